Background: an optimization exercise with open tools, aiming at small area. Do not read the settings as production practice. Where RTL was checked, it was by simulation tests only, not by an equivalence proof against the original. Runs are listed by start time; runs that overlapped did not see each other's results, and the first one shown may already differ from the original design. Not every run is shown, and edits may drop behaviour that the tests do not exercise. Function not checked in runs 14 to 17: the RTL went through the layout flow alone. Power is estimated from default activity; no workload was simulated.

==> design.v <==
`default_nettype none
package hdc_pkg;
  localparam int unsigned HV_DIM     = 128;
  localparam int unsigned IM_ADDR_W  = 10;
  localparam int unsigned SET_W      = 3;
  localparam int unsigned INDEX_W    = 7;
  localparam int unsigned SEED_W     = 32;
  localparam int unsigned NUM_SETS   = 8;
  localparam int unsigned BUND_CNT_W = 8;
  localparam logic [SEED_W-1:0] CIM_BASE_SEED = 32'd621635317;
  localparam logic [NUM_SETS*SEED_W-1:0] ORTHO_SEEDS = {
    32'd2535149661,
    32'd2525737372,
    32'd4032445525,
    32'd811160829,
    32'd2850820469,
    32'd3074702788,
    32'd2391206478,
    32'd1103779247
  };
  typedef logic [HV_DIM-1:0] hv_t;
  typedef struct packed {
    logic [SET_W-1:0]   set;
    logic [INDEX_W-1:0] index;
  } im_item_t;
  typedef struct packed {
    logic [IM_ADDR_W-1:0] level;
  } im_level_t;
  typedef union packed {
    im_item_t  item;
    im_level_t level;
  } im_addr_u;
  typedef struct packed {
    logic     valid;
    logic     last;
    logic     cim_a;
    logic     cim_b;
    im_addr_u addr_a;
    im_addr_u addr_b;
  } enc_req_t;
  typedef struct packed {
    logic valid;
    hv_t  hv;
  } im_beat_t;
endpackage
`default_nettype wire
`default_nettype none
module item_mem_port (
  input  logic              clk_i,
  input  logic              arst_n_i,
  input  logic              valid_i,
  input  logic              cim_i,
  input  hdc_pkg::im_addr_u addr_i,
  output hdc_pkg::im_beat_t beat_o
);
  logic [hdc_pkg::SEED_W-1:0]   ortho_seed;
  hdc_pkg::hv_t                 ortho_base;
  logic [2*hdc_pkg::HV_DIM-1:0] ortho_dbl;
  hdc_pkg::hv_t                 ortho_hv;
  assign ortho_seed = hdc_pkg::ORTHO_SEEDS[addr_i.item.set*hdc_pkg::SEED_W +: hdc_pkg::SEED_W];
  assign ortho_base = {(hdc_pkg::HV_DIM / hdc_pkg::SEED_W){ortho_seed}};
  assign ortho_dbl = {ortho_base, ortho_base} << addr_i.item.index;
  assign ortho_hv  = ortho_dbl[2*hdc_pkg::HV_DIM-1 -: hdc_pkg::HV_DIM];
  hdc_pkg::hv_t                  cim_base;
  logic [hdc_pkg::IM_ADDR_W-1:0] flip_cnt;
  hdc_pkg::hv_t                  flip_mask;
  hdc_pkg::hv_t                  cim_hv;
  assign cim_base = {(hdc_pkg::HV_DIM / hdc_pkg::SEED_W){hdc_pkg::CIM_BASE_SEED}};
  assign flip_cnt  = addr_i.level.level >> 3;
  assign flip_mask = ~(hdc_pkg::hv_t'('1) << flip_cnt);
  assign cim_hv    = cim_base ^ flip_mask;
  hdc_pkg::hv_t hv_d;
  hdc_pkg::hv_t hv_q;
  logic         valid_q;
  assign hv_d = cim_i ? cim_hv : ortho_hv;
  always_ff @(posedge clk_i or negedge arst_n_i) begin
    if (!arst_n_i) begin
      valid_q <= 1'b0;
    end else begin
      valid_q <= valid_i;
    end
  end
  always_ff @(posedge clk_i) begin
    if (valid_i) begin
      hv_q <= hv_d;
    end
  end
  assign beat_o.valid = valid_q;
  assign beat_o.hv    = hv_q;
endmodule
`default_nettype wire
`default_nettype none
module hv_bundler (
  input  logic              clk_i,
  input  logic              arst_n_i,
  input  logic              valid_i,
  input  logic              last_i,
  input  hdc_pkg::im_beat_t im_a_i,
  input  hdc_pkg::im_beat_t im_b_i,
  output hdc_pkg::hv_t      qhv_o,
  output logic              qhv_valid_o
);
  logic valid_q;
  logic last_q;
  logic acc_en;
  logic close;
  always_ff @(posedge clk_i or negedge arst_n_i) begin
    if (!arst_n_i) begin
      valid_q <= 1'b0;
      last_q  <= 1'b0;
    end else begin
      valid_q <= valid_i;
      last_q  <= last_i;
    end
  end
  assign acc_en = valid_q;
  assign close  = valid_q & last_q;
  hdc_pkg::hv_t                                           bound;
  logic [hdc_pkg::HV_DIM-1:0][hdc_pkg::BUND_CNT_W-1:0]    cnt_q;
  logic [hdc_pkg::HV_DIM-1:0][hdc_pkg::BUND_CNT_W-1:0]    cnt_d;
  logic [hdc_pkg::BUND_CNT_W-1:0]                         beat_q;
  logic [hdc_pkg::BUND_CNT_W-1:0]                         beat_d;
  hdc_pkg::hv_t                                           qhv_d;
  assign bound  = im_a_i.hv ^ im_b_i.hv;
  assign beat_d = beat_q + {{(hdc_pkg::BUND_CNT_W-1){1'b0}}, 1'b1};
  always_comb begin
    for (int i = 0; i < hdc_pkg::HV_DIM; i++) begin
      cnt_d[i] = cnt_q[i] + {{(hdc_pkg::BUND_CNT_W-1){1'b0}}, bound[i]};
      qhv_d[i] = {cnt_d[i], 1'b0} > {1'b0, beat_d};
    end
  end
  always_ff @(posedge clk_i or negedge arst_n_i) begin
    if (!arst_n_i) begin
      cnt_q  <= '0;
      beat_q <= '0;
    end else if (close) begin
      cnt_q  <= '0;
      beat_q <= '0;
    end else if (acc_en) begin
      cnt_q  <= cnt_d;
      beat_q <= beat_d;
    end
  end
  hdc_pkg::hv_t qhv_q;
  logic         qhv_valid_q;
  always_ff @(posedge clk_i or negedge arst_n_i) begin
    if (!arst_n_i) begin
      qhv_valid_q <= 1'b0;
    end else begin
      qhv_valid_q <= close;
    end
  end
  always_ff @(posedge clk_i) begin
    if (close) begin
      qhv_q <= qhv_d;
    end
  end
  assign qhv_o       = qhv_q;
  assign qhv_valid_o = qhv_valid_q;
endmodule
`default_nettype wire
`default_nettype none
module hdc_encoder_top (
  input  logic              clk_i,
  input  logic              arst_n_i,
  input  logic              req_valid_i,
  input  logic              req_last_i,
  input  logic              req_cim_a_i,
  input  logic              req_cim_b_i,
  input  logic [9:0]        req_addr_a_i,
  input  logic [9:0]        req_addr_b_i,
  output logic [127:0]      qhv_o,
  output logic              qhv_valid_o
);
  hdc_pkg::enc_req_t req_i;
  assign req_i.valid  = req_valid_i;
  assign req_i.last   = req_last_i;
  assign req_i.cim_a  = req_cim_a_i;
  assign req_i.cim_b  = req_cim_b_i;
  assign req_i.addr_a = req_addr_a_i;
  assign req_i.addr_b = req_addr_b_i;
  hdc_pkg::im_beat_t im_a;
  hdc_pkg::im_beat_t im_b;
  item_mem_port u_im_a (
    .clk_i    ( clk_i        ),
    .arst_n_i ( arst_n_i     ),
    .valid_i  ( req_i.valid  ),
    .cim_i    ( req_i.cim_a  ),
    .addr_i   ( req_i.addr_a ),
    .beat_o   ( im_a         )
  );
  item_mem_port u_im_b (
    .clk_i    ( clk_i        ),
    .arst_n_i ( arst_n_i     ),
    .valid_i  ( req_i.valid  ),
    .cim_i    ( req_i.cim_b  ),
    .addr_i   ( req_i.addr_b ),
    .beat_o   ( im_b         )
  );
  hv_bundler u_bundler (
    .clk_i       ( clk_i       ),
    .arst_n_i    ( arst_n_i    ),
    .valid_i     ( req_i.valid ),
    .last_i      ( req_i.last  ),
    .im_a_i      ( im_a        ),
    .im_b_i      ( im_b        ),
    .qhv_o       ( qhv_o       ),
    .qhv_valid_o ( qhv_valid_o )
  );
endmodule
`default_nettype wire
==> run.sh <==
#!/bin/bash
# synth_recipe.tcl (not shown) runs the flow's synth.tcl, then flattens the netlist and writes it again
# the make line also repeats each setting of config.mk as NAME=value (left out here)
make -C /OpenROAD-flow-scripts/flow DESIGN_CONFIG=/design/flow/config.mk WORK_HOME=/design/flow/orfs CLKGATE_MAP_FILE= SYNTH_SCRIPT=/design/flow/synth_recipe.tcl finish
==> config.mk <==
export PLATFORM = sky130hd
export DESIGN_NAME = hdc_encoder_top
export DESIGN_NICKNAME = hdc_encoder_top
export VERILOG_FILES = /design/flow/design.v
export SDC_FILE = /design/flow/constraint.sdc
export NUM_CORES = 4
export LEC_CHECK = 0
export CAP_MARGIN = 20
export CORE_MARGIN = 2
export CORE_UTILIZATION = 40
export PLACE_DENSITY = 0.6
export SLEW_MARGIN = 20
==> constraint.sdc <==
create_clock -name core_clock -period 5.0 [get_ports {clk_i}]
set_input_delay 1.0000 -clock core_clock [delete_from_list [all_inputs] [get_ports {clk_i}]]
set_output_delay 1.0000 -clock core_clock [all_outputs]
set_load 0.01 [all_outputs]
==> key figures, run 1 <==
Power and ir drop
  • Total power: 37.80 mW
  • Power density over the cells: 345.8 nW/um^2
  • Leakage power: 47.84 nW
  • VDD IR-drop max: 300.2 uV

Setup path
  • Highest cell delay on the worst timing path: 0.64 ns
  • Critical Path Fanout Max: 17
  • Type of origin of the critical path: primary input
  • Capturing element type of the critical path: flip-flop
  • Cell occurring most often along the worst timing path: o21ai_0
  • Cell breakdown of the critical path: clkdlybuf4s50_1, clkinv_1, ha_1, nor2b_1, o21ai_0, a22o_1, mux4_2, a32oi_1, o21ai_0
  • Req. time, crit path: 5.56 ns
  • CP max-delay cell: ha_1
  • Critical path type: in -> reg
  • Arrival time of data at the critical path endpoint: 4.52 ns

Route
  • Met1 wire length: 137400 microns
  • Count of routing violations after the opening detailed-route iteration: 6990
  • 1st-pass router iterations: 6
  • Met3 layer wire length in the routed design: 20260 microns
  • Top layer reached by signal wires: met5
  • Average detailed-routed wire length per instance: 22.62 microns
  • Vias post-DR: 80886
  • Remaining design rule violation count: 0
  • DRT Wirelength: 308700 microns
  • Amount of wire on met2 after detailed routing: 139100 microns
  • Number of nets still failing antenna checks after routing: 0
  • Vias per Instance: 5.926

Run
  • Max-cap violations: 0

Logic synthesis
  • Yosys cell types: 94
  • Synth top area cells: dfrtp_1, ha_1, edfxtp_1
  • Leading cell type by number of instances after synthesis: nand2_1
  • Fraction of the yosys area taken by sequential cells: 38.12%
  • Most area-hungry cell type in the Yosys netlist: dfrtp_1
  • Asr flop ratio synth: 72.94%
  • Area of the mapped netlist: 98190 sq um
  • Number of instances in the synthesized netlist: 10362
  • Portion of synthesized cell area occupied by the leading cell type: 26.38%
  • Post-synth top cells: nand2_1, ha_1, dfrtp_1, o21ai_0, xnor2_1
  • Primary flip-flop cell chosen by synthesis mapping: dfrtp_1
  • #FFs+latches synth: 1419
  • Average footprint of a synthesized cell: 9.476 sq um
  • Synthesis Warnings: 2
  • EDFF count, synth: 384

Final layout
  • Core Util, Final: 44.86%
  • Ratio of cells with drive above 1 in the final layout: 5.524%
  • Area used by sequential logic in the layout: 37440 sq um
  • Post-synthesis to final-layout area growth: 11.31%
  • Footprint of the multi-input gates: 58000 sq um
  • Fill cell instance count of the final layout: 22960
  • Post-layout net count: 11492

Floorplan
  • DIE WIDTH: 499.5 microns
  • Full die area: 249500 sq um
  • I/O pin count: 155
  • Core area: 243700 sq um
  • Initial core utilization: 40.30%
  • Die Y-Extent: 499.5 microns
  • Row cnt: 181

Clock tree
  • TritonCTS Buffers: 173
  • Clock root buffer: clkbuf_16
  • Clock transition at the registers of the reported paths: 0.06 ns
  • Source-to-sink clock delay at the later pin of the worst-skew pair: 0.85 ns
  • Post-CTS Repair Setup Buffers: 0
  • CTS H-Tree Depth: 4
  • CTS Hold Bufs: 0
  • Clock sinks: 1419
  • Clock tree from TritonCTS: done
  • Maximum count of clock buffers along a single path: 3
  • Cells resized by post-CTS repair: 0

Place
  • Post-placement setup slack: 0.2189 ns
  • Final weighted congestion in routability-driven placement: 0.9762
  • Input/output buffers: 154
  • HPWL Detailed: 205600 microns

STA
  • Count of final hold-check violations: 0
  • Setup WS post-layout: 1.040 ns
  • Minimum clock period: 3.960 ns
  • Total count of max-transition violations in the final report: 0
  • Final cycle utilization of the critical path: 79.21%
  • Slew of the pin with the lowest slew margin: 1.239 ns
  • RSZ-0062 raised after global routing: no
  • Maximum operating frequency: 252.5 MHz
  • Final Skew: 0.06100 ns
  • Count of endpoints failing setup in the final report: 0
  • Rel. slew slack: 17.11%
  • Setup tns final: 0 ns
  • Min Hold Slack: 0.1770 ns

Global route
  • Number of global-route vias before repair: 80101
  • Pin count of the biggest net entering global routing: 172
  • Number of antenna violations at the first check in global routing: 22
  • Global-route wire length before repair: 478000 microns
  • GRT overflow: 0
  • Global Route Usage Sum: 24.31%

Run status
  • Status: timing/DRC/antenna clean

Hold path
  • Class of the most critical hold timing path: in -> async
-- cells in the final DEF (no fill, tap or decap), drive strengths merged, types with 16 or more instances in the layout --
cell / instances
nor2b: 32
a211oi: 25
edfxtp: 384
xnor2: 597
and4: 35
xor2: 437
a21oi: 484
nor3: 160
nand2b: 41
o221ai: 16
nand2: 1240
nand3b: 134
dfrtp: 1035
clkinv: 56
o31ai: 225
a21o: 281
nand4: 387
o2bb2ai: 136
and3: 33
ha: 1171
nor4: 20
o211ai: 48
buf: 208
o21ai: 1062
a22o: 433
mux2i: 26
a22oi: 21
clkdlybuf4s50: 140
inv: 157
a31oi: 118
nor2: 467
or2: 35
and2: 16
clkbuf: 253
nand3: 307
-- final timing paths --
| path | start | end | slack (ns) | cells past startpoint |
|---|---|---|---|---|
| max | req_addr_b_i[7] | u_im_b.hv_q[92] | 1.04 | 9 |
| min | arst_n_i | u_bundler.cnt_q[39] | 0.18 | 1 |
| max reg2reg | u_bundler.beat_q[4] | u_bundler.qhv_q[42] | 1.28 | 9 |
| min reg2reg | u_bundler.cnt_q[15] | u_bundler.cnt_q[15] | 0.51 | 1 |
| max in group asynchronous | arst_n_i | u_bundler.cnt_q[580] | 3.44 | 2 |
| min in group core_clock | u_bundler.cnt_q[15] | u_bundler.cnt_q[15] | 0.51 | 1 |
-- through the flow --
| stage | instance area [sq um] | cells |
|---|---|---|
| floorplan | 98310 | 10362 |
| global placement | 103500 | 13321 |
| detailed placement | 103500 | 13322 |
| CTS | 109300 | 13648 |
| global route | 109300 | 13650 |
| finish | 109300 | 13650 |
-- routing by layer --
metal	up-vias	GRT usage, %
met5	-	0
met3	568	4.507
met4	26	9.471
met2	2399	38.75
met1	39807	32.59
li1	38086	-
-- area by class of cell --
class | count | area share (%)
diodes | 2 | 0.004579
clock inverters | 73 | 0.7109
clock buffers | 253 | 4.582
multi-input cells | 8200 | 53.06
inverters | 153 | 0.5369
well taps | 3202 | 3.665
repair buffers | 348 | 3.185
flip-flops and latches | 1419 | 34.26
-- critical path: cells and delay by family --
family | cells | cell delay [ns]
simple gates | 1 | 0.44
compound gates | 4 | 1.24
fa+ha+maj | 1 | 0.64
buf+inv | 2 | 0.68
mux | 1 | 0.51
-- registers in the layout (all words and copies together), names as in the netlist --
register	cells
u_bundler.valid_q	1
u_bundler.beat_q	8
u_im_a.hv_q	128
u_bundler.last_q	1
u_bundler.cnt_q	1024
u_bundler.qhv_q	128
u_bundler.qhv_valid_q	1
u_im_b.hv_q	128
-- report_power, final --
| group | internal [mW] | total [mW] | switching [mW] |
|---|---|---|---|
| combinational | 4.47 | 10.7 | 6.23 |
| clock | 7.58 | 13.0 | 5.38 |
| sequential | 13.2 | 14.1 | 0.975 |
-- kinds of logic after synthesis --
| kind of cell | synth area share [%] |
|---|---|
| compound gates | 19.87 |
| fa+ha+maj | 14.92 |
| buf+inv | 2.986 |
| flops | 38.12 |
| xor+xnor | 9.223 |
| simple gates | 14.09 |
| mux | 0.7887 |
==> run 2: changes to the inputs <==
==> design.v (replaced) <==
`default_nettype none
package hdc_pkg;
  localparam int unsigned HV_DIM     = 128;
  localparam int unsigned IM_ADDR_W  = 10;
  localparam int unsigned SET_W      = 3;
  localparam int unsigned INDEX_W    = 7;
  localparam int unsigned SEED_W     = 32;
  localparam int unsigned NUM_SETS   = 8;
  localparam int unsigned BUND_CNT_W = 8;
  localparam logic [SEED_W-1:0] CIM_BASE_SEED = 32'd621635317;
  localparam logic [NUM_SETS*SEED_W-1:0] ORTHO_SEEDS = {
    32'd2535149661,
    32'd2525737372,
    32'd4032445525,
    32'd811160829,
    32'd2850820469,
    32'd3074702788,
    32'd2391206478,
    32'd1103779247
  };
  typedef logic [HV_DIM-1:0] hv_t;
  typedef struct packed {
    logic [SET_W-1:0]   set;
    logic [INDEX_W-1:0] index;
  } im_item_t;
  typedef struct packed {
    logic [IM_ADDR_W-1:0] level;
  } im_level_t;
  typedef union packed {
    im_item_t  item;
    im_level_t level;
  } im_addr_u;
  typedef struct packed {
    logic     valid;
    logic     last;
    logic     cim_a;
    logic     cim_b;
    im_addr_u addr_a;
    im_addr_u addr_b;
  } enc_req_t;
  typedef struct packed {
    logic valid;
    hv_t  hv;
  } im_beat_t;
endpackage
`default_nettype wire
`default_nettype none
module item_mem_port (
  input  logic        cim_i,
  input  logic [9:0]  addr_i,
  output logic [31:0] per_o,
  output logic [6:0]  flip_o
);
  logic [31:0] seed;
  logic [31:0] rot [6];
  assign seed   = cim_i ? hdc_pkg::CIM_BASE_SEED
                        : hdc_pkg::ORTHO_SEEDS[addr_i[9:7]*32 +: 32];
  assign rot[0] = seed;
  for (genvar k = 0; k < 5; k++) begin : g_rot
    assign rot[k+1] = (addr_i[k] & ~cim_i)
                    ? {rot[k][31-(1<<k):0], rot[k][31:32-(1<<k)]} : rot[k];
  end
  assign per_o  = rot[5];
  assign flip_o = cim_i ? addr_i[9:3] : 7'd0;
endmodule
`default_nettype wire
`default_nettype none
module hv_bundler (
  input  logic         clk_i,
  input  logic         arst_n_i,
  input  logic         valid_i,
  input  logic         last_i,
  input  logic [127:0] bound_i,
  output logic [127:0] qhv_o,
  output logic         qhv_valid_o
);
  logic       start_q;
  logic       qhv_valid_q;
  logic [7:0] beat_q;
  logic [127:0][7:0] cnt_q;
  always_ff @(posedge clk_i or negedge arst_n_i) begin
    if (!arst_n_i) begin
      start_q     <= 1'b1;
      qhv_valid_q <= 1'b0;
    end else begin
      qhv_valid_q <= valid_i & last_i;
      if (valid_i) start_q <= last_i;
    end
  end
  always_ff @(posedge clk_i) begin
    beat_q <= (start_q ? 8'd0 : beat_q) + {7'd0, valid_i};
    cnt_q <= cnt_d;
  end
  logic [127:0][7:0] cnt_d;
  logic [127:0][8:0] cy;
  always_comb begin
    for (int i = 0; i < 128; i++) begin
      cy[i][0] = bound_i[i];
      for (int k = 0; k < 8; k++)
        cy[i][k+1] = cy[i][k] & cnt_q[i][k];
      cnt_d[i][0] = bound_i[i] ^ (cnt_q[i][0] & ~start_q);
      for (int k = 1; k < 8; k++)
        cnt_d[i][k] = ~start_q & (cnt_q[i][k] ^ cy[i][k]);
    end
  end
  logic [6:0] hn;
  assign hn = ~beat_q[7:1];
  always_comb begin
    for (int i = 0; i < 128; i++) begin
      logic p, g;
      p = 1'b1;
      g = cnt_q[i][7];
      for (int k = 6; k >= 0; k--) begin
        g = g | (cnt_q[i][k] & hn[k] & p);
        p = p & (cnt_q[i][k] | hn[k]);
      end
      qhv_o[i] = g;
    end
  end
  assign qhv_valid_o = qhv_valid_q;
endmodule
`default_nettype wire
`default_nettype none
module hdc_encoder_top (
  input  logic              clk_i,
  input  logic              arst_n_i,
  input  logic              req_valid_i,
  input  logic              req_last_i,
  input  logic              req_cim_a_i,
  input  logic              req_cim_b_i,
  input  logic [9:0]        req_addr_a_i,
  input  logic [9:0]        req_addr_b_i,
  output logic [127:0]      qhv_o,
  output logic              qhv_valid_o
);
  logic       valid_q;
  logic       last_q;
  logic       cim_a_q, cim_b_q;
  logic [9:0] addr_a_q, addr_b_q;
  always_ff @(posedge clk_i or negedge arst_n_i) begin
    if (!arst_n_i) begin
      valid_q <= 1'b0;
    end else begin
      valid_q <= req_valid_i;
    end
  end
  always_ff @(posedge clk_i) begin
    last_q   <= req_last_i;
    cim_a_q  <= req_cim_a_i;
    cim_b_q  <= req_cim_b_i;
    addr_a_q <= req_addr_a_i;
    addr_b_q <= req_addr_b_i;
  end
  logic [31:0]  per_a, per_b, per;
  logic [6:0]   flip_a, flip_b, lo, hi;
  logic [127:0] lt_lo, lt_hi, bound;
  item_mem_port u_im_a (.cim_i(cim_a_q), .addr_i(addr_a_q), .per_o(per_a), .flip_o(flip_a));
  item_mem_port u_im_b (.cim_i(cim_b_q), .addr_i(addr_b_q), .per_o(per_b), .flip_o(flip_b));
  assign per = valid_q ? per_a ^ per_b : 32'd0;
  assign lo = (flip_a < flip_b) ? flip_a : flip_b;
  assign hi = (flip_a < flip_b) ? flip_b : flip_a;
  logic [7:0]  lo_gl, lo_ge, hi_gl, hi_ge;
  logic [15:0] lo_ll, hi_ll;
  always_comb begin
    for (int v = 0; v < 8; v++) begin
      lo_gl[v] = v < lo[6:4];
      lo_ge[v] = v == lo[6:4];
      hi_gl[v] = v < hi[6:4];
      hi_ge[v] = (v == hi[6:4]) & valid_q;
    end
    for (int v = 0; v < 16; v++) begin
      lo_ll[v] = v < lo[3:0];
      hi_ll[v] = v < hi[3:0];
    end
    for (int i = 0; i < 128; i++) begin
      lt_lo[i] = lo_gl[i/16] | (lo_ge[i/16] & lo_ll[i%16]);
      lt_hi[i] = (hi_gl[i/16] & valid_q) | (hi_ge[i/16] & hi_ll[i%16]);
      bound[i] = per[i % 32] ^ (lt_hi[i] & ~lt_lo[i]);
    end
  end
  hv_bundler u_bundler (
    .clk_i       ( clk_i       ),
    .arst_n_i    ( arst_n_i    ),
    .valid_i     ( valid_q     ),
    .last_i      ( last_q      ),
    .bound_i     ( bound       ),
    .qhv_o       ( qhv_o       ),
    .qhv_valid_o ( qhv_valid_o )
  );
endmodule
`default_nettype wire
--- a/config.mk
+++ b/config.mk
@@ -5,8 +5,9 @@
 export SDC_FILE = /design/flow/constraint.sdc
 export NUM_CORES = 4
 export LEC_CHECK = 0
+export ABC_AREA = 1
 export CAP_MARGIN = 20
 export CORE_MARGIN = 2
-export CORE_UTILIZATION = 40
-export PLACE_DENSITY = 0.6
+export CORE_UTILIZATION = 55
+export PLACE_DENSITY = 0.7
 export SLEW_MARGIN = 20
==> key figures, run 2 <==
Run
  • Max-cap violations: 0

STA
  • Min Hold Slack: 0.4519 ns
  • Count of endpoints failing setup in the final report: 0
  • Maximum operating frequency: 208.2 MHz
  • Final Skew: 0.05707 ns
  • Total count of max-transition violations in the final report: 0
  • Minimum clock period: 4.804 ns
  • Rel. slew slack: 22.97%
  • Count of final hold-check violations: 0
  • Slew of the pin with the lowest slew margin: 1.155 ns
  • Setup WS post-layout: 0.1964 ns
  • Final cycle utilization of the critical path: 96.07%

Clock tree
  • Clock transition at the registers of the reported paths: 0.06 ns
  • Maximum count of clock buffers along a single path: 3
  • TritonCTS Buffers: 110
  • Source-to-sink clock delay at the later pin of the worst-skew pair: 0.78 ns
  • CTS H-Tree Depth: 3
  • Clock root buffer: clkbuf_16
  • CTS Hold Bufs: 0
  • Clock sinks: 1058
  • Clock tree from TritonCTS: done

Hold path
  • Class of the most critical hold timing path: reg -> reg
  • Start point of the worst hold path: u_bundler.cnt_q[935]
  • Hold EP: u_bundler.cnt_q[935]
  • Worst hold path cell count: 1

Route
  • DRT Wirelength: 218100 microns
  • 1st-pass router iterations: 6
  • Remaining design rule violation count: 0
  • Count of routing violations after the opening detailed-route iteration: 6130
  • Number of nets still failing antenna checks after routing: 0
  • Vias per Instance: 5.654
  • Average detailed-routed wire length per instance: 19.45 microns
  • Vias post-DR: 63402

Logic synthesis
  • Area of the mapped netlist: 63960 sq um
  • Synthesis Warnings: 4
  • EDFF count, synth: 0
  • Leading cell type by number of instances after synthesis: nand2_1
  • #FFs+latches synth: 1058
  • Asr flop ratio synth: 0.2836%
  • Fraction of the yosys area taken by sequential cells: 33.14%
  • Number of instances in the synthesized netlist: 9278
  • Post-synth top cells: nand2_1, nor2_1, inv_1, nand3_1, dfxtp_1
  • Yosys cell types: 42
  • Synth top area cells: dfxtp_1, ha_1, nand2_1
  • Most area-hungry cell type in the Yosys netlist: dfxtp_1
  • Average footprint of a synthesized cell: 6.894 sq um
  • Portion of synthesized cell area occupied by the leading cell type: 33.02%
  • Primary flip-flop cell chosen by synthesis mapping: dfxtp_1

Final layout
  • Most common cell after layout, fill and taps aside: nand2_1
  • Commonest non-fill, non-tap cells in the layout: nand2_1, nor2_1, inv_1
  • Post-synthesis to final-layout area growth: 15.56%
  • Flip-flop count of the largest register after layout: 1024
  • Core Util, Final: 63.87%
  • Ratio of cells with drive above 1 in the final layout: 7.950%
  • Post-layout net count: 10407
  • Largest registers: u_bundler.cnt_q: 1024 flops, addr_a_q: 10 flops, addr_b_q: 10 flops
  • Largest register by flop count: u_bundler.cnt_q
  • Fill cell instance count of the final layout: 10042

Setup path
  • Worst reg2reg startpoint: addr_b_q[9]
  • Critical Path Fanout Max: 12
  • Highest cell delay on the worst timing path: 0.40 ns
  • Capturing element type of the critical path: flip-flop
  • Cell occurring most often along the worst timing path: nand2_1
  • Req. time, crit path: 5.58 ns
  • Arrival time of data at the critical path endpoint: 5.38 ns
  • CP max-delay cell: dfxtp_2
  • Length in cells of the worst reg-to-reg path: 28
  • Type of origin of the critical path: flip-flop
  • Critical path type: reg -> reg
  • Slack of the worst reg-to-reg path: 0.20 ns
  • Endpoint of the lowest-slack register-to-register path: u_bundler.cnt_q[134]

Global route
  • Global-route wire length before repair: 334200 microns
  • Number of global-route vias before repair: 59901
  • GRT overflow: 0
  • Pin count of the biggest net entering global routing: 223
  • Number of antenna violations at the first check in global routing: 5
  • Global Route Usage Sum: 35.66%

Power and ir drop
  • Leakage power: 37.64 nW
  • Power density over the cells: 393.5 nW/um^2
  • VDD IR-drop max: 343.6 uV
  • Total power: 29.09 mW

Floorplan
  • Die Y-Extent: 345.0 microns
  • I/O pin count: 155
  • Full die area: 119000 sq um
  • Core area: 115700 sq um
  • DIE WIDTH: 345.0 microns
  • Row cnt: 125
  • Initial core utilization: 55.27%

Run status
  • Status: timing/DRC/antenna clean

Place
  • Post-placement setup slack: 0.1596 ns
  • Final weighted congestion in routability-driven placement: 1.112
  • HPWL Detailed: 159500 microns
  • Input/output buffers: 154
## run 2: changes by cell type after synthesis, sizes merged, moves of 384 or more
cell,delta
dfrtp,-1033
xnor2,-596
nand2,+757
xor2,-433
ha,-386
a22o,-406
nor2,+902
edfxtp,-384
o21ai,-827
inv,+1035
nand3,+751
dfxtp,+1055
## run 2: worst max-delay path by stage
stage | start | to | depth (start not counted)
final | addr_b_q[9] | u_bundler.cnt_q[134] | 28
after global routing | addr_b_q[9] | u_bundler.cnt_q[95] | 29
after CTS | cim_a_q | u_bundler.cnt_q[735] | 26
after detailed placement | cim_a_q | u_bundler.cnt_q[735] | 26
after global placement | cim_a_q | u_bundler.cnt_q[735] | 26
after floorplan | cim_b_q | u_bundler.cnt_q[487] | 25
## run 2: kinds of logic (layout without fill, tap and decap cells)
logic type	Yosys count	in the layout	share of synthesized area [%]
adder cells (fa/ha/maj)	812	812	15.78
flip-flops	1058	1058	33.14
AND/OR/NAND/NOR	4574	4574	29.72
other	0	4	0
XOR/XNOR	5	5	0.06846
buffers and inverters	1620	2028	9.732
AO/OA/AOI/OAI	1209	1209	11.56
## run 2: where the power goes
group          internal, mW  leakage (nW)  switching (mW)
sequential             9.32          8.61           0.527
combinational          4.42          27.2            6.42
clock                  4.78          1.83            3.61
## run 2: per-layer routing
| metal | up-vias | share of wire [%] | GRT usage (%) |
|---|---|---|---|
| li1 | 31072 | - | - |
| met1 | 29748 | 42 | 45.54 |
| met2 | 2091 | 45 | 58.29 |
| met3 | 487 | 7.3 | 6.425 |
| met4 | 4 | 5.2 | 16.87 |
| met5 | - | 0.011 | 0 |
## run 2: area by class of cell
class                   count  area (sq um)  share of cell area, %
inverters                1193          4533                  6.133
multi-input cells        6600         36600                  49.51
well taps                1524          1907                  2.580
flip-flops and latches   1058         21210                  28.70
clock inverters            38         457.9                 0.6195
repair buffers            633          5943                  8.040
clock buffers             164          3256                  4.404
diodes                      4         10.01                0.01354
## run 2: worst max-delay path, delay by kind of cell (launching register included)
family / cells / cell delay (ns)
AOI/OAI and AO/OA: 1 / 0.13
adders and majority gates: 6 / 1.32
DFF: 1 / 0.40
buffers and inverters: 8 / 1.27
and+or+nand+nor: 13 / 1.51
## run 2: metrics by stage
stage,area (sq um),TNS [ns],instances
6_report,73920,0,11214
5_1_grt,73910,-0.0002971,11211
4_1_cts,73790,0,11205
3_5_place_dp,70070,0,11003
3_3_place_gp,70070,0,11003
2_1_floorplan,63960,0,9278
## run 2: what timing repair did
item                       in CTS  in global routing
hold endpoints to repair        0                  0
resized for setup               0                 28
setup buffers                   0                  5
setup endpoints to repair       0                 86
==> run 3: changes to the inputs <==
==> design.v (replaced) <==
`default_nettype none
package hdc_pkg;
  localparam int unsigned HV_DIM     = 128;
  localparam int unsigned IM_ADDR_W  = 10;
  localparam int unsigned SET_W      = 3;
  localparam int unsigned INDEX_W    = 7;
  localparam int unsigned SEED_W     = 32;
  localparam int unsigned NUM_SETS   = 8;
  localparam int unsigned BUND_CNT_W = 8;
  localparam logic [SEED_W-1:0] CIM_BASE_SEED = 32'd621635317;
  localparam logic [NUM_SETS*SEED_W-1:0] ORTHO_SEEDS = {
    32'd2535149661,
    32'd2525737372,
    32'd4032445525,
    32'd811160829,
    32'd2850820469,
    32'd3074702788,
    32'd2391206478,
    32'd1103779247
  };
endpackage
module hdc_nor2  (input wire a, input wire b, output wire y);                  assign y = ~(a | b);              endmodule
module hdc_and2  (input wire a, input wire b, output wire y);                  assign y = a & b;                 endmodule
module hdc_xor2  (input wire a, input wire b, output wire y);                  assign y = a ^ b;                 endmodule
module hdc_xnor2 (input wire a, input wire b, output wire y);                  assign y = ~(a ^ b);              endmodule
module hdc_o21ai (input wire a1, input wire a2, input wire b1, output wire y); assign y = ~((a1 | a2) & b1);     endmodule
module hdc_o21a  (input wire a1, input wire a2, input wire b1, output wire y); assign y = (a1 | a2) & b1;        endmodule
module hdc_mux2i (input wire a0, input wire a1, input wire s, output wire y);  assign y = ~(s ? a1 : a0);         endmodule
`default_nettype wire
`default_nettype none
module item_mem_port (
  input  logic        cim_i,
  input  logic [9:0]  addr_i,
  input  logic        inv_i,
  output logic [31:0] nrot_o
);
  logic [31:0] seed;
  logic [4:0]  sel;
  logic [31:0] st [6];
  assign seed  = (cim_i ? hdc_pkg::CIM_BASE_SEED
                        : hdc_pkg::ORTHO_SEEDS[addr_i[9:7]*32 +: 32]) ^ {32{inv_i}};
  assign sel   = addr_i[4:0] & {5{~cim_i}};
  assign st[0] = seed;
  for (genvar k = 0; k < 5; k++) begin : g_stage
    for (genvar j = 0; j < 32; j++) begin : g_bit
      hdc_mux2i u_mux (
        .a0 ( st[k][j]                   ),
        .a1 ( st[k][(j + 32 - (1 << k)) % 32] ),
        .s  ( sel[k]                     ),
        .y  ( st[k+1][j]                 )
      );
    end
  end
  assign nrot_o = st[5];
endmodule
`default_nettype wire
`default_nettype none
module hv_bundler (
  input  logic         clk_i,
  input  logic         arst_n_i,
  input  logic         valid_i,
  input  logic         last_i,
  input  logic [127:0] e_i,        
  output logic         par_o,      
  output logic [127:0] qhv_o,
  output logic         qhv_valid_o
);
  logic start_q;
  logic par_q;
  logic qhv_valid_q;
  logic [127:0][7:0] x_q;
  logic [127:0][7:0] x_d;
  always_ff @(posedge clk_i or negedge arst_n_i) begin
    if (!arst_n_i) begin
      start_q     <= 1'b1;
      par_q       <= 1'b0;
      qhv_valid_q <= 1'b0;
    end else begin
      qhv_valid_q <= valid_i & last_i;
      if (valid_i) begin
        start_q <= last_i;
        par_q   <= ~par_o;
      end
    end
  end
  assign par_o = par_q & ~start_q;
  logic nvalid, nstart;
  assign nvalid = ~valid_i;
  assign nstart = ~start_q;
  for (genvar i = 0; i < 128; i++) begin : g_pos
    logic [7:0] t;     
    logic [6:0] nm, u;
    logic       m7;
    assign t[0] = e_i[i];
    for (genvar k = 0; k < 7; k++) begin : g_bit
      hdc_nor2 u_nm (.a(x_q[i][k]), .b(start_q), .y(nm[k]));
      if (k % 2 == 0) begin : g_even
        hdc_nor2  u_u (.a(nvalid), .b(t[k]), .y(u[k]));
        hdc_o21ai u_t (.a1(x_q[i][k]), .a2(start_q), .b1(t[k]), .y(t[k+1]));
      end else begin : g_odd
        hdc_and2  u_u (.a(valid_i), .b(t[k]), .y(u[k]));
        hdc_nor2  u_t (.a(t[k]), .b(nm[k]), .y(t[k+1]));
      end
      hdc_xnor2 u_d (.a(nm[k]), .b(u[k]), .y(x_d[i][k]));
    end
    hdc_and2  u_m7 (.a(x_q[i][7]), .b(nstart), .y(m7));
    hdc_xnor2 u_d7 (.a(m7), .b(t[7]), .y(x_d[i][7]));
    assign qhv_o[i] = x_q[i][7];
  end
  always_ff @(posedge clk_i) begin
    x_q <= x_d;
  end
  assign qhv_valid_o = qhv_valid_q;
endmodule
`default_nettype wire
`default_nettype none
module hdc_encoder_top (
  input  logic              clk_i,
  input  logic              arst_n_i,
  input  logic              req_valid_i,
  input  logic              req_last_i,
  input  logic              req_cim_a_i,
  input  logic              req_cim_b_i,
  input  logic [9:0]        req_addr_a_i,
  input  logic [9:0]        req_addr_b_i,
  output logic [127:0]      qhv_o,
  output logic              qhv_valid_o
);
  logic       valid_q;
  logic       last_q;
  logic       cim_a_q, cim_b_q;
  logic [9:0] addr_a_q, addr_b_q;
  always_ff @(posedge clk_i or negedge arst_n_i) begin
    if (!arst_n_i) begin
      valid_q <= 1'b0;
    end else begin
      valid_q <= req_valid_i;
    end
  end
  always_ff @(posedge clk_i) begin
    last_q   <= req_last_i;
    cim_a_q  <= req_cim_a_i;
    cim_b_q  <= req_cim_b_i;
    addr_a_q <= req_addr_a_i;
    addr_b_q <= req_addr_b_i;
  end
  logic         par, nvalid;
  logic [31:0]  nrot_a, nrot_b, per_x, per;
  logic [6:0]   flip_a, flip_b, lo, hi;
  assign nvalid = ~valid_q;
  item_mem_port u_im_a (.cim_i(cim_a_q), .addr_i(addr_a_q), .inv_i(par),  .nrot_o(nrot_a));
  item_mem_port u_im_b (.cim_i(cim_b_q), .addr_i(addr_b_q), .inv_i(1'b0), .nrot_o(nrot_b));
  for (genvar j = 0; j < 32; j++) begin : g_per
    hdc_xnor2 u_x (.a(nrot_a[j]), .b(nrot_b[j]), .y(per_x[j]));
    hdc_nor2  u_v (.a(nvalid), .b(per_x[j]), .y(per[j]));
  end
  assign flip_a = cim_a_q ? addr_a_q[9:3] : 7'd0;
  assign flip_b = cim_b_q ? addr_b_q[9:3] : 7'd0;
  assign lo = (flip_a < flip_b) ? flip_a : flip_b;
  assign hi = (flip_a < flip_b) ? flip_b : flip_a;
  logic [7:0]  lo_gln, lo_gen, hi_gln, hi_gen;
  logic [15:0] lo_lln, hi_lln;
  always_comb begin
    for (int v = 0; v < 8; v++) begin
      lo_gln[v] = ~(v < lo[6:4]);
      lo_gen[v] = ~(v == lo[6:4]);
      hi_gln[v] = ~((v < hi[6:4]) & valid_q);
      hi_gen[v] = ~((v == hi[6:4]) & valid_q);
    end
    for (int v = 0; v < 16; v++) begin
      lo_lln[v] = ~(v < lo[3:0]);
      hi_lln[v] = ~(v < hi[3:0]);
    end
  end
  logic [127:0] lt_lo, nlt_hi, band, e;
  for (genvar i = 0; i < 128; i++) begin : g_bind
    hdc_o21ai u_lo (.a1(lo_gen[i/16]), .a2(lo_lln[i%16]), .b1(lo_gln[i/16]), .y(lt_lo[i]));
    hdc_o21a  u_hi (.a1(hi_gen[i/16]), .a2(hi_lln[i%16]), .b1(hi_gln[i/16]), .y(nlt_hi[i]));
    hdc_nor2  u_bd (.a(nlt_hi[i]), .b(lt_lo[i]), .y(band[i]));
    hdc_xor2  u_e  (.a(per[i % 32]), .b(band[i]), .y(e[i]));
  end
  hv_bundler u_bundler (
    .clk_i       ( clk_i       ),
    .arst_n_i    ( arst_n_i    ),
    .valid_i     ( valid_q     ),
    .last_i      ( last_q      ),
    .e_i         ( e           ),
    .par_o       ( par         ),
    .qhv_o       ( qhv_o       ),
    .qhv_valid_o ( qhv_valid_o )
  );
endmodule
`default_nettype wire
--- a/config.mk
+++ b/config.mk
@@ -5,9 +5,10 @@
 export SDC_FILE = /design/flow/constraint.sdc
 export NUM_CORES = 4
 export LEC_CHECK = 0
-export ABC_AREA = 1
+export ABC_AREA = 0
 export CAP_MARGIN = 20
 export CORE_MARGIN = 2
 export CORE_UTILIZATION = 55
 export PLACE_DENSITY = 0.7
 export SLEW_MARGIN = 20
+export SYNTH_HIERARCHICAL = 1
==> key figures, run 3 <==
Clock tree
  • Clock sinks: 1051
  • Clock tree from TritonCTS: done
  • TritonCTS Buffers: 107
  • CTS H-Tree Depth: 3
  • Clock transition at the registers of the reported paths: 0.07 ns
  • Clock root buffer: clkbuf_16
  • Maximum count of clock buffers along a single path: 3
  • Source-to-sink clock delay at the later pin of the worst-skew pair: 0.71 ns

Setup path
  • Endpoint of the lowest-slack register-to-register path: u_bundler.x_q[959]
  • Req. time, crit path: 5.58 ns
  • Arrival time of data at the critical path endpoint: 5.28 ns
  • Length in cells of the worst reg-to-reg path: 22
  • Cell breakdown of the critical path: and2_1, inv_1, ha_1, a21boi_1, o22ai_4, o31a_1, buf_12, buf_12, nor2_1, a21oi_1, buf_4, o21ai_1, nor2_1, xor2_1, o21ai_1, nor2_1, o21ai_1, nor2_1, o21ai_1, nor2_1, o21ai_1, xnor2_1
  • Type of origin of the critical path: flip-flop
  • CP max-delay cell: dfxtp_2
  • Critical path type: reg -> reg
  • Slack of the worst reg-to-reg path: 0.30 ns
  • Capturing element type of the critical path: flip-flop
  • Worst reg2reg startpoint: cim_b_q
  • Critical Path Fanout Max: 30
  • Highest cell delay on the worst timing path: 0.45 ns

Route
  • 1st-pass router iterations: 5
  • Average detailed-routed wire length per instance: 15.71 microns
  • Number of nets still failing antenna checks after routing: 0
  • DRT Wirelength: 127700 microns
  • Count of routing violations after the opening detailed-route iteration: 2741
  • Remaining design rule violation count: 0
  • Vias per Instance: 5.100
  • Vias post-DR: 41454

Final layout
  • Ratio of cells with drive above 1 in the final layout: 7.883%
  • Post-synthesis to final-layout area growth: 16.07%
  • Largest registers: u_bundler.x_q: 1024 flops, addr_a_q: 10 flops, addr_b_q: 10 flops
  • Layout Cell Area excl Fill: 61660 sq um
  • Antenna Diode Count: 0
  • Largest register by flop count: u_bundler.x_q
  • Post-layout net count: 6815
  • Flip-flop count of the largest register after layout: 1024
  • Commonest non-fill, non-tap cells in the layout: nor2_1, xnor2_1, dfxtp_1
  • Most common cell after layout, fill and taps aside: nor2_1

Floorplan
  • I/O pin count: 155
  • DIE WIDTH: 314.8 microns
  • Row cnt: 113
  • Initial core utilization: 55.75%
  • Core area: 95290 sq um
  • Full die area: 99090 sq um
  • Die Y-Extent: 314.8 microns

Global route
  • Global Route Usage Sum: 25.55%
  • Number of antenna violations at the first check in global routing: 1
  • Pin count of the biggest net entering global routing: 213
  • GRT overflow: 0
  • Global-route wire length before repair: 208000 microns
  • Number of global-route vias before repair: 39741

STA
  • Count of final hold-check violations: 0
  • Count of endpoints failing setup in the final report: 0
  • Final Skew: 0.05013 ns
  • Total count of max-transition violations in the final report: 0
  • Rel. slew slack: 27.34%
  • Slew of the pin with the lowest slew margin: 1.088 ns
  • Final cycle utilization of the critical path: 94.02%
  • Minimum clock period: 4.701 ns
  • Setup WS post-layout: 0.2991 ns
  • Maximum operating frequency: 212.7 MHz
  • Min Hold Slack: 0.4769 ns
  • RSZ-0062 raised after global routing: yes

Logic synthesis
  • Number of instances in the synthesized netlist: 6362
  • Average footprint of a synthesized cell: 8.350 sq um
  • Primary flip-flop cell chosen by synthesis mapping: dfxtp_1
  • Fraction of the yosys area taken by sequential cells: 39.65%
  • Most area-hungry cell type in the Yosys netlist: dfxtp_1
  • Post-synth top cells: nor2_1, xnor2_1, dfxtp_1, o21ai_1, and2_1
  • Portion of synthesized cell area occupied by the leading cell type: 39.46%
  • Leading cell type by number of instances after synthesis: nor2_1
  • Asr flop ratio synth: 0.3806%
  • Synthesis Warnings: 11
  • Yosys cell types: 56
  • EDFF count, synth: 0
  • Area of the mapped netlist: 53120 sq um
  • Synth top area cells: dfxtp_1, xnor2_1, nor2_1
  • #FFs+latches synth: 1051

Place
  • Post-placement setup slack: -0.03885 ns
  • Final weighted congestion in routability-driven placement: 0.9699
  • HPWL Detailed: 86210 microns
  • Input/output buffers: 154
  • Total placed instance area: 57890 sq um

Run status
  • Status: timing/DRC/antenna clean

Run
  • Max-cap violations: 0

Hold path
  • Worst hold path cell count: 1
  • Start point of the worst hold path: last_q
  • Class of the most critical hold timing path: reg -> reg
  • Hold EP: u_bundler.qhv_valid_q

Power and ir drop
  • VDD IR-drop max: 376.5 uV
  • Leakage power: 24.31 nW
  • Power density over the cells: 565.0 nW/um^2
  • Total power: 34.84 mW
run 3: cell count changes after synthesis, sizes merged, moves of 430 or more:
cell   before   now
o21ai     235   665
nor2     1369  1991
a21oi     551    44
nand2    1997    57
xnor2       1  1120
inv      1186    20
nand3    1058     6
ha        785    17
and2        0   520
run 3: routing by layer:
metal / vias up / track usage [%] / routed length (microns)
met4: 0 / 8.182 / 3965
li1: 21262 / - / -
met3: 199 / 3.052 / 4610
met1: 19316 / 35.72 / 62230
met5: - / 0 / 0
met2: 677 / 41.06 / 56920
run 3: per-module statistics from Yosys (local to each module, per instance), excerpt:
module,flops+latches,copies in the design,cells
hv_bundler,1027,1,1162
hdc_xnor2,0,1056,1
hdc_nor2,0,1952,1
hdc_o21ai,0,640,1
hdc_mux2i,0,320,1
hdc_encoder_top,24,1,254
hdc_o21a,0,128,1
run 3: layout make-up:
class                   count  area, sq um
fillers                  8179        33630
multi-input cells        5174        31340
flip-flops and latches   1051        21070
repair buffers            418         4010
clock buffers             162         3187
well taps                1265         1583
clock inverters            38        380.4
inverters                  20        91.34
run 3: cell families (layout without fill, tap and decap cells):
family,Yosys count,count (layout),synth area share [%]
other,2,49,0.01414
flip-flops,1051,1051,39.65
adder cells (fa/ha/maj),18,18,0.4216
buffers and inverters,184,638,2.388
AND/OR/NAND/NOR,2649,2649,21.56
multiplexers,335,335,6.336
XOR/XNOR,1248,1248,20.59
AO/OA/AOI/OAI,875,875,9.044
run 3: worst max-delay path by stage:
stage	slack [ns]	startpoint	endpoint
4_1_cts	0.11	addr_a_q[9]	u_bundler.x_q[631]
2_1_floorplan	-6.15	u_bundler.start_q	u_bundler.x_q[1007]
3_5_place_dp	-0.04	u_bundler.start_q	u_bundler.x_q[631]
5_1_grt	-0.02	addr_a_q[7]	u_bundler.x_q[135]
3_3_place_gp	-0.03	u_bundler.start_q	u_bundler.x_q[631]
6_report	0.30	cim_b_q	u_bundler.x_q[959]
run 3: stage by stage:
stage,setup TNS (ns),util [%],std cells
after floorplan,-5490.16,-,6409
after global placement,-0.02972,60.75,7914
after detailed placement,-0.03885,60.75,7914
after CTS,0,64.52,8116
after global routing,-0.02114,64.70,8128
final,0,64.70,8128
run 3: worst max-delay path, delay by kind of cell (launching register included):
family,cells,cell delay [ns]
AOI/OAI and AO/OA,9,1.73
and+or+nand+nor,6,0.97
buffers and inverters,4,0.67
xor gates and xnor gates,2,0.46
DFF,1,0.45
adders and majority gates,1,0.28
run 3: report_power, final:
group / switching (mW) / total (mW) / internal [mW]
clock: 3.41 / 8.03 / 4.62
sequential: 1.72 / 14.3 / 12.6
combinational: 6.55 / 12.5 / 5.98
run 3: timing repair:
item | CTS | global route
setup endpoints to repair | 1 | 44
hold buffers | 0 | 0
gates resized for setup | 0 | 15
gates cloned | 0 | 0
setup buffers | 2 | 11
pin swaps | 0 | 0
==> run 4: changes to the inputs <==
--- a/config.mk
+++ b/config.mk
@@ -6,9 +6,11 @@
 export NUM_CORES = 4
 export LEC_CHECK = 0
 export ABC_AREA = 0
-export CAP_MARGIN = 20
+export CAP_MARGIN = 0
 export CORE_MARGIN = 2
 export CORE_UTILIZATION = 55
+export CTS_BUF_LIST = sky130_fd_sc_hd__clkbuf_4 sky130_fd_sc_hd__clkbuf_8
+export CTS_CLUSTER_SIZE = 30
 export PLACE_DENSITY = 0.7
-export SLEW_MARGIN = 20
+export SLEW_MARGIN = 0
 export SYNTH_HIERARCHICAL = 1
==> key figures, run 4 <==
Clock tree
  • Clock root buffer: clkbuf_8
  • Clock transition at the registers of the reported paths: 0.06 ns
  • TritonCTS Buffers: 171
  • CTS Hold Bufs: 0
  • Source-to-sink clock delay at the later pin of the worst-skew pair: 0.87 ns
  • Clock sinks: 1051
  • Maximum count of clock buffers along a single path: 3
  • Clock tree from TritonCTS: done
  • CTS H-Tree Depth: 4

Place
  • Input/output buffers: 154
  • Total placed instance area: 57890 sq um
  • HPWL Detailed: 86210 microns
  • Number of placed cells counting well taps: 7914
  • Final weighted congestion in routability-driven placement: 0.9699

Logic synthesis
  • EDFF count, synth: 0
  • Leading cell type by number of instances after synthesis: nor2_1
  • Fraction of the yosys area taken by sequential cells: 39.65%
  • Area fraction in compound gates after synthesis: 9.044%
  • Dominant combinational cell family by area after synthesis: simple AND/OR/NAND/NOR gates
  • Primary flip-flop cell chosen by synthesis mapping: dfxtp_1
  • Number of instances in the synthesized netlist: 6362
  • Synthesis Warnings: 11
  • Simple-Gate Fraction of Synth Area: 21.56%
  • Area of the mapped netlist: 53120 sq um
  • Fraction of the mapped netlist area in adder cells: 0.4216%
  • Post-synth top cells: nor2_1, xnor2_1, dfxtp_1, o21ai_1, and2_1
  • Xor/xnor cell area share of the yosys netlist: 20.59%
  • Synth top area cells: dfxtp_1, xnor2_1, nor2_1
  • Portion of synthesized cell area occupied by the leading cell type: 39.46%
  • Multiplexer share of the synthesized area: 6.336%
  • Asr flop ratio synth: 0.3806%
  • Yosys cell types: 56
  • #FFs+latches synth: 1051
  • Average footprint of a synthesized cell: 8.350 sq um
  • Most area-hungry cell type in the Yosys netlist: dfxtp_1

Final layout
  • Ratio of cells with drive above 1 in the final layout: 9.533%
  • Post-synthesis to final-layout area growth: 16.15%
  • Most common cell after layout, fill and taps aside: nor2_1
  • Largest register by flop count: u_bundler.x_q
  • Fill cell instance count of the final layout: 8153
  • Post-layout net count: 6868
  • Layout Cell Area excl Fill: 61700 sq um
  • Flip-flop count of the largest register after layout: 1024
  • Largest registers: u_bundler.x_q: 1024 flops, addr_a_q: 10 flops, addr_b_q: 10 flops
  • Final instance count without filler cells: 8221
  • Commonest non-fill, non-tap cells in the layout: nor2_1, xnor2_1, dfxtp_1
  • Core Util, Final: 64.75%

Setup path
  • Length in cells of the worst reg-to-reg path: 23
  • Startpoint of the most critical setup path: addr_b_q[8]
  • Highest cell delay on the worst timing path: 0.43 ns
  • Worst reg2reg startpoint: addr_b_q[8]
  • Slack of the worst reg-to-reg path: 0.24 ns
  • Buffers and inverters on the worst path: 3
  • Cell occurring most often along the worst timing path: mux2i_1
  • Req. time, crit path: 5.73 ns
  • Number of gates on the worst path with buffers counted: 23
  • Critical Path Fanout Max: 5
  • Critical Path Sink: u_bundler.x_q[215]
  • Critical path type: reg -> reg
  • Type of origin of the critical path: flip-flop
  • CP max-delay cell: ha_2
  • Arrival time of data at the critical path endpoint: 5.48 ns
  • Cell breakdown of the critical path: inv_1, ha_2, nand2b_4, a21oi_1, xnor2_1, mux2i_1, mux2i_1, mux2i_1, mux2i_1, mux2i_1, buf_4, xnor2_1, nor2_2, buf_4, xor2_2, o21ai_1, nor2_1, o21ai_1, nor2_1, o21ai_1, nor2_1, o21ai_1, xnor2_1
  • Capturing element type of the critical path: flip-flop
  • CP top delay family: simple AND/OR/NAND/NOR gates
  • Endpoint of the lowest-slack register-to-register path: u_bundler.x_q[215]

Floorplan
  • I/O pin count: 155
  • Full die area: 99090 sq um
  • Initial core utilization: 55.75%
  • Core area: 95290 sq um
  • DIE WIDTH: 314.8 microns
  • Row cnt: 113
  • Die Y-Extent: 314.8 microns

Global route
  • GRT overflow: 0
  • Pin count of the biggest net entering global routing: 213
  • Global Route Usage Sum: 25.64%
  • Number of global-route vias before repair: 40137
  • Global-route wire length before repair: 207900 microns
  • Number of antenna violations at the first check in global routing: 2

Run status
  • Status: timing/DRC/antenna clean

STA
  • Rel. slew slack: 26.58%
  • Final Skew: 0.04697 ns
  • Final cycle utilization of the critical path: 95.16%
  • Count of final hold-check violations: 0
  • Maximum operating frequency: 210.2 MHz
  • Slew of the pin with the lowest slew margin: 1.099 ns
  • Total count of max-transition violations in the final report: 0
  • Minimum clock period: 4.758 ns
  • Count of endpoints failing setup in the final report: 0

Hold path
  • Class of the most critical hold timing path: in -> async

Route
  • DRT Wirelength: 127300 microns
  • Vias post-DR: 41776
  • Number of nets still failing antenna checks after routing: 0
  • Vias per Instance: 5.082
  • Average detailed-routed wire length per instance: 15.48 microns
  • Count of routing violations after the opening detailed-route iteration: 2601
  • Remaining design rule violation count: 0
  • 1st-pass router iterations: 6

Power and ir drop
  • Total power: 34.65 mW
  • Power density over the cells: 561.6 nW/um^2
  • Leakage power: 24.43 nW
  • VDD IR-drop max: 361.0 uV

Run
  • Max-cap violations: 0
## run 4: cell counts after synthesis
No cell type changed its count.
## run 4: power by group
part	total (mW)	switching (mW)	internal [mW]
sequential	14.3	1.70	12.6
clock	7.88	3.46	4.42
combinational	12.5	6.53	5.97
total	34.7	11.7	23.0
## run 4: modules after synthesis, one instance, submodules excluded, excerpt
| module | flip-flops and latches | copies in the design | cell area (sq um) | cells |
|---|---|---|---|---|
| hdc_mux2i | 0 | 320 | 10.01 | 1 |
| hdc_o21ai | 0 | 640 | 5.005 | 1 |
| hdc_xnor2 | 0 | 1056 | 8.758 | 1 |
| hdc_and2 | 0 | 512 | 6.256 | 1 |
| hdc_nor2 | 0 | 1952 | 3.754 | 1 |
| item_mem_port | 0 | 2 | 725.7 | 105 |
## run 4: metal layers
metal	wire length (microns)	part of all wire [%]	up-vias	track usage [%]
met4	3932	3.1	0	9.372
met3	5179	4.1	189	3.874
met2	56580	44	753	40.38
met5	0	0	-	0
li1	-	-	21378	-
met1	61590	48	19456	35.57
## run 4: per-stage QoR
step,hold WS (ns),setup slack (ns),TNS [ns]
6_report,0.3668,0.2422,0
5_1_grt,0.3262,-0.01041,-0.01048
4_1_cts,0.2750,0.09159,0
3_5_place_dp,0.4627,-0.03885,-0.03885
3_3_place_gp,0.4604,-0.02972,-0.02972
2_1_floorplan,0.4493,-6.148,-5490.16
## run 4: cell families (layout without fill, tap and decap cells)
kind of cell	Yosys count	count (layout)
compound gates	875	875
xor+xnor	1248	1248
fa+ha+maj	18	18
buf+inv	184	730
flops	1051	1051
mux	335	335
other cells	2	50
simple gates	2649	2649
## run 4: cell type report
| cell class | count | area, sq um | area share, % |
|---|---|---|---|
| antenna | 1 | 2.502 | 0.004056 |
| tap | 1265 | 1583 | 2.565 |
| inverter | 20 | 91.34 | 0.1480 |
| clock inverter | 33 | 341.6 | 0.5536 |
| clock buffer | 270 | 3334 | 5.404 |
| sequential | 1051 | 21070 | 34.15 |
| multi-input combinational | 5174 | 31360 | 50.82 |
| timing repair buffer | 407 | 3920 | 6.353 |
## run 4: worst min path at each step
stage          startpoint                     to  slack, ns
2_1_floorplan      last_q  u_bundler.qhv_valid_q       0.45
3_3_place_gp       last_q  u_bundler.qhv_valid_q       0.46
3_5_place_dp       last_q  u_bundler.qhv_valid_q       0.46
4_1_cts          arst_n_i                valid_q       0.27
5_1_grt          arst_n_i                valid_q       0.33
6_report         arst_n_i                valid_q       0.37
## run 4: timing repair
action	4_1_cts	5_1_grt
setup endpoints to repair	1	62
pin swaps	0	0
resized for setup	0	19
setup buffers	3	0
==> run 5: changes to the inputs <==
--- a/config.mk
+++ b/config.mk
@@ -8,9 +8,9 @@
 export ABC_AREA = 0
 export CAP_MARGIN = 0
 export CORE_MARGIN = 2
-export CORE_UTILIZATION = 55
-export CTS_BUF_LIST = sky130_fd_sc_hd__clkbuf_4 sky130_fd_sc_hd__clkbuf_8
-export CTS_CLUSTER_SIZE = 30
-export PLACE_DENSITY = 0.7
+export CORE_UTILIZATION = 65
+export CTS_BUF_LIST = sky130_fd_sc_hd__clkbuf_8
+export GPL_TIMING_DRIVEN = 0
+export PLACE_DENSITY = 0.8
 export SLEW_MARGIN = 0
 export SYNTH_HIERARCHICAL = 1
==> key figures, run 5 <==
Global route
  • Number of global-route vias before repair: 42373
  • Global-route wire length before repair: 206000 microns
  • Global Route Usage Sum: 29.26%
  • Number of antenna violations at the first check in global routing: 2
  • GRT overflow: 0
  • Pin count of the biggest net entering global routing: 157

Setup path
  • Type of origin of the critical path: flip-flop
  • Arrival time of data at the critical path endpoint: 5.60 ns
  • Cell occurring most often along the worst timing path: o21ai_1
  • Critical path type: reg -> reg
  • CP max-delay cell: mux2i_4
  • Req. time, crit path: 5.73 ns
  • Buffers and inverters on the worst path: 5
  • Length in cells of the worst reg-to-reg path: 22
  • Highest cell delay on the worst timing path: 0.43 ns
  • Number of gates on the worst path with buffers counted: 22
  • Cell breakdown of the critical path: buf_4, and2_4, inv_1, ha_1, nand4_1, o31ai_4, buf_8, mux2i_4, nand3_4, buf_4, o21a_1, nor2_2, xor2_2, buf_4, o21ai_1, nor2_1, o21ai_1, nor2_1, o21ai_1, nor2_1, o21ai_1, xnor2_1
  • Critical Path Fanout Max: 10
  • CP top delay family: simple AND/OR/NAND/NOR gates
  • Capturing element type of the critical path: flip-flop

Floorplan
  • I/O pin count: 155
  • Initial core utilization: 65.85%
  • Row cnt: 104
  • Full die area: 84030 sq um
  • Die Y-Extent: 289.9 microns
  • Core area: 80680 sq um
  • DIE WIDTH: 289.9 microns

Logic synthesis
  • Synthesis Warnings: 11
  • Leading cell type by number of instances after synthesis: nor2_1
  • Area of the mapped netlist: 53120 sq um
  • Yosys cell types: 56
  • Portion of synthesized cell area occupied by the leading cell type: 39.46%
  • Fraction of the yosys area taken by sequential cells: 39.65%
  • Average footprint of a synthesized cell: 8.350 sq um
  • Number of instances in the synthesized netlist: 6362
  • Primary flip-flop cell chosen by synthesis mapping: dfxtp_1
  • #FFs+latches synth: 1051
  • EDFF count, synth: 0
  • Most area-hungry cell type in the Yosys netlist: dfxtp_1
  • Post-synth top cells: nor2_1, xnor2_1, dfxtp_1, o21ai_1, and2_1
  • Asr flop ratio synth: 0.3806%
  • Synth top area cells: dfxtp_1, xnor2_1, nor2_1

Route
  • Remaining design rule violation count: 0
  • Average detailed-routed wire length per instance: 15.91 microns
  • Vias per Instance: 5.338
  • Vias post-DR: 42781
  • 1st-pass router iterations: 6
  • Count of routing violations after the opening detailed-route iteration: 2792
  • Number of nets still failing antenna checks after routing: 0
  • DRT Wirelength: 127500 microns

Final layout
  • Largest registers: u_bundler.x_q: 1024 flops, addr_a_q: 10 flops, addr_b_q: 10 flops
  • Core Util, Final: 77.52%
  • Post-synthesis to final-layout area growth: 17.73%
  • Most common cell after layout, fill and taps aside: nor2_1
  • Post-layout net count: 6872
  • Ratio of cells with drive above 1 in the final layout: 10.60%
  • Commonest non-fill, non-tap cells in the layout: nor2_1, xnor2_1, dfxtp_1
  • Flip-flop count of the largest register after layout: 1024
  • Largest register by flop count: u_bundler.x_q
  • Final instance count without filler cells: 8014

STA
  • Count of final hold-check violations: 0
  • Count of endpoints failing setup in the final report: 0
  • Total count of max-transition violations in the final report: 0
  • RSZ-0062 raised after global routing: yes
  • Setup tns final: 0 ns
  • Rel. slew slack: 46.45%
  • Maximum operating frequency: 205.0 MHz
  • Final Skew: 0.05468 ns
  • Final cycle utilization of the critical path: 97.57%
  • Minimum clock period: 4.879 ns
  • Setup WS post-layout: 0.1214 ns
  • Slew of the pin with the lowest slew margin: 0.7948 ns
  • Min Hold Slack: 0.3896 ns

Place
  • Number of placed cells counting well taps: 7662
  • Final weighted congestion in routability-driven placement: 0.9352
  • Post-placement setup slack: -1.124 ns
  • HPWL Detailed: 82700 microns
  • Input/output buffers: 154

Run status
  • Status: timing/DRC/antenna clean

Power and ir drop
  • Power density over the cells: 553.0 nW/um^2
  • VDD IR-drop max: 392.8 uV
  • Leakage power: 24.76 nW

Clock tree
  • CTS Hold Bufs: 0
  • Maximum count of clock buffers along a single path: 3
  • Clock transition at the registers of the reported paths: 0.06 ns
  • Clock root buffer: clkbuf_8
  • Clock tree from TritonCTS: done
  • TritonCTS Buffers: 165
  • Clock sinks: 1051
  • Source-to-sink clock delay at the later pin of the worst-skew pair: 0.86 ns
  • CTS H-Tree Depth: 4

Run
  • Max-cap violations: 0

Hold path
  • Class of the most critical hold timing path: in -> async
[run 5: cell counts after synthesis]
No cell type changed its count.
[run 5: cell families (layout without fill, tap and decap cells)]
logic type	Yosys count	after routing	synth area share, %
buffers and inverters	184	721	2.388
and+or+nand+nor	2649	2652	21.56
muxes	335	336	6.336
adders and majority gates	18	18	0.4216
xor gates and xnor gates	1248	1248	20.59
AOI/OAI and AO/OA	875	876	9.044
DFF	1051	1051	39.65
other	2	52	0.01414
[run 5: final timing paths]
kind,start,endpoint,slack [ns]
setup reg to reg,cim_b_q,u_bundler.x_q[199],0.12
hold reg to reg,last_q,u_bundler.qhv_valid_q,0.49
max in group asynchronous,arst_n_i,u_bundler.start_q,4.36
hold / removal,arst_n_i,valid_q,0.39
setup / recovery,cim_b_q,u_bundler.x_q[199],0.12
min in group core_clock,last_q,u_bundler.qhv_valid_q,0.49
[run 5: worst register-to-register path: stages, from the launching register on]
cell	delay, ns
dfxtp_4	0.42
buf_4	0.20
and2_4	0.24
inv_1	0.15
ha_1	0.35
nand4_1	0.22
o31ai_4	0.40
buf_8	0.21
mux2i_4	0.43
nand3_4	0.24
buf_4	0.23
o21a_1	0.17
nor2_2	0.14
xor2_2	0.14
buf_4	0.18
o21ai_1	0.10
nor2_1	0.14
o21ai_1	0.12
nor2_1	0.15
o21ai_1	0.11
nor2_1	0.17
o21ai_1	0.12
xnor2_1	0.13
[run 5: timing repair]
action	in CTS	in global routing
setup buffers	28	27
pin swaps	3	7
gates cloned	0	6
resized for setup	120	126
endpoints found under the setup margin	842	417
[run 5: where the power goes]
group,switching (mW),internal [mW],total [mW]
Combinational,6.86,6.23,13.1
Sequential,1.77,12.6,14.3
Clock,3.37,3.78,7.15
Total,12.0,22.6,34.6
[run 5: layer usage]
layer | part of all wire (%) | routed length, microns | vias to the layer above | GRT usage [%]
li1 | - | - | 21355 | -
met1 | 44 | 56280 | 20205 | 37.29
met2 | 48 | 61340 | 945 | 49.85
met3 | 4.8 | 6071 | 276 | 5.070
met4 | 3.0 | 3859 | 0 | 10.47
met5 | 0 | 0 | - | 0
[run 5: layout make-up]
type,instances,area (sq um)
antenna,3,7.507
buffer,163,1241
clock buffer,203,2794
clock inverter,86,491.7
fill,5619,18130
inverter,20,100.1
multi-input combinational,5179,32490
sequential,1051,21090
tap,1060,1326
timing repair buffer,249,2995
[run 5: metrics by stage]
step	total power [mW]	cell area [sq um]
3_5_place_dp	26.84	57450
5_1_grt	36.82	62540
2_1_floorplan	23.85	53560
3_3_place_gp	26.42	56420
6_report	34.58	62540
4_1_cts	34.43	61620
[run 5: Yosys stat by module, one instance, submodules excluded]
module	area (sq um)	cells inside	flops+latches
hdc_mux2i	10.01	1	0
hdc_nor2	3.754	1	0
hdc_and2	6.256	1	0
hdc_o21ai	5.005	1	0
hdc_xor2	8.758	1	0
hdc_encoder_top	1827	254	24
hdc_o21a	7.507	1	0
hdc_xnor2	8.758	1	0
item_mem_port	725.7	105	0
hv_bundler	21580	1162	1027
==> run 6: changes to the inputs <==
--- a/design.v
+++ b/design.v
@@ -30,16 +30,16 @@
 `default_nettype none
 module item_mem_port (
   input  logic        cim_i,
-  input  logic [9:0]  addr_i,
-  input  logic        inv_i,
+  input  logic [2:0]  set_i,
+  input  logic [4:0]  rot_i,      
   output logic [31:0] nrot_o
 );
   logic [31:0] seed;
   logic [4:0]  sel;
   logic [31:0] st [6];
   assign seed  = (cim_i ? hdc_pkg::CIM_BASE_SEED
-                        : hdc_pkg::ORTHO_SEEDS[addr_i[9:7]*32 +: 32]) ^ {32{inv_i}};
-  assign sel   = addr_i[4:0] & {5{~cim_i}};
+                        : hdc_pkg::ORTHO_SEEDS[set_i*32 +: 32]);
+  assign sel   = rot_i & {5{~cim_i}};
   assign st[0] = seed;
   for (genvar k = 0; k < 5; k++) begin : g_stage
     for (genvar j = 0; j < 32; j++) begin : g_bit
@@ -129,7 +129,14 @@
   logic       valid_q;
   logic       last_q;
   logic       cim_a_q, cim_b_q;
-  logic [9:0] addr_a_q, addr_b_q;
+  logic [2:0] set_a_q, set_b_q;
+  logic [4:0] rot_a_q, rot_b_q;
+  logic [6:0] lo_q, hi_q;
+  logic [6:0] flip_a, flip_b, lo_d, hi_d;
+  assign flip_a = req_cim_a_i ? req_addr_a_i[9:3] : 7'd0;
+  assign flip_b = req_cim_b_i ? req_addr_b_i[9:3] : 7'd0;
+  assign lo_d   = (flip_a < flip_b) ? flip_a : flip_b;
+  assign hi_d   = (flip_a < flip_b) ? flip_b : flip_a;
   always_ff @(posedge clk_i or negedge arst_n_i) begin
     if (!arst_n_i) begin
       valid_q <= 1'b0;
@@ -138,26 +145,29 @@
     end
   end
   always_ff @(posedge clk_i) begin
-    last_q   <= req_last_i;
-    cim_a_q  <= req_cim_a_i;
-    cim_b_q  <= req_cim_b_i;
-    addr_a_q <= req_addr_a_i;
-    addr_b_q <= req_addr_b_i;
+    last_q  <= req_last_i;
+    cim_a_q <= req_cim_a_i;
+    cim_b_q <= req_cim_b_i;
+    set_a_q <= req_addr_a_i[9:7];
+    set_b_q <= req_addr_b_i[9:7];
+    rot_a_q <= req_addr_a_i[4:0];
+    rot_b_q <= req_addr_b_i[4:0];
+    lo_q    <= lo_d;
+    hi_q    <= hi_d;
   end
   logic         par, nvalid;
-  logic [31:0]  nrot_a, nrot_b, per_x, per;
-  logic [6:0]   flip_a, flip_b, lo, hi;
+  logic [31:0]  nrot_a, nrot_b, per_x, per_p, per;
+  logic [6:0]   lo, hi;
   assign nvalid = ~valid_q;
-  item_mem_port u_im_a (.cim_i(cim_a_q), .addr_i(addr_a_q), .inv_i(par),  .nrot_o(nrot_a));
-  item_mem_port u_im_b (.cim_i(cim_b_q), .addr_i(addr_b_q), .inv_i(1'b0), .nrot_o(nrot_b));
+  item_mem_port u_im_a (.cim_i(cim_a_q), .set_i(set_a_q), .rot_i(rot_a_q), .nrot_o(nrot_a));
+  item_mem_port u_im_b (.cim_i(cim_b_q), .set_i(set_b_q), .rot_i(rot_b_q), .nrot_o(nrot_b));
   for (genvar j = 0; j < 32; j++) begin : g_per
     hdc_xnor2 u_x (.a(nrot_a[j]), .b(nrot_b[j]), .y(per_x[j]));
-    hdc_nor2  u_v (.a(nvalid), .b(per_x[j]), .y(per[j]));
-  end
-  assign flip_a = cim_a_q ? addr_a_q[9:3] : 7'd0;
-  assign flip_b = cim_b_q ? addr_b_q[9:3] : 7'd0;
-  assign lo = (flip_a < flip_b) ? flip_a : flip_b;
-  assign hi = (flip_a < flip_b) ? flip_b : flip_a;
+    hdc_xor2  u_p (.a(per_x[j]), .b(par), .y(per_p[j]));
+    hdc_nor2  u_v (.a(nvalid), .b(per_p[j]), .y(per[j]));
+  end
+  assign lo = lo_q;
+  assign hi = hi_q;
   logic [7:0]  lo_gln, lo_gen, hi_gln, hi_gen;
   logic [15:0] lo_lln, hi_lln;
   always_comb begin
==> config.mk (replaced) <==
export PLATFORM = sky130hd
export DESIGN_NAME = hdc_encoder_top
export DESIGN_NICKNAME = hdc_encoder_top
export VERILOG_FILES = /design/flow/design.v
export SDC_FILE = /design/flow/constraint.sdc
export NUM_CORES = 4
export LEC_CHECK = 0
export ABC_AREA = 0
export CAP_MARGIN = 20
export CORE_MARGIN = 2
export CORE_UTILIZATION = 55
export PLACE_DENSITY = 0.7
export SLEW_MARGIN = 20
export SYNTH_HIERARCHICAL = 1
==> key figures, run 6 <==
Clock tree
  • Clock sinks: 1061
  • Post-CTS Repair Setup Buffers: 0
  • Maximum count of clock buffers along a single path: 3
  • CTS H-Tree Depth: 3
  • CTS Hold Bufs: 0
  • Clock tree from TritonCTS: done
  • Clock transition at the registers of the reported paths: 0.06 ns
  • TritonCTS Buffers: 109
  • Clock root buffer: clkbuf_16
  • Cells resized by post-CTS repair: 0
  • Source-to-sink clock delay at the later pin of the worst-skew pair: 0.71 ns

Place
  • Final weighted congestion in routability-driven placement: 0.9073
  • Input/output buffers: 154
  • HPWL Detailed: 79570 microns

Final layout
  • Ratio of cells with drive above 1 in the final layout: 5.663%
  • Largest registers: u_bundler.x_q: 1024 flops, hi_q: 7 flops, lo_q: 7 flops
  • Commonest non-fill, non-tap cells in the layout: nor2_1, dfxtp_1, xnor2_1
  • Most common cell after layout, fill and taps aside: nor2_1
  • Largest register by flop count: u_bundler.x_q
  • Post-layout net count: 6578
  • Core Util, Final: 63.08%
  • Flip-flop count of the largest register after layout: 1024
  • Post-synthesis to final-layout area growth: 13.89%

STA
  • Final Skew: 0.04297 ns
  • Total count of max-transition violations in the final report: 0
  • Min Hold Slack: 0.4956 ns
  • Maximum operating frequency: 214.5 MHz
  • RSZ-0062 raised after global routing: yes
  • Count of final hold-check violations: 0
  • Minimum clock period: 4.661 ns
  • Final cycle utilization of the critical path: 93.23%
  • Slew of the pin with the lowest slew margin: 1.159 ns
  • Rel. slew slack: 22.07%
  • Count of endpoints failing setup in the final report: 0
  • Setup tns final: 0 ns

Setup path
  • Type of origin of the critical path: flip-flop
  • Critical Path Fanout Max: 7
  • Arrival time of data at the critical path endpoint: 5.23 ns
  • Length in cells of the worst reg-to-reg path: 22
  • Worst reg2reg startpoint: set_a_q[0]
  • Slack of the worst reg-to-reg path: 0.34 ns
  • Critical Path Sink: u_bundler.x_q[111]
  • Capturing element type of the critical path: flip-flop
  • Critical path type: reg -> reg
  • Endpoint of the lowest-slack register-to-register path: u_bundler.x_q[111]
  • Startpoint of the most critical setup path: set_a_q[0]
  • Req. time, crit path: 5.57 ns

Global route
  • Number of antenna violations at the first check in global routing: 1
  • Global Route Usage Sum: 24.15%
  • Pin count of the biggest net entering global routing: 219
  • Global-route wire length before repair: 197700 microns
  • GRT overflow: 0
  • Number of global-route vias before repair: 38820

Floorplan
  • I/O pin count: 155
  • Row cnt: 113
  • Full die area: 98030 sq um
  • Initial core utilization: 55.39%
  • Core area: 94870 sq um
  • Die Y-Extent: 313.1 microns
  • DIE WIDTH: 313.1 microns

Logic synthesis
  • Portion of synthesized cell area occupied by the leading cell type: 40.27%
  • Primary flip-flop cell chosen by synthesis mapping: dfxtp_1
  • Yosys cell types: 44
  • Area of the mapped netlist: 52550 sq um
  • Fraction of the yosys area taken by sequential cells: 40.46%
  • Synthesis Warnings: 11
  • EDFF count, synth: 0
  • Synth top area cells: dfxtp_1, xnor2_1, nor2_1
  • Number of instances in the synthesized netlist: 6236
  • Post-synth top cells: nor2_1, dfxtp_1, xnor2_1, o21ai_1, and2_1
  • Asr flop ratio synth: 0.3770%
  • Leading cell type by number of instances after synthesis: nor2_1
  • Average footprint of a synthesized cell: 8.427 sq um
  • Most area-hungry cell type in the Yosys netlist: dfxtp_1
  • #FFs+latches synth: 1061

Run
  • Max-cap violations: 0

Power and ir drop
  • Share of power burned in combinational logic: 33.6%
  • Fraction of power consumed by sequential logic: 42.3%
  • Switching power total: 11.10 mW
  • VDD IR-drop max: 344.1 uV
  • Part of the power in the clock network: 24.0%
  • Power density over the cells: 567.1 nW/um^2
  • Leakage power: 23.62 nW
  • Total power: 33.94 mW
  • Power Internal: 22.83 mW
  • Fraction of power spent switching nets: 32.72%

Route
  • DRT Wirelength: 119600 microns
  • Vias per Instance: 5.081
  • 1st-pass router iterations: 6
  • Average detailed-routed wire length per instance: 15.16 microns
  • Vias post-DR: 40095
  • Number of nets still failing antenna checks after routing: 0
  • Count of routing violations after the opening detailed-route iteration: 2719
  • Remaining design rule violation count: 0

Hold path
  • Class of the most critical hold timing path: reg -> reg

Run status
  • Status: timing/DRC/antenna clean
==> run 6: changes by cell type after synthesis, sizes merged, moves of 6 or more <==
cell,change
a31oi,-10
a21oi,-22
or2,+6
nand3,+9
nor2,-26
mux2i,+9
o21ai,-17
and3,-6
nand2,-23
xnor2,-64
xor2,+32
dfxtp,+10
buf,-13
mux2,-10
==> run 6: stage by stage <==
step	instances	setup slack, ns	instance area (sq um)
after floorplan	6285	-6.675	52740
after global placement	7685	0.3732	56070
after detailed placement	7685	0.3452	56070
after CTS	7886	0.2883	59690
after global routing	7889	-0.08400	59840
final	7891	0.3385	59850
==> run 6: kinds of logic (layout without fill, tap and decap cells) <==
group	Yosys count	after routing	share of synthesized area (%)
DFF	1061	1061	40.46
AOI/OAI and AO/OA	823	823	8.645
buffers and inverters	172	509	2.226
and+or+nand+nor	2607	2607	21.54
adders and majority gates	20	20	0.4762
other	3	56	0.02143
muxes	334	334	6.362
xor gates and xnor gates	1216	1216	20.27
==> run 6: Yosys stat by module (local to each module, per instance) <==
| module | cell area, sq um | times used |
|---|---|---|
| hdc_nor2 | 3.754 | 1952 |
| hdc_o21a | 7.507 | 128 |
| hdc_xnor2 | 8.758 | 1056 |
| hdc_xor2 | 8.758 | 160 |
| hdc_mux2i | 10.01 | 320 |
| hdc_o21ai | 5.005 | 640 |
| hdc_and2 | 6.256 | 512 |
| hdc_encoder_top | 1460 | 1 |
| item_mem_port | 481.7 | 2 |
| hv_bundler | 21580 | 1 |
==> run 6: final cells by class <==
class / count / area (sq um)
Clock buffer: 154 / 3171
Antenna cell: 4 / 10.01
Inverter: 20 / 85.08
Fill cell: 8164 / 35020
Timing Repair Buffer: 288 / 2758
Clock inverter: 47 / 451.7
Sequential cell: 1061 / 21270
Tap cell: 1265 / 1583
Multi-Input combinational cell: 5052 / 30520
==> run 6: worst min path at each step <==
stage / startpoint / to / depth (start not counted)
2_1_floorplan: last_q / u_bundler.qhv_valid_q / 1
3_3_place_gp: u_bundler.x_q[1] / u_bundler.x_q[1] / 2
3_5_place_dp: u_bundler.x_q[565] / u_bundler.x_q[565] / 2
4_1_cts: arst_n_i / valid_q / 1
5_1_grt: arst_n_i / valid_q / 1
6_report: u_bundler.x_q[445] / u_bundler.x_q[445] / 2
==> run 6: metal layers <==
layer	routed length [microns]	GRT usage, %
met3	4922	3.123
met1	57280	33.33
met4	3072	7.275
met5	0	0
met2	54370	39.43
==> run 6: power by group through the flow <==
stage                     Sequential [mW]  Combinational [mW]  Clock (mW)
final                                14.4                11.4        8.16
after detailed placement             14.5                11.3           0
after global routing                 14.8                12.7        8.70
after global placement               14.4                11.0           0
after CTS                            14.4                11.4        8.37
after floorplan                      14.2                9.16           0
==> run 6: worst max-delay path: stages (launching register included) <==
cell and delay, ns:
dfxtp_1 0.45, inv_1 0.14, ha_1 0.40, and2_1 0.19, o21bai_1 0.20, mux2i_2 0.14
mux2i_1 0.20, mux2i_1 0.13, mux2i_1 0.24, mux2i_1 0.19, xnor2_1 0.34, xor2_1 0.12
nor2_1 0.21, buf_12 0.16, xor2_2 0.27, o21ai_1 0.15, nor2_1 0.22, o21ai_1 0.12
nor2_1 0.16, o21ai_1 0.10, nor2_1 0.16, o21ai_1 0.10, xnor2_1 0.16
==> run 7: changes to the inputs <==
--- a/config.mk
+++ b/config.mk
@@ -9,6 +9,8 @@
 export CAP_MARGIN = 20
 export CORE_MARGIN = 2
 export CORE_UTILIZATION = 55
+export CTS_CLUSTER_DIAMETER = 80
+export CTS_CLUSTER_SIZE = 20
 export PLACE_DENSITY = 0.7
 export SLEW_MARGIN = 20
 export SYNTH_HIERARCHICAL = 1
==> key figures, run 7 <==
Final layout
  • Flip-flop count of the largest register after layout: 1024
  • Largest registers: u_bundler.x_q: 1024 flops, hi_q: 7 flops, lo_q: 7 flops
  • Most common cell after layout, fill and taps aside: nor2_1
  • Largest register by flop count: u_bundler.x_q
  • Final instance count without filler cells: 7775
  • Commonest non-fill, non-tap cells in the layout: nor2_1, dfxtp_1, xnor2_1
  • Post-layout net count: 6535
  • Post-synthesis to final-layout area growth: 10.64%
  • Ratio of cells with drive above 1 in the final layout: 4.211%

Logic synthesis
  • #FFs+latches synth: 1061
  • Portion of synthesized cell area occupied by the leading cell type: 40.27%
  • Average footprint of a synthesized cell: 8.427 sq um
  • Xor/xnor cell area share of the yosys netlist: 20.27%
  • Synthesis Warnings: 11
  • Yosys cell types: 44
  • Asr flop ratio synth: 0.3770%
  • Dominant combinational cell family by area after synthesis: simple AND/OR/NAND/NOR gates
  • Area fraction in compound gates after synthesis: 8.645%
  • Area of the mapped netlist: 52550 sq um
  • Leading cell type by number of instances after synthesis: nor2_1
  • Fraction of the yosys area taken by sequential cells: 40.46%
  • Multiplexer share of the synthesized area: 6.362%
  • Simple-Gate Fraction of Synth Area: 21.54%
  • Post-synth top cells: nor2_1, dfxtp_1, xnor2_1, o21ai_1, and2_1
  • Most area-hungry cell type in the Yosys netlist: dfxtp_1
  • Primary flip-flop cell chosen by synthesis mapping: dfxtp_1
  • Fraction of the mapped netlist area in adder cells: 0.4762%
  • EDFF count, synth: 0
  • Number of instances in the synthesized netlist: 6236
  • Synth top area cells: dfxtp_1, xnor2_1, nor2_1

STA
  • Maximum operating frequency: 214.9 MHz
  • Final Skew: 0.02424 ns
  • Total count of max-transition violations in the final report: 0
  • Slew of the pin with the lowest slew margin: 1.224 ns
  • Count of endpoints failing setup in the final report: 0
  • Rel. slew slack: 17.73%
  • Setup tns final: 0 ns
  • Minimum clock period: 4.653 ns
  • Count of final hold-check violations: 0
  • Final cycle utilization of the critical path: 93.06%
  • RSZ-0062 raised after global routing: yes

Route
  • Remaining design rule violation count: 0
  • Count of routing violations after the opening detailed-route iteration: 2956
  • Number of nets still failing antenna checks after routing: 0
  • Vias post-DR: 39559
  • Vias per Instance: 5.088
  • Average detailed-routed wire length per instance: 15.18 microns
  • DRT Wirelength: 118000 microns
  • 1st-pass router iterations: 6

Run
  • Max-cap violations: 0

Clock tree
  • Maximum count of clock buffers along a single path: 3
  • Clock tree from TritonCTS: done
  • CTS Hold Bufs: 0
  • Clock root buffer: clkbuf_16
  • Source-to-sink clock delay at the later pin of the worst-skew pair: 0.65 ns
  • Clock transition at the registers of the reported paths: 0.08 ns
  • Clock sinks: 1061
  • CTS H-Tree Depth: 3
  • TritonCTS Buffers: 66

Floorplan
  • Row cnt: 113
  • DIE WIDTH: 313.1 microns
  • Initial core utilization: 55.39%
  • Die Y-Extent: 313.1 microns
  • Core area: 94870 sq um
  • Full die area: 98030 sq um
  • I/O pin count: 155

Place
  • Final weighted congestion in routability-driven placement: 0.9073
  • HPWL Detailed: 79570 microns
  • Number of placed cells counting well taps: 7685
  • Input/output buffers: 154

Setup path
  • Type of origin of the critical path: flip-flop
  • Critical path type: reg -> reg
  • Capturing element type of the critical path: flip-flop
  • Req. time, crit path: 5.54 ns
  • Arrival time of data at the critical path endpoint: 5.19 ns
  • Critical Path Fanout Max: 7

Power and ir drop
  • Power density over the cells: 538.6 nW/um^2
  • VDD IR-drop max: 291.0 uV
  • Leakage power: 22.77 nW

Global route
  • Number of global-route vias before repair: 38243
  • GRT overflow: 0
  • Pin count of the biggest net entering global routing: 219
  • Number of antenna violations at the first check in global routing: 1
  • Global Route Usage Sum: 23.86%
  • Global-route wire length before repair: 195700 microns

Hold path
  • Class of the most critical hold timing path: reg -> reg

Run status
  • Status: timing/DRC/antenna clean
==> run 7: cell counts after synthesis <==
Identical to the previous run, type by type.
==> run 7: worst paths after layout <==
kind	startpoint	end	slack [ns]	cells after the start
max in group asynchronous	arst_n_i	u_bundler.start_q	4.17	1
worst min-delay path	u_bundler.x_q[941]	u_bundler.x_q[941]	0.50	2
min in group asynchronous	arst_n_i	u_bundler.qhv_valid_q	0.58	1
worst min register to register	u_bundler.x_q[941]	u_bundler.x_q[941]	0.50	2
worst max register to register	set_a_q[1]	u_bundler.x_q[903]	0.35	22
worst max-delay path	set_a_q[1]	u_bundler.x_q[903]	0.35	22
==> run 7: worst max-delay path, cell delays in order, from the launching register on <==
cell	delay (ns)
dfxtp_1	0.38
inv_1	0.18
ha_1	0.23
nor2b_1	0.31
a211oi_2	0.10
mux2i_1	0.35
mux2i_1	0.17
mux2i_1	0.21
mux2i_1	0.13
mux2i_1	0.30
xnor2_2	0.17
xor2_1	0.19
nor2_1	0.19
buf_4	0.18
xor2_1	0.31
o21ai_1	0.14
nor2_1	0.17
o21ai_1	0.10
nor2_1	0.18
o21ai_1	0.11
nor2_1	0.19
o21ai_1	0.11
xnor2_1	0.16
==> run 7: through the flow <==
stage                     worst slack [ns]  cell area [sq um]  util, %  power [mW]  hold WS [ns]
after global routing             -0.001858              58140    61.28       33.58        0.5081
final                               0.3471              58140    61.28       31.31        0.4990
after detailed placement            0.3452              56070    59.10       25.80        0.4856
after global placement              0.3732              56070    59.10       25.32        0.4792
after CTS                           0.3313              58020    61.16       31.52        0.5061
after floorplan                     -6.675              52740        -       23.40        0.4493
==> run 7: modules after synthesis, one instance, submodules excluded <==
module / times used / area [sq um] / cells inside / flops+latches
hv_bundler: 1 / 21580 / 1162 / 1027
hdc_encoder_top: 1 / 1460 / 166 / 34
item_mem_port: 2 / 481.7 / 70 / 0
hdc_mux2i: 320 / 10.01 / 1 / 0
hdc_xnor2: 1056 / 8.758 / 1 / 0
hdc_xor2: 160 / 8.758 / 1 / 0
hdc_o21a: 128 / 7.507 / 1 / 0
hdc_and2: 512 / 6.256 / 1 / 0
hdc_o21ai: 640 / 5.005 / 1 / 0
hdc_nor2: 1952 / 3.754 / 1 / 0
==> run 7: layout make-up <==
cell class                 count  area [sq um]
antenna                        3         7.507
clock buffer                  74          1765
clock inverter                12         182.7
fill                        8399         36730
inverter                      20         85.08
multi-input combinational   5052         30490
sequential                  1061         21270
tap                         1265          1583
timing repair buffer         288          2758
==> run 7: metal layers <==
| layer | global-route usage (%) | vias up | share of wire, % |
|---|---|---|---|
| met2 | 39.21 | 585 | 46 |
| met1 | 33.26 | 18436 | 49 |
| met3 | 2.819 | 149 | 3.7 |
| met5 | 0 | - | 0 |
| li1 | - | 20389 | - |
| met4 | 6.198 | 0 | 2.1 |
==> run 7: power breakdown <==
group | internal (mW) | switching (mW)
Clock | 2.70 | 2.88
Sequential | 12.6 | 1.73
Combinational | 5.43 | 5.96
==> run 7: cell families after synthesis <==
logic type / Yosys count
fa+ha+maj: 20
mux: 334
buf+inv: 172
flops: 1061
compound gates: 823
other cells: 3
simple gates: 2607
xor+xnor: 1216
==> run 7: timing repair <==
action / CTS / global route
setup buffers: 0 / 0
gates resized for setup: 0 / 22
setup endpoints to repair: 0 / 68
==> run 8: changes to the inputs <==
--- a/config.mk
+++ b/config.mk
@@ -9,8 +9,8 @@
 export CAP_MARGIN = 20
 export CORE_MARGIN = 2
 export CORE_UTILIZATION = 55
-export CTS_CLUSTER_DIAMETER = 80
-export CTS_CLUSTER_SIZE = 20
+export CTS_CLUSTER_DIAMETER = 100
+export CTS_CLUSTER_SIZE = 25
 export PLACE_DENSITY = 0.7
 export SLEW_MARGIN = 20
 export SYNTH_HIERARCHICAL = 1
==> key figures, run 8 <==
Route
  • Top layer reached by signal wires: met4
  • Met3 layer wire length in the routed design: 4654 microns
  • Vias per Instance: 5.085
  • Amount of wire on met2 after detailed routing: 52820 microns
  • 1st-pass router iterations: 6
  • Number of nets still failing antenna checks after routing: 0
  • Met1 wire length: 56870 microns
  • Count of routing violations after the opening detailed-route iteration: 2843
  • Vias post-DR: 39402
  • DRT Wirelength: 116900 microns
  • Average detailed-routed wire length per instance: 15.09 microns
  • Remaining design rule violation count: 0

Global route
  • Global-route wire length before repair: 194200 microns
  • Pin count of the biggest net entering global routing: 219
  • Global Route Usage Sum: 23.64%
  • Number of antenna violations at the first check in global routing: 1
  • Number of global-route vias before repair: 37949
  • GRT overflow: 0

Logic synthesis
  • Synthesis Warnings: 11
  • Average footprint of a synthesized cell: 8.427 sq um
  • Area of the mapped netlist: 52550 sq um
  • Most area-hungry cell type in the Yosys netlist: dfxtp_1
  • Synth top area cells: dfxtp_1, xnor2_1, nor2_1
  • Fraction of the yosys area taken by sequential cells: 40.46%
  • Number of instances in the synthesized netlist: 6236
  • Primary flip-flop cell chosen by synthesis mapping: dfxtp_1
  • Portion of synthesized cell area occupied by the leading cell type: 40.27%
  • Yosys cell types: 44
  • Asr flop ratio synth: 0.3770%
  • #FFs+latches synth: 1061
  • EDFF count, synth: 0
  • Leading cell type by number of instances after synthesis: nor2_1
  • Post-synth top cells: nor2_1, dfxtp_1, xnor2_1, o21ai_1, and2_1

STA
  • RSZ-0062 raised after global routing: yes
  • Total count of max-transition violations in the final report: 0
  • Setup tns final: 0 ns
  • Rel. slew slack: 21.23%
  • Maximum operating frequency: 213.7 MHz
  • Min Hold Slack: 0.5039 ns
  • Count of endpoints failing setup in the final report: 0
  • Final cycle utilization of the critical path: 93.61%
  • Count of final hold-check violations: 0
  • Slew of the pin with the lowest slew margin: 1.172 ns
  • Minimum clock period: 4.680 ns
  • Setup WS post-layout: 0.3197 ns
  • Final Skew: 0.04790 ns

Hold path
  • Worst hold path cell count: 2
  • Start point of the worst hold path: u_bundler.x_q[941]
  • Class of the most critical hold timing path: reg -> reg
  • Hold EP: u_bundler.x_q[941]

Setup path
  • Length in cells of the worst reg-to-reg path: 22
  • Endpoint of the lowest-slack register-to-register path: u_bundler.x_q[111]
  • Worst reg2reg startpoint: set_a_q[1]
  • Critical path type: reg -> reg
  • Critical Path Fanout Max: 7
  • Arrival time of data at the critical path endpoint: 5.24 ns
  • Req. time, crit path: 5.56 ns
  • Slack of the worst reg-to-reg path: 0.32 ns
  • Type of origin of the critical path: flip-flop
  • Capturing element type of the critical path: flip-flop

Final layout
  • Post-synthesis to final-layout area growth: 9.507%
  • Flip-flop count of the largest register after layout: 1024
  • Ratio of cells with drive above 1 in the final layout: 3.780%
  • Fill cell instance count of the final layout: 8468
  • Largest registers: u_bundler.x_q: 1024 flops, hi_q: 7 flops, lo_q: 7 flops
  • Post-layout net count: 6519
  • Most common cell after layout, fill and taps aside: nor2_1
  • Largest register by flop count: u_bundler.x_q
  • Core Util, Final: 60.66%
  • Commonest non-fill, non-tap cells in the layout: nor2_1, xnor2_1, dfxtp_1

Place
  • HPWL Detailed: 79570 microns
  • Post-placement setup slack: 0.3452 ns
  • Input/output buffers: 154
  • Final weighted congestion in routability-driven placement: 0.9073

Power and ir drop
  • Total power: 30.30 mW
  • VDD IR-drop max: 396.5 uV
  • Leakage power: 22.49 nW
  • Power density over the cells: 526.6 nW/um^2

Clock tree
  • Cells resized by post-CTS repair: 0
  • Clock tree from TritonCTS: done
  • Clock sinks: 1061
  • TritonCTS Buffers: 50
  • Maximum count of clock buffers along a single path: 3
  • CTS Hold Bufs: 0
  • Clock transition at the registers of the reported paths: 0.10 ns
  • Clock root buffer: clkbuf_16
  • Source-to-sink clock delay at the later pin of the worst-skew pair: 0.67 ns
  • CTS H-Tree Depth: 2
  • Post-CTS Repair Setup Buffers: 0

Run
  • Max-cap violations: 0

Floorplan
  • Die Y-Extent: 313.1 microns
  • Full die area: 98030 sq um
  • I/O pin count: 155
  • DIE WIDTH: 313.1 microns
  • Core area: 94870 sq um
  • Row cnt: 113
  • Initial core utilization: 55.39%

Run status
  • Status: timing/DRC/antenna clean
run 8: cell counts after synthesis:
Identical to the previous run, type by type.
run 8: per-layer routing:
metal / vias up / GRT usage [%]
met5: - / 0
met1: 18243 / 33.32
li1: 20353 / -
met4: 0 / 5.926
met3: 149 / 2.541
met2: 657 / 38.68
run 8: cell type report:
type,instances,area (sq um),area share (%)
antenna,3,7.507,0.01305
clock buffer,54,1297,2.255
clock inverter,6,86.33,0.1500
inverter,20,85.08,0.1479
multi-input combinational,5052,30460,52.92
sequential,1061,21270,36.97
tap,1265,1583,2.750
timing repair buffer,288,2758,4.792
run 8: cells by family (layout without fill, tap and decap cells):
family | after synthesis | after routing | synth area share, %
compound gates | 823 | 823 | 8.645
xor+xnor | 1216 | 1216 | 20.27
fa+ha+maj | 20 | 20 | 0.4762
buf+inv | 172 | 368 | 2.226
flops | 1061 | 1061 | 40.46
mux | 334 | 334 | 6.362
other cells | 3 | 55 | 0.02143
simple gates | 2607 | 2607 | 21.54
run 8: power breakdown:
part | total (mW) | internal, mW | switching, mW
Sequential | 14.3 | 12.6 | 1.72
Combinational | 11.4 | 5.43 | 5.94
Clock | 4.61 | 1.89 | 2.72
Total | 30.3 | 19.9 | 10.4
run 8: per-stage QoR:
step / cell area (sq um) / std cells
2_1_floorplan: 52740 / 6285
3_3_place_gp: 56070 / 7685
3_5_place_dp: 56070 / 7685
4_1_cts: 57460 / 7745
5_1_grt: 57540 / 7748
6_report: 57550 / 7749
run 8: critical path, stage by stage (launching register included):
cell and delay (ns):
dfxtp_1 0.46, inv_1 0.15, ha_2 0.42, and2_1 0.14, o21bai_1 0.09, mux2i_2 0.25
mux2i_1 0.15, mux2i_1 0.21, mux2i_1 0.14, mux2i_1 0.32, xnor2_1 0.18, xor2_1 0.19
nor2_1 0.21, buf_12 0.15, xor2_1 0.36, o21ai_1 0.17, nor2_1 0.21, o21ai_1 0.11
nor2_1 0.16, o21ai_1 0.10, nor2_1 0.16, o21ai_1 0.10, xnor2_1 0.16
run 8: modules after synthesis, one instance, submodules excluded, a selection:
module           times used  area (sq um)  cells inside
hdc_xor2                160         8.758             1
item_mem_port             2         481.7            70
hdc_and2                512         6.256             1
hdc_mux2i               320         10.01             1
hdc_nor2               1952         3.754             1
hdc_encoder_top           1          1460           166
hdc_xnor2              1056         8.758             1
hdc_o21ai               640         5.005             1
run 8: worst max path at each step:
stage,from,end,cells after the start,slack [ns]
2_1_floorplan,u_bundler.start_q,u_bundler.x_q[1014],12,-6.68
3_3_place_gp,set_b_q[1],u_bundler.x_q[111],22,0.37
3_5_place_dp,set_a_q[0],u_bundler.x_q[223],22,0.35
4_1_cts,set_a_q[0],u_bundler.x_q[223],22,0.33
5_1_grt,set_a_q[1],u_bundler.x_q[119],22,-0.008
6_report,set_a_q[1],u_bundler.x_q[111],22,0.32
==> run 9: changes to the inputs <==
--- a/config.mk
+++ b/config.mk
@@ -10,7 +10,7 @@
 export CORE_MARGIN = 2
 export CORE_UTILIZATION = 55
 export CTS_CLUSTER_DIAMETER = 100
-export CTS_CLUSTER_SIZE = 25
+export CTS_CLUSTER_SIZE = 32
 export PLACE_DENSITY = 0.7
 export SLEW_MARGIN = 20
 export SYNTH_HIERARCHICAL = 1
==> key figures, run 9 <==
Run status
  • Status: timing/DRC/antenna clean

Hold path
  • Hold EP: u_bundler.x_q[141]
  • Class of the most critical hold timing path: reg -> reg
  • Worst hold path cell count: 2
  • Start point of the worst hold path: u_bundler.x_q[141]

Logic synthesis
  • Fraction of the yosys area taken by sequential cells: 40.46%
  • Area of the mapped netlist: 52550 sq um
  • EDFF count, synth: 0
  • Post-synth top cells: nor2_1, dfxtp_1, xnor2_1, o21ai_1, and2_1
  • Synth top area cells: dfxtp_1, xnor2_1, nor2_1
  • Most area-hungry cell type in the Yosys netlist: dfxtp_1
  • Synthesis Warnings: 11
  • Yosys cell types: 44
  • Primary flip-flop cell chosen by synthesis mapping: dfxtp_1
  • Number of instances in the synthesized netlist: 6236
  • Leading cell type by number of instances after synthesis: nor2_1
  • #FFs+latches synth: 1061
  • Asr flop ratio synth: 0.3770%
  • Average footprint of a synthesized cell: 8.427 sq um
  • Portion of synthesized cell area occupied by the leading cell type: 40.27%

Route
  • Top layer reached by signal wires: met4
  • Remaining design rule violation count: 0
  • Met3 layer wire length in the routed design: 4221 microns
  • Vias post-DR: 39412
  • Met1 wire length: 57120 microns
  • 1st-pass router iterations: 6
  • Number of nets still failing antenna checks after routing: 0
  • Vias per Instance: 5.087
  • DRT Wirelength: 116800 microns
  • Amount of wire on met2 after detailed routing: 52900 microns
  • Count of routing violations after the opening detailed-route iteration: 2878
  • Average detailed-routed wire length per instance: 15.07 microns

Floorplan
  • Full die area: 98030 sq um
  • Core area: 94870 sq um
  • Die Y-Extent: 313.1 microns
  • DIE WIDTH: 313.1 microns
  • Row cnt: 113
  • Initial core utilization: 55.39%
  • I/O pin count: 155

Clock tree
  • Clock tree from TritonCTS: done
  • TritonCTS Buffers: 43
  • CTS H-Tree Depth: 2
  • Clock sinks: 1061
  • Maximum count of clock buffers along a single path: 3
  • Clock transition at the registers of the reported paths: 0.12 ns
  • Clock root buffer: clkbuf_16
  • Source-to-sink clock delay at the later pin of the worst-skew pair: 0.63 ns

Power and ir drop
  • VDD IR-drop max: 354.9 uV
  • Total power: 30.15 mW
  • Leakage power: 22.44 nW
  • Power density over the cells: 524.5 nW/um^2

STA
  • Slew of the pin with the lowest slew margin: 1.229 ns
  • Maximum operating frequency: 216.0 MHz
  • RSZ-0062 raised after global routing: no
  • Count of endpoints failing setup in the final report: 0
  • Final Skew: 0.04710 ns
  • Count of final hold-check violations: 0
  • Minimum clock period: 4.630 ns
  • Rel. slew slack: 17.36%
  • Total count of max-transition violations in the final report: 0
  • Final cycle utilization of the critical path: 92.60%

Final layout
  • Post-layout net count: 6512
  • Layout Cell Area excl Fill: 57490 sq um
  • Commonest non-fill, non-tap cells in the layout: nor2_1, xnor2_1, dfxtp_1
  • Ratio of cells with drive above 1 in the final layout: 3.797%
  • Flip-flop count of the largest register after layout: 1024
  • Most common cell after layout, fill and taps aside: nor2_1
  • Largest registers: u_bundler.x_q: 1024 flops, hi_q: 7 flops, lo_q: 7 flops
  • Fill cell instance count of the final layout: 8459
  • Core Util, Final: 60.60%
  • Final instance count without filler cells: 7748
  • Post-synthesis to final-layout area growth: 9.398%
  • Largest register by flop count: u_bundler.x_q

Run
  • Max-cap violations: 0

Setup path
  • Highest cell delay on the worst timing path: 0.42 ns
  • Arrival time of data at the critical path endpoint: 5.20 ns
  • Req. time, crit path: 5.57 ns
  • Critical Path Fanout Max: 7
  • Length in cells of the worst reg-to-reg path: 23
  • Cell occurring most often along the worst timing path: mux2i_1
  • Worst reg2reg startpoint: set_b_q[1]
  • Slack of the worst reg-to-reg path: 0.37 ns
  • Critical path type: reg -> reg
  • CP max-delay cell: dfxtp_2
  • Type of origin of the critical path: flip-flop
  • Cell breakdown of the critical path: inv_1, ha_1, nor2b_1, nor3_1, mux2i_1, mux2i_1, mux2i_1, mux2i_1, mux2i_1, xnor2_1, buf_4, xor2_1, nor2_1, buf_4, xor2_1, o21ai_1, nor2_1, o21ai_1, nor2_1, o21ai_1, nor2_1, o21ai_1, xnor2_1
  • Endpoint of the lowest-slack register-to-register path: u_bundler.x_q[279]
  • Capturing element type of the critical path: flip-flop

Place
  • Final weighted congestion in routability-driven placement: 0.9073
  • HPWL Detailed: 79570 microns
  • Number of placed cells counting well taps: 7685
  • Total placed instance area: 56070 sq um
  • Input/output buffers: 154

Global route
  • Global-route wire length before repair: 193800 microns
  • Number of antenna violations at the first check in global routing: 1
  • Pin count of the biggest net entering global routing: 219
  • GRT overflow: 0
  • Number of global-route vias before repair: 37926
  • Global Route Usage Sum: 23.54%
-- run 9: cell types whose count changed in the layout (fill, tap and decap cells not counted), moves of 2 or more --
cell       delta
inv_12        +2
inv_16        +2
xor2_2        +2
xor2_1        -2
clkbuf_16     -8
clkinv_2      +2
inv_8         -2
-- run 9: Yosys stat by module, one instance, submodules excluded --
module / cells inside / copies in the design / flip-flops and latches
item_mem_port: 70 / 2 / 0
hdc_o21a: 1 / 128 / 0
hdc_xor2: 1 / 160 / 0
hdc_o21ai: 1 / 640 / 0
hdc_encoder_top: 166 / 1 / 34
hdc_xnor2: 1 / 1056 / 0
hdc_mux2i: 1 / 320 / 0
hdc_and2: 1 / 512 / 0
hdc_nor2: 1 / 1952 / 0
hv_bundler: 1162 / 1 / 1027
-- run 9: kinds of logic (layout without fill, tap and decap cells) --
kind of cell / count (synthesis) / count (layout) / synth area share [%]
simple gates: 2607 / 2607 / 21.54
fa+ha+maj: 20 / 20 / 0.4762
other cells: 3 / 56 / 0.02143
buf+inv: 172 / 366 / 2.226
compound gates: 823 / 823 / 8.645
xor+xnor: 1216 / 1216 / 20.27
mux: 334 / 334 / 6.362
flops: 1061 / 1061 / 40.46
-- run 9: worst max-delay path: cells and delay by family, from the launching register on --
| kind | cells | cell delay (ns) |
|---|---|---|
| simple gates | 6 | 1.27 |
| flops | 1 | 0.42 |
| fa+ha+maj | 1 | 0.23 |
| buf+inv | 3 | 0.47 |
| mux | 5 | 1.01 |
| xor+xnor | 4 | 0.73 |
| compound gates | 4 | 0.43 |
-- run 9: layout make-up --
class | count | area [sq um] | area share (%)
multi-input cells | 5052 | 30470 | 53.01
flip-flops and latches | 1061 | 21270 | 37.00
repair buffers | 288 | 2758 | 4.797
well taps | 1265 | 1583 | 2.753
clock buffers | 45 | 1084 | 1.885
clock inverters | 13 | 222.7 | 0.3874
inverters | 20 | 85.08 | 0.1480
diodes | 4 | 10.01 | 0.01741
-- run 9: metal layers --
metal,global-route usage [%],vias to the layer above
li1,-,20342
met1,33.34,18344
met2,38.70,588
met3,2.316,138
met4,5.481,0
met5,0,-
-- run 9: how the worst max path moves through the flow --
stage	slack, ns	end	cells after the start	start
6_report	0.37	u_bundler.x_q[279]	23	set_b_q[1]
5_1_grt	0.002	u_bundler.x_q[119]	22	set_a_q[1]
4_1_cts	0.33	u_bundler.x_q[223]	22	set_a_q[0]
3_5_place_dp	0.35	u_bundler.x_q[223]	22	set_a_q[0]
3_3_place_gp	0.37	u_bundler.x_q[111]	22	set_b_q[1]
2_1_floorplan	-6.68	u_bundler.x_q[1014]	12	u_bundler.start_q
-- run 9: repair_timing --
| action | CTS | global route |
|---|---|---|
| hold buffers | 0 | 0 |
| resized for setup | 0 | 21 |
| endpoints found under the setup margin | 0 | 70 |
| setup buffers | 0 | 0 |
-- run 9: stage by stage --
stage	worst slack [ns]	hold slack, ns	TNS (ns)
floorplan	-6.675	0.4493	-6257.29
global placement	0.3732	0.4792	0
detailed placement	0.3452	0.4856	0
CTS	0.3315	0.5111	0
global route	0.002248	0.5147	0
finish	0.3699	0.5042	0
-- run 9: where the power goes --
group          total [mW]  leakage, nW  internal, mW  switching, mW
Combinational        11.4         12.9          5.43           5.94
Clock                4.47        0.634          1.71           2.76
Sequential           14.3         8.93          12.6           1.72
Total                30.2         22.4          19.7           10.4
==> run 10: changes to the inputs <==
--- a/design.v
+++ b/design.v
@@ -184,8 +184,13 @@
   end
   logic [127:0] lt_lo, nlt_hi, band, e;
   for (genvar i = 0; i < 128; i++) begin : g_bind
-    hdc_o21ai u_lo (.a1(lo_gen[i/16]), .a2(lo_lln[i%16]), .b1(lo_gln[i/16]), .y(lt_lo[i]));
-    hdc_o21a  u_hi (.a1(hi_gen[i/16]), .a2(hi_lln[i%16]), .b1(hi_gln[i/16]), .y(nlt_hi[i]));
+    if (i % 16 == 15) begin : g_top
+      assign lt_lo[i]  = ~lo_gln[i/16];
+      assign nlt_hi[i] = hi_gln[i/16];
+    end else begin : g_mid
+      hdc_o21ai u_lo (.a1(lo_gen[i/16]), .a2(lo_lln[i%16]), .b1(lo_gln[i/16]), .y(lt_lo[i]));
+      hdc_o21a  u_hi (.a1(hi_gen[i/16]), .a2(hi_lln[i%16]), .b1(hi_gln[i/16]), .y(nlt_hi[i]));
+    end
     hdc_nor2  u_bd (.a(nlt_hi[i]), .b(lt_lo[i]), .y(band[i]));
     hdc_xor2  u_e  (.a(per[i % 32]), .b(band[i]), .y(e[i]));
   end
--- a/config.mk
+++ b/config.mk
@@ -10,7 +10,7 @@
 export CORE_MARGIN = 2
 export CORE_UTILIZATION = 55
 export CTS_CLUSTER_DIAMETER = 100
-export CTS_CLUSTER_SIZE = 32
+export CTS_CLUSTER_SIZE = 25
 export PLACE_DENSITY = 0.7
 export SLEW_MARGIN = 20
 export SYNTH_HIERARCHICAL = 1
==> key figures, run 10 <==
Run status
  • Status: timing/DRC/antenna clean

Floorplan
  • Core area: 94730 sq um
  • Row cnt: 113
  • Die Y-Extent: 312.9 microns
  • DIE WIDTH: 312.9 microns
  • Initial core utilization: 55.40%
  • Full die area: 97900 sq um
  • I/O pin count: 155

Final layout
  • Post-layout net count: 6487
  • Core Util, Final: 60.70%
  • Ratio of cells with drive above 1 in the final layout: 3.967%
  • Most common cell after layout, fill and taps aside: nor2_1
  • Layout Cell Area excl Fill: 57500 sq um
  • Post-synthesis to final-layout area growth: 9.568%
  • Antenna Diode Count: 0
  • Commonest non-fill, non-tap cells in the layout: nor2_1, xnor2_1, dfxtp_1
  • Final instance count without filler cells: 7719
  • Fill cell instance count of the final layout: 8301
  • Largest register by flop count: u_bundler.x_q
  • Flip-flop count of the largest register after layout: 1024
  • Area used by sequential logic in the layout: 21280 sq um
  • Footprint of the multi-input gates: 30360 sq um
  • Largest registers: u_bundler.x_q: 1024 flops, hi_q: 7 flops, lo_q: 7 flops

Logic synthesis
  • Post-synth top cells: nor2_1, dfxtp_1, xnor2_1, o21ai_1, and2_1
  • EDFF count, synth: 0
  • Average footprint of a synthesized cell: 8.430 sq um
  • Most area-hungry cell type in the Yosys netlist: dfxtp_1
  • Number of instances in the synthesized netlist: 6225
  • Primary flip-flop cell chosen by synthesis mapping: dfxtp_1
  • Synthesis Warnings: 11
  • Yosys cell types: 45
  • Area of the mapped netlist: 52480 sq um
  • #FFs+latches synth: 1061
  • Leading cell type by number of instances after synthesis: nor2_1
  • Synth top area cells: dfxtp_1, xnor2_1, nor2_1
  • Portion of synthesized cell area occupied by the leading cell type: 40.32%
  • Asr flop ratio synth: 0.3770%
  • Fraction of the yosys area taken by sequential cells: 40.52%

Setup path
  • Critical path type: reg -> reg
  • Req. time, crit path: 5.54 ns
  • Critical Path Fanout Max: 7
  • Capturing element type of the critical path: flip-flop
  • Arrival time of data at the critical path endpoint: 5.19 ns
  • Type of origin of the critical path: flip-flop

Power and ir drop
  • Leakage power: 22.49 nW
  • Power Internal: 20.03 mW
  • Fraction of power consumed by sequential logic: 47.1%
  • Power density over the cells: 529.2 nW/um^2
  • VDD IR-drop max: 340.6 uV
  • Part of the power in the clock network: 15.5%
  • Share of power burned in combinational logic: 37.4%
  • Fraction of power spent switching nets: 34.18%
  • Switching power total: 10.40 mW

Run
  • Max-cap violations: 0

STA
  • Slew of the pin with the lowest slew margin: 1.137 ns
  • Count of final hold-check violations: 0
  • RSZ-0062 raised after global routing: no
  • Count of endpoints failing setup in the final report: 0
  • Final Skew: 0.03164 ns
  • Final cycle utilization of the critical path: 92.94%
  • Rel. slew slack: 23.61%
  • Maximum operating frequency: 215.2 MHz
  • Total count of max-transition violations in the final report: 0
  • Minimum clock period: 4.647 ns

Clock tree
  • CTS H-Tree Depth: 2
  • Source-to-sink clock delay at the later pin of the worst-skew pair: 0.66 ns
  • Maximum count of clock buffers along a single path: 3
  • Clock root buffer: clkbuf_16
  • Clock sinks: 1061
  • CTS Hold Bufs: 0
  • Clock transition at the registers of the reported paths: 0.10 ns
  • TritonCTS Buffers: 51
  • Clock tree from TritonCTS: done

Global route
  • Number of antenna violations at the first check in global routing: 0
  • Number of global-route vias before repair: 37615
  • Pin count of the biggest net entering global routing: 239
  • GRT overflow: 0
  • Global-route wire length before repair: 190700 microns
  • Global Route Usage Sum: 23.17%

Route
  • Vias per Instance: 5.074
  • 1st-pass router iterations: 5
  • DRT Wirelength: 115100 microns
  • Vias post-DR: 39170
  • Remaining design rule violation count: 0
  • Count of routing violations after the opening detailed-route iteration: 2593
  • Number of nets still failing antenna checks after routing: 0
  • Average detailed-routed wire length per instance: 14.91 microns

Place
  • HPWL Detailed: 77370 microns
  • Final weighted congestion in routability-driven placement: 0.9167
  • Total placed instance area: 55900 sq um
  • Number of placed cells counting well taps: 7653
  • Input/output buffers: 154

Hold path
  • Class of the most critical hold timing path: reg -> reg
## run 10: cell types whose count changed after synthesis, sizes merged, moves of 3 or more
cell   before  now
inv        20   25
nand2      34   37
nand3      15   11
o21a      128  120
o21ai     648  639
## run 10: routing by layer
layer | vias up | share of wire, % | track usage (%)
met1 | 18146 | 49 | 33.30
met2 | 603 | 45 | 37.64
li1 | 20280 | - | -
met5 | - | 0 | 0
met4 | 0 | 1.9 | 4.959
met3 | 141 | 3.8 | 2.395
## run 10: power by group through the flow
stage	registers, mW	clock network (mW)	logic [mW]
2_1_floorplan	14.2	0	9.14
3_3_place_gp	14.4	0	10.9
3_5_place_dp	14.5	0	11.3
4_1_cts	14.3	4.88	11.4
5_1_grt	14.8	5.17	12.7
6_report	14.3	4.73	11.4
## run 10: critical path, cell delays in order (launching register included)
cell,delay [ns]
dfxtp_2,0.40
inv_1,0.12
ha_1,0.38
and2_1,0.19
o21bai_1,0.22
mux2i_1,0.20
mux2i_1,0.30
mux2i_1,0.15
mux2i_1,0.23
mux2i_1,0.15
xnor2_1,0.32
xor2_1,0.12
nor2_2,0.22
xor2_1,0.29
buf_4,0.17
o21ai_1,0.10
nor2_1,0.19
o21ai_1,0.10
nor2_1,0.16
o21ai_1,0.10
nor2_1,0.16
o21ai_1,0.10
xnor2_1,0.15
## run 10: cell type report
| cell class | instances | area share, % |
|---|---|---|
| clock buffers | 54 | 2.276 |
| clock inverters | 12 | 0.2807 |
| inverters | 25 | 0.1850 |
| multi-input cells | 5020 | 52.80 |
| flip-flops and latches | 1061 | 37.00 |
| well taps | 1265 | 2.753 |
| repair buffers | 282 | 4.700 |
## run 10: path summary, 6_finish.rpt
kind,from,to,slack (ns),depth (start not counted)
max in group asynchronous,arst_n_i,u_bundler.start_q,4.22,1
setup / recovery,set_a_q[1],u_bundler.x_q[63],0.35,22
hold / removal,last_q,u_bundler.qhv_valid_q,0.48,1
setup reg to reg,set_a_q[1],u_bundler.x_q[63],0.35,22
hold reg to reg,last_q,u_bundler.qhv_valid_q,0.48,1
min in group asynchronous,arst_n_i,u_bundler.par_q,0.54,1
## run 10: per-module statistics from Yosys (local to each module, per instance)
module | cell area, sq um | cells inside | flops+latches
hdc_o21a | 7.507 | 1 | 0
hdc_mux2i | 10.01 | 1 | 0
hdc_nor2 | 3.754 | 1 | 0
hdc_o21ai | 5.005 | 1 | 0
hdc_and2 | 6.256 | 1 | 0
item_mem_port | 481.7 | 70 | 0
hdc_xnor2 | 8.758 | 1 | 0
hdc_xor2 | 8.758 | 1 | 0
hv_bundler | 21580 | 1162 | 1027
hdc_encoder_top | 1486 | 171 | 34
## run 10: timing repair
item / in CTS / in global routing
resized for setup: 0 / 30
setup buffers: 0 / 0
endpoints found under the setup margin: 0 / 130
## run 10: per-stage QoR
| stage | setup TNS [ns] | total power [mW] | setup slack, ns | hold slack, ns |
|---|---|---|---|---|
| floorplan | -6257.33 | 23.39 | -6.675 | 0.4493 |
| global placement | 0 | 25.30 | 0.2966 | 0.4559 |
| detailed placement | 0 | 25.79 | 0.2937 | 0.4546 |
| CTS | 0 | 30.60 | 0.2652 | 0.4798 |
| global route | 0 | 32.65 | 0.03451 | 0.4971 |
| finish | 0 | 30.42 | 0.3530 | 0.4780 |
## run 10: cells by family after synthesis
logic type | share of synthesized area [%]
multiplexers | 6.371
XOR/XNOR | 20.30
other | 0.02860
AO/OA/AOI/OAI | 8.500
AND/OR/NAND/NOR | 21.56
adder cells (fa/ha/maj) | 0.4769
buffers and inverters | 2.253
flip-flops | 40.52
==> run 11: changes to the inputs <==
==> flow/run.sh (new file) <==
#!/bin/bash
# Standard layout, with the port buffers made from the smallest buffer cell.
set -euo pipefail
bash standard.sh BUFFER_PORTS_ARGS="-buffer_cell sky130_fd_sc_hd__buf_1" finish > standard.log 2>&1
==> standard.sh (new file) <==
#!/bin/bash
# synth_recipe.tcl (not shown) runs the flow's synth.tcl, then flattens the netlist and writes it again
# the make line also repeats each setting of config.mk as NAME=value (left out here)
make -C /OpenROAD-flow-scripts/flow DESIGN_CONFIG=/design/flow/config.mk WORK_HOME=/design/flow/orfs CLKGATE_MAP_FILE= SYNTH_SCRIPT=/design/flow/synth_recipe.tcl "${@:-finish}"
removed: run.sh
==> key figures, run 11 <==
Global route
  • Number of global-route vias before repair: 37134
  • Global Route Usage Sum: 23.23%
  • Pin count of the biggest net entering global routing: 254
  • GRT overflow: 0
  • Number of antenna violations at the first check in global routing: 0
  • Global-route wire length before repair: 190200 microns

Route
  • DRT Wirelength: 115700 microns
  • 1st-pass router iterations: 6
  • Remaining design rule violation count: 0
  • Number of nets still failing antenna checks after routing: 0
  • Vias post-DR: 39248
  • Amount of wire on met2 after detailed routing: 52030 microns
  • Vias per Instance: 5.077
  • Top layer reached by signal wires: met4
  • Count of routing violations after the opening detailed-route iteration: 3033
  • Average detailed-routed wire length per instance: 14.96 microns
  • Met3 layer wire length in the routed design: 4272 microns
  • Met1 wire length: 57040 microns

STA
  • Setup WS post-layout: 0.3510 ns
  • Minimum clock period: 4.649 ns
  • Min Hold Slack: 0.1420 ns
  • Final Skew: 0.03808 ns
  • Rel. slew slack: 12.84%
  • Count of final hold-check violations: 0
  • Maximum operating frequency: 215.1 MHz
  • Total count of max-transition violations in the final report: 0
  • Slew of the pin with the lowest slew margin: 1.299 ns
  • RSZ-0062 raised after global routing: no
  • Count of endpoints failing setup in the final report: 0
  • Final cycle utilization of the critical path: 92.98%

Logic synthesis
  • Fraction of the yosys area taken by sequential cells: 40.52%
  • Average footprint of a synthesized cell: 8.430 sq um
  • Post-synth top cells: nor2_1, dfxtp_1, xnor2_1, o21ai_1, and2_1
  • Yosys cell types: 45
  • Synth top area cells: dfxtp_1, xnor2_1, nor2_1
  • Most area-hungry cell type in the Yosys netlist: dfxtp_1
  • Asr flop ratio synth: 0.3770%
  • Area of the mapped netlist: 52480 sq um
  • Synthesis Warnings: 11
  • #FFs+latches synth: 1061
  • EDFF count, synth: 0
  • Leading cell type by number of instances after synthesis: nor2_1
  • Number of instances in the synthesized netlist: 6225
  • Primary flip-flop cell chosen by synthesis mapping: dfxtp_1
  • Portion of synthesized cell area occupied by the leading cell type: 40.32%

Final layout
  • Layout Cell Area excl Fill: 56590 sq um
  • Post-layout net count: 6497
  • Ratio of cells with drive above 1 in the final layout: 3.790%
  • Largest registers: u_bundler.x_q: 1024 flops, hi_q: 7 flops, lo_q: 7 flops
  • Final instance count without filler cells: 7730
  • Most common cell after layout, fill and taps aside: nor2_1
  • Post-synthesis to final-layout area growth: 7.837%
  • Flip-flop count of the largest register after layout: 1024
  • Commonest non-fill, non-tap cells in the layout: nor2_1, xnor2_1, dfxtp_1
  • Largest register by flop count: u_bundler.x_q

Clock tree
  • Clock tree from TritonCTS: done
  • Post-CTS Repair Setup Buffers: 0
  • Clock sinks: 1061
  • Source-to-sink clock delay at the later pin of the worst-skew pair: 0.69 ns
  • Clock transition at the registers of the reported paths: 0.09 ns
  • TritonCTS Buffers: 52
  • Maximum count of clock buffers along a single path: 3
  • Clock root buffer: clkbuf_16
  • CTS H-Tree Depth: 2
  • CTS Hold Bufs: 0
  • Cells resized by post-CTS repair: 0

Setup path
  • Critical path type: reg -> reg
  • Critical Path Fanout Max: 5
  • Cell occurring most often along the worst timing path: mux2i_1
  • Capturing element type of the critical path: flip-flop
  • Cell breakdown of the critical path: inv_1, ha_1, and2_1, o21bai_1, mux2i_1, mux2i_1, mux2i_1, mux2i_1, mux2i_1, xnor2_1, xor2_1, nor2_1, buf_4, xor2_1, o21ai_1, nor2_1, o21ai_1, nor2_1, o21ai_1, nor2_1, o21ai_1, xnor2_1
  • Highest cell delay on the worst timing path: 0.39 ns
  • CP max-delay cell: mux2i_1
  • Type of origin of the critical path: flip-flop
  • Req. time, crit path: 5.60 ns
  • Arrival time of data at the critical path endpoint: 5.24 ns

Power and ir drop
  • VDD IR-drop max: 348.9 uV
  • Leakage power: 22.18 nW
  • Power density over the cells: 531.2 nW/um^2

Floorplan
  • Die Y-Extent: 312.9 microns
  • I/O pin count: 155
  • DIE WIDTH: 312.9 microns
  • Core area: 94730 sq um
  • Row cnt: 113
  • Initial core utilization: 55.40%
  • Full die area: 97900 sq um

Place
  • Post-placement setup slack: 0.3354 ns
  • Total placed instance area: 55000 sq um
  • Input/output buffers: 154
  • Final weighted congestion in routability-driven placement: 0.9228
  • Number of placed cells counting well taps: 7659
  • HPWL Detailed: 77610 microns

Hold path
  • Class of the most critical hold timing path: in -> async

Run
  • Max-cap violations: 0

Run status
  • Status: timing/DRC/antenna clean
## run 11: cell counts after synthesis
Identical to the previous run, type by type.
## run 11: routing by layer
metal	up-vias	GRT usage (%)
met1	18170	33.15
met2	607	37.80
met3	143	2.587
met5	-	0
met4	0	5.176
li1	20328	-
## run 11: per-module statistics from Yosys (local to each module, per instance)
module | flip-flops and latches | copies in the design
hdc_o21ai | 0 | 632
hdc_mux2i | 0 | 320
hdc_o21a | 0 | 120
hdc_xnor2 | 0 | 1056
hv_bundler | 1027 | 1
hdc_and2 | 0 | 512
item_mem_port | 0 | 2
hdc_xor2 | 0 | 160
hdc_encoder_top | 34 | 1
hdc_nor2 | 0 | 1952
## run 11: layout make-up
| cell class | count | area [sq um] |
|---|---|---|
| flip-flops and latches | 1061 | 21270 |
| clock buffers | 56 | 1369 |
| fillers | 8389 | 38140 |
| well taps | 1265 | 1583 |
| multi-input cells | 5020 | 30250 |
| diodes | 1 | 2.502 |
| clock inverters | 11 | 157.7 |
| inverters | 25 | 102.6 |
| repair buffers | 291 | 1849 |
## run 11: kinds of logic after synthesis
kind of cell | Yosys count | share of synthesized area [%]
compound gates | 809 | 8.500
xor+xnor | 1216 | 20.30
fa+ha+maj | 20 | 0.4769
buf+inv | 176 | 2.253
flops | 1061 | 40.52
mux | 334 | 6.371
other cells | 4 | 0.02860
simple gates | 2605 | 21.56
## run 11: worst paths after layout
path | endpoint | cells after the start | slack [ns] | startpoint
setup / recovery | u_bundler.x_q[751] | 22 | 0.35 | set_a_q[1]
hold / removal | u_bundler.par_q | 1 | 0.14 | arst_n_i
setup reg to reg | u_bundler.x_q[751] | 22 | 0.35 | set_a_q[1]
hold reg to reg | u_bundler.qhv_valid_q | 1 | 0.48 | last_q
max in group asynchronous | u_bundler.start_q | 1 | 4.61 | arst_n_i
min in group core_clock | rot_a_q[2] | 1 | 0.40 | req_addr_a_i[2]
## run 11: where the power goes
part	internal, mW	switching [mW]	leakage, nW
clock	2.01	2.81	0.737
combinational	5.03	5.93	12.5
sequential	12.6	1.68	8.93
## run 11: metrics by stage
step / setup TNS [ns] / power, mW / util, %
2_1_floorplan: -6257.33 / 23.39 / -
3_3_place_gp: 0 / 24.91 / 58.06
3_5_place_dp: 0 / 25.38 / 58.06
4_1_cts: 0 / 30.32 / 59.67
5_1_grt: 0 / 32.29 / 59.73
6_report: 0 / 30.06 / 59.74
## run 11: critical path, delay by kind of cell (launching register included)
kind	cells	cell delay, ns
AOI/OAI and AO/OA	5	0.68
DFF	1	0.34
buffers and inverters	2	0.28
adders and majority gates	1	0.38
muxes	5	1.09
and+or+nand+nor	5	0.93
xor gates and xnor gates	4	0.87
==> run 12: changes to the inputs <==
==> run.sh (new file) <==
#!/bin/bash
# synth_recipe.tcl (not shown) runs the flow's synth.tcl, then flattens the netlist and writes it again
# the make line also repeats each setting of config.mk as NAME=value (left out here)
make -C /OpenROAD-flow-scripts/flow DESIGN_CONFIG=/design/flow/config.mk WORK_HOME=/design/flow/orfs CLKGATE_MAP_FILE= SYNTH_SCRIPT=/design/flow/synth_recipe.tcl finish
--- a/config.mk
+++ b/config.mk
@@ -6,11 +6,11 @@
 export NUM_CORES = 4
 export LEC_CHECK = 0
 export ABC_AREA = 0
-export CAP_MARGIN = 20
+export CAP_MARGIN = 0
 export CORE_MARGIN = 2
 export CORE_UTILIZATION = 55
 export CTS_CLUSTER_DIAMETER = 100
 export CTS_CLUSTER_SIZE = 25
 export PLACE_DENSITY = 0.7
-export SLEW_MARGIN = 20
+export SLEW_MARGIN = 0
 export SYNTH_HIERARCHICAL = 1
removed: flow/run.sh
removed: standard.sh
==> key figures, run 12 <==
Route
  • 1st-pass router iterations: 5
  • DRT Wirelength: 115500 microns
  • Remaining design rule violation count: 0
  • Number of nets still failing antenna checks after routing: 0
  • Vias post-DR: 39233
  • Average detailed-routed wire length per instance: 14.97 microns
  • Vias per Instance: 5.085
  • Count of routing violations after the opening detailed-route iteration: 2813

Run status
  • Status: timing/DRC/antenna clean

Clock tree
  • Clock sinks: 1061
  • Clock tree from TritonCTS: done
  • Source-to-sink clock delay at the later pin of the worst-skew pair: 0.67 ns
  • Clock root buffer: clkbuf_16
  • CTS H-Tree Depth: 2
  • TritonCTS Buffers: 50
  • Clock transition at the registers of the reported paths: 0.10 ns
  • Maximum count of clock buffers along a single path: 3
  • Post-CTS Repair Setup Buffers: 0

Floorplan
  • Core area: 94730 sq um
  • I/O pin count: 155
  • DIE WIDTH: 312.9 microns
  • Full die area: 97900 sq um
  • Row cnt: 113
  • Initial core utilization: 55.40%
  • Die Y-Extent: 312.9 microns

Place
  • Input/output buffers: 154
  • Final weighted congestion in routability-driven placement: 0.9167
  • HPWL Detailed: 77670 microns

Global route
  • GRT overflow: 0
  • Pin count of the biggest net entering global routing: 239
  • Global Route met2 Usage: 38.14%
  • Number of antenna violations at the first check in global routing: 0
  • Global-route wire length before repair: 191900 microns
  • Global routing met3 resource utilization: 2.481%
  • Number of global-route vias before repair: 37865
  • Global Route Usage Sum: 23.33%
  • GR Layer Usage met1: 33.16%
  • Global routing's busiest layer: met2

STA
  • Maximum operating frequency: 215.8 MHz
  • Final cycle utilization of the critical path: 92.67%
  • Setup tns final: 0 ns
  • Count of endpoints failing setup in the final report: 0
  • Total count of max-transition violations in the final report: 0
  • Count of final hold-check violations: 0
  • Min Hold Slack: 0.4851 ns
  • Minimum clock period: 4.633 ns
  • Slew of the pin with the lowest slew margin: 1.347 ns
  • Final Skew: 0.02063 ns
  • Rel. slew slack: 9.584%

Logic synthesis
  • Area fraction in compound gates after synthesis: 8.500%
  • #FFs+latches synth: 1061
  • Number of instances in the synthesized netlist: 6225
  • Area of the mapped netlist: 52480 sq um
  • Synth top area cells: dfxtp_1, xnor2_1, nor2_1
  • Xor/xnor cell area share of the yosys netlist: 20.30%
  • Primary flip-flop cell chosen by synthesis mapping: dfxtp_1
  • Average footprint of a synthesized cell: 8.430 sq um
  • Synthesis Warnings: 11
  • EDFF count, synth: 0
  • Leading cell type by number of instances after synthesis: nor2_1
  • Most area-hungry cell type in the Yosys netlist: dfxtp_1
  • Fraction of the yosys area taken by sequential cells: 40.52%
  • Asr flop ratio synth: 0.3770%
  • Simple-Gate Fraction of Synth Area: 21.56%
  • Portion of synthesized cell area occupied by the leading cell type: 40.32%
  • Fraction of the mapped netlist area in adder cells: 0.4769%
  • Yosys cell types: 45
  • Multiplexer share of the synthesized area: 6.371%
  • Dominant combinational cell family by area after synthesis: simple AND/OR/NAND/NOR gates
  • Post-synth top cells: nor2_1, dfxtp_1, xnor2_1, o21ai_1, and2_1

Power and ir drop
  • Power density over the cells: 528.2 nW/um^2
  • Leakage power: 22.45 nW
  • VDD IR-drop max: 355.9 uV

Final layout
  • Core Util, Final: 60.56%
  • Most common cell after layout, fill and taps aside: nor2_1
  • Largest registers: u_bundler.x_q: 1024 flops, hi_q: 7 flops, lo_q: 7 flops
  • Post-layout net count: 6486
  • Largest register by flop count: u_bundler.x_q
  • Ratio of cells with drive above 1 in the final layout: 3.814%
  • Commonest non-fill, non-tap cells in the layout: nor2_1, xnor2_1, dfxtp_1
  • Flip-flop count of the largest register after layout: 1024
  • Post-synthesis to final-layout area growth: 9.321%
  • Antenna Diode Count: 0

Setup path
  • Number of gates on the worst path with buffers counted: 22
  • Arrival time of data at the critical path endpoint: 5.19 ns
  • Highest cell delay on the worst timing path: 0.42 ns
  • Cell occurring most often along the worst timing path: mux2i_1
  • Length in cells of the worst reg-to-reg path: 22
  • Req. time, crit path: 5.55 ns
  • Buffers and inverters on the worst path: 2
  • CP top delay family: XOR/XNOR gates
  • Critical Path Fanout Max: 7
  • Type of origin of the critical path: flip-flop
  • Cell breakdown of the critical path: inv_1, ha_1, nand2b_4, a21oi_1, mux2i_1, mux2i_1, mux2i_1, mux2i_1, mux2i_1, xnor2_1, xor2_1, nor2_2, xor2_1, buf_4, o21ai_1, nor2_1, o21ai_1, nor2_1, o21ai_1, nor2_1, o21ai_1, xnor2_1
  • CP max-delay cell: dfxtp_2
  • Capturing element type of the critical path: flip-flop
  • Critical path type: reg -> reg

Hold path
  • Worst hold path cell count: 1
  • Class of the most critical hold timing path: reg -> reg

Run
  • Max-cap violations: 0
[run 12: changes by cell type in the layout (fill, tap and decap cells not counted), moves of 3 or more]
cell	before	now
buf_1	154	0
buf_12	19	16
buf_4	116	112
clkbuf_16	54	51
clkdlybuf4s50_1	0	154
dfxtp_1	1054	1051
dfxtp_2	3	6
nor2_1	1963	1957
nor2_2	2	8
xnor2_1	1056	1052
xnor2_2	0	4
xor2_1	159	156
xor2_2	1	4
[run 12: where the power goes]
part	total [mW]	switching, mW	internal, mW
clock	4.61	2.73	1.87
sequential	14.3	1.73	12.6
combinational	11.4	5.92	5.45
total	30.3	10.4	19.9
[run 12: timing repair]
| item | in CTS | in global routing |
|---|---|---|
| resized for setup | 0 | 24 |
| endpoints found under the setup margin | 0 | 154 |
| hold buffers | 0 | 0 |
[run 12: cell families after synthesis]
group                    Yosys count
AO/OA/AOI/OAI                    809
other                              4
buffers and inverters            176
multiplexers                     334
adder cells (fa/ha/maj)           20
XOR/XNOR                        1216
AND/OR/NAND/NOR                 2605
flip-flops                      1061
[run 12: worst register-to-register path, stage by stage, from the launching register on]
cell,delay (ns)
dfxtp_2,0.42
inv_1,0.13
ha_1,0.42
nand2b_4,0.10
a21oi_1,0.21
mux2i_1,0.15
mux2i_1,0.24
mux2i_1,0.14
mux2i_1,0.25
mux2i_1,0.12
xnor2_1,0.40
xor2_1,0.14
nor2_2,0.30
xor2_1,0.26
buf_4,0.18
o21ai_1,0.08
nor2_1,0.19
o21ai_1,0.11
nor2_1,0.17
o21ai_1,0.10
nor2_1,0.14
o21ai_1,0.11
xnor2_1,0.16
[run 12: cell type report]
| cell class | count | area, sq um |
|---|---|---|
| inverter | 25 | 102.6 |
| sequential | 1061 | 21280 |
| clock inverter | 8 | 91.34 |
| clock buffer | 54 | 1287 |
| multi-input combinational | 5020 | 30320 |
| timing repair buffer | 282 | 2703 |
| fill | 8444 | 37360 |
| tap | 1265 | 1583 |
[run 12: through the flow]
stage	setup slack (ns)	area (sq um)	std cells	total power, mW
finish	0.3666	57370	7715	30.30
floorplan	-6.675	52600	6257	23.39
detailed placement	0.2679	55890	7653	25.80
CTS	0.2365	57270	7715	30.49
global placement	0.2966	55890	7653	25.30
global route	-0.02489	57370	7715	32.53
[run 12: modules after synthesis (local to each module, per instance)]
module	flip-flops and latches	cells	cell area (sq um)	times used
hdc_xor2	0	1	8.758	160
hdc_o21ai	0	1	5.005	632
hv_bundler	1027	1162	21580	1
item_mem_port	0	70	481.7	2
hdc_mux2i	0	1	10.01	320
hdc_nor2	0	1	3.754	1952
hdc_and2	0	1	6.256	512
hdc_encoder_top	34	171	1486	1
hdc_o21a	0	1	7.507	120
hdc_xnor2	0	1	8.758	1056
[run 12: final timing paths]
| path | start | to | slack, ns |
|---|---|---|---|
| setup / recovery | set_b_q[1] | u_bundler.x_q[327] | 0.37 |
| hold / removal | last_q | u_bundler.qhv_valid_q | 0.49 |
| max in group asynchronous | arst_n_i | u_bundler.start_q | 4.23 |
| min in group asynchronous | arst_n_i | valid_q | 0.53 |
| setup reg to reg | set_b_q[1] | u_bundler.x_q[327] | 0.37 |
| hold reg to reg | last_q | u_bundler.qhv_valid_q | 0.49 |
[run 12: routing by layer]
layer,up-vias,wire length [microns]
met1,18217,56660
met5,-,0
li1,20290,-
met2,590,52180
met3,136,4435
met4,0,2185
==> run 13: changes to the inputs <==
--- a/config.mk
+++ b/config.mk
@@ -9,8 +9,9 @@
 export CAP_MARGIN = 0
 export CORE_MARGIN = 2
 export CORE_UTILIZATION = 55
-export CTS_CLUSTER_DIAMETER = 100
-export CTS_CLUSTER_SIZE = 25
+export CTS_BUF_LIST = sky130_fd_sc_hd__clkbuf_8
+export CTS_CLUSTER_DIAMETER = 60
+export CTS_CLUSTER_SIZE = 16
 export PLACE_DENSITY = 0.7
 export SLEW_MARGIN = 0
 export SYNTH_HIERARCHICAL = 1
==> key figures, run 13 <==
STA
  • Maximum operating frequency: 213.7 MHz
  • Min Hold Slack: 0.4111 ns
  • Count of final hold-check violations: 0
  • Rel. slew slack: 16.09%
  • Minimum clock period: 4.680 ns
  • Setup tns final: 0 ns
  • Slew of the pin with the lowest slew margin: 1.250 ns
  • Count of endpoints failing setup in the final report: 0
  • Final cycle utilization of the critical path: 93.59%
  • Final Skew: 0.02904 ns
  • Setup WS post-layout: 0.3204 ns
  • Total count of max-transition violations in the final report: 0

Route
  • Vias per Instance: 5.079
  • Vias post-DR: 39570
  • 1st-pass router iterations: 6
  • Average detailed-routed wire length per instance: 14.91 microns
  • Remaining design rule violation count: 0
  • Count of routing violations after the opening detailed-route iteration: 2822
  • Number of nets still failing antenna checks after routing: 0
  • DRT Wirelength: 116200 microns

Final layout
  • Commonest non-fill, non-tap cells in the layout: nor2_1, xnor2_1, dfxtp_1
  • Most common cell after layout, fill and taps aside: nor2_1
  • Largest registers: u_bundler.x_q: 1024 flops, hi_q: 7 flops, lo_q: 7 flops
  • Core Util, Final: 60.97%
  • Post-synthesis to final-layout area growth: 10.05%
  • Flip-flop count of the largest register after layout: 1024
  • Ratio of cells with drive above 1 in the final layout: 4.845%
  • Fill cell instance count of the final layout: 8427
  • Post-layout net count: 6524
  • Largest register by flop count: u_bundler.x_q

Place
  • Final weighted congestion in routability-driven placement: 0.9167
  • Input/output buffers: 154
  • Post-placement setup slack: 0.2679 ns
  • HPWL Detailed: 77670 microns

Floorplan
  • DIE WIDTH: 312.9 microns
  • Core area: 94730 sq um
  • Full die area: 97900 sq um
  • Initial core utilization: 55.40%
  • Row cnt: 113
  • Die Y-Extent: 312.9 microns
  • I/O pin count: 155

Setup path
  • Capturing element type of the critical path: flip-flop
  • Worst reg2reg startpoint: set_a_q[1]
  • Cell occurring most often along the worst timing path: mux2i_1
  • Critical Path Sink: u_bundler.x_q[63]
  • CP top delay family: multiplexers
  • Cell breakdown of the critical path: inv_1, ha_1, and2_1, o21bai_1, mux2i_1, mux2i_1, mux2i_1, mux2i_1, mux2i_1, xnor2_1, xor2_1, nor2_2, xor2_1, buf_4, o21ai_1, nor2_1, o21ai_1, nor2_1, o21ai_1, nor2_1, o21ai_1, xnor2_1
  • Slack of the worst reg-to-reg path: 0.32 ns
  • Startpoint of the most critical setup path: set_a_q[1]
  • Endpoint of the lowest-slack register-to-register path: u_bundler.x_q[63]
  • Type of origin of the critical path: flip-flop
  • CP max-delay cell: dfxtp_2
  • Critical Path Fanout Max: 7
  • Buffers and inverters on the worst path: 2
  • Req. time, crit path: 5.65 ns
  • Arrival time of data at the critical path endpoint: 5.33 ns
  • Critical path type: reg -> reg
  • Length in cells of the worst reg-to-reg path: 22
  • Highest cell delay on the worst timing path: 0.40 ns
  • Number of gates on the worst path with buffers counted: 22

Clock tree
  • Clock sinks: 1061
  • CTS Hold Bufs: 0
  • Source-to-sink clock delay at the later pin of the worst-skew pair: 0.78 ns
  • Clock root buffer: clkbuf_8
  • CTS H-Tree Depth: 3
  • Maximum count of clock buffers along a single path: 3
  • Clock transition at the registers of the reported paths: 0.11 ns
  • Clock tree from TritonCTS: done
  • TritonCTS Buffers: 88

Logic synthesis
  • Yosys cell types: 45
  • Most area-hungry cell type in the Yosys netlist: dfxtp_1
  • Primary flip-flop cell chosen by synthesis mapping: dfxtp_1
  • Fraction of the yosys area taken by sequential cells: 40.52%
  • Average footprint of a synthesized cell: 8.430 sq um
  • Portion of synthesized cell area occupied by the leading cell type: 40.32%
  • #FFs+latches synth: 1061
  • Asr flop ratio synth: 0.3770%
  • EDFF count, synth: 0
  • Post-synth top cells: nor2_1, dfxtp_1, xnor2_1, o21ai_1, and2_1
  • Synthesis Warnings: 11
  • Number of instances in the synthesized netlist: 6225
  • Area of the mapped netlist: 52480 sq um
  • Synth top area cells: dfxtp_1, xnor2_1, nor2_1
  • Leading cell type by number of instances after synthesis: nor2_1

Power and ir drop
  • Fraction of power consumed by sequential logic: 46.5%
  • Fraction of power spent switching nets: 34.53%
  • Total power: 30.77 mW
  • Leakage power: 22.67 nW
  • Part of the power in the clock network: 16.5%
  • Share of power burned in combinational logic: 37.0%
  • Power Internal: 20.15 mW
  • VDD IR-drop max: 312.0 uV
  • Power density over the cells: 532.8 nW/um^2
  • Switching power total: 10.62 mW

Global route
  • Number of global-route vias before repair: 38172
  • Global routing met3 resource utilization: 3.216%
  • Global Route met2 Usage: 37.97%
  • GR Layer Usage met1: 33.26%
  • GRT overflow: 0
  • Global routing's busiest layer: met2
  • Global-route wire length before repair: 192900 microns
  • Number of antenna violations at the first check in global routing: 1
  • Global Route Usage Sum: 23.52%
  • Pin count of the biggest net entering global routing: 239

Run
  • Max-cap violations: 0

Hold path
  • Class of the most critical hold timing path: in -> async

Run status
  • Status: timing/DRC/antenna clean
-- run 13: cell counts after synthesis --
No cell type changed its count.
-- run 13: cell type report --
type	count	area, sq um	area share [%]
diodes	4	10.01	0.01733
inverters	25	102.6	0.1777
clock inverters	41	476.7	0.8254
flip-flops and latches	1061	21280	36.84
repair buffers	282	2703	4.680
clock buffers	93	1280	2.216
well taps	1265	1583	2.741
multi-input cells	5020	30320	52.50
-- run 13: power groups by stage --
stage               clock [mW]  sequential, mW  combinational, mW
detailed placement           0            14.5               11.3
global placement             0            14.4               10.9
floorplan                    0            14.2               9.14
finish                    5.08            14.3               11.4
global route              5.61            14.8               12.7
CTS                       5.28            14.3               11.4
-- run 13: worst register-to-register path, delay by kind of cell (launching register included) --
kind | cells | cell delay [ns]
multiplexers | 5 | 0.99
XOR/XNOR | 4 | 0.95
AND/OR/NAND/NOR | 5 | 0.92
AO/OA/AOI/OAI | 5 | 0.62
flip-flops | 1 | 0.40
adder cells (fa/ha/maj) | 1 | 0.38
buffers and inverters | 2 | 0.31
-- run 13: layer usage --
| layer | vias to the layer above | wire length [microns] |
|---|---|---|
| li1 | 20399 | - |
| met5 | - | 0 |
| met1 | 18310 | 56910 |
| met3 | 145 | 5459 |
| met4 | 0 | 2079 |
| met2 | 716 | 51720 |
-- run 13: cell families after synthesis --
group	after synthesis	synth area share (%)
and+or+nand+nor	2605	21.56
xor gates and xnor gates	1216	20.30
DFF	1061	40.52
AOI/OAI and AO/OA	809	8.500
muxes	334	6.371
buffers and inverters	176	2.253
adders and majority gates	20	0.4769
other	4	0.02860
-- run 13: worst min-delay path by stage --
| stage | to | slack, ns | depth (start not counted) |
|---|---|---|---|
| global placement | u_bundler.qhv_valid_q | 0.46 | 1 |
| detailed placement | u_bundler.qhv_valid_q | 0.46 | 1 |
| floorplan | u_bundler.qhv_valid_q | 0.45 | 1 |
| global route | u_bundler.par_q | 0.38 | 1 |
| CTS | u_bundler.par_q | 0.34 | 1 |
| finish | u_bundler.par_q | 0.41 | 1 |
-- run 13: per-stage QoR --
stage          cell area [sq um]  std cells
3_3_place_gp               55890       7653
3_5_place_dp               55890       7653
5_1_grt                    57750       7791
2_1_floorplan              52600       6257
4_1_cts                    57650       7787
6_report                   57750       7791
-- run 13: timing repair --
item / 4_1_cts / 5_1_grt
setup buffers: 0 / 0
resized for setup: 0 / 25
endpoints found under the setup margin: 0 / 161
-- run 13: Yosys stat by module (local to each module, per instance), a selection --
module / cells inside / copies in the design / area (sq um)
hdc_mux2i: 1 / 320 / 10.01
hdc_nor2: 1 / 1952 / 3.754
hdc_o21a: 1 / 120 / 7.507
hdc_o21ai: 1 / 632 / 5.005
hdc_xnor2: 1 / 1056 / 8.758
hdc_xor2: 1 / 160 / 8.758
hv_bundler: 1162 / 1 / 21580
item_mem_port: 70 / 2 / 481.7
==> run 14: changes to the inputs <==
--- a/design.v
+++ b/design.v
@@ -25,6 +25,9 @@
 module hdc_xnor2 (input wire a, input wire b, output wire y);                  assign y = ~(a ^ b);              endmodule
 module hdc_o21ai (input wire a1, input wire a2, input wire b1, output wire y); assign y = ~((a1 | a2) & b1);     endmodule
 module hdc_o21a  (input wire a1, input wire a2, input wire b1, output wire y); assign y = (a1 | a2) & b1;        endmodule
+module hdc_a221o (input wire a1, input wire a2, input wire b1, input wire b2, input wire c1, output wire y);
+  assign y = (a1 & a2) | (b1 & b2) | c1;
+endmodule
 module hdc_mux2i (input wire a0, input wire a1, input wire s, output wire y);  assign y = ~(s ? a1 : a0);         endmodule
 `default_nettype wire
 `default_nettype none
@@ -168,30 +171,25 @@
   end
   assign lo = lo_q;
   assign hi = hi_q;
-  logic [7:0]  lo_gln, lo_gen, hi_gln, hi_gen;
-  logic [15:0] lo_lln, hi_lln;
+  logic [7:0]  grp_f, grp_a, grp_b;
+  logic [15:0] ge_l, lt_l;
+  logic        same;
+  assign same = lo[6:4] == hi[6:4];
   always_comb begin
     for (int v = 0; v < 8; v++) begin
-      lo_gln[v] = ~(v < lo[6:4]);
-      lo_gen[v] = ~(v == lo[6:4]);
-      hi_gln[v] = ~((v < hi[6:4]) & valid_q);
-      hi_gen[v] = ~((v == hi[6:4]) & valid_q);
+      grp_f[v] = valid_q & (v > lo[6:4]) & (v < hi[6:4]);
+      grp_a[v] = valid_q & (v == lo[6:4]);
+      grp_b[v] = valid_q & (v == hi[6:4]) & ~same;
     end
     for (int v = 0; v < 16; v++) begin
-      lo_lln[v] = ~(v < lo[3:0]);
-      hi_lln[v] = ~(v < hi[3:0]);
-    end
-  end
-  logic [127:0] lt_lo, nlt_hi, band, e;
+      lt_l[v] = v < hi[3:0];
+      ge_l[v] = (v >= lo[3:0]) & (~same | lt_l[v]);
+    end
+  end
+  logic [127:0] band, e;
   for (genvar i = 0; i < 128; i++) begin : g_bind
-    if (i % 16 == 15) begin : g_top
-      assign lt_lo[i]  = ~lo_gln[i/16];
-      assign nlt_hi[i] = hi_gln[i/16];
-    end else begin : g_mid
-      hdc_o21ai u_lo (.a1(lo_gen[i/16]), .a2(lo_lln[i%16]), .b1(lo_gln[i/16]), .y(lt_lo[i]));
-      hdc_o21a  u_hi (.a1(hi_gen[i/16]), .a2(hi_lln[i%16]), .b1(hi_gln[i/16]), .y(nlt_hi[i]));
-    end
-    hdc_nor2  u_bd (.a(nlt_hi[i]), .b(lt_lo[i]), .y(band[i]));
+    hdc_a221o u_bd (.a1(grp_a[i/16]), .a2(ge_l[i%16]), .b1(grp_b[i/16]), .b2(lt_l[i%16]),
+                    .c1(grp_f[i/16]), .y(band[i]));
     hdc_xor2  u_e  (.a(per[i % 32]), .b(band[i]), .y(e[i]));
   end
   hv_bundler u_bundler (
==> flow/run.sh (new file) <==
#!/bin/bash
# Standard layout, with the port buffers made from the smallest buffer cell.
set -euo pipefail
bash standard.sh BUFFER_PORTS_ARGS="-buffer_cell sky130_fd_sc_hd__buf_1" finish > standard.log 2>&1
==> standard.sh (new file) <==
#!/bin/bash
# synth_recipe.tcl (not shown) runs the flow's synth.tcl, then flattens the netlist and writes it again
# the make line also repeats each setting of config.mk as NAME=value (left out here)
make -C /OpenROAD-flow-scripts/flow DESIGN_CONFIG=/design/flow/config.mk WORK_HOME=/design/flow/orfs CLKGATE_MAP_FILE= SYNTH_SCRIPT=/design/flow/synth_recipe.tcl "${@:-finish}"
--- a/config.mk
+++ b/config.mk
@@ -9,9 +9,8 @@
 export CAP_MARGIN = 0
 export CORE_MARGIN = 2
 export CORE_UTILIZATION = 55
-export CTS_BUF_LIST = sky130_fd_sc_hd__clkbuf_8
-export CTS_CLUSTER_DIAMETER = 60
-export CTS_CLUSTER_SIZE = 16
+export CTS_CLUSTER_DIAMETER = 100
+export CTS_CLUSTER_SIZE = 25
 export PLACE_DENSITY = 0.7
 export SLEW_MARGIN = 0
 export SYNTH_HIERARCHICAL = 1
removed: run.sh
==> key figures, run 14 <==
Logic synthesis
  • Fraction of the yosys area taken by sequential cells: 40.97%
  • Primary flip-flop cell chosen by synthesis mapping: dfxtp_1
  • Fraction of the mapped netlist area in adder cells: 0.4823%
  • Xor/xnor cell area share of the yosys netlist: 20.58%
  • Average footprint of a synthesized cell: 8.644 sq um
  • Area of the mapped netlist: 51890 sq um
  • Simple-Gate Fraction of Synth Area: 20.94%
  • Most area-hungry cell type in the Yosys netlist: dfxtp_1
  • Yosys cell types: 45
  • Area fraction in compound gates after synthesis: 8.312%
  • #FFs+latches synth: 1061
  • Synth top area cells: dfxtp_1, xnor2_1, nor2_1
  • Synthesis Warnings: 11
  • Post-synth top cells: nor2_1, dfxtp_1, xnor2_1, and2_1, o21ai_1
  • Multiplexer share of the synthesized area: 6.443%
  • Number of instances in the synthesized netlist: 6003
  • Asr flop ratio synth: 0.3770%
  • Portion of synthesized cell area occupied by the leading cell type: 40.78%
  • Leading cell type by number of instances after synthesis: nor2_1
  • EDFF count, synth: 0
  • Dominant combinational cell family by area after synthesis: simple AND/OR/NAND/NOR gates

Place
  • Final weighted congestion in routability-driven placement: 0.9049
  • Input/output buffers: 154
  • Post-placement setup slack: 0.4233 ns
  • Number of placed cells counting well taps: 7472
  • HPWL Detailed: 78180 microns

Setup path
  • Slack of the worst reg-to-reg path: 0.42 ns
  • Type of origin of the critical path: flip-flop
  • Cell breakdown of the critical path: inv_1, ha_1, and2_1, o21bai_1, mux2i_1, mux2i_1, mux2i_1, mux2i_1, mux2i_1, xnor2_1, xor2_1, nor2_1, buf_4, buf_4, xor2_1, o21ai_1, nor2_1, o21ai_1, nor2_1, o21ai_1, nor2_1, o21ai_1, xnor2_1
  • CP top delay family: XOR/XNOR gates
  • CP max-delay cell: ha_1
  • Highest cell delay on the worst timing path: 0.40 ns
  • Capturing element type of the critical path: flip-flop
  • Length in cells of the worst reg-to-reg path: 23
  • Critical Path Sink: u_bundler.x_q[239]
  • Startpoint of the most critical setup path: set_b_q[0]
  • Number of gates on the worst path with buffers counted: 23
  • Endpoint of the lowest-slack register-to-register path: u_bundler.x_q[239]
  • Req. time, crit path: 5.54 ns
  • Cell occurring most often along the worst timing path: mux2i_1
  • Worst reg2reg startpoint: set_b_q[0]
  • Buffers and inverters on the worst path: 3
  • Arrival time of data at the critical path endpoint: 5.12 ns
  • Critical path type: reg -> reg
  • Critical Path Fanout Max: 5

Global route
  • Number of antenna violations at the first check in global routing: 2
  • Number of global-route vias before repair: 36828
  • GRT overflow: 0
  • Pin count of the biggest net entering global routing: 231
  • Global-route wire length before repair: 189900 microns
  • Global Route Usage Sum: 23.45%

Route
  • 1st-pass router iterations: 5
  • Count of routing violations after the opening detailed-route iteration: 2872
  • Vias per Instance: 5.127
  • DRT Wirelength: 115700 microns
  • Number of nets still failing antenna checks after routing: 0
  • Average detailed-routed wire length per instance: 15.36 microns
  • Remaining design rule violation count: 0
  • Vias post-DR: 38630

STA
  • Final cycle utilization of the critical path: 91.63%
  • Setup WS post-layout: 0.4183 ns
  • RSZ-0062 raised after global routing: no
  • Count of endpoints failing setup in the final report: 0
  • Maximum operating frequency: 218.3 MHz
  • Rel. slew slack: 23.98%
  • Minimum clock period: 4.582 ns
  • Final Skew: 0.03214 ns
  • Total count of max-transition violations in the final report: 0
  • Slew of the pin with the lowest slew margin: 1.140 ns
  • Count of final hold-check violations: 0

Floorplan
  • Initial core utilization: 55.52%
  • Core area: 93470 sq um
  • Full die area: 96820 sq um
  • I/O pin count: 155
  • Die Y-Extent: 311.2 microns
  • Row cnt: 112
  • DIE WIDTH: 311.2 microns

Clock tree
  • Cells resized by post-CTS repair: 0
  • CTS Hold Bufs: 0
  • Clock tree from TritonCTS: done
  • Clock sinks: 1061
  • Post-CTS Repair Setup Buffers: 0
  • Clock transition at the registers of the reported paths: 0.11 ns
  • Maximum count of clock buffers along a single path: 3
  • Source-to-sink clock delay at the later pin of the worst-skew pair: 0.67 ns
  • Clock root buffer: clkbuf_16
  • CTS H-Tree Depth: 2
  • TritonCTS Buffers: 50

Power and ir drop
  • VDD IR-drop max: 381.2 uV
  • Leakage power: 22.05 nW
  • Power density over the cells: 541.3 nW/um^2

Final layout
  • Flip-flop count of the largest register after layout: 1024
  • Final instance count without filler cells: 7535
  • Ratio of cells with drive above 1 in the final layout: 4.268%
  • Post-layout net count: 6316
  • Largest register by flop count: u_bundler.x_q
  • Post-synthesis to final-layout area growth: 8.319%
  • Largest registers: u_bundler.x_q: 1024 flops, hi_q: 7 flops, lo_q: 7 flops
  • Most common cell after layout, fill and taps aside: nor2_1
  • Commonest non-fill, non-tap cells in the layout: nor2_1, xnor2_1, dfxtp_1

Run
  • Max-cap violations: 0

Hold path
  • Class of the most critical hold timing path: in -> async

Run status
  • Status: timing/DRC/antenna clean
run 14: how the worst min path moves through the flow:
stage	startpoint	to	slack (ns)	cells past startpoint
3_5_place_dp	last_q	u_bundler.qhv_valid_q	0.46	1
2_1_floorplan	last_q	u_bundler.qhv_valid_q	0.45	1
5_1_grt	arst_n_i	u_bundler.qhv_valid_q	0.12	1
4_1_cts	arst_n_i	u_bundler.qhv_valid_q	0.09	1
6_report	arst_n_i	valid_q	0.15	1
3_3_place_gp	last_q	u_bundler.qhv_valid_q	0.46	1
run 14: metal layers:
layer  up-vias  share of wire, %  global-route usage, %
li1      19873                 -                      -
met1     17947                49                  32.90
met2       651                44                  37.04
met3       159               5.1                  4.259
met4         0               2.3                  6.258
met5         -                 0                      0
run 14: logic make-up (layout without fill, tap and decap cells):
| group | count (synthesis) | after routing |
|---|---|---|
| AO/OA/AOI/OAI | 706 | 706 |
| XOR/XNOR | 1219 | 1219 |
| adder cells (fa/ha/maj) | 20 | 20 |
| buffers and inverters | 170 | 405 |
| flip-flops | 1061 | 1061 |
| multiplexers | 334 | 334 |
| other | 3 | 46 |
| AND/OR/NAND/NOR | 2490 | 2490 |
run 14: where the power goes:
part	total [mW]	internal [mW]	switching (mW)
logic	11.3	5.26	6.07
registers	14.3	12.6	1.70
clock network	4.76	2.03	2.73
total	30.4	19.9	10.5
run 14: area by class of cell:
type,count,area (sq um)
Antenna cell,2,5.005
Clock inverter,6,131.4
Sequential cell,1061,21270
Fill cell,8297,37260
Timing Repair Buffer,324,2105
Inverter,20,83.83
Multi-Input combinational cell,4813,29710
Clock buffer,55,1334
Tap cell,1254,1569
run 14: through the flow:
stage	total power, mW	TNS (ns)	utilization (%)	instance area, sq um	hold WS [ns]
6_report	30.42	0	60.13	56210	0.1462
5_1_grt	32.72	0	60.13	56200	0.1250
4_1_cts	30.65	0	60.12	56190	0.08931
3_5_place_dp	25.78	0	58.55	54730	0.4618
3_3_place_gp	25.30	0	58.55	54730	0.4563
2_1_floorplan	23.81	-6275.97	-	52050	0.4493
run 14: per-module statistics from Yosys, one instance, submodules excluded:
module	flops+latches	area (sq um)	times used
hdc_mux2i	0	10.01	320
hdc_encoder_top	34	1602	1
hdc_xor2	0	8.758	160
hv_bundler	1027	21580	1
item_mem_port	0	481.7	2
hdc_a221o	0	10.01	128
hdc_o21ai	0	5.005	512
hdc_and2	0	6.256	512
hdc_nor2	0	3.754	1824
hdc_xnor2	0	8.758	1056
==> run 15: changes to the inputs <==
--- a/config.mk
+++ b/config.mk
@@ -8,9 +8,9 @@
 export ABC_AREA = 0
 export CAP_MARGIN = 0
 export CORE_MARGIN = 2
-export CORE_UTILIZATION = 55
+export CORE_UTILIZATION = 62
 export CTS_CLUSTER_DIAMETER = 100
 export CTS_CLUSTER_SIZE = 25
-export PLACE_DENSITY = 0.7
+export PLACE_DENSITY = 0.75
 export SLEW_MARGIN = 0
 export SYNTH_HIERARCHICAL = 1
==> key figures, run 15 <==
Run status
  • Status: timing/DRC/antenna clean

Power and ir drop
  • Power density over the cells: 543.6 nW/um^2
  • Leakage power: 21.73 nW
  • VDD IR-drop max: 312.4 uV

STA
  • Final Skew: 0.03851 ns
  • Setup WS post-layout: 0.2074 ns
  • Maximum operating frequency: 208.7 MHz
  • Total count of max-transition violations in the final report: 0
  • Minimum clock period: 4.793 ns
  • Count of endpoints failing setup in the final report: 0
  • Slew of the pin with the lowest slew margin: 1.307 ns
  • Final cycle utilization of the critical path: 95.85%
  • Rel. slew slack: 12.18%
  • Count of final hold-check violations: 0

Route
  • Number of nets still failing antenna checks after routing: 0
  • Vias per Instance: 5.292
  • Average detailed-routed wire length per instance: 15.42 microns
  • Vias post-DR: 38689
  • 1st-pass router iterations: 5
  • Count of routing violations after the opening detailed-route iteration: 2608
  • Remaining design rule violation count: 0
  • DRT Wirelength: 112700 microns

Logic synthesis
  • #FFs+latches synth: 1061
  • Multiplexer share of the synthesized area: 6.443%
  • Asr flop ratio synth: 0.3770%
  • Synth top area cells: dfxtp_1, xnor2_1, nor2_1
  • Xor/xnor cell area share of the yosys netlist: 20.58%
  • Area fraction in compound gates after synthesis: 8.312%
  • Primary flip-flop cell chosen by synthesis mapping: dfxtp_1
  • Yosys cell types: 45
  • Post-synth top cells: nor2_1, dfxtp_1, xnor2_1, and2_1, o21ai_1
  • Most area-hungry cell type in the Yosys netlist: dfxtp_1
  • Synthesis Warnings: 11
  • Fraction of the mapped netlist area in adder cells: 0.4823%
  • Area of the mapped netlist: 51890 sq um
  • Average footprint of a synthesized cell: 8.644 sq um
  • Leading cell type by number of instances after synthesis: nor2_1
  • Fraction of the yosys area taken by sequential cells: 40.97%
  • EDFF count, synth: 0
  • Portion of synthesized cell area occupied by the leading cell type: 40.78%
  • Simple-Gate Fraction of Synth Area: 20.94%
  • Dominant combinational cell family by area after synthesis: simple AND/OR/NAND/NOR gates
  • Number of instances in the synthesized netlist: 6003

Final layout
  • Fill cell instance count of the final layout: 6911
  • Commonest non-fill, non-tap cells in the layout: nor2_1, xnor2_1, dfxtp_1
  • Largest register by flop count: u_bundler.x_q
  • Ratio of cells with drive above 1 in the final layout: 3.677%
  • Core Util, Final: 66.62%
  • Flip-flop count of the largest register after layout: 1024
  • Post-synthesis to final-layout area growth: 6.935%
  • Most common cell after layout, fill and taps aside: nor2_1
  • Largest registers: u_bundler.x_q: 1024 flops, hi_q: 7 flops, lo_q: 7 flops
  • Post-layout net count: 6267

Floorplan
  • DIE WIDTH: 293.3 microns
  • Core area: 83290 sq um
  • Row cnt: 106
  • Full die area: 86020 sq um
  • Die Y-Extent: 293.3 microns
  • I/O pin count: 155
  • Initial core utilization: 62.30%

Hold path
  • Class of the most critical hold timing path: in -> async

Setup path
  • Arrival time of data at the critical path endpoint: 5.31 ns
  • Critical Path Fanout Max: 7
  • Capturing element type of the critical path: flip-flop
  • Req. time, crit path: 5.52 ns
  • Endpoint of the lowest-slack register-to-register path: u_bundler.x_q[655]
  • Critical path type: reg -> reg
  • Length in cells of the worst reg-to-reg path: 22
  • Startpoint of the most critical setup path: set_a_q[1]
  • Type of origin of the critical path: flip-flop
  • Worst reg2reg startpoint: set_a_q[1]
  • Slack of the worst reg-to-reg path: 0.21 ns

Place
  • Input/output buffers: 154
  • Post-placement setup slack: 0.2047 ns
  • Final weighted congestion in routability-driven placement: 0.8997
  • HPWL Detailed: 75960 microns

Global route
  • Pin count of the biggest net entering global routing: 256
  • Global Route Usage Sum: 25.56%
  • Global-route wire length before repair: 184100 microns
  • Number of antenna violations at the first check in global routing: 2
  • GRT overflow: 0
  • Number of global-route vias before repair: 36424

Clock tree
  • CTS H-Tree Depth: 2
  • Source-to-sink clock delay at the later pin of the worst-skew pair: 0.64 ns
  • Clock root buffer: clkbuf_16
  • TritonCTS Buffers: 49
  • Clock tree from TritonCTS: done
  • Maximum count of clock buffers along a single path: 3
  • Clock transition at the registers of the reported paths: 0.10 ns
  • Clock sinks: 1061

Run
  • Max-cap violations: 0
-- run 15: changes by cell type in the layout (fill, tap and decap cells not counted), sizes merged --
cell    change
bufinv      -2
nor2b       +1
inv         +1
clkbuf      -2
buf        -49
diode       +1
-- run 15: kinds of logic (layout without fill, tap and decap cells) --
logic type               count (synthesis)  in the layout
AO/OA/AOI/OAI                          706            706
XOR/XNOR                              1219           1219
adder cells (fa/ha/maj)                 20             20
buffers and inverters                  170            353
flip-flops                            1061           1061
multiplexers                           334            334
other                                    3             47
AND/OR/NAND/NOR                       2490           2491
-- run 15: report_power, final --
part / switching, mW / internal [mW]
Combinational: 6.14 / 5.18
Sequential: 1.71 / 12.6
Clock: 2.65 / 1.86
-- run 15: repair_timing --
item / in CTS / in global routing
setup buffers: 0 / 1
hold buffers: 0 / 0
setup endpoints to repair: 0 / 152
endpoints found under the hold margin: 0 / 0
resized for setup: 0 / 21
-- run 15: how the worst max path moves through the flow --
stage	slack [ns]	end
after CTS	0.13	u_bundler.x_q[655]
after detailed placement	0.20	u_bundler.x_q[655]
after global placement	0.12	u_bundler.x_q[655]
final	0.21	u_bundler.x_q[655]
after floorplan	-6.68	u_bundler.x_q[1014]
after global routing	-0.04	u_bundler.x_q[655]
-- run 15: cell type report --
cell class | count | area, sq um | area share, %
Clock buffer | 53 | 1284 | 2.314
Timing Repair Buffer | 275 | 1649 | 2.972
Clock inverter | 5 | 58.81 | 0.1060
Inverter | 20 | 83.83 | 0.1511
Antenna cell | 3 | 7.507 | 0.01353
Tap cell | 1080 | 1351 | 2.435
Multi-Input combinational cell | 4814 | 29780 | 53.67
Sequential cell | 1061 | 21270 | 38.34
-- run 15: per-layer routing --
metal | vias up | GRT usage (%) | part of all wire [%]
li1 | 19765 | - | -
met1 | 18064 | 36.86 | 49
met2 | 710 | 40.46 | 44
met3 | 150 | 3.434 | 5.0
met4 | 0 | 6.309 | 2.2
met5 | - | 0 | 0
-- run 15: metrics by stage --
stage | total power, mW | std cells | hold slack (ns) | area [sq um] | TNS, ns
detailed placement | 25.71 | 7248 | 0.4589 | 54040 | 0
global placement | 25.18 | 7248 | 0.4597 | 54040 | 0
floorplan | 23.81 | 6044 | 0.4493 | 52050 | -6275.97
CTS | 30.30 | 7306 | 0.1906 | 55390 | 0
finish | 30.17 | 7311 | 0.2177 | 55490 | 0
global route | 32.38 | 7309 | 0.2067 | 55480 | -0.06806
-- run 15: per-module statistics from Yosys, one instance, submodules excluded --
module | cells | area (sq um)
hv_bundler | 1162 | 21580
hdc_encoder_top | 189 | 1602
item_mem_port | 70 | 481.7
hdc_a221o | 1 | 10.01
hdc_mux2i | 1 | 10.01
hdc_xnor2 | 1 | 8.758
hdc_xor2 | 1 | 8.758
hdc_and2 | 1 | 6.256
hdc_o21ai | 1 | 5.005
hdc_nor2 | 1 | 3.754
-- run 15: worst max-delay path: stages, from the launching register on --
cell and delay (ns):
dfxtp_1 0.38, inv_1 0.17, ha_1 0.22, nor2b_1 0.35, a211oi_2 0.10, mux2i_1 0.22, mux2i_1 0.16, mux2i_1 0.40
mux2i_1 0.18, mux2i_1 0.33, xnor2_2 0.14, xor2_1 0.18, nor2_1 0.19, xor2_1 0.37, buf_4 0.19, o21ai_1 0.09
nor2_1 0.21, o21ai_1 0.14, nor2_1 0.15, o21ai_1 0.10, nor2_1 0.14, o21ai_1 0.10, xnor2_1 0.15
==> run 16: changes to the inputs <==
--- a/config.mk
+++ b/config.mk
@@ -8,9 +8,9 @@
 export ABC_AREA = 0
 export CAP_MARGIN = 0
 export CORE_MARGIN = 2
-export CORE_UTILIZATION = 62
+export CORE_UTILIZATION = 70
 export CTS_CLUSTER_DIAMETER = 100
 export CTS_CLUSTER_SIZE = 25
-export PLACE_DENSITY = 0.75
+export PLACE_DENSITY = 0.8
 export SLEW_MARGIN = 0
 export SYNTH_HIERARCHICAL = 1
==> key figures, run 16 <==
Route
  • 1st-pass router iterations: 6
  • DRT Wirelength: 112300 microns
  • Vias post-DR: 39077
  • Count of routing violations after the opening detailed-route iteration: 2965
  • Number of nets still failing antenna checks after routing: 0
  • Average detailed-routed wire length per instance: 15.65 microns
  • Vias per Instance: 5.445
  • Remaining design rule violation count: 0

Floorplan
  • Core area: 73210 sq um
  • I/O pin count: 155
  • Row cnt: 99
  • DIE WIDTH: 276.3 microns
  • Initial core utilization: 70.88%
  • Die Y-Extent: 276.3 microns
  • Full die area: 76320 sq um

Power and ir drop
  • Total power: 30.17 mW
  • Part of the power in the clock network: 14.8%
  • Power density over the cells: 546.7 nW/um^2
  • Leakage power: 21.65 nW
  • Fraction of power spent switching nets: 35.12%
  • Switching power total: 10.60 mW
  • Share of power burned in combinational logic: 37.6%
  • Fraction of power consumed by sequential logic: 47.7%
  • VDD IR-drop max: 434.3 uV
  • Power Internal: 19.57 mW

STA
  • Final Skew: 0.03061 ns
  • Count of final hold-check violations: 0
  • Final cycle utilization of the critical path: 94.51%
  • Slew of the pin with the lowest slew margin: 1.173 ns
  • Minimum clock period: 4.725 ns
  • Total count of max-transition violations in the final report: 0
  • Setup WS post-layout: 0.2746 ns
  • Maximum operating frequency: 211.6 MHz
  • Count of endpoints failing setup in the final report: 0
  • Rel. slew slack: 21.65%

Final layout
  • Post-synthesis to final-layout area growth: 6.351%
  • Largest register by flop count: u_bundler.x_q
  • Flip-flop count of the largest register after layout: 1024
  • Core Util, Final: 75.38%
  • Post-layout net count: 6254
  • Most common cell after layout, fill and taps aside: nor2_1
  • Fill cell instance count of the final layout: 5479
  • Ratio of cells with drive above 1 in the final layout: 3.346%
  • Largest registers: u_bundler.x_q: 1024 flops, hi_q: 7 flops, lo_q: 7 flops
  • Commonest non-fill, non-tap cells in the layout: nor2_1, xnor2_1, dfxtp_1

Global route
  • GRT overflow: 0
  • Number of global-route vias before repair: 37930
  • Pin count of the biggest net entering global routing: 209
  • Number of antenna violations at the first check in global routing: 3
  • Global-route wire length before repair: 186600 microns
  • Global Route Usage Sum: 28.92%

Setup path
  • Critical path type: reg -> reg
  • Length in cells of the worst reg-to-reg path: 22
  • Capturing element type of the critical path: flip-flop
  • Type of origin of the critical path: flip-flop
  • Arrival time of data at the critical path endpoint: 5.25 ns
  • Req. time, crit path: 5.52 ns
  • Critical Path Fanout Max: 7

Place
  • HPWL Detailed: 75290 microns
  • Post-placement setup slack: 0.1661 ns
  • Final weighted congestion in routability-driven placement: 0.9391
  • Input/output buffers: 154

Logic synthesis
  • Fraction of the mapped netlist area in adder cells: 0.4823%
  • EDFF count, synth: 0
  • Asr flop ratio synth: 0.3770%
  • Simple-Gate Fraction of Synth Area: 20.94%
  • Number of instances in the synthesized netlist: 6003
  • Most area-hungry cell type in the Yosys netlist: dfxtp_1
  • Area of the mapped netlist: 51890 sq um
  • Synthesis Warnings: 11
  • Xor/xnor cell area share of the yosys netlist: 20.58%
  • Portion of synthesized cell area occupied by the leading cell type: 40.78%
  • Multiplexer share of the synthesized area: 6.443%
  • Average footprint of a synthesized cell: 8.644 sq um
  • Yosys cell types: 45
  • Primary flip-flop cell chosen by synthesis mapping: dfxtp_1
  • Leading cell type by number of instances after synthesis: nor2_1
  • #FFs+latches synth: 1061
  • Synth top area cells: dfxtp_1, xnor2_1, nor2_1
  • Fraction of the yosys area taken by sequential cells: 40.97%
  • Area fraction in compound gates after synthesis: 8.312%
  • Post-synth top cells: nor2_1, dfxtp_1, xnor2_1, and2_1, o21ai_1
  • Dominant combinational cell family by area after synthesis: simple AND/OR/NAND/NOR gates

Clock tree
  • Clock transition at the registers of the reported paths: 0.10 ns
  • CTS Hold Bufs: 0
  • CTS H-Tree Depth: 2
  • Clock sinks: 1061
  • Maximum count of clock buffers along a single path: 3
  • Clock root buffer: clkbuf_16
  • Source-to-sink clock delay at the later pin of the worst-skew pair: 0.64 ns
  • TritonCTS Buffers: 49
  • Clock tree from TritonCTS: done

Run status
  • Status: timing/DRC/antenna clean

Run
  • Max-cap violations: 0

Hold path
  • Class of the most critical hold timing path: in -> async
run 16: cell counts after synthesis:
No cell type changed its count.
run 16: layer usage:
metal	GRT usage [%]	wire [microns]	up-vias
li1	-	-	19755
met1	40.59	53760	18423
met2	47.62	51220	720
met3	2.873	4542	179
met4	8.015	2806	0
met5	0	0	-
run 16: modules after synthesis (local to each module, per instance), excerpt:
module           area (sq um)  cells  copies in the design
hdc_and2                6.256      1                   512
hdc_encoder_top          1602    189                     1
hdc_mux2i               10.01      1                   320
hdc_nor2                3.754      1                  1824
hdc_xnor2               8.758      1                  1056
hdc_xor2                8.758      1                   160
hv_bundler              21580   1162                     1
item_mem_port           481.7     70                     2
run 16: cell type report:
cell class / count / area [sq um] / area share [%]
multi-input combinational: 4814 / 29730 / 53.87
sequential: 1061 / 21270 / 38.55
timing repair buffer: 262 / 1589 / 2.879
clock buffer: 53 / 1241 / 2.249
tap: 959 / 1200 / 2.174
inverter: 20 / 83.83 / 0.1519
clock inverter: 6 / 62.56 / 0.1134
antenna: 2 / 5.005 / 0.009069
run 16: timing repair:
item,in CTS,in global routing
setup endpoints to repair,0,172
setup buffers,0,0
gates resized for setup,0,11
run 16: path summary, 6_finish.rpt:
kind | slack, ns | from | to
worst min-delay path | 0.22 | arst_n_i | valid_q
worst min register to register | 0.49 | last_q | u_bundler.qhv_valid_q
min in group core_clock | 0.46 | req_last_i | last_q
max in group asynchronous | 4.51 | arst_n_i | u_bundler.start_q
worst max-delay path | 0.27 | set_b_q[0] | u_bundler.x_q[111]
worst max register to register | 0.27 | set_b_q[0] | u_bundler.x_q[111]
run 16: stage by stage:
stage	instance area (sq um)	cells	hold slack, ns	setup TNS (ns)
2_1_floorplan	52050	6044	0.4493	-6275.97
3_3_place_gp	53840	7115	0.4514	0
3_5_place_dp	53840	7115	0.4685	0
4_1_cts	55150	7174	0.1875	0
5_1_grt	55190	7177	0.2045	-0.07740
6_report	55190	7177	0.2157	0
run 16: kinds of logic (layout without fill, tap and decap cells):
family / count (synthesis) / count (layout)
AOI/OAI and AO/OA: 706 / 706
xor gates and xnor gates: 1219 / 1219
adders and majority gates: 20 / 20
buffers and inverters: 170 / 341
DFF: 1061 / 1061
muxes: 334 / 334
other: 3 / 46
and+or+nand+nor: 2490 / 2491
run 16: worst max-delay path: stages, from the launching register on:
cell and delay, ns:
dfxtp_2 0.40, inv_1 0.11, ha_1 0.40, and2_1 0.19
o21bai_1 0.16, mux2i_1 0.13, mux2i_1 0.26, mux2i_1 0.14
mux2i_1 0.36, mux2i_1 0.17, xnor2_1 0.20, xor2_1 0.18
nor2_1 0.18, buf_4 0.17, xor2_1 0.44, o21ai_1 0.19
nor2_1 0.17, o21ai_1 0.10, nor2_1 0.16, o21ai_1 0.10
nor2_1 0.16, o21ai_1 0.10, xnor2_1 0.16
run 16: power by group through the flow:
stage / sequential (mW) / clock [mW] / combinational, mW
2_1_floorplan: 14.3 / 0 / 9.53
3_3_place_gp: 14.4 / 0 / 10.8
3_5_place_dp: 14.5 / 0 / 11.2
4_1_cts: 14.4 / 4.55 / 11.3
5_1_grt: 14.8 / 4.84 / 12.7
6_report: 14.4 / 4.45 / 11.3
==> run 17: changes to the inputs <==
--- a/config.mk
+++ b/config.mk
@@ -8,9 +8,9 @@
 export ABC_AREA = 0
 export CAP_MARGIN = 0
 export CORE_MARGIN = 2
-export CORE_UTILIZATION = 70
+export CORE_UTILIZATION = 76
 export CTS_CLUSTER_DIAMETER = 100
 export CTS_CLUSTER_SIZE = 25
-export PLACE_DENSITY = 0.8
+export PLACE_DENSITY = 0.86
 export SLEW_MARGIN = 0
 export SYNTH_HIERARCHICAL = 1
==> key figures, run 17 <==
Clock tree
  • Clock transition at the registers of the reported paths: 0.10 ns
  • Clock root buffer: clkbuf_16
  • Maximum count of clock buffers along a single path: 3
  • Clock tree from TritonCTS: done
  • TritonCTS Buffers: 50
  • Clock sinks: 1061
  • Source-to-sink clock delay at the later pin of the worst-skew pair: 0.64 ns
  • CTS H-Tree Depth: 2

STA
  • Count of endpoints failing setup in the final report: 0
  • Total count of max-transition violations in the final report: 0
  • Rel. slew slack: 14.39%
  • RSZ-0062 raised after global routing: yes
  • Setup WS post-layout: 0.1954 ns
  • Minimum clock period: 4.805 ns
  • Final cycle utilization of the critical path: 96.09%
  • Slew of the pin with the lowest slew margin: 1.283 ns
  • Count of final hold-check violations: 0
  • Final Skew: 0.03347 ns
  • Setup tns final: 0 ns
  • Maximum operating frequency: 208.1 MHz

Global route
  • Number of global-route vias before repair: 39088
  • Global Route Usage Sum: 32.46%
  • Number of antenna violations at the first check in global routing: 2
  • GRT overflow: 0
  • Global-route wire length before repair: 191500 microns
  • Pin count of the biggest net entering global routing: 261

Place
  • Total placed instance area: 53660 sq um
  • Final weighted congestion in routability-driven placement: 0.9129
  • Post-placement setup slack: -0.02261 ns
  • HPWL Detailed: 78730 microns
  • Input/output buffers: 154

Power and ir drop
  • Power density over the cells: 552.6 nW/um^2
  • VDD IR-drop max: 464.2 uV
  • Leakage power: 21.68 nW

Route
  • Vias post-DR: 40075
  • 1st-pass router iterations: 6
  • Average detailed-routed wire length per instance: 16.63 microns
  • DRT Wirelength: 117900 microns
  • Vias per Instance: 5.650
  • Count of routing violations after the opening detailed-route iteration: 3207
  • Remaining design rule violation count: 0
  • Number of nets still failing antenna checks after routing: 0

Logic synthesis
  • Most area-hungry cell type in the Yosys netlist: dfxtp_1
  • Asr flop ratio synth: 0.3770%
  • Average footprint of a synthesized cell: 8.644 sq um
  • EDFF count, synth: 0
  • Number of instances in the synthesized netlist: 6003
  • Yosys cell types: 45
  • Leading cell type by number of instances after synthesis: nor2_1
  • Synthesis Warnings: 11
  • #FFs+latches synth: 1061
  • Portion of synthesized cell area occupied by the leading cell type: 40.78%
  • Fraction of the yosys area taken by sequential cells: 40.97%
  • Area of the mapped netlist: 51890 sq um
  • Synth top area cells: dfxtp_1, xnor2_1, nor2_1
  • Post-synth top cells: nor2_1, dfxtp_1, xnor2_1, and2_1, o21ai_1
  • Primary flip-flop cell chosen by synthesis mapping: dfxtp_1

Floorplan
  • DIE WIDTH: 265.3 microns
  • I/O pin count: 155
  • Row cnt: 95
  • Full die area: 70380 sq um
  • Core area: 67400 sq um
  • Die Y-Extent: 265.3 microns
  • Initial core utilization: 76.99%

Final layout
  • Post-synthesis to final-layout area growth: 6.424%
  • Largest registers: u_bundler.x_q: 1024 flops, hi_q: 7 flops, lo_q: 7 flops
  • Fill cell instance count of the final layout: 4222
  • Commonest non-fill, non-tap cells in the layout: nor2_1, xnor2_1, dfxtp_1
  • Most common cell after layout, fill and taps aside: nor2_1
  • Layout Cell Area excl Fill: 55220 sq um
  • Footprint of the multi-input gates: 29890 sq um
  • Post-layout net count: 6256
  • Area used by sequential logic in the layout: 21280 sq um
  • Flip-flop count of the largest register after layout: 1024
  • Largest register by flop count: u_bundler.x_q
  • Ratio of cells with drive above 1 in the final layout: 3.909%

Run status
  • Status: timing/DRC/antenna clean

Setup path
  • Type of origin of the critical path: flip-flop
  • Critical path type: reg -> reg
  • Capturing element type of the critical path: flip-flop
  • Req. time, crit path: 5.52 ns
  • Arrival time of data at the critical path endpoint: 5.32 ns
  • Critical Path Fanout Max: 7

Hold path
  • Class of the most critical hold timing path: in -> async

Run
  • Max-cap violations: 0
[run 17: cell counts after synthesis]
No cell type changed its count.
[run 17: critical path, cell delays in order, from the launching register on]
cell,delay (ns)
dfxtp_2,0.44
inv_1,0.13
ha_1,0.44
nand2b_4,0.10
a21oi_1,0.24
mux2i_1,0.17
mux2i_1,0.34
mux2i_1,0.17
mux2i_1,0.23
mux2i_1,0.12
xnor2_1,0.36
xor2_1,0.12
nor2_1,0.40
xor2_1,0.22
o21ai_1,0.11
nor2_1,0.24
o21ai_1,0.12
nor2_1,0.19
o21ai_1,0.10
nor2_1,0.17
o21ai_1,0.10
xnor2_1,0.17
[run 17: path summary, 6_finish.rpt]
| path | cells after the start | start | slack, ns | to |
|---|---|---|---|---|
| hold reg to reg | 1 | last_q | 0.48 | u_bundler.qhv_valid_q |
| min in group core_clock | 1 | req_last_i | 0.45 | last_q |
| setup reg to reg | 21 | set_b_q[0] | 0.20 | u_bundler.x_q[591] |
| hold / removal | 1 | arst_n_i | 0.19 | u_bundler.par_q |
| setup / recovery | 21 | set_b_q[0] | 0.20 | u_bundler.x_q[591] |
| max in group asynchronous | 1 | arst_n_i | 4.53 | u_bundler.start_q |
[run 17: routing by layer]
| layer | share of wire, % | vias up | GRT usage (%) |
|---|---|---|---|
| met4 | 2.6 | 2 | 9.253 |
| met5 | 0.050 | - | 0.6237 |
| met1 | 45 | 19116 | 43.58 |
| li1 | - | 19748 | - |
| met2 | 47 | 988 | 54.04 |
| met3 | 5.7 | 221 | 5.295 |
[run 17: cell type report]
class                           instances  area share, %
Multi-Input combinational cell       4817          54.12
Sequential cell                      1061          38.53
Timing Repair Buffer                  260          2.714
Clock buffer                           53          2.325
Tap cell                              873          1.978
Clock inverter                          5         0.1654
Inverter                               20         0.1518
Antenna cell                            4        0.01813
[run 17: where the power goes]
part / internal, mW / total [mW] / switching [mW] / leakage, nW
Clock: 1.87 / 4.53 / 2.66 / 0.670
Sequential: 12.6 / 14.4 / 1.81 / 8.93
Combinational: 5.15 / 11.5 / 6.39 / 12.1
Total: 19.7 / 30.5 / 10.9 / 21.7
[run 17: logic make-up after synthesis]
family          Yosys count  synth area share (%)
compound gates          706                 8.312
flops                  1061                 40.97
simple gates           2490                 20.94
buf+inv                 170                 2.252
fa+ha+maj                20                0.4823
mux                     334                 6.443
xor+xnor               1219                 20.58
other cells               3               0.02170
[run 17: repair_timing]
action,4_1_cts,5_1_grt
cloned,0,4
pin swaps,0,6
setup buffers,0,1
hold buffers,0,0
setup endpoints to repair,3,238
resized for setup,3,34
[run 17: modules after synthesis (local to each module, per instance)]
module | flops+latches | times used
hdc_xor2 | 0 | 160
hdc_a221o | 0 | 128
hv_bundler | 1027 | 1
hdc_xnor2 | 0 | 1056
hdc_and2 | 0 | 512
hdc_mux2i | 0 | 320
item_mem_port | 0 | 2
hdc_encoder_top | 34 | 1
hdc_o21ai | 0 | 512
hdc_nor2 | 0 | 1824
[run 17: per-stage QoR]
step                      power (mW)  std cells  util (%)  hold slack (ns)
final                          30.52       7093     81.94           0.1940
after global routing           32.48       7090     81.93           0.1951
after CTS                      30.41       7084     81.68           0.1866
after detailed placement       25.80       7026     79.62           0.4606
after global placement         25.01       7026     79.62           0.4536
after floorplan                23.81       6044         -           0.4493
==> run 18: changes to the inputs <==
--- a/design.v
+++ b/design.v
@@ -28,6 +28,9 @@
 module hdc_a221o (input wire a1, input wire a2, input wire b1, input wire b2, input wire c1, output wire y);
   assign y = (a1 & a2) | (b1 & b2) | c1;
 endmodule
+module hdc_a22o  (input wire a1, input wire a2, input wire b1, input wire b2, output wire y);
+  assign y = (a1 & a2) | (b1 & b2);
+endmodule
 module hdc_mux2i (input wire a0, input wire a1, input wire s, output wire y);  assign y = ~(s ? a1 : a0);         endmodule
 `default_nettype wire
 `default_nettype none
@@ -188,8 +191,14 @@
   end
   logic [127:0] band, e;
   for (genvar i = 0; i < 128; i++) begin : g_bind
-    hdc_a221o u_bd (.a1(grp_a[i/16]), .a2(ge_l[i%16]), .b1(grp_b[i/16]), .b2(lt_l[i%16]),
-                    .c1(grp_f[i/16]), .y(band[i]));
+    if (i / 16 == 0) begin : g_first
+      hdc_and2  u_bd (.a(grp_a[0]), .b(ge_l[i%16]), .y(band[i]));
+    end else if (i / 16 == 7) begin : g_last
+      hdc_a22o  u_bd (.a1(grp_a[7]), .a2(ge_l[i%16]), .b1(grp_b[7]), .b2(lt_l[i%16]), .y(band[i]));
+    end else begin : g_mid
+      hdc_a221o u_bd (.a1(grp_a[i/16]), .a2(ge_l[i%16]), .b1(grp_b[i/16]), .b2(lt_l[i%16]),
+                      .c1(grp_f[i/16]), .y(band[i]));
+    end
     hdc_xor2  u_e  (.a(per[i % 32]), .b(band[i]), .y(e[i]));
   end
   hv_bundler u_bundler (
--- a/config.mk
+++ b/config.mk
@@ -8,9 +8,9 @@
 export ABC_AREA = 0
 export CAP_MARGIN = 0
 export CORE_MARGIN = 2
-export CORE_UTILIZATION = 76
+export CORE_UTILIZATION = 70
 export CTS_CLUSTER_DIAMETER = 100
 export CTS_CLUSTER_SIZE = 25
-export PLACE_DENSITY = 0.86
+export PLACE_DENSITY = 0.8
 export SLEW_MARGIN = 0
 export SYNTH_HIERARCHICAL = 1
==> key figures, run 18 <==
Place
  • Post-placement setup slack: 0.2205 ns
  • Number of placed cells counting well taps: 7100
  • Total placed instance area: 53790 sq um
  • HPWL Detailed: 75780 microns
  • Final weighted congestion in routability-driven placement: 0.8956
  • Input/output buffers: 154

Clock tree
  • TritonCTS Buffers: 50
  • Clock sinks: 1061
  • Maximum count of clock buffers along a single path: 3
  • Source-to-sink clock delay at the later pin of the worst-skew pair: 0.64 ns
  • Clock transition at the registers of the reported paths: 0.10 ns
  • Clock tree from TritonCTS: done
  • Clock root buffer: clkbuf_16
  • CTS H-Tree Depth: 2

Route
  • Count of routing violations after the opening detailed-route iteration: 2771
  • 1st-pass router iterations: 16
  • DRT Wirelength: 111600 microns
  • Met1 wire length: 52230 microns
  • Vias post-DR: 38862
  • Number of nets still failing antenna checks after routing: 0
  • Amount of wire on met2 after detailed routing: 52310 microns
  • Average detailed-routed wire length per instance: 15.57 microns
  • Remaining design rule violation count: 0
  • Met3 layer wire length in the routed design: 3859 microns
  • Top layer reached by signal wires: met5
  • Vias per Instance: 5.425

Logic synthesis
  • Primary flip-flop cell chosen by synthesis mapping: dfxtp_1
  • Synth top area cells: dfxtp_1, xnor2_1, nor2_1
  • Most area-hungry cell type in the Yosys netlist: dfxtp_1
  • Fraction of the yosys area taken by sequential cells: 41.04%
  • #FFs+latches synth: 1061
  • Area of the mapped netlist: 51810 sq um
  • Leading cell type by number of instances after synthesis: nor2_1
  • EDFF count, synth: 0
  • Post-synth top cells: nor2_1, dfxtp_1, xnor2_1, and2_1, o21ai_1
  • Synthesis Warnings: 11
  • Asr flop ratio synth: 0.3770%
  • Yosys cell types: 51
  • Average footprint of a synthesized cell: 8.632 sq um
  • Portion of synthesized cell area occupied by the leading cell type: 40.84%
  • Number of instances in the synthesized netlist: 6002

Setup path
  • Type of origin of the critical path: flip-flop
  • Capturing element type of the critical path: flip-flop
  • Critical path type: reg -> reg
  • Req. time, crit path: 5.54 ns
  • Arrival time of data at the critical path endpoint: 5.19 ns
  • Critical Path Fanout Max: 7

Final layout
  • Layout Cell Area excl Fill: 55290 sq um
  • Post-layout net count: 6241
  • Core Util, Final: 75.66%
  • Most common cell after layout, fill and taps aside: nor2_1
  • Ratio of cells with drive above 1 in the final layout: 3.966%
  • Post-synthesis to final-layout area growth: 6.721%
  • Commonest non-fill, non-tap cells in the layout: nor2_1, xnor2_1, dfxtp_1
  • Flip-flop count of the largest register after layout: 1024
  • Largest registers: u_bundler.x_q: 1024 flops, hi_q: 7 flops, lo_q: 7 flops
  • Largest register by flop count: u_bundler.x_q
  • Final instance count without filler cells: 7164

STA
  • Setup tns final: 0 ns
  • Min Hold Slack: 0.1677 ns
  • Count of final hold-check violations: 0
  • Minimum clock period: 4.656 ns
  • RSZ-0062 raised after global routing: yes
  • Final Skew: 0.02999 ns
  • Rel. slew slack: 29.75%
  • Count of endpoints failing setup in the final report: 0
  • Final cycle utilization of the critical path: 93.12%
  • Maximum operating frequency: 214.8 MHz
  • Total count of max-transition violations in the final report: 0
  • Slew of the pin with the lowest slew margin: 1.054 ns
  • Setup WS post-layout: 0.3439 ns

Global route
  • Number of antenna violations at the first check in global routing: 3
  • Global Route Usage Sum: 28.58%
  • GRT overflow: 0
  • Global-route wire length before repair: 184900 microns
  • Pin count of the biggest net entering global routing: 227
  • Number of global-route vias before repair: 37571

Floorplan
  • Row cnt: 99
  • Core area: 73080 sq um
  • Full die area: 76210 sq um
  • Initial core utilization: 70.89%
  • I/O pin count: 155
  • Die Y-Extent: 276.1 microns
  • DIE WIDTH: 276.1 microns

Run status
  • Status: timing/DRC/antenna clean

Power and ir drop
  • Total power: 29.94 mW
  • Power density over the cells: 541.5 nW/um^2
  • Leakage power: 21.82 nW
  • VDD IR-drop max: 398.6 uV

Hold path
  • Class of the most critical hold timing path: in -> async

Run
  • Max-cap violations: 0
==> run 18: cell types whose count changed in the layout (fill, tap and decap cells not counted), moves of 4 or more <==
cell,change
conb_1,-33
a221o_1,-32
buf_4,+19
nor2_2,-18
a22o_1,+16
and2_1,+15
nor2_1,+14
buf_12,+4
nor4_2,+4
==> run 18: layout make-up <==
| type | count | area, sq um |
|---|---|---|
| well taps | 959 | 1200 |
| flip-flops and latches | 1061 | 21270 |
| clock buffers | 55 | 1301 |
| clock inverters | 5 | 82.58 |
| inverters | 20 | 83.83 |
| fillers | 5428 | 17790 |
| diodes | 2 | 5.005 |
| repair buffers | 283 | 1722 |
| multi-input cells | 4779 | 29620 |
==> run 18: final timing paths <==
| check | start | endpoint | slack (ns) | depth (start not counted) |
|---|---|---|---|---|
| max | set_a_q[0] | u_bundler.x_q[831] | 0.34 | 24 |
| min | arst_n_i | valid_q | 0.17 | 1 |
| max reg2reg | set_a_q[0] | u_bundler.x_q[831] | 0.34 | 24 |
| min reg2reg | last_q | u_bundler.qhv_valid_q | 0.48 | 1 |
| max in group asynchronous | arst_n_i | u_bundler.start_q | 4.58 | 1 |
| min in group core_clock | req_addr_b_i[1] | rot_b_q[1] | 0.45 | 1 |
==> run 18: logic make-up after synthesis <==
kind of cell             synth area share, %
buffers and inverters                  2.260
flip-flops                             41.04
multiplexers                           6.453
AND/OR/NAND/NOR                        21.15
other                                0.02173
XOR/XNOR                               20.61
AO/OA/AOI/OAI                          7.991
adder cells (fa/ha/maj)               0.4830
==> run 18: report_power, final <==
| part | switching, mW | total [mW] | internal, mW |
|---|---|---|---|
| clock | 2.67 | 4.56 | 1.89 |
| combinational | 6.05 | 11.1 | 5.00 |
| sequential | 1.73 | 14.3 | 12.6 |
==> run 18: critical path, stage by stage (launching register included) <==
cell,delay [ns]
dfxtp_2,0.40
inv_1,0.11
ha_1,0.39
and2_1,0.20
o21bai_1,0.21
mux2i_1,0.16
mux2i_1,0.32
mux2i_1,0.16
mux2i_1,0.21
mux2i_1,0.14
xnor2_1,0.16
buf_4,0.15
xor2_1,0.16
nor2_1,0.15
buf_4,0.16
xor2_1,0.21
buf_4,0.17
o21ai_1,0.09
nor2_1,0.21
o21ai_1,0.12
nor2_1,0.17
o21ai_1,0.11
nor2_1,0.15
o21ai_1,0.10
xnor2_1,0.15
==> run 18: what timing repair did <==
item / CTS / global route
setup endpoints to repair: 0 / 176
resized for setup: 0 / 23
hold buffers: 0 / 0
setup buffers: 0 / 0
endpoints found under the hold margin: 0 / 0
==> run 18: layer usage <==
layer | up-vias | GRT usage [%]
met4 | 2 | 8.169
met1 | 18339 | 38.88
met3 | 177 | 2.932
li1 | 19695 | -
met5 | - | 0
met2 | 649 | 48.34
==> run 18: modules after synthesis (local to each module, per instance) <==
module | copies in the design | cells inside
hdc_a221o | 96 | 1
hdc_a22o | 16 | 1
hdc_and2 | 528 | 1
hdc_encoder_top | 1 | 188
hdc_mux2i | 320 | 1
hdc_nor2 | 1824 | 1
hdc_o21ai | 512 | 1
hdc_xnor2 | 1056 | 1
hdc_xor2 | 160 | 1
hv_bundler | 1 | 1162
item_mem_port | 2 | 70
==> run 19: changes to the inputs <==
--- a/config.mk
+++ b/config.mk
@@ -9,8 +9,9 @@
 export CAP_MARGIN = 0
 export CORE_MARGIN = 2
 export CORE_UTILIZATION = 70
-export CTS_CLUSTER_DIAMETER = 100
-export CTS_CLUSTER_SIZE = 25
+export CTS_CLUSTER_DIAMETER = 120
+export CTS_CLUSTER_SIZE = 28
+export GPL_ROUTABILITY_DRIVEN = 0
 export PLACE_DENSITY = 0.8
 export SLEW_MARGIN = 0
 export SYNTH_HIERARCHICAL = 1
==> key figures, run 19 <==
Run status
  • Status: timing/DRC/antenna clean

Setup path
  • Highest cell delay on the worst timing path: 0.82 ns
  • Cell occurring most often along the worst timing path: mux2i_1
  • Number of gates on the worst path with buffers counted: 19
  • Buffers and inverters on the worst path: 1
  • CP max-delay cell: nor2b_2
  • Capturing element type of the critical path: flip-flop
  • Endpoint of the lowest-slack register-to-register path: u_bundler.x_q[839]
  • Slack of the worst reg-to-reg path: 0.28 ns
  • Critical path type: reg -> reg
  • Critical Path Fanout Max: 16
  • Startpoint of the most critical setup path: rot_b_q[0]
  • CP top delay family: simple AND/OR/NAND/NOR gates
  • Worst reg2reg startpoint: rot_b_q[0]
  • Length in cells of the worst reg-to-reg path: 19
  • Critical Path Sink: u_bundler.x_q[839]
  • Arrival time of data at the critical path endpoint: 5.25 ns
  • Type of origin of the critical path: flip-flop
  • Cell breakdown of the critical path: nor2b_2, mux2i_1, mux2i_1, mux2i_1, mux2i_1, mux2i_1, xnor2_1, xor2_1, nor2_1, buf_4, xor2_1, o21ai_1, nor2_1, o21ai_1, nor2_1, o21ai_1, nor2_1, o21ai_1, xnor2_1
  • Req. time, crit path: 5.53 ns

Power and ir drop
  • Power Internal: 19.20 mW
  • Leakage power: 21.56 nW
  • Part of the power in the clock network: 14.6%
  • Power density over the cells: 537.4 nW/um^2
  • Share of power burned in combinational logic: 37.0%
  • VDD IR-drop max: 369.2 uV
  • Fraction of power consumed by sequential logic: 48.4%
  • Fraction of power spent switching nets: 34.94%
  • Switching power total: 10.31 mW

STA
  • Slew of the pin with the lowest slew margin: 1.182 ns
  • Count of final hold-check violations: 0
  • RSZ-0062 raised after global routing: no
  • Minimum clock period: 4.716 ns
  • Rel. slew slack: 21.21%
  • Final cycle utilization of the critical path: 94.32%
  • Final Skew: 0.03242 ns
  • Total count of max-transition violations in the final report: 0
  • Setup tns final: 0 ns
  • Count of endpoints failing setup in the final report: 0
  • Maximum operating frequency: 212.0 MHz

Logic synthesis
  • Area of the mapped netlist: 51810 sq um
  • Most area-hungry cell type in the Yosys netlist: dfxtp_1
  • Yosys cell types: 51
  • EDFF count, synth: 0
  • Post-synth top cells: nor2_1, dfxtp_1, xnor2_1, and2_1, o21ai_1
  • Synthesis Warnings: 11
  • Number of instances in the synthesized netlist: 6002
  • Asr flop ratio synth: 0.3770%
  • #FFs+latches synth: 1061
  • Fraction of the yosys area taken by sequential cells: 41.04%
  • Synth top area cells: dfxtp_1, xnor2_1, nor2_1
  • Portion of synthesized cell area occupied by the leading cell type: 40.84%
  • Primary flip-flop cell chosen by synthesis mapping: dfxtp_1
  • Average footprint of a synthesized cell: 8.632 sq um
  • Leading cell type by number of instances after synthesis: nor2_1

Final layout
  • Largest registers: u_bundler.x_q: 1024 flops, hi_q: 7 flops, lo_q: 7 flops
  • Flip-flop count of the largest register after layout: 1024
  • Largest register by flop count: u_bundler.x_q
  • Post-synthesis to final-layout area growth: 5.963%
  • Ratio of cells with drive above 1 in the final layout: 3.505%
  • Commonest non-fill, non-tap cells in the layout: nor2_1, xnor2_1, dfxtp_1
  • Core Util, Final: 75.12%
  • Most common cell after layout, fill and taps aside: nor2_1
  • Post-layout net count: 6203

Route
  • Vias per Instance: 5.432
  • Average detailed-routed wire length per instance: 15.16 microns
  • Vias post-DR: 38697
  • Remaining design rule violation count: 0
  • 1st-pass router iterations: 19
  • DRT Wirelength: 108000 microns
  • Count of routing violations after the opening detailed-route iteration: 3329
  • Number of nets still failing antenna checks after routing: 0

Global route
  • Global Route met2 Usage: 45.89%
  • Number of global-route vias before repair: 37267
  • Pin count of the biggest net entering global routing: 224
  • Global routing's busiest layer: met2
  • GRT overflow: 0
  • Number of antenna violations at the first check in global routing: 3
  • Global routing met3 resource utilization: 2.865%
  • Global Route Usage Sum: 27.71%
  • GR Layer Usage met1: 37.69%
  • Global-route wire length before repair: 180900 microns

Run
  • Max-cap violations: 0

Hold path
  • Class of the most critical hold timing path: in -> async

Place
  • HPWL Detailed: 72340 microns
  • Input/output buffers: 154

Floorplan
  • Full die area: 76210 sq um
  • Die Y-Extent: 276.1 microns
  • Row cnt: 99
  • DIE WIDTH: 276.1 microns
  • Initial core utilization: 70.89%
  • I/O pin count: 155
  • Core area: 73080 sq um

Clock tree
  • Clock transition at the registers of the reported paths: 0.11 ns
  • CTS Hold Bufs: 0
  • Clock sinks: 1061
  • CTS H-Tree Depth: 2
  • Clock root buffer: clkbuf_16
  • Maximum count of clock buffers along a single path: 3
  • TritonCTS Buffers: 44
  • Clock tree from TritonCTS: done
  • Source-to-sink clock delay at the later pin of the worst-skew pair: 0.64 ns
==> run 19: cell types whose count changed in the layout (fill, tap and decap cells not counted), moves of 2 or more <==
| cell | previous run | this run |
|---|---|---|
| clkbuf_1 | 3 | 1 |
| xor2_1 | 159 | 154 |
| nor2_1 | 1845 | 1840 |
| buf_4 | 115 | 85 |
| nor2b_4 | 15 | 13 |
| xor2_2 | 4 | 9 |
| inv_12 | 2 | 0 |
| clkbuf_16 | 51 | 46 |
| nor2_2 | 6 | 10 |
==> run 19: area by class of cell <==
cell class / instances / area (sq um)
Timing Repair Buffer: 252 / 1476
Antenna cell: 3 / 7.507
Multi-Input combinational cell: 4778 / 29650
Clock inverter: 4 / 53.80
Inverter: 20 / 83.83
Sequential cell: 1061 / 21280
Tap cell: 959 / 1200
Clock buffer: 47 / 1155
Fill cell: 5492 / 18180
==> run 19: power groups by stage <==
stage	registers [mW]	clock network, mW	logic [mW]
after floorplan	14.2	0	9.17
after global placement	14.3	0	10.3
after detailed placement	14.5	0	10.7
after CTS	14.3	4.41	10.9
after global routing	14.7	4.67	12.2
final	14.3	4.29	10.9
==> run 19: worst min-delay path by stage <==
stage / to / start / cells after the start / slack, ns
floorplan: u_bundler.qhv_valid_q / last_q / 1 / 0.45
global placement: u_bundler.qhv_valid_q / last_q / 1 / 0.46
detailed placement: u_bundler.qhv_valid_q / last_q / 1 / 0.46
CTS: u_bundler.par_q / arst_n_i / 1 / 0.14
global route: u_bundler.par_q / arst_n_i / 1 / 0.17
finish: u_bundler.par_q / arst_n_i / 1 / 0.16
==> run 19: logic make-up after synthesis <==
group,synth area share (%)
other cells,0.02173
mux,6.453
compound gates,7.991
flops,41.04
simple gates,21.15
fa+ha+maj,0.4830
buf+inv,2.260
xor+xnor,20.61
==> run 19: Yosys stat by module (local to each module, per instance) <==
module           cell area, sq um  copies in the design
hdc_a22o                    8.758                    16
hdc_xnor2                   8.758                  1056
hdc_nor2                    3.754                  1824
hdc_and2                    6.256                   528
hv_bundler                  21580                     1
hdc_xor2                    8.758                   160
hdc_o21ai                   5.005                   512
hdc_a221o                   10.01                    96
item_mem_port               481.7                     2
hdc_encoder_top              1602                     1
hdc_mux2i                   10.01                   320
==> run 19: metrics by stage <==
step / cells / power, mW / worst slack (ns) / hold WS, ns / area, sq um
2_1_floorplan: 6010 / 23.41 / -6.679 / 0.4493 / 51840
3_3_place_gp: 7068 / 24.59 / 0.3391 / 0.4585 / 53530
3_5_place_dp: 7068 / 25.19 / 0.2960 / 0.4608 / 53530
4_1_cts: 7119 / 29.56 / 0.2486 / 0.1397 / 54740
5_1_grt: 7123 / 31.58 / 0.03025 / 0.1708 / 54900
6_report: 7124 / 29.50 / 0.2840 / 0.1592 / 54900
==> run 19: per-layer routing <==
layer / vias to the layer above / part of all wire (%)
met2: 722 / 46
met3: 195 / 4.2
li1: 19582 / -
met1: 18198 / 46
met4: 0 / 3.3
met5: - / 0
==> run 19: repair_timing <==
action                                  CTS  global route
setup buffers                             0             1
gates resized for setup                   0            31
endpoints found under the setup margin    0           129
==> run 20: changes to the inputs <==
--- a/config.mk
+++ b/config.mk
@@ -9,8 +9,8 @@
 export CAP_MARGIN = 0
 export CORE_MARGIN = 2
 export CORE_UTILIZATION = 70
-export CTS_CLUSTER_DIAMETER = 120
-export CTS_CLUSTER_SIZE = 28
+export CTS_CLUSTER_DIAMETER = 100
+export CTS_CLUSTER_SIZE = 25
 export GPL_ROUTABILITY_DRIVEN = 0
 export PLACE_DENSITY = 0.8
 export SLEW_MARGIN = 0
==> key figures, run 20 <==
Run status
  • Status: timing/DRC/antenna clean

Route
  • Remaining design rule violation count: 0
  • 1st-pass router iterations: 17
  • Number of nets still failing antenna checks after routing: 0
  • Average detailed-routed wire length per instance: 15.16 microns
  • DRT Wirelength: 108100 microns
  • Vias per Instance: 5.444
  • Count of routing violations after the opening detailed-route iteration: 3347
  • Vias post-DR: 38816

Logic synthesis
  • Asr flop ratio synth: 0.3770%
  • Leading cell type by number of instances after synthesis: nor2_1
  • Fraction of the yosys area taken by sequential cells: 41.04%
  • Primary flip-flop cell chosen by synthesis mapping: dfxtp_1
  • Average footprint of a synthesized cell: 8.632 sq um
  • Portion of synthesized cell area occupied by the leading cell type: 40.84%
  • EDFF count, synth: 0
  • Area of the mapped netlist: 51810 sq um
  • #FFs+latches synth: 1061
  • Yosys cell types: 51
  • Synthesis Warnings: 11
  • Post-synth top cells: nor2_1, dfxtp_1, xnor2_1, and2_1, o21ai_1
  • Most area-hungry cell type in the Yosys netlist: dfxtp_1
  • Synth top area cells: dfxtp_1, xnor2_1, nor2_1
  • Number of instances in the synthesized netlist: 6002

Global route
  • Global Route Usage Sum: 27.74%
  • Pin count of the biggest net entering global routing: 224
  • Number of antenna violations at the first check in global routing: 3
  • Number of global-route vias before repair: 37377
  • GRT overflow: 0
  • Global-route wire length before repair: 181200 microns

Place
  • Number of placed cells counting well taps: 7068
  • Input/output buffers: 154
  • HPWL Detailed: 72340 microns

Clock tree
  • Clock transition at the registers of the reported paths: 0.10 ns
  • Source-to-sink clock delay at the later pin of the worst-skew pair: 0.65 ns
  • CTS H-Tree Depth: 2
  • Maximum count of clock buffers along a single path: 3
  • Clock sinks: 1061
  • TritonCTS Buffers: 50
  • Clock root buffer: clkbuf_16
  • Clock tree from TritonCTS: done

Floorplan
  • Initial core utilization: 70.89%
  • Row cnt: 99
  • DIE WIDTH: 276.1 microns
  • I/O pin count: 155
  • Die Y-Extent: 276.1 microns
  • Full die area: 76210 sq um
  • Core area: 73080 sq um

Final layout
  • Footprint of the multi-input gates: 29670 sq um
  • Commonest non-fill, non-tap cells in the layout: nor2_1, xnor2_1, dfxtp_1
  • Ratio of cells with drive above 1 in the final layout: 3.632%
  • Post-layout net count: 6209
  • Post-synthesis to final-layout area growth: 6.318%
  • Final instance count without filler cells: 7130
  • Largest registers: u_bundler.x_q: 1024 flops, hi_q: 7 flops, lo_q: 7 flops
  • Fill cell instance count of the final layout: 5495
  • Area used by sequential logic in the layout: 21280 sq um
  • Largest register by flop count: u_bundler.x_q
  • Most common cell after layout, fill and taps aside: nor2_1
  • Flip-flop count of the largest register after layout: 1024
  • Core Util, Final: 75.37%

Power and ir drop
  • Power density over the cells: 540.4 nW/um^2
  • Leakage power: 21.65 nW
  • VDD IR-drop max: 353.6 uV

STA
  • Final Skew: 0.03135 ns
  • Minimum clock period: 4.733 ns
  • Final cycle utilization of the critical path: 94.66%
  • RSZ-0062 raised after global routing: no
  • Rel. slew slack: 21.47%
  • Maximum operating frequency: 211.3 MHz
  • Count of final hold-check violations: 0
  • Slew of the pin with the lowest slew margin: 1.178 ns
  • Count of endpoints failing setup in the final report: 0
  • Total count of max-transition violations in the final report: 0

Run
  • Max-cap violations: 0

Hold path
  • Class of the most critical hold timing path: in -> async

Setup path
  • Worst reg2reg startpoint: set_b_q[1]
  • Req. time, crit path: 5.54 ns
  • Arrival time of data at the critical path endpoint: 5.27 ns
  • Startpoint of the most critical setup path: set_b_q[1]
  • Critical path type: reg -> reg
  • Critical Path Fanout Max: 7
  • Type of origin of the critical path: flip-flop
  • Capturing element type of the critical path: flip-flop
[run 20: cell counts after synthesis]
Identical to the previous run, type by type.
[run 20: repair_timing]
item	in CTS	in global routing
gates resized for setup	0	35
setup buffers	0	1
setup endpoints to repair	0	117
hold buffers	0	0
[run 20: critical path, stage by stage, from the launching register on]
cell      delay, ns
dfxtp_2        0.41
inv_1          0.13
ha_1           0.22
nor2b_1        0.16
a211oi_2       0.32
mux2i_1        0.16
mux2i_1        0.32
mux2i_1        0.20
mux2i_1        0.28
mux2i_1        0.15
xnor2_1        0.37
xor2_1         0.12
nor2_1         0.20
xor2_1         0.37
o21ai_1        0.18
nor2_1         0.19
o21ai_1        0.11
nor2_1         0.18
o21ai_1        0.11
nor2_1         0.17
o21ai_1        0.10
xnor2_1        0.16
[run 20: kinds of logic after synthesis]
| family | synth area share, % |
|---|---|
| XOR/XNOR | 20.61 |
| AND/OR/NAND/NOR | 21.15 |
| multiplexers | 6.453 |
| flip-flops | 41.04 |
| buffers and inverters | 2.260 |
| AO/OA/AOI/OAI | 7.991 |
| adder cells (fa/ha/maj) | 0.4830 |
| other | 0.02173 |
[run 20: power by group]
| group | internal [mW] | switching, mW | total (mW) | leakage [nW] |
|---|---|---|---|---|
| registers | 12.6 | 1.71 | 14.3 | 8.93 |
| clock network | 1.87 | 2.67 | 4.54 | 0.669 |
| logic | 4.92 | 6.00 | 10.9 | 12.1 |
| total | 19.4 | 10.4 | 29.8 | 21.6 |
[run 20: layout make-up]
type                       instances  share of cell area (%)
antenna                            3                 0.01363
clock buffer                      52                   2.324
clock inverter                     5                  0.1567
inverter                          20                  0.1522
multi-input combinational       4778                   53.87
sequential                      1061                   38.62
tap                              959                   2.178
timing repair buffer             252                   2.680
[run 20: stage by stage]
stage | power (mW) | setup slack (ns) | hold slack, ns | cell area, sq um | setup TNS [ns]
6_report | 29.77 | 0.2668 | 0.1603 | 55080 | 0
5_1_grt | 31.85 | 0.05476 | 0.1596 | 55080 | 0
4_1_cts | 29.81 | 0.2273 | 0.1398 | 54900 | 0
3_5_place_dp | 25.19 | 0.2960 | 0.4608 | 53530 | 0
3_3_place_gp | 24.59 | 0.3391 | 0.4585 | 53530 | 0
2_1_floorplan | 23.41 | -6.679 | 0.4493 | 51840 | -6275.71
[run 20: modules after synthesis (local to each module, per instance), excerpt]
module,cells inside,copies in the design
item_mem_port,70,2
hdc_mux2i,1,320
hdc_xor2,1,160
hdc_xnor2,1,1056
hdc_o21ai,1,512
hdc_a22o,1,16
hdc_nor2,1,1824
hdc_encoder_top,188,1
hv_bundler,1162,1
hdc_and2,1,528
[run 20: path summary, 6_finish.rpt]
kind                            depth (start not counted)  slack [ns]                     to
worst max-delay path                                   21        0.27      u_bundler.x_q[15]
worst min-delay path                                    1        0.16        u_bundler.par_q
worst max register to register                         21        0.27      u_bundler.x_q[15]
worst min register to register                          1        0.48  u_bundler.qhv_valid_q
max in group asynchronous                               1        4.59      u_bundler.start_q
min in group core_clock                                 1        0.44             rot_b_q[2]
[run 20: metal layers]
metal	global-route usage (%)	share of wire [%]
met2	46.02	46
met4	9.598	3.5
met5	0	0
met3	3.549	4.3
met1	37.37	46
==> run 21: changes to the inputs <==
--- a/config.mk
+++ b/config.mk
@@ -8,10 +8,10 @@
 export ABC_AREA = 0
 export CAP_MARGIN = 0
 export CORE_MARGIN = 2
-export CORE_UTILIZATION = 70
-export CTS_CLUSTER_DIAMETER = 100
-export CTS_CLUSTER_SIZE = 25
+export CORE_UTILIZATION = 75
+export CTS_CLUSTER_DIAMETER = 120
+export CTS_CLUSTER_SIZE = 28
 export GPL_ROUTABILITY_DRIVEN = 0
-export PLACE_DENSITY = 0.8
+export PLACE_DENSITY = 0.85
 export SLEW_MARGIN = 0
 export SYNTH_HIERARCHICAL = 1
==> key figures, run 21 <==
STA
  • Count of final hold-check violations: 0
  • Count of endpoints failing setup in the final report: 0
  • Final cycle utilization of the critical path: 94.87%
  • Setup WS post-layout: 0.2565 ns
  • Total count of max-transition violations in the final report: 0
  • Setup tns final: 0 ns
  • Slew of the pin with the lowest slew margin: 1.136 ns
  • Minimum clock period: 4.743 ns
  • Min Hold Slack: 0.1951 ns
  • Maximum operating frequency: 210.8 MHz
  • Final Skew: 0.01838 ns
  • Rel. slew slack: 24.25%

Global route
  • Number of antenna violations at the first check in global routing: 0
  • Global-route wire length before repair: 180600 microns
  • Global Route Usage Sum: 30.32%
  • Pin count of the biggest net entering global routing: 247
  • Number of global-route vias before repair: 37770
  • GRT overflow: 0

Logic synthesis
  • Fraction of the mapped netlist area in adder cells: 0.4830%
  • Synth top area cells: dfxtp_1, xnor2_1, nor2_1
  • Asr flop ratio synth: 0.3770%
  • Number of instances in the synthesized netlist: 6002
  • Area of the mapped netlist: 51810 sq um
  • Dominant combinational cell family by area after synthesis: simple AND/OR/NAND/NOR gates
  • Simple-Gate Fraction of Synth Area: 21.15%
  • Yosys cell types: 51
  • Multiplexer share of the synthesized area: 6.453%
  • Most area-hungry cell type in the Yosys netlist: dfxtp_1
  • Leading cell type by number of instances after synthesis: nor2_1
  • #FFs+latches synth: 1061
  • Average footprint of a synthesized cell: 8.632 sq um
  • Synthesis Warnings: 11
  • Primary flip-flop cell chosen by synthesis mapping: dfxtp_1
  • Fraction of the yosys area taken by sequential cells: 41.04%
  • Area fraction in compound gates after synthesis: 7.991%
  • EDFF count, synth: 0
  • Xor/xnor cell area share of the yosys netlist: 20.61%
  • Portion of synthesized cell area occupied by the leading cell type: 40.84%
  • Post-synth top cells: nor2_1, dfxtp_1, xnor2_1, and2_1, o21ai_1

Setup path
  • Worst reg2reg startpoint: set_b_q[0]
  • Req. time, crit path: 5.55 ns
  • CP max-delay cell: dfxtp_1
  • Type of origin of the critical path: flip-flop
  • Endpoint of the lowest-slack register-to-register path: u_bundler.x_q[239]
  • Capturing element type of the critical path: flip-flop
  • CP top delay family: XOR/XNOR gates
  • Cell occurring most often along the worst timing path: mux2i_1
  • Length in cells of the worst reg-to-reg path: 21
  • Cell breakdown of the critical path: inv_1, ha_1, nand2b_4, a21oi_1, mux2i_1, mux2i_1, mux2i_1, mux2i_1, mux2i_1, xnor2_1, xor2_1, nor2_2, xor2_1, o21ai_1, nor2_1, o21ai_1, nor2_1, o21ai_1, nor2_1, o21ai_1, xnor2_1
  • Highest cell delay on the worst timing path: 0.46 ns
  • Critical path type: reg -> reg
  • Arrival time of data at the critical path endpoint: 5.29 ns
  • Critical Path Fanout Max: 7
  • Buffers and inverters on the worst path: 1
  • Slack of the worst reg-to-reg path: 0.26 ns

Clock tree
  • TritonCTS Buffers: 43
  • Maximum count of clock buffers along a single path: 3
  • Source-to-sink clock delay at the later pin of the worst-skew pair: 0.63 ns
  • Post-CTS Repair Setup Buffers: 0
  • CTS H-Tree Depth: 2
  • Clock tree from TritonCTS: done
  • Clock sinks: 1061
  • Clock transition at the registers of the reported paths: 0.10 ns
  • Clock root buffer: clkbuf_16

Floorplan
  • Full die area: 71200 sq um
  • Row cnt: 96
  • DIE WIDTH: 266.8 microns
  • Initial core utilization: 75.67%
  • Die Y-Extent: 266.8 microns
  • I/O pin count: 155
  • Core area: 68470 sq um

Final layout
  • Commonest non-fill, non-tap cells in the layout: nor2_1, xnor2_1, dfxtp_1
  • Final instance count without filler cells: 7035
  • Flip-flop count of the largest register after layout: 1024
  • Largest register by flop count: u_bundler.x_q
  • Largest registers: u_bundler.x_q: 1024 flops, hi_q: 7 flops, lo_q: 7 flops
  • Most common cell after layout, fill and taps aside: nor2_1
  • Ratio of cells with drive above 1 in the final layout: 3.348%
  • Layout Cell Area excl Fill: 54680 sq um
  • Post-synthesis to final-layout area growth: 5.540%
  • Post-layout net count: 6197
  • Antenna Diode Count: 0
  • Core Util, Final: 79.86%

Power and ir drop
  • Fraction of power spent switching nets: 35.08%
  • Power Internal: 19.13 mW
  • Switching power total: 10.34 mW
  • Part of the power in the clock network: 14.1%
  • Total power: 29.47 mW
  • Leakage power: 21.52 nW
  • Fraction of power consumed by sequential logic: 48.7%
  • Share of power burned in combinational logic: 37.3%
  • VDD IR-drop max: 323.4 uV
  • Power density over the cells: 538.9 nW/um^2

Route
  • Number of nets still failing antenna checks after routing: 0
  • Count of routing violations after the opening detailed-route iteration: 3244
  • Vias post-DR: 39282
  • Average detailed-routed wire length per instance: 15.67 microns
  • Remaining design rule violation count: 0
  • Vias per Instance: 5.584
  • 1st-pass router iterations: 6
  • DRT Wirelength: 110200 microns

Place
  • Post-placement setup slack: 0.2526 ns
  • Number of placed cells counting well taps: 6987
  • Total placed instance area: 53430 sq um
  • HPWL Detailed: 73790 microns
  • Input/output buffers: 154

Hold path
  • Class of the most critical hold timing path: in -> async

Run status
  • Status: timing/DRC/antenna clean

Run
  • Max-cap violations: 0
run 21: cell count changes in the layout (fill, tap and decap cells not counted), sizes merged:
cell    previous run  this run
clkbuf            52        46
diode              3         0
buf              252       247
inv               23        19
run 21: power groups by stage:
stage | logic, mW | registers (mW) | clock network [mW]
4_1_cts | 10.9 | 14.3 | 4.24
2_1_floorplan | 9.17 | 14.2 | 0
6_report | 11.0 | 14.3 | 4.15
3_3_place_gp | 10.3 | 14.3 | 0
5_1_grt | 12.2 | 14.7 | 4.50
3_5_place_dp | 10.8 | 14.5 | 0
run 21: logic make-up (layout without fill, tap and decap cells):
| group | count (synthesis) | in the layout |
|---|---|---|
| compound gates | 690 | 690 |
| xor+xnor | 1219 | 1219 |
| fa+ha+maj | 20 | 20 |
| buf+inv | 172 | 314 |
| flops | 1061 | 1061 |
| mux | 334 | 334 |
| other cells | 3 | 11 |
| simple gates | 2503 | 2504 |
run 21: worst max-delay path by stage:
stage | startpoint | end | cells past startpoint
after floorplan | u_bundler.start_q | u_bundler.x_q[1014] | 12
after global placement | set_b_q[1] | u_bundler.x_q[351] | 22
after detailed placement | set_a_q[1] | u_bundler.x_q[863] | 22
after CTS | set_a_q[1] | u_bundler.x_q[863] | 22
after global routing | set_a_q[0] | u_bundler.x_q[447] | 21
final | set_b_q[0] | u_bundler.x_q[239] | 21
run 21: layout make-up:
class,count,area (sq um)
Multi-Input combinational cell,4778,29620
Fill cell,4670,13790
Clock buffer,46,1130
Sequential cell,1061,21270
Timing Repair Buffer,247,1464
Clock inverter,1,5.005
Tap cell,882,1104
Inverter,20,83.83
run 21: routing by layer:
layer  track usage, %  vias to the layer above  wire length, microns
met5                0                        -                     0
met4            10.93                        0                  3658
met3            3.967                      240                  5597
met2            51.12                      909                 52020
met1            39.88                    18578                 48940
li1                 -                    19555                     -
run 21: Yosys stat by module (local to each module, per instance):
module,cells inside,cell area (sq um),flip-flops and latches
hdc_nor2,1,3.754,0
hdc_a22o,1,8.758,0
hdc_o21ai,1,5.005,0
hdc_xnor2,1,8.758,0
hdc_and2,1,6.256,0
hdc_mux2i,1,10.01,0
hdc_xor2,1,8.758,0
hdc_a221o,1,10.01,0
item_mem_port,70,481.7,0
hdc_encoder_top,188,1602,34
hv_bundler,1162,21580,1027
run 21: what timing repair did:
item / 4_1_cts / 5_1_grt
resized for setup: 0 / 29
endpoints found under the setup margin: 0 / 109
hold buffers: 0 / 0
==> run 22: changes to the inputs <==
--- a/config.mk
+++ b/config.mk
@@ -12,6 +12,8 @@
 export CTS_CLUSTER_DIAMETER = 120
 export CTS_CLUSTER_SIZE = 28
 export GPL_ROUTABILITY_DRIVEN = 0
+export GPL_TIMING_DRIVEN = 1
 export PLACE_DENSITY = 0.85
 export SLEW_MARGIN = 0
 export SYNTH_HIERARCHICAL = 1
+export TNS_END_PERCENT = 100
==> key figures, run 22 <==
Run status
  • Status: timing/DRC/antenna clean

Final layout
  • Commonest non-fill, non-tap cells in the layout: nor2_1, xnor2_1, dfxtp_1
  • Ratio of cells with drive above 1 in the final layout: 3.348%
  • Largest register by flop count: u_bundler.x_q
  • Fill cell instance count of the final layout: 4670
  • Most common cell after layout, fill and taps aside: nor2_1
  • Largest registers: u_bundler.x_q: 1024 flops, hi_q: 7 flops, lo_q: 7 flops
  • Post-layout net count: 6197
  • Flip-flop count of the largest register after layout: 1024
  • Post-synthesis to final-layout area growth: 5.540%
  • Layout Cell Area excl Fill: 54680 sq um
  • Final instance count without filler cells: 7035
  • Antenna Diode Count: 0

Setup path
  • Length in cells of the worst reg-to-reg path: 21
  • Endpoint of the lowest-slack register-to-register path: u_bundler.x_q[239]
  • Critical path type: reg -> reg
  • Req. time, crit path: 5.55 ns
  • Critical Path Fanout Max: 7
  • Capturing element type of the critical path: flip-flop
  • Type of origin of the critical path: flip-flop
  • Slack of the worst reg-to-reg path: 0.26 ns
  • Arrival time of data at the critical path endpoint: 5.29 ns
  • Worst reg2reg startpoint: set_b_q[0]

Place
  • HPWL Detailed: 73790 microns
  • Input/output buffers: 154
  • Number of placed cells counting well taps: 6987
  • Post-placement setup slack: 0.2526 ns
  • Total placed instance area: 53430 sq um

Route
  • 1st-pass router iterations: 6
  • Remaining design rule violation count: 0
  • Count of routing violations after the opening detailed-route iteration: 3244
  • Number of nets still failing antenna checks after routing: 0
  • Vias per Instance: 5.584
  • Met3 layer wire length in the routed design: 5597 microns
  • Met1 wire length: 48940 microns
  • Amount of wire on met2 after detailed routing: 52020 microns
  • DRT Wirelength: 110200 microns
  • Vias post-DR: 39282
  • Top layer reached by signal wires: met4
  • Average detailed-routed wire length per instance: 15.67 microns

Clock tree
  • Clock root buffer: clkbuf_16
  • Cells resized by post-CTS repair: 0
  • Clock tree from TritonCTS: done
  • Post-CTS Repair Setup Buffers: 0
  • Clock sinks: 1061
  • Clock transition at the registers of the reported paths: 0.10 ns
  • CTS H-Tree Depth: 2
  • Maximum count of clock buffers along a single path: 3
  • Source-to-sink clock delay at the later pin of the worst-skew pair: 0.63 ns
  • CTS Hold Bufs: 0
  • TritonCTS Buffers: 43

STA
  • Count of endpoints failing setup in the final report: 0
  • Minimum clock period: 4.743 ns
  • Slew of the pin with the lowest slew margin: 1.136 ns
  • Total count of max-transition violations in the final report: 0
  • Final Skew: 0.01838 ns
  • Maximum operating frequency: 210.8 MHz
  • Setup WS post-layout: 0.2565 ns
  • Setup tns final: 0 ns
  • Rel. slew slack: 24.25%
  • Final cycle utilization of the critical path: 94.87%
  • Count of final hold-check violations: 0

Logic synthesis
  • Synthesis Warnings: 11
  • Dominant combinational cell family by area after synthesis: simple AND/OR/NAND/NOR gates
  • Xor/xnor cell area share of the yosys netlist: 20.61%
  • Yosys cell types: 51
  • EDFF count, synth: 0
  • Leading cell type by number of instances after synthesis: nor2_1
  • Average footprint of a synthesized cell: 8.632 sq um
  • Area fraction in compound gates after synthesis: 7.991%
  • Multiplexer share of the synthesized area: 6.453%
  • Fraction of the mapped netlist area in adder cells: 0.4830%
  • #FFs+latches synth: 1061
  • Portion of synthesized cell area occupied by the leading cell type: 40.84%
  • Asr flop ratio synth: 0.3770%
  • Most area-hungry cell type in the Yosys netlist: dfxtp_1
  • Number of instances in the synthesized netlist: 6002
  • Post-synth top cells: nor2_1, dfxtp_1, xnor2_1, and2_1, o21ai_1
  • Area of the mapped netlist: 51810 sq um
  • Synth top area cells: dfxtp_1, xnor2_1, nor2_1
  • Fraction of the yosys area taken by sequential cells: 41.04%
  • Primary flip-flop cell chosen by synthesis mapping: dfxtp_1
  • Simple-Gate Fraction of Synth Area: 21.15%

Power and ir drop
  • Leakage power: 21.52 nW
  • Power density over the cells: 538.9 nW/um^2
  • VDD IR-drop max: 323.4 uV

Floorplan
  • Die Y-Extent: 266.8 microns
  • Core area: 68470 sq um
  • Row cnt: 96
  • I/O pin count: 155
  • Initial core utilization: 75.67%
  • Full die area: 71200 sq um
  • DIE WIDTH: 266.8 microns

Global route
  • Global-route wire length before repair: 180600 microns
  • GRT overflow: 0
  • Pin count of the biggest net entering global routing: 247
  • Number of antenna violations at the first check in global routing: 0
  • Number of global-route vias before repair: 37770
  • Global Route Usage Sum: 30.32%

Hold path
  • Class of the most critical hold timing path: in -> async

Run
  • Max-cap violations: 0
run 22: metrics by stage:
stage,utilization [%],hold WS (ns),power [mW]
global route,79.86,0.1846,31.44
floorplan,-,0.4493,23.41
global placement,78.04,0.4608,24.55
CTS,79.70,0.1777,29.45
finish,79.86,0.1951,29.47
detailed placement,78.04,0.4660,25.23
run 22: area by class of cell:
| type | count | area, sq um | area share (%) |
|---|---|---|---|
| sequential | 1061 | 21270 | 38.91 |
| clock inverter | 1 | 5.005 | 0.009153 |
| clock buffer | 46 | 1130 | 2.066 |
| inverter | 20 | 83.83 | 0.1533 |
| timing repair buffer | 247 | 1464 | 2.677 |
| tap | 882 | 1104 | 2.018 |
| multi-input combinational | 4778 | 29620 | 54.17 |
run 22: cells by family (layout without fill, tap and decap cells):
family,after synthesis,in the layout
xor+xnor,1219,1219
mux,334,334
other cells,3,11
compound gates,690,690
buf+inv,172,314
flops,1061,1061
fa+ha+maj,20,20
simple gates,2503,2504
run 22: per-layer routing:
metal / track usage (%) / vias up
li1: - / 19555
met1: 39.88 / 18578
met2: 51.12 / 909
met3: 3.967 / 240
met4: 10.93 / 0
met5: 0 / -
run 22: how the worst max path moves through the flow:
| stage | from | to | slack [ns] | depth (start not counted) |
|---|---|---|---|---|
| 2_1_floorplan | u_bundler.start_q | u_bundler.x_q[1014] | -6.68 | 12 |
| 3_3_place_gp | set_b_q[1] | u_bundler.x_q[351] | 0.41 | 22 |
| 3_5_place_dp | set_a_q[1] | u_bundler.x_q[863] | 0.25 | 22 |
| 4_1_cts | set_a_q[1] | u_bundler.x_q[863] | 0.19 | 22 |
| 5_1_grt | set_a_q[0] | u_bundler.x_q[447] | -0.02 | 21 |
| 6_report | set_b_q[0] | u_bundler.x_q[239] | 0.26 | 21 |
run 22: worst max-delay path, stage by stage (launching register included):
cell and delay [ns]:
dfxtp_1 0.46, inv_1 0.14, ha_1 0.41, nand2b_4 0.09, a21oi_1 0.29, mux2i_1 0.14
mux2i_1 0.27, mux2i_1 0.19, mux2i_1 0.21, mux2i_1 0.12, xnor2_1 0.39, xor2_1 0.13
nor2_2 0.28, xor2_1 0.30, o21ai_1 0.17, nor2_1 0.25, o21ai_1 0.13, nor2_1 0.15
o21ai_1 0.09, nor2_1 0.14, o21ai_1 0.10, xnor2_1 0.19
run 22: per-module statistics from Yosys, one instance, submodules excluded, a selection:
module           cells inside  flip-flops and latches  times used
hdc_encoder_top           188                      34           1
hdc_xor2                    1                       0         160
hdc_xnor2                   1                       0        1056
hdc_and2                    1                       0         528
hdc_o21ai                   1                       0         512
hdc_nor2                    1                       0        1824
run 22: power by group:
group	total, mW	switching (mW)	internal (mW)
sequential	14.3	1.74	12.6
combinational	11.0	6.07	4.91
clock	4.15	2.52	1.63
total	29.5	10.3	19.1
==> run 23: changes to the inputs <==
--- a/config.mk
+++ b/config.mk
@@ -9,11 +9,10 @@
 export CAP_MARGIN = 0
 export CORE_MARGIN = 2
 export CORE_UTILIZATION = 75
+export CTS_BUF_LIST = sky130_fd_sc_hd__clkbuf_16 sky130_fd_sc_hd__clkbuf_8
 export CTS_CLUSTER_DIAMETER = 120
 export CTS_CLUSTER_SIZE = 28
 export GPL_ROUTABILITY_DRIVEN = 0
-export GPL_TIMING_DRIVEN = 1
 export PLACE_DENSITY = 0.85
 export SLEW_MARGIN = 0
 export SYNTH_HIERARCHICAL = 1
-export TNS_END_PERCENT = 100
==> key figures, run 23 <==
Power and ir drop
  • Fraction of power consumed by sequential logic: 48.7%
  • Part of the power in the clock network: 14.1%
  • Total power: 29.47 mW
  • Leakage power: 21.52 nW
  • Fraction of power spent switching nets: 35.10%
  • Share of power burned in combinational logic: 37.3%
  • Power Internal: 19.13 mW
  • Switching power total: 10.35 mW
  • Power density over the cells: 539.0 nW/um^2
  • VDD IR-drop max: 322.2 uV

Global route
  • Pin count of the biggest net entering global routing: 247
  • Number of antenna violations at the first check in global routing: 0
  • Number of global-route vias before repair: 37770
  • Global-route wire length before repair: 180600 microns
  • GRT overflow: 0
  • Global Route Usage Sum: 30.32%

Clock tree
  • Cells resized by post-CTS repair: 0
  • Post-CTS Repair Setup Buffers: 0
  • CTS H-Tree Depth: 2
  • Source-to-sink clock delay at the later pin of the worst-skew pair: 0.63 ns
  • TritonCTS Buffers: 43
  • Clock root buffer: clkbuf_16
  • Maximum count of clock buffers along a single path: 3
  • Clock tree from TritonCTS: done
  • Clock sinks: 1061
  • Clock transition at the registers of the reported paths: 0.10 ns
  • CTS Hold Bufs: 0

Setup path
  • Type of origin of the critical path: flip-flop
  • Critical Path Fanout Max: 7
  • Arrival time of data at the critical path endpoint: 5.30 ns
  • Endpoint of the lowest-slack register-to-register path: u_bundler.x_q[239]
  • Critical path type: reg -> reg
  • Slack of the worst reg-to-reg path: 0.24 ns
  • Req. time, crit path: 5.55 ns
  • Worst reg2reg startpoint: set_b_q[0]
  • Capturing element type of the critical path: flip-flop
  • Length in cells of the worst reg-to-reg path: 21

Route
  • Vias post-DR: 39314
  • Average detailed-routed wire length per instance: 15.69 microns
  • Count of routing violations after the opening detailed-route iteration: 3235
  • DRT Wirelength: 110400 microns
  • Vias per Instance: 5.588
  • Remaining design rule violation count: 0
  • 1st-pass router iterations: 6
  • Number of nets still failing antenna checks after routing: 0

STA
  • Setup WS post-layout: 0.2448 ns
  • Maximum operating frequency: 210.3 MHz
  • Rel. slew slack: 23.77%
  • Final cycle utilization of the critical path: 95.10%
  • Final Skew: 0.01793 ns
  • Count of endpoints failing setup in the final report: 0
  • Min Hold Slack: 0.1953 ns
  • Slew of the pin with the lowest slew margin: 1.143 ns
  • Minimum clock period: 4.755 ns
  • Total count of max-transition violations in the final report: 0
  • Count of final hold-check violations: 0

Logic synthesis
  • Synthesis Warnings: 11
  • EDFF count, synth: 0
  • Yosys cell types: 51
  • Asr flop ratio synth: 0.3770%
  • Average footprint of a synthesized cell: 8.632 sq um
  • Portion of synthesized cell area occupied by the leading cell type: 40.84%
  • #FFs+latches synth: 1061
  • Most area-hungry cell type in the Yosys netlist: dfxtp_1
  • Post-synth top cells: nor2_1, dfxtp_1, xnor2_1, and2_1, o21ai_1
  • Number of instances in the synthesized netlist: 6002
  • Primary flip-flop cell chosen by synthesis mapping: dfxtp_1
  • Leading cell type by number of instances after synthesis: nor2_1
  • Synth top area cells: dfxtp_1, xnor2_1, nor2_1
  • Fraction of the yosys area taken by sequential cells: 41.04%
  • Area of the mapped netlist: 51810 sq um

Final layout
  • Flip-flop count of the largest register after layout: 1024
  • Post-synthesis to final-layout area growth: 5.540%
  • Largest register by flop count: u_bundler.x_q
  • Largest registers: u_bundler.x_q: 1024 flops, hi_q: 7 flops, lo_q: 7 flops
  • Antenna Diode Count: 0
  • Ratio of cells with drive above 1 in the final layout: 3.348%
  • Most common cell after layout, fill and taps aside: nor2_1
  • Commonest non-fill, non-tap cells in the layout: nor2_1, xnor2_1, dfxtp_1
  • Post-layout net count: 6197

Floorplan
  • I/O pin count: 155
  • Initial core utilization: 75.67%
  • DIE WIDTH: 266.8 microns
  • Full die area: 71200 sq um
  • Row cnt: 96
  • Die Y-Extent: 266.8 microns
  • Core area: 68470 sq um

Run status
  • Status: timing/DRC/antenna clean

Run
  • Max-cap violations: 0

Place
  • Post-placement setup slack: 0.2526 ns
  • HPWL Detailed: 73790 microns
  • Input/output buffers: 154

Hold path
  • Class of the most critical hold timing path: in -> async
run 23: per-stage QoR:
| stage | std cells | TNS [ns] | util, % | instance area [sq um] |
|---|---|---|---|---|
| floorplan | 6010 | -6275.71 | - | 51840 |
| global placement | 6987 | 0 | 78.04 | 53430 |
| detailed placement | 6987 | 0 | 78.04 | 53430 |
| CTS | 7034 | 0 | 79.70 | 54570 |
| global route | 7035 | -0.03290 | 79.86 | 54680 |
| finish | 7035 | 0 | 79.86 | 54680 |
run 23: layout make-up:
class	instances	area [sq um]
Clock buffer	45	1126
Clock inverter	2	8.758
Fill cell	4670	13790
Inverter	20	83.83
Multi-Input combinational cell	4778	29620
Sequential cell	1061	21270
Tap cell	882	1104
Timing Repair Buffer	247	1464
run 23: power by group through the flow:
| stage | logic [mW] | registers (mW) | clock network, mW |
|---|---|---|---|
| CTS | 10.9 | 14.3 | 4.24 |
| detailed placement | 10.8 | 14.5 | 0 |
| finish | 11.0 | 14.3 | 4.15 |
| global route | 12.2 | 14.7 | 4.50 |
| global placement | 10.3 | 14.3 | 0 |
| floorplan | 9.17 | 14.2 | 0 |
run 23: kinds of logic after synthesis:
| logic type | Yosys count | synth area share [%] |
|---|---|---|
| AND/OR/NAND/NOR | 2503 | 21.15 |
| XOR/XNOR | 1219 | 20.61 |
| flip-flops | 1061 | 41.04 |
| AO/OA/AOI/OAI | 690 | 7.991 |
| multiplexers | 334 | 6.453 |
| buffers and inverters | 172 | 2.260 |
| adder cells (fa/ha/maj) | 20 | 0.4830 |
| other | 3 | 0.02173 |
run 23: worst max-delay path by stage:
stage | cells after the start | slack, ns | to | from
floorplan | 12 | -6.68 | u_bundler.x_q[1014] | u_bundler.start_q
global placement | 22 | 0.41 | u_bundler.x_q[351] | set_b_q[1]
detailed placement | 22 | 0.25 | u_bundler.x_q[863] | set_a_q[1]
CTS | 22 | 0.19 | u_bundler.x_q[863] | set_a_q[1]
global route | 21 | -0.02 | u_bundler.x_q[447] | set_a_q[0]
finish | 21 | 0.24 | u_bundler.x_q[239] | set_b_q[0]
run 23: modules after synthesis (local to each module, per instance), excerpt:
| module | cells | area (sq um) | times used |
|---|---|---|---|
| hdc_a221o | 1 | 10.01 | 96 |
| hdc_and2 | 1 | 6.256 | 528 |
| hdc_xor2 | 1 | 8.758 | 160 |
| hdc_a22o | 1 | 8.758 | 16 |
| hv_bundler | 1162 | 21580 | 1 |
| hdc_encoder_top | 188 | 1602 | 1 |
| hdc_o21ai | 1 | 5.005 | 512 |
run 23: per-layer routing:
metal  share of wire (%)  vias up  GRT usage [%]
li1                    -    19551              -
met1                  45    18606          39.88
met2                  47      915          51.12
met3                 5.0      242          3.967
met4                 3.4        0          10.93
met5                   0        -              0
run 23: worst max-delay path: stages, from the launching register on:
cell and delay (ns):
dfxtp_1 0.46, inv_1 0.14, ha_1 0.40, and2_1 0.19, o21bai_1 0.23, mux2i_1 0.15
mux2i_1 0.23, mux2i_1 0.18, mux2i_1 0.24, mux2i_1 0.12, xnor2_1 0.39, xor2_1 0.13
nor2_2 0.28, xor2_1 0.30, o21ai_1 0.17, nor2_1 0.25, o21ai_1 0.13, nor2_1 0.15
o21ai_1 0.09, nor2_1 0.14, o21ai_1 0.10, xnor2_1 0.19
==> run 24: changes to the inputs <==
--- a/design.v
+++ b/design.v
@@ -31,6 +31,7 @@
 module hdc_a22o  (input wire a1, input wire a2, input wire b1, input wire b2, output wire y);
   assign y = (a1 & a2) | (b1 & b2);
 endmodule
+module hdc_or3   (input wire a, input wire b, input wire c, output wire y);   assign y = a | b | c;             endmodule
 module hdc_mux2i (input wire a0, input wire a1, input wire s, output wire y);  assign y = ~(s ? a1 : a0);         endmodule
 `default_nettype wire
 `default_nettype none
@@ -66,7 +67,7 @@
   input  logic         arst_n_i,
   input  logic         valid_i,
   input  logic         last_i,
-  input  logic [127:0] e_i,        
+  input  logic [127:0] ue_i,       
   output logic         par_o,      
   output logic [127:0] qhv_o,
   output logic         qhv_valid_o
@@ -97,10 +98,13 @@
     logic [7:0] t;     
     logic [6:0] nm, u;
     logic       m7;
-    assign t[0] = e_i[i];
+    assign t[0] = 1'b0;   
     for (genvar k = 0; k < 7; k++) begin : g_bit
       hdc_nor2 u_nm (.a(x_q[i][k]), .b(start_q), .y(nm[k]));
-      if (k % 2 == 0) begin : g_even
+      if (k == 0) begin : g_first
+        assign u[0] = ue_i[i];
+        hdc_or3   u_t (.a(nvalid), .b(ue_i[i]), .c(nm[0]), .y(t[1]));
+      end else if (k % 2 == 0) begin : g_even
         hdc_nor2  u_u (.a(nvalid), .b(t[k]), .y(u[k]));
         hdc_o21ai u_t (.a1(x_q[i][k]), .a2(start_q), .b1(t[k]), .y(t[k+1]));
       end else begin : g_odd
@@ -170,7 +174,7 @@
   for (genvar j = 0; j < 32; j++) begin : g_per
     hdc_xnor2 u_x (.a(nrot_a[j]), .b(nrot_b[j]), .y(per_x[j]));
     hdc_xor2  u_p (.a(per_x[j]), .b(par), .y(per_p[j]));
-    hdc_nor2  u_v (.a(nvalid), .b(per_p[j]), .y(per[j]));
+    hdc_and2  u_v (.a(valid_q), .b(per_p[j]), .y(per[j]));
   end
   assign lo = lo_q;
   assign hi = hi_q;
@@ -189,7 +193,7 @@
       ge_l[v] = (v >= lo[3:0]) & (~same | lt_l[v]);
     end
   end
-  logic [127:0] band, e;
+  logic [127:0] band, ue;
   for (genvar i = 0; i < 128; i++) begin : g_bind
     if (i / 16 == 0) begin : g_first
       hdc_and2  u_bd (.a(grp_a[0]), .b(ge_l[i%16]), .y(band[i]));
@@ -199,14 +203,14 @@
       hdc_a221o u_bd (.a1(grp_a[i/16]), .a2(ge_l[i%16]), .b1(grp_b[i/16]), .b2(lt_l[i%16]),
                       .c1(grp_f[i/16]), .y(band[i]));
     end
-    hdc_xor2  u_e  (.a(per[i % 32]), .b(band[i]), .y(e[i]));
+    hdc_xor2  u_e  (.a(per[i % 32]), .b(band[i]), .y(ue[i]));
   end
   hv_bundler u_bundler (
     .clk_i       ( clk_i       ),
     .arst_n_i    ( arst_n_i    ),
     .valid_i     ( valid_q     ),
     .last_i      ( last_q      ),
-    .e_i         ( e           ),
+    .ue_i        ( ue          ),
     .par_o       ( par         ),
     .qhv_o       ( qhv_o       ),
     .qhv_valid_o ( qhv_valid_o )
--- a/config.mk
+++ b/config.mk
@@ -9,7 +9,6 @@
 export CAP_MARGIN = 0
 export CORE_MARGIN = 2
 export CORE_UTILIZATION = 75
-export CTS_BUF_LIST = sky130_fd_sc_hd__clkbuf_16 sky130_fd_sc_hd__clkbuf_8
 export CTS_CLUSTER_DIAMETER = 120
 export CTS_CLUSTER_SIZE = 28
 export GPL_ROUTABILITY_DRIVEN = 0
==> key figures, run 24 <==
Run status
  • Status: timing/DRC/antenna clean

Route
  • Count of routing violations after the opening detailed-route iteration: 3196
  • Met3 layer wire length in the routed design: 5184 microns
  • Amount of wire on met2 after detailed routing: 49630 microns
  • Vias per Instance: 5.537
  • Vias post-DR: 38119
  • DRT Wirelength: 106800 microns
  • Met1 wire length: 48350 microns
  • 1st-pass router iterations: 7
  • Remaining design rule violation count: 0
  • Average detailed-routed wire length per instance: 15.51 microns
  • Top layer reached by signal wires: met4
  • Number of nets still failing antenna checks after routing: 0

Clock tree
  • TritonCTS Buffers: 44
  • Clock transition at the registers of the reported paths: 0.10 ns
  • Post-CTS Repair Setup Buffers: 0
  • Clock sinks: 1061
  • Source-to-sink clock delay at the later pin of the worst-skew pair: 0.63 ns
  • Maximum count of clock buffers along a single path: 3
  • Clock tree from TritonCTS: done
  • CTS H-Tree Depth: 2
  • Clock root buffer: clkbuf_16

Logic synthesis
  • Asr flop ratio synth: 0.3770%
  • #FFs+latches synth: 1061
  • Most area-hungry cell type in the Yosys netlist: dfxtp_1
  • Synth top area cells: dfxtp_1, xnor2_1, nor2_1
  • EDFF count, synth: 0
  • Area of the mapped netlist: 51560 sq um
  • Leading cell type by number of instances after synthesis: nor2_1
  • Synthesis Warnings: 11
  • Average footprint of a synthesized cell: 8.781 sq um
  • Fraction of the yosys area taken by sequential cells: 41.23%
  • Primary flip-flop cell chosen by synthesis mapping: dfxtp_1
  • Number of instances in the synthesized netlist: 5872
  • Yosys cell types: 52
  • Portion of synthesized cell area occupied by the leading cell type: 41.04%
  • Post-synth top cells: nor2_1, dfxtp_1, xnor2_1, and2_1, o21ai_1

Final layout
  • Layout Cell Area excl Fill: 54300 sq um
  • Largest register by flop count: u_bundler.x_q
  • Largest registers: u_bundler.x_q: 1024 flops, hi_q: 7 flops, lo_q: 7 flops
  • Commonest non-fill, non-tap cells in the layout: nor2_1, dfxtp_1, xnor2_1
  • Flip-flop count of the largest register after layout: 1024
  • Fill cell instance count of the final layout: 4766
  • Post-synthesis to final-layout area growth: 5.309%
  • Ratio of cells with drive above 1 in the final layout: 3.049%
  • Post-layout net count: 6045
  • Most common cell after layout, fill and taps aside: nor2_1

Setup path
  • Critical Path Fanout Max: 7
  • Req. time, crit path: 5.52 ns
  • Critical path type: reg -> reg
  • Capturing element type of the critical path: flip-flop
  • Type of origin of the critical path: flip-flop
  • Arrival time of data at the critical path endpoint: 5.31 ns

Floorplan
  • Row cnt: 96
  • Initial core utilization: 75.45%
  • DIE WIDTH: 266.2 microns
  • Die Y-Extent: 266.2 microns
  • I/O pin count: 155
  • Full die area: 70870 sq um
  • Core area: 68350 sq um

Power and ir drop
  • Leakage power: 21.36 nW
  • Total power: 29.21 mW
  • VDD IR-drop max: 394.3 uV
  • Power density over the cells: 538.0 nW/um^2

Global route
  • Global Route Usage Sum: 29.37%
  • Number of global-route vias before repair: 36328
  • Pin count of the biggest net entering global routing: 213
  • Number of antenna violations at the first check in global routing: 2
  • Global-route wire length before repair: 175600 microns
  • GRT overflow: 0

Run
  • Max-cap violations: 0

STA
  • Rel. slew slack: 13.75%
  • Count of endpoints failing setup in the final report: 0
  • Count of final hold-check violations: 0
  • Slew of the pin with the lowest slew margin: 1.289 ns
  • Maximum operating frequency: 208.6 MHz
  • Final Skew: 0.02386 ns
  • Final cycle utilization of the critical path: 95.86%
  • Total count of max-transition violations in the final report: 0
  • Minimum clock period: 4.793 ns

Place
  • HPWL Detailed: 71070 microns
  • Total placed instance area: 53020 sq um
  • Input/output buffers: 154

Hold path
  • Class of the most critical hold timing path: in -> async
-- run 24: cell count changes after synthesis, moves of 2 or more --
cell and delta:
clkbuf_1 -2, nand2b_1 +2, nor2_1 -157, or3_1 +128, o21ai_1 -128, and2_1 +32
nor4_1 -4, nand2_1 -2
-- run 24: power by group --
part	internal [mW]	total (mW)	switching, mW
sequential	12.6	14.2	1.61
combinational	4.90	10.8	5.87
clock	1.64	4.19	2.55
-- run 24: through the flow --
stage	worst slack, ns	std cells	setup TNS (ns)	hold slack, ns	utilization, %
final	0.2070	6885	0	0.1837	79.45
after global routing	-0.04888	6885	-0.3481	0.1849	79.45
after CTS	0.05892	6883	0	0.1659	79.29
after detailed placement	0.09979	6835	0	0.4636	77.57
after global placement	0.3981	6835	0	0.4656	77.57
after floorplan	-5.904	5880	-5394.17	0.4493	-
-- run 24: final cells by class --
cell class	instances	area [sq um]	share of cell area, %
multi-input combinational	4650	29370	54.09
timing repair buffer	223	1296	2.387
sequential	1061	21270	39.18
clock buffer	46	1130	2.081
antenna	2	5.005	0.009217
clock inverter	2	36.28	0.06682
tap	882	1104	2.032
inverter	19	85.08	0.1567
-- run 24: logic make-up (layout without fill, tap and decap cells) --
logic type                 Yosys count  in the layout  share of synthesized area (%)
and+or+nand+nor                   2504           2504                          22.04
xor gates and xnor gates          1219           1219                          20.71
DFF                               1061           1061                          41.23
AOI/OAI and AO/OA                  562            562                          6.782
muxes                              334            334                          6.484
buffers and inverters              169            290                          2.249
adders and majority gates           20             20                         0.4853
other                                3             13                        0.02184
-- run 24: modules after synthesis, one instance, submodules excluded --
module / cells / times used / area, sq um
hdc_xor2: 1 / 160 / 8.758
hdc_nor2: 1 / 1664 / 3.754
hdc_and2: 1 / 560 / 6.256
hdc_xnor2: 1 / 1056 / 8.758
hdc_or3: 1 / 128 / 6.256
hdc_encoder_top: 186 / 1 / 1597
hdc_a22o: 1 / 16 / 8.758
hv_bundler: 1162 / 1 / 21580
hdc_o21ai: 1 / 384 / 5.005
item_mem_port: 70 / 2 / 481.7
hdc_mux2i: 1 / 320 / 10.01
hdc_a221o: 1 / 96 / 10.01
-- run 24: critical path, stage by stage, from the launching register on --
cell      delay [ns]
dfxtp_2         0.42
inv_1           0.14
ha_2            0.43
nand2b_4        0.09
a21oi_1         0.27
mux2i_1         0.19
mux2i_1         0.33
mux2i_1         0.15
mux2i_1         0.21
mux2i_1         0.14
xnor2_1         0.32
xor2_1          0.16
and2_1          0.27
xor2_1          0.21
or3_1           0.44
nor2_1          0.17
o21ai_1         0.12
nor2_1          0.14
o21ai_1         0.09
nor2_1          0.15
o21ai_1         0.10
xnor2_1         0.16
-- run 24: path summary, 6_finish.rpt --
kind / start / end / slack [ns] / cells past startpoint
max in group asynchronous: arst_n_i / u_bundler.start_q / 4.57 / 1
worst min register to register: last_q / u_bundler.qhv_valid_q / 0.49 / 1
worst max-delay path: set_a_q[1] / u_bundler.x_q[31] / 0.21 / 21
worst max register to register: set_a_q[1] / u_bundler.x_q[31] / 0.21 / 21
min in group core_clock: req_last_i / last_q / 0.46 / 1
worst min-delay path: arst_n_i / valid_q / 0.18 / 1
-- run 24: metal layers --
metal,global-route usage [%],vias up
met5,0,-
met2,48.11,787
li1,-,19160
met4,10.64,0
met3,3.909,219
met1,39.76,17953
-- run 24: repair_timing --
action	in CTS	in global routing
setup endpoints to repair	1	281
pin swaps	0	5
hold buffers	0	0
gates resized for setup	1	32
==> run 25: changes to the inputs <==
--- a/design.v
+++ b/design.v
@@ -32,6 +32,7 @@
   assign y = (a1 & a2) | (b1 & b2);
 endmodule
 module hdc_or3   (input wire a, input wire b, input wire c, output wire y);   assign y = a | b | c;             endmodule
+module hdc_a21o  (input wire a1, input wire a2, input wire b1, output wire y); assign y = (a1 & a2) | b1;        endmodule
 module hdc_mux2i (input wire a0, input wire a1, input wire s, output wire y);  assign y = ~(s ? a1 : a0);         endmodule
 `default_nettype wire
 `default_nettype none
@@ -95,26 +96,18 @@
   assign nvalid = ~valid_i;
   assign nstart = ~start_q;
   for (genvar i = 0; i < 128; i++) begin : g_pos
-    logic [7:0] t;     
-    logic [6:0] nm, u;
-    logic       m7;
-    assign t[0] = 1'b0;   
+    logic [7:0] u;
+    logic [6:0] nm;
+    logic       m7, t7;
+    assign u[0] = ue_i[i];
     for (genvar k = 0; k < 7; k++) begin : g_bit
-      hdc_nor2 u_nm (.a(x_q[i][k]), .b(start_q), .y(nm[k]));
-      if (k == 0) begin : g_first
-        assign u[0] = ue_i[i];
-        hdc_or3   u_t (.a(nvalid), .b(ue_i[i]), .c(nm[0]), .y(t[1]));
-      end else if (k % 2 == 0) begin : g_even
-        hdc_nor2  u_u (.a(nvalid), .b(t[k]), .y(u[k]));
-        hdc_o21ai u_t (.a1(x_q[i][k]), .a2(start_q), .b1(t[k]), .y(t[k+1]));
-      end else begin : g_odd
-        hdc_and2  u_u (.a(valid_i), .b(t[k]), .y(u[k]));
-        hdc_nor2  u_t (.a(t[k]), .b(nm[k]), .y(t[k+1]));
-      end
-      hdc_xnor2 u_d (.a(nm[k]), .b(u[k]), .y(x_d[i][k]));
-    end
+      hdc_nor2  u_nm (.a(x_q[i][k]), .b(start_q), .y(nm[k]));
+      hdc_a21o  u_u  (.a1(valid_i), .a2(nm[k]), .b1(u[k]), .y(u[k+1]));
+      hdc_xnor2 u_d  (.a(nm[k]), .b(u[k]), .y(x_d[i][k]));
+    end
+    hdc_nor2  u_t7 (.a(nvalid), .b(u[7]), .y(t7));
     hdc_and2  u_m7 (.a(x_q[i][7]), .b(nstart), .y(m7));
-    hdc_xnor2 u_d7 (.a(m7), .b(t[7]), .y(x_d[i][7]));
+    hdc_xor2  u_d7 (.a(m7), .b(t7), .y(x_d[i][7]));
     assign qhv_o[i] = x_q[i][7];
   end
   always_ff @(posedge clk_i) begin
==> key figures, run 25 <==
Logic synthesis
  • Post-synth top cells: dfxtp_1, nor2_1, xnor2_1, a21o_1, mux2i_1
  • Fraction of the yosys area taken by sequential cells: 41.88%
  • Area of the mapped netlist: 50760 sq um
  • Yosys cell types: 51
  • Primary flip-flop cell chosen by synthesis mapping: dfxtp_1
  • Number of instances in the synthesized netlist: 5232
  • Most area-hungry cell type in the Yosys netlist: dfxtp_1
  • Average footprint of a synthesized cell: 9.703 sq um
  • EDFF count, synth: 0
  • Portion of synthesized cell area occupied by the leading cell type: 41.68%
  • Leading cell type by number of instances after synthesis: dfxtp_1
  • Synth top area cells: dfxtp_1, xnor2_1, a21o_1
  • #FFs+latches synth: 1061
  • Asr flop ratio synth: 0.3770%
  • Synthesis Warnings: 11

Clock tree
  • CTS Hold Bufs: 0
  • Clock sinks: 1061
  • Source-to-sink clock delay at the later pin of the worst-skew pair: 0.63 ns
  • CTS H-Tree Depth: 2
  • Clock tree from TritonCTS: done
  • Clock root buffer: clkbuf_16
  • TritonCTS Buffers: 44
  • Maximum count of clock buffers along a single path: 3
  • Clock transition at the registers of the reported paths: 0.11 ns

Floorplan
  • Initial core utilization: 75.72%
  • I/O pin count: 155
  • Row cnt: 95
  • Full die area: 69780 sq um
  • Core area: 67040 sq um
  • DIE WIDTH: 264.2 microns
  • Die Y-Extent: 264.2 microns

STA
  • Count of endpoints failing setup in the final report: 0
  • Count of final hold-check violations: 0
  • Setup tns final: 0 ns
  • Rel. slew slack: 12.48%
  • Total count of max-transition violations in the final report: 0
  • Setup WS post-layout: 0.1096 ns
  • Minimum clock period: 4.890 ns
  • Maximum operating frequency: 204.5 MHz
  • RSZ-0062 raised after global routing: yes
  • Final cycle utilization of the critical path: 97.81%
  • Final Skew: 0.03439 ns
  • Slew of the pin with the lowest slew margin: 1.306 ns

Route
  • DRT Wirelength: 102000 microns
  • Vias per Instance: 5.681
  • Number of nets still failing antenna checks after routing: 0
  • Remaining design rule violation count: 0
  • Vias post-DR: 35498
  • Average detailed-routed wire length per instance: 16.32 microns
  • 1st-pass router iterations: 6
  • Count of routing violations after the opening detailed-route iteration: 2549

Setup path
  • Critical Path Fanout Max: 7
  • Cell breakdown of the critical path: inv_1, ha_2, nand2b_4, a21oi_2, mux2i_1, mux2i_1, mux2i_1, mux2i_1, mux2i_1, xnor2_2, buf_4, xor2_2, and2_4, xor2_1, a21o_1, a21o_1, a21o_1, a21o_1, a21o_1, a21o_1, a21o_1, nor2_1, xor2_1
  • Critical path type: reg -> reg
  • Type of origin of the critical path: flip-flop
  • CP max-delay cell: dfxtp_2
  • Highest cell delay on the worst timing path: 0.41 ns
  • Cell occurring most often along the worst timing path: a21o_1
  • Req. time, crit path: 5.55 ns
  • Capturing element type of the critical path: flip-flop
  • Arrival time of data at the critical path endpoint: 5.44 ns

Final layout
  • Most common cell after layout, fill and taps aside: nor2_1
  • Flip-flop count of the largest register after layout: 1024
  • Final instance count without filler cells: 6248
  • Ratio of cells with drive above 1 in the final layout: 3.722%
  • Largest register by flop count: u_bundler.x_q
  • Fill cell instance count of the final layout: 4649
  • Largest registers: u_bundler.x_q: 1024 flops, hi_q: 7 flops, lo_q: 7 flops
  • Post-layout net count: 5418
  • Post-synthesis to final-layout area growth: 5.496%
  • Commonest non-fill, non-tap cells in the layout: nor2_1, dfxtp_1, xnor2_1
  • Footprint of the multi-input gates: 28570 sq um
  • Area used by sequential logic in the layout: 21280 sq um

Global route
  • Global routing's busiest layer: met2
  • Global Route Usage Sum: 28.43%
  • GR Layer Usage met1: 38.71%
  • Pin count of the biggest net entering global routing: 188
  • Global routing met3 resource utilization: 4.148%
  • Number of global-route vias before repair: 34029
  • GRT overflow: 0
  • Global-route wire length before repair: 167300 microns
  • Number of antenna violations at the first check in global routing: 1
  • Global Route met2 Usage: 46.49%

Place
  • Number of placed cells counting well taps: 6196
  • Post-placement setup slack: -0.05663 ns
  • HPWL Detailed: 68980 microns
  • Input/output buffers: 154

Hold path
  • Class of the most critical hold timing path: in -> async

Power and ir drop
  • Leakage power: 24.68 nW
  • Power density over the cells: 635.1 nW/um^2
  • VDD IR-drop max: 454.5 uV

Run
  • Max-cap violations: 0

Run status
  • Status: timing/DRC/antenna clean
run 25: repair_timing:
item | CTS | global route
resized for setup | 3 | 36
setup buffers | 0 | 3
pin swaps | 1 | 4
endpoints found under the setup margin | 4 | 142
endpoints found under the hold margin | 0 | 0
run 25: layout make-up:
| type | instances | area share [%] |
|---|---|---|
| multi-input combinational | 4010 | 53.34 |
| sequential | 1061 | 39.73 |
| timing repair buffer | 236 | 2.556 |
| clock buffer | 46 | 2.110 |
| tap | 873 | 2.040 |
| inverter | 19 | 0.1402 |
| clock inverter | 2 | 0.07243 |
| antenna | 1 | 0.004673 |
run 25: report_power, final:
group | internal (mW) | switching [mW]
Combinational | 7.61 | 8.01
Sequential | 13.0 | 1.24
Clock | 1.64 | 2.52
Total | 22.2 | 11.8
run 25: Yosys stat by module (local to each module, per instance), a selection:
module           copies in the design  flip-flops and latches
hdc_encoder_top                     1                      34
hdc_a221o                          96                       0
hdc_a21o                          896                       0
hdc_nor2                         1024                       0
hdc_xnor2                         928                       0
hdc_and2                          176                       0
hv_bundler                          1                    1027
item_mem_port                       2                       0
hdc_xor2                          288                       0
hdc_a22o                           16                       0
run 25: routing by layer:
metal	part of all wire [%]	routed length (microns)
met1	46	46480
met2	46	46780
met3	5.1	5239
met4	3.3	3385
met5	0.066	67
run 25: worst paths after layout:
path / start / endpoint / slack (ns) / cells after the start
worst min-delay path: arst_n_i / valid_q / 0.23 / 1
worst min register to register: last_q / u_bundler.qhv_valid_q / 0.49 / 1
max in group asynchronous: arst_n_i / u_bundler.start_q / 4.49 / 1
worst max-delay path: set_b_q[0] / u_bundler.x_q[463] / 0.11 / 23
min in group core_clock: req_addr_b_i[0] / rot_b_q[0] / 0.46 / 1
worst max register to register: set_b_q[0] / u_bundler.x_q[463] / 0.11 / 23
run 25: critical path: cells and delay by family, from the launching register on:
family	cells	cell delay, ns
simple gates	3	0.46
compound gates	8	1.43
xor+xnor	4	0.83
buf+inv	2	0.28
mux	5	0.99
flops	1	0.41
fa+ha+maj	1	0.40
run 25: cells by family after synthesis:
family | share of synthesized area (%)
AO/OA/AOI/OAI | 16.35
XOR/XNOR | 21.03
adder cells (fa/ha/maj) | 0.4930
buffers and inverters | 2.285
flip-flops | 41.88
multiplexers | 6.586
other | 0.02218
AND/OR/NAND/NOR | 11.35
run 25: metrics by stage:
| stage | hold WS, ns | power (mW) | area [sq um] | utilization, % |
|---|---|---|---|---|
| floorplan | 0.4493 | 27.53 | 50810 | - |
| global placement | 0.4584 | 29.04 | 52250 | 77.93 |
| finish | 0.2309 | 34.01 | 53550 | 79.88 |
| detailed placement | 0.4685 | 29.81 | 52250 | 77.93 |
| CTS | 0.2188 | 34.10 | 53430 | 79.70 |
| global route | 0.2449 | 36.35 | 53550 | 79.88 |
==> run 26: changes to the inputs <==
--- a/design.v
+++ b/design.v
@@ -20,6 +20,7 @@
   };
 endpackage
 module hdc_nor2  (input wire a, input wire b, output wire y);                  assign y = ~(a | b);              endmodule
+module hdc_nand2 (input wire a, input wire b, output wire y);                  assign y = ~(a & b);              endmodule
 module hdc_and2  (input wire a, input wire b, output wire y);                  assign y = a & b;                 endmodule
 module hdc_xor2  (input wire a, input wire b, output wire y);                  assign y = a ^ b;                 endmodule
 module hdc_xnor2 (input wire a, input wire b, output wire y);                  assign y = ~(a ^ b);              endmodule
@@ -98,7 +99,7 @@
   for (genvar i = 0; i < 128; i++) begin : g_pos
     logic [7:0] u;
     logic [6:0] nm;
-    logic       m7, t7;
+    logic       nm7, t7;
     assign u[0] = ue_i[i];
     for (genvar k = 0; k < 7; k++) begin : g_bit
       hdc_nor2  u_nm (.a(x_q[i][k]), .b(start_q), .y(nm[k]));
@@ -106,8 +107,8 @@
       hdc_xnor2 u_d  (.a(nm[k]), .b(u[k]), .y(x_d[i][k]));
     end
     hdc_nor2  u_t7 (.a(nvalid), .b(u[7]), .y(t7));
-    hdc_and2  u_m7 (.a(x_q[i][7]), .b(nstart), .y(m7));
-    hdc_xor2  u_d7 (.a(m7), .b(t7), .y(x_d[i][7]));
+    hdc_nand2 u_m7 (.a(x_q[i][7]), .b(nstart), .y(nm7));
+    hdc_xnor2 u_d7 (.a(nm7), .b(t7), .y(x_d[i][7]));
     assign qhv_o[i] = x_q[i][7];
   end
   always_ff @(posedge clk_i) begin
@@ -159,7 +160,7 @@
     hi_q    <= hi_d;
   end
   logic         par, nvalid;
-  logic [31:0]  nrot_a, nrot_b, per_x, per_p, per;
+  logic [31:0]  nrot_a, nrot_b, per_x, per_p, nper;
   logic [6:0]   lo, hi;
   assign nvalid = ~valid_q;
   item_mem_port u_im_a (.cim_i(cim_a_q), .set_i(set_a_q), .rot_i(rot_a_q), .nrot_o(nrot_a));
@@ -167,7 +168,7 @@
   for (genvar j = 0; j < 32; j++) begin : g_per
     hdc_xnor2 u_x (.a(nrot_a[j]), .b(nrot_b[j]), .y(per_x[j]));
     hdc_xor2  u_p (.a(per_x[j]), .b(par), .y(per_p[j]));
-    hdc_and2  u_v (.a(valid_q), .b(per_p[j]), .y(per[j]));
+    hdc_nand2 u_v (.a(valid_q), .b(per_p[j]), .y(nper[j]));
   end
   assign lo = lo_q;
   assign hi = hi_q;
@@ -189,14 +190,18 @@
   logic [127:0] band, ue;
   for (genvar i = 0; i < 128; i++) begin : g_bind
     if (i / 16 == 0) begin : g_first
-      hdc_and2  u_bd (.a(grp_a[0]), .b(ge_l[i%16]), .y(band[i]));
+      logic nband;
+      hdc_nand2 u_bd (.a(grp_a[0]), .b(ge_l[i%16]), .y(nband));
+      hdc_xor2  u_e  (.a(nper[i % 32]), .b(nband), .y(ue[i]));
     end else if (i / 16 == 7) begin : g_last
       hdc_a22o  u_bd (.a1(grp_a[7]), .a2(ge_l[i%16]), .b1(grp_b[7]), .b2(lt_l[i%16]), .y(band[i]));
     end else begin : g_mid
       hdc_a221o u_bd (.a1(grp_a[i/16]), .a2(ge_l[i%16]), .b1(grp_b[i/16]), .b2(lt_l[i%16]),
                       .c1(grp_f[i/16]), .y(band[i]));
     end
-    hdc_xor2  u_e  (.a(per[i % 32]), .b(band[i]), .y(ue[i]));
+    if (i / 16 != 0) begin : g_ue
+      hdc_xnor2 u_e  (.a(nper[i % 32]), .b(band[i]), .y(ue[i]));
+    end
   end
   hv_bundler u_bundler (
     .clk_i       ( clk_i       ),
--- a/config.mk
+++ b/config.mk
@@ -6,12 +6,13 @@
 export NUM_CORES = 4
 export LEC_CHECK = 0
 export ABC_AREA = 0
-export CAP_MARGIN = 0
+export CAP_MARGIN = 10
 export CORE_MARGIN = 2
-export CORE_UTILIZATION = 75
+export CORE_UTILIZATION = 70
 export CTS_CLUSTER_DIAMETER = 120
 export CTS_CLUSTER_SIZE = 28
 export GPL_ROUTABILITY_DRIVEN = 0
-export PLACE_DENSITY = 0.85
-export SLEW_MARGIN = 0
+export PLACE_DENSITY = 0.8
+export SETUP_SLACK_MARGIN = 0.05
+export SLEW_MARGIN = 10
 export SYNTH_HIERARCHICAL = 1
==> key figures, run 26 <==
Clock tree
  • CTS H-Tree Depth: 2
  • TritonCTS Buffers: 44
  • Clock tree from TritonCTS: done
  • Clock transition at the registers of the reported paths: 0.11 ns
  • Clock sinks: 1061
  • CTS Hold Bufs: 0
  • Maximum count of clock buffers along a single path: 3
  • Source-to-sink clock delay at the later pin of the worst-skew pair: 0.62 ns
  • Clock root buffer: clkbuf_16

Setup path
  • CP top delay family: compound AO/OA/AOI/OAI gates
  • CP max-delay cell: dfxtp_2
  • Buffers and inverters on the worst path: 1
  • Critical path type: reg -> reg
  • Cell breakdown of the critical path: inv_1, ha_1, a21oi_2, nor2b_4, mux2i_1, mux2i_1, mux2i_1, mux2i_1, mux2i_1, xnor2_1, xor2_1, nand2_4, xor2_4, a21o_1, a21o_1, a21o_1, a21o_1, a21o_1, a21o_1, a21o_1, nor2_1, xnor2_1
  • Capturing element type of the critical path: flip-flop
  • Arrival time of data at the critical path endpoint: 5.40 ns
  • Highest cell delay on the worst timing path: 0.42 ns
  • Slack of the worst reg-to-reg path: 0.15 ns
  • Type of origin of the critical path: flip-flop
  • Cell occurring most often along the worst timing path: a21o_1
  • Req. time, crit path: 5.55 ns
  • Critical Path Fanout Max: 7

Floorplan
  • Initial core utilization: 70.52%
  • Die Y-Extent: 272.1 microns
  • Full die area: 74050 sq um
  • Core area: 71360 sq um
  • Row cnt: 98
  • DIE WIDTH: 272.1 microns
  • I/O pin count: 155

Logic synthesis
  • Dominant combinational cell family by area after synthesis: XOR/XNOR gates
  • Synth top area cells: dfxtp_1, xnor2_1, a21o_1
  • Fraction of the yosys area taken by sequential cells: 42.25%
  • Xor/xnor cell area share of the yosys netlist: 21.22%
  • Most area-hungry cell type in the Yosys netlist: dfxtp_1
  • Synthesis Warnings: 11
  • #FFs+latches synth: 1061
  • Portion of synthesized cell area occupied by the leading cell type: 42.05%
  • Leading cell type by number of instances after synthesis: xnor2_1
  • EDFF count, synth: 0
  • Average footprint of a synthesized cell: 9.618 sq um
  • Multiplexer share of the synthesized area: 6.643%
  • Simple-Gate Fraction of Synth Area: 10.57%
  • Area of the mapped netlist: 50320 sq um
  • Yosys cell types: 51
  • Fraction of the mapped netlist area in adder cells: 0.4973%
  • Post-synth top cells: xnor2_1, dfxtp_1, nor2_1, a21o_1, mux2i_1
  • Area fraction in compound gates after synthesis: 16.50%
  • Asr flop ratio synth: 0.3770%
  • Number of instances in the synthesized netlist: 5232
  • Primary flip-flop cell chosen by synthesis mapping: dfxtp_1

Final layout
  • Post-synthesis to final-layout area growth: 6.343%
  • Post-layout net count: 5422
  • Ratio of cells with drive above 1 in the final layout: 4.331%
  • Layout Cell Area excl Fill: 53520 sq um
  • Largest register by flop count: u_bundler.x_q
  • Core Util, Final: 74.99%
  • Most common cell after layout, fill and taps aside: xnor2_1
  • Flip-flop count of the largest register after layout: 1024
  • Commonest non-fill, non-tap cells in the layout: xnor2_1, nor2_1, dfxtp_1
  • Largest registers: u_bundler.x_q: 1024 flops, hi_q: 7 flops, lo_q: 7 flops

Route
  • Remaining design rule violation count: 0
  • Vias post-DR: 35027
  • Count of routing violations after the opening detailed-route iteration: 2725
  • Vias per Instance: 5.532
  • 1st-pass router iterations: 6
  • Number of nets still failing antenna checks after routing: 0
  • DRT Wirelength: 101700 microns
  • Average detailed-routed wire length per instance: 16.06 microns

Power and ir drop
  • Power Internal: 22.40 mW
  • VDD IR-drop max: 439.9 uV
  • Fraction of power consumed by sequential logic: 41.6%
  • Total power: 34.22 mW
  • Switching power total: 11.81 mW
  • Leakage power: 23.12 nW
  • Share of power burned in combinational logic: 46.1%
  • Power density over the cells: 639.4 nW/um^2
  • Part of the power in the clock network: 12.2%
  • Fraction of power spent switching nets: 34.53%

STA
  • Final Skew: 0.03226 ns
  • Count of final hold-check violations: 0
  • Maximum operating frequency: 206.1 MHz
  • Minimum clock period: 4.852 ns
  • Total count of max-transition violations in the final report: 0
  • Rel. slew slack: 14.23%
  • Count of endpoints failing setup in the final report: 0
  • Final cycle utilization of the critical path: 97.04%
  • RSZ-0062 raised after global routing: yes
  • Slew of the pin with the lowest slew margin: 1.280 ns
  • Min Hold Slack: 0.2146 ns

Global route
  • Global routing's busiest layer: met2
  • Pin count of the biggest net entering global routing: 197
  • Global-route wire length before repair: 165300 microns
  • Global routing met3 resource utilization: 4.408%
  • Global Route met2 Usage: 43.10%
  • Number of antenna violations at the first check in global routing: 0
  • Global Route Usage Sum: 26.49%
  • GR Layer Usage met1: 36.48%
  • GRT overflow: 0
  • Number of global-route vias before repair: 33110

Run
  • Max-cap violations: 0

Place
  • HPWL Detailed: 68060 microns
  • Total placed instance area: 51980 sq um
  • Input/output buffers: 154

Hold path
  • Class of the most critical hold timing path: in -> async

Run status
  • Status: timing/DRC/antenna clean
==> run 26: layout make-up <==
cell class / count / area [sq um]
diodes: 2 / 5.005
clock buffers: 48 / 1137
clock inverters: 2 / 38.79
fillers: 5334 / 17850
inverters: 19 / 80.08
multi-input cells: 4010 / 28330
flip-flops and latches: 1061 / 21280
well taps: 950 / 1189
repair buffers: 240 / 1449
==> run 26: timing repair <==
action                                  4_1_cts  5_1_grt
setup buffers                                 0        5
endpoints found under the hold margin         0        0
endpoints found under the setup margin        0      167
gates resized for setup                       0       72
==> run 26: worst paths after layout <==
check,startpoint,endpoint,cells after the start
setup / recovery,set_a_q[0],u_bundler.x_q[55],22
hold / removal,arst_n_i,u_bundler.qhv_valid_q,1
setup reg to reg,set_a_q[0],u_bundler.x_q[55],22
hold reg to reg,u_bundler.x_q[999],u_bundler.x_q[999],2
max in group asynchronous,arst_n_i,u_bundler.start_q,1
min in group core_clock,req_addr_b_i[1],rot_b_q[1],1
==> run 26: power by group through the flow <==
| stage | sequential (mW) | clock (mW) | combinational, mW |
|---|---|---|---|
| global route | 14.6 | 4.59 | 17.4 |
| detailed placement | 14.4 | 0 | 15.5 |
| finish | 14.2 | 4.19 | 15.8 |
| floorplan | 14.3 | 0 | 13.5 |
| CTS | 14.3 | 4.31 | 15.7 |
| global placement | 14.3 | 0 | 15.0 |
==> run 26: modules after synthesis (local to each module, per instance), excerpt <==
module	times used	cells inside	flip-flops and latches	area [sq um]
item_mem_port	2	70	0	481.7
hdc_xor2	48	1	0	8.758
hdc_nand2	176	1	0	3.754
hdc_nor2	1024	1	0	3.754
hv_bundler	1	1162	1027	21580
hdc_a221o	96	1	0	10.01
hdc_encoder_top	1	186	34	1597
hdc_mux2i	320	1	0	10.01
==> run 26: stage by stage <==
step | TNS, ns | cells | setup WS, ns
CTS | 0 | 6325 | 0.05495
finish | 0 | 6332 | 0.1478
floorplan | -2987.56 | 5240 | -4.360
global route | -0.2203 | 6330 | -0.05947
detailed placement | 0 | 6275 | 0.1223
global placement | 0 | 6275 | 0.1765
==> run 26: layer usage <==
layer,part of all wire (%),vias up
met2,46,721
li1,-,17678
met5,0,-
met1,47,16478
met3,5.2,150
met4,2.4,0
==> run 26: worst reg2reg max path: cells and delay by family, from the launching register on <==
kind	cells	cell delay (ns)
AO/OA/AOI/OAI	8	1.46
XOR/XNOR	4	0.98
adder cells (fa/ha/maj)	1	0.29
buffers and inverters	1	0.15
flip-flops	1	0.42
multiplexers	5	0.96
AND/OR/NAND/NOR	3	0.53
==> run 26: cell families after synthesis <==
| family | Yosys count |
|---|---|
| fa+ha+maj | 20 |
| buf+inv | 169 |
| flops | 1061 |
| other cells | 3 |
| xor+xnor | 1219 |
| compound gates | 1074 |
| simple gates | 1352 |
| mux | 334 |
==> run 27: changes to the inputs <==
==> config.mk (replaced) <==
export PLATFORM = sky130hd
export DESIGN_NAME = hdc_encoder_top
export DESIGN_NICKNAME = hdc_encoder_top
export VERILOG_FILES = /design/flow/design.v
export SDC_FILE = /design/flow/constraint.sdc
export NUM_CORES = 4
export LEC_CHECK = 0
export ABC_AREA = 0
export CAP_MARGIN = 0
export CORE_MARGIN = 2
export CORE_UTILIZATION = 75
export CTS_CLUSTER_DIAMETER = 120
export CTS_CLUSTER_SIZE = 28
export GPL_ROUTABILITY_DRIVEN = 0
export PLACE_DENSITY = 0.85
export SETUP_SLACK_MARGIN = 0.1
export SLEW_MARGIN = 0
export SYNTH_HIERARCHICAL = 1
==> key figures, run 27 <==
Run status
  • Status: timing/DRC/antenna clean

STA
  • Count of endpoints failing setup in the final report: 0
  • Total count of max-transition violations in the final report: 0
  • Slew of the pin with the lowest slew margin: 1.339 ns
  • Final cycle utilization of the critical path: 95.87%
  • Rel. slew slack: 10.41%
  • Setup WS post-layout: 0.2067 ns
  • Minimum clock period: 4.793 ns
  • Min Hold Slack: 0.1973 ns
  • Count of final hold-check violations: 0
  • RSZ-0062 raised after global routing: yes
  • Final Skew: 0.02285 ns
  • Setup tns final: 0 ns
  • Maximum operating frequency: 208.6 MHz

Logic synthesis
  • Area fraction in compound gates after synthesis: 16.50%
  • Fraction of the mapped netlist area in adder cells: 0.4973%
  • Synthesis Warnings: 11
  • Multiplexer share of the synthesized area: 6.643%
  • Simple-Gate Fraction of Synth Area: 10.57%
  • Area of the mapped netlist: 50320 sq um
  • Synth top area cells: dfxtp_1, xnor2_1, a21o_1
  • Average footprint of a synthesized cell: 9.618 sq um
  • Asr flop ratio synth: 0.3770%
  • #FFs+latches synth: 1061
  • Most area-hungry cell type in the Yosys netlist: dfxtp_1
  • Post-synth top cells: xnor2_1, dfxtp_1, nor2_1, a21o_1, mux2i_1
  • Dominant combinational cell family by area after synthesis: XOR/XNOR gates
  • Primary flip-flop cell chosen by synthesis mapping: dfxtp_1
  • Yosys cell types: 51
  • EDFF count, synth: 0
  • Number of instances in the synthesized netlist: 5232
  • Xor/xnor cell area share of the yosys netlist: 21.22%
  • Fraction of the yosys area taken by sequential cells: 42.25%
  • Leading cell type by number of instances after synthesis: xnor2_1
  • Portion of synthesized cell area occupied by the leading cell type: 42.05%

Floorplan
  • Row cnt: 94
  • Core area: 66100 sq um
  • Full die area: 69180 sq um
  • Initial core utilization: 76.13%
  • DIE WIDTH: 263.0 microns
  • I/O pin count: 155
  • Die Y-Extent: 263.0 microns

Route
  • 1st-pass router iterations: 6
  • Vias post-DR: 35365
  • Vias per Instance: 5.663
  • Average detailed-routed wire length per instance: 16.30 microns
  • Number of nets still failing antenna checks after routing: 0
  • DRT Wirelength: 101800 microns
  • Remaining design rule violation count: 0
  • Count of routing violations after the opening detailed-route iteration: 2794

Power and ir drop
  • Part of the power in the clock network: 12.0%
  • VDD IR-drop max: 466.6 uV
  • Fraction of power spent switching nets: 34.73%
  • Leakage power: 23.10 nW
  • Total power: 34.30 mW
  • Fraction of power consumed by sequential logic: 41.6%
  • Power Internal: 22.39 mW
  • Switching power total: 11.91 mW
  • Share of power burned in combinational logic: 46.4%
  • Power density over the cells: 643.2 nW/um^2

Setup path
  • Slack of the worst reg-to-reg path: 0.21 ns
  • CP top delay family: compound AO/OA/AOI/OAI gates
  • Critical Path Fanout Max: 5
  • Worst reg2reg startpoint: set_a_q[0]
  • CP max-delay cell: or3_1
  • Critical path type: reg -> reg
  • Length in cells of the worst reg-to-reg path: 21
  • Capturing element type of the critical path: flip-flop
  • Cell occurring most often along the worst timing path: a21o_1
  • Req. time, crit path: 5.55 ns
  • Highest cell delay on the worst timing path: 0.40 ns
  • Arrival time of data at the critical path endpoint: 5.35 ns
  • Buffers and inverters on the worst path: 1
  • Cell breakdown of the critical path: inv_2, ha_1, or3_1, mux2i_2, mux2i_1, mux2i_1, mux2i_1, mux2i_1, xnor2_1, xor2_1, nand2_2, xnor2_1, a21o_1, a21o_1, a21o_1, a21o_1, a21o_1, a21o_1, a21o_1, nor2_1, xnor2_1
  • Type of origin of the critical path: flip-flop
  • Endpoint of the lowest-slack register-to-register path: u_bundler.x_q[383]

Final layout
  • Largest registers: u_bundler.x_q: 1024 flops, hi_q: 7 flops, lo_q: 7 flops
  • Commonest non-fill, non-tap cells in the layout: xnor2_1, nor2_1, dfxtp_1
  • Antenna Diode Count: 0
  • Post-layout net count: 5425
  • Post-synthesis to final-layout area growth: 5.957%
  • Flip-flop count of the largest register after layout: 1024
  • Ratio of cells with drive above 1 in the final layout: 4.349%
  • Most common cell after layout, fill and taps aside: xnor2_1
  • Layout Cell Area excl Fill: 53320 sq um
  • Largest register by flop count: u_bundler.x_q

Global route
  • Global routing's busiest layer: met2
  • Global Route Usage Sum: 28.66%
  • GRT overflow: 0
  • Global routing met3 resource utilization: 4.696%
  • Number of antenna violations at the first check in global routing: 2
  • Number of global-route vias before repair: 34352
  • Global Route met2 Usage: 48.49%
  • Global-route wire length before repair: 169000 microns
  • GR Layer Usage met1: 38.14%
  • Pin count of the biggest net entering global routing: 230

Clock tree
  • Source-to-sink clock delay at the later pin of the worst-skew pair: 0.63 ns
  • Clock tree from TritonCTS: done
  • Clock sinks: 1061
  • Maximum count of clock buffers along a single path: 3
  • Clock root buffer: clkbuf_16
  • CTS Hold Bufs: 0
  • TritonCTS Buffers: 43
  • CTS H-Tree Depth: 2
  • Clock transition at the registers of the reported paths: 0.12 ns

Run
  • Max-cap violations: 0

Place
  • HPWL Detailed: 68620 microns
  • Total placed instance area: 51790 sq um
  • Input/output buffers: 154
  • Post-placement setup slack: 0.09232 ns

Hold path
  • Class of the most critical hold timing path: in -> async
## run 27: cell types whose count changed in the layout (fill, tap and decap cells not counted), sizes merged
| cell | previous run | this run |
|---|---|---|
| buf | 240 | 244 |
| clkbuf | 48 | 46 |
| diode | 2 | 0 |
| clkinvlp | 1 | 0 |
## run 27: metrics by stage
step,utilization (%),std cells
finish,80.67,6245
global route,80.67,6245
CTS,80.08,6233
detailed placement,78.36,6186
global placement,78.36,6186
floorplan,-,5240
## run 27: repair_timing
action,CTS,global route
setup buffers,0,12
pin swaps,0,11
setup endpoints to repair,16,153
resized for setup,2,69
## run 27: cell families after synthesis
logic type,after synthesis
buffers and inverters,169
other,3
and+or+nand+nor,1352
xor gates and xnor gates,1219
AOI/OAI and AO/OA,1074
muxes,334
adders and majority gates,20
DFF,1061
## run 27: layer usage
layer  vias up  routed length [microns]
li1      17717                        -
met1     16748                    45640
met2       734                    48040
met3       164                     5470
met4         2                     2603
met5         -                       11
## run 27: final cells by class
cell class / instances / area (sq um)
tap: 864 / 1081
fill: 4478 / 12780
inverter: 19 / 76.32
clock buffer: 46 / 1130
clock inverter: 1 / 5.005
timing repair buffer: 244 / 1429
multi-input combinational: 4010 / 28310
sequential: 1061 / 21290
## run 27: power groups by stage
stage | registers, mW | logic [mW] | clock network, mW
after floorplan | 14.3 | 13.5 | 0
after global placement | 14.3 | 14.9 | 0
after detailed placement | 14.4 | 15.6 | 0
after CTS | 14.3 | 15.8 | 4.21
after global routing | 14.7 | 17.6 | 4.50
final | 14.3 | 15.9 | 4.11
## run 27: modules after synthesis, one instance, submodules excluded
module / cells inside / area (sq um) / flops+latches / copies in the design
hv_bundler: 1162 / 21580 / 1027 / 1
hdc_nand2: 1 / 3.754 / 0 / 176
hdc_nor2: 1 / 3.754 / 0 / 1024
hdc_a21o: 1 / 7.507 / 0 / 896
item_mem_port: 70 / 481.7 / 0 / 2
hdc_mux2i: 1 / 10.01 / 0 / 320
hdc_a221o: 1 / 10.01 / 0 / 96
hdc_encoder_top: 186 / 1597 / 34 / 1
hdc_a22o: 1 / 8.758 / 0 / 16
hdc_xnor2: 1 / 8.758 / 0 / 1168
hdc_xor2: 1 / 8.758 / 0 / 48
## run 27: worst max path at each step
stage | to | cells past startpoint | startpoint | slack [ns]
after floorplan | u_bundler.x_q[1007] | 3 | valid_q | -4.36
after global placement | u_bundler.x_q[119] | 22 | set_b_q[1] | 0.25
after detailed placement | u_bundler.x_q[15] | 21 | set_a_q[1] | 0.09
after CTS | u_bundler.x_q[351] | 22 | set_a_q[1] | 0.12
after global routing | u_bundler.x_q[639] | 21 | set_a_q[2] | -0.005
final | u_bundler.x_q[383] | 21 | set_a_q[0] | 0.21

[re-timing with driven ports]
The results above use ideal ports. As a check the final layouts listed here were re-extracted and re-timed, cells and wires unchanged. Step 1 assumes that a clkbuf_16 drives the clock port and a buf_2 every other input. Step 2, shift: input delay + t, output delay - t, t = (earliest + latest rising clock arrival at the registers) / 2. This alone moves slack from input paths to output paths. Slacks: ideal ports / drivers / drivers and shift; pairs: ideal ports / drivers.
run | t, ns | setup slack, ns | worst setup path after step 2 | worst data-port slew with drivers (ns) | pins driven straight from the clock port
run 1 | 0.918 | 1.040 / 1.103 / 0.184 | input to register | 0.17 | 1
run 2 | 0.826 | 0.196 / 0.196 / 0.196 | register to register | 0.06 | 1
run 3 | 0.755 | 0.299 / 0.299 / 0.299 | register to register | 0.07 | 1
run 4 | 0.916 | 0.242 / 0.242 / 0.242 | register to register | 0.07 | 1
run 5 | 0.903 | 0.121 / 0.121 / 0.121 | register to register | 0.05 | 1
run 6 | 0.763 | 0.339 / 0.339 / 0.339 | register to register | 0.08 | 1
run 7 | 0.712 | 0.347 / 0.347 / 0.347 | register to register | 0.07 | 1
run 8 | 0.714 | 0.320 / 0.320 / 0.320 | register to register | 0.07 | 1
run 9 | 0.686 | 0.370 / 0.370 / 0.370 | register to register | 0.07 | 1
run 10 | 0.713 | 0.353 / 0.353 / 0.353 | register to register | 0.07 | 1
run 11 | 0.733 | 0.351 / 0.351 / 0.351 | register to register | 0.07 | 1
run 12 | 0.730 | 0.367 / 0.367 / 0.367 | register to register | 0.07 | 1
run 13 | 0.839 | 0.320 / 0.320 / 0.320 | register to register | 0.07 | 1
run 14 | 0.724 | 0.418 / 0.418 / 0.418 | register to register | 0.08 | 1
run 15 | 0.696 | 0.207 / 0.207 / 0.207 | register to register | 0.12 | 1
run 16 | 0.693 | 0.275 / 0.275 / 0.275 | register to register | 0.08 | 1
run 17 | 0.691 | 0.195 / 0.195 / 0.195 | register to register | 0.09 | 1
run 18 | 0.693 | 0.344 / 0.344 / 0.344 | register to register | 0.09 | 1
run 19 | 0.701 | 0.284 / 0.284 / 0.284 | register to register | 0.09 | 1
run 20 | 0.699 | 0.267 / 0.267 / 0.267 | register to register | 0.10 | 1
run 21 | 0.687 | 0.257 / 0.257 / 0.257 | register to register | 0.08 | 1
run 22 | 0.687 | 0.257 / 0.257 / 0.257 | register to register | 0.08 | 1
run 23 | 0.687 | 0.245 / 0.245 / 0.245 | register to register | 0.08 | 1
run 24 | 0.683 | 0.207 / 0.207 / 0.207 | register to register | 0.09 | 1
run 25 | 0.681 | 0.110 / 0.110 / 0.110 | register to register | 0.08 | 1
run 26 | 0.672 | 0.148 / 0.148 / 0.148 | register to register | 0.08 | 1
run 27 | 0.685 | 0.207 / 0.207 / 0.207 | register to register | 0.07 | 1
After both steps setup and hold are still met in every run listed. The setup slack of run 1, which loses most, moves by +0.063 ns with the drivers and by -0.856 ns with both steps.
